Background: an optimization exercise with open tools, aiming at a short achievable clock period and few clock cycles per item. Do not read the settings as production practice.
RTL that was checked went through simulation tests only; none was proved equivalent to the original.
Runs are listed by start time; runs that overlapped did not see each other's results, and the first one shown may already differ from the original design.
The series may have gaps, and a smaller design here may also do less where the tests do not look.
No functional check of the RTL was part of runs 2 to 4, 10, 12, 13, 15 to 18 and 21.
The clock input has no modelled driver; a real chip could not lean on it and would need a root buffer or a full tree.
Power and IR drop assume default switching activity.

$ cat design/flow/design.v
module mem_responder #(
    parameter int ADDR_BITS = 8,
    parameter int LATENCY   = 2
) (
    input  logic        clk,
    input  logic        reset,
    input  logic        req_valid,
    output logic        req_ready,
    input  logic        req_wr,
    input  logic [31:0] req_addr,
    input  logic [31:0] req_wdata,
    input  logic [3:0]  req_be,
    output logic        resp_valid,
    input  logic        resp_ready,
    output logic [31:0] resp_rdata,
    output logic        resp_err
);
    localparam int WORDS  = 64;
    localparam int QDEPTH = 8;      
    logic [31:0] mem_q [WORDS];
    logic        v0;
    logic        wr0;
    logic [31:0] a0;
    logic [31:0] d0;
    logic [3:0]  be0;
    logic        ready_q;
    logic        acc;
    assign acc = req_valid && ready_q;
    always_ff @(posedge clk) begin
        v0  <= acc && !reset;
        wr0 <= req_wr;
        a0  <= req_addr;
        d0  <= req_wdata;
        be0 <= req_be;
    end
    logic        be_ok0;
    logic        err0;
    always_comb begin
        case (be0)
            4'b0001, 4'b0010, 4'b0100, 4'b1000,
            4'b0011, 4'b1100, 4'b1111: be_ok0 = 1'b1;
            default:                   be_ok0 = 1'b0;
        endcase
        err0 = (a0[31:8] != 24'd0) || !be_ok0;
    end
    logic        v1;
    logic        err1;
    logic        rz1;        
    logic [5:0]  idx1;
    logic [31:0] d1;
    logic [3:0]  web1 [WORDS];
    always_ff @(posedge clk) begin
        v1   <= v0 && !reset;
        err1 <= err0;
        rz1  <= err0 || wr0;
        idx1 <= a0[7:2];
        d1   <= d0;
        for (int w = 0; w < WORDS; w++)
            web1[w] <= (v0 && wr0 && !err0 && a0[7:2] == 6'(w)) ? be0 : 4'b0000;
    end
    always_ff @(posedge clk) begin
        for (int w = 0; w < WORDS; w++)
            for (int b = 0; b < 4; b++)
                if (web1[w][b]) mem_q[w][8*b +: 8] <= d1[8*b +: 8];
    end
    logic        v2;
    logic        err2;
    logic        rz2;
    logic [2:0]  hi2;
    logic [31:0] rda2 [8];
    always_ff @(posedge clk) begin
        v2   <= v1 && !reset;
        err2 <= err1;
        rz2  <= rz1;
        hi2  <= idx1[5:3];
        for (int g = 0; g < 8; g++)
            rda2[g] <= mem_q[{3'(g), idx1[2:0]}];
    end
    logic        v3;
    logic        err3;
    logic [31:0] rd3;
    always_ff @(posedge clk) begin
        v3   <= v2 && !reset;
        err3 <= err2;
        rd3  <= rz2 ? 32'd0 : rda2[hi2];
    end
    logic        ov;
    logic [32:0] od;
    logic [32:0] fifo [QDEPTH];
    logic [2:0]  wp, rp;
    logic [3:0]  fcnt;
    logic [3:0]  cnt;           
    logic        take, refill, fnz, push, pop;
    logic [32:0] head;
    logic [3:0]  cnt_d;
    assign take   = ov && resp_ready;
    assign refill = !ov || resp_ready;
    assign fnz    = (fcnt != 4'd0);
    assign pop    = refill && fnz;
    assign push   = v3 && !(refill && !fnz);
    assign head   = fnz ? fifo[rp] : {err3, rd3};
    always_comb begin
        cnt_d = cnt;
        if (acc && !take)      cnt_d = cnt + 4'd1;
        else if (!acc && take) cnt_d = cnt - 4'd1;
    end
    always_ff @(posedge clk) begin
        if (v3) fifo[wp] <= {err3, rd3};
        if (refill) od <= head;
    end
    always_ff @(posedge clk) begin
        if (reset) begin
            ov      <= 1'b0;
            wp      <= 3'd0;
            rp      <= 3'd0;
            fcnt    <= 4'd0;
            cnt     <= 4'd0;
            ready_q <= 1'b1;
        end else begin
            if (refill) ov <= fnz || v3;
            if (push) wp <= wp + 3'd1;
            if (pop)  rp <= rp + 3'd1;
            if (push && !pop)      fcnt <= fcnt + 4'd1;
            else if (pop && !push) fcnt <= fcnt - 4'd1;
            cnt     <= cnt_d;
            ready_q <= (cnt_d < 4'(QDEPTH));
        end
    end
    assign req_ready  = ready_q;
    assign resp_valid = ov;
    assign resp_rdata = od[31:0];
    assign resp_err   = od[32];
endmodule
$ cat design/flow/run.sh
#!/bin/bash
# synth_recipe.tcl (not shown) runs the flow's synth.tcl, then flattens the netlist and writes it again
# the make line also repeats each setting of config.mk as NAME=value (left out here)
make -C /OpenROAD-flow-scripts/flow DESIGN_CONFIG=/design/flow/config.mk WORK_HOME=/design/flow/orfs CLKGATE_MAP_FILE= SYNTH_SCRIPT=/design/flow/synth_recipe.tcl finish
$ cat design/flow/config.mk
export PLATFORM = sky130hd
export DESIGN_NAME = mem_responder
export DESIGN_NICKNAME = mem_responder
export VERILOG_FILES = /design/flow/design.v
export SDC_FILE = /design/flow/constraint.sdc
export NUM_CORES = 4
export LEC_CHECK = 0
export CAP_MARGIN = 20
export CORE_MARGIN = 2
export CORE_UTILIZATION = 40
export SLEW_MARGIN = 20
$ cat design/flow/constraint.sdc
create_clock -name core_clock -period 5.0 [get_ports {clk}]
set_input_delay 1.0000 -clock core_clock [delete_from_list [all_inputs] [get_ports {clk}]]
set_output_delay 1.0000 -clock core_clock [all_outputs]
set_load 0.01 [all_outputs]
==> impl_metrics.ini, run 1 <==
[status]
status = complete, no violations

[placement]
io_buffer_count = 105
place_congestion = 0.841
placed_cells = 9611
placed_area_mm2 = 0.112
hpwl_um = 165000
dp_slack_ns = 1.54

[final_layout]
final_cells = 10200
n_fill_cell = 22500
area.sequential_mm2 = 0.0841
multi_input_area_mm2 = 0.0209
fin_area_mm2 = 0.122
nets = 6477
synthToLayoutAreaGrowth_pct = 14.4
drive_gt1_share_pct = 16.1

[clock_network]
cts.sinks = 3025
clockRootBuffer = clkbuf_16
holdBufCountCts = 0
cts-resized-gates = 0
cts_buffer_depth = 4
numCtsBuffers = 315
h-tree-depth = 5
cts_tree = built
clock_latency_ns = 0.95
cts_setup_buffers = 0
path_clk_slew_ns = 0.06

[power_and_ir_drop]
p_seq_share_pct = 51.3
switching_share_pct = 21.8
p_comb_share_pct = 6.3
p_clk_share_pct = 42.4
power.density_mw_per_mm2 = 443
p_sw_w = 0.0118
leakage_nw = 40.0
p_int_w = 0.0423
vdd_drop_max_mv = 0.407

[routing]
drc_errors = 0
routed_wl_um = 291000
drtAntennaViolNets = 0
via_per_inst = 5.65
drt-initial-drc-count = 7441
wl_per_cell_um = 28.6
drtPass1Iterations = 6
vias = 57500

[synth]
yosysSeqAreaShare_pct = 78.7
synth_cells = 6189
async_flop_share_pct = 0
yosysUniqueCellTypes = 64
synth_xor_area_share_pct = 0.0492
ys_warn_count = 4
synth_compound_area_share_pct = 7.15
synthMuxAreaShare_pct = 7.11
synth-simple-area-share_pct = 4.89
synth_comb_area_leader = compound AO/OA/AOI/OAI gates
syn_area_per_cell_um2 = 17.2
synthAdderAreaFrac_pct = 0.113
syn_area_mm2 = 0.107
syn_nets = 6271
ys_ff_latch = 3025
synth_area_leaders = edfxtp_1 (66%), dfxtp_1 (13%), mux4_2 (3.6%)
yosysTopAreaCellShare_pct = 66.0
synth_flop_cell = edfxtp_1
synth.largest_area_cell = edfxtp_1
synth_edf_count = 2345

[floorplanning]
initial_utilization_pct = 40.2
ios = 108
core_mm2 = 0.265
die-area_mm2 = 0.271
row_count = 189
dieHeight_um = 521
die_w_um = 521

[grt]
overflow = 0
grt_first_pass_wirelength_um = 412000
grt_pass1_vias = 56300
antenna_found_initial = 16
grt_usage_pct = 21.1
grt_max_degree = 112

[timing]
hold_slack_ns = 0.321
setup_ws_ns = 1.67
hold_viol = 0
max_freq_ghz = 0.300
slew_viol_final = 0
tightestPinTransition_ns = 1.31
rsz0062_at_grt = no
setup_viol = 0
clock_skew_ns = 0.0707
period_share_pct = 66.6
period_minus_slack_ns = 3.33
relSlewSlack_pct = 12.2
tns_ns = 0

[setup_path]
crit_buf_inv = 2
arrival_ns = 4.16
crit_chain = buf_4 -> buf_4 -> mux2_2 -> a221oi_1 -> o22ai_1 -> o21a_1
criticalPathCategory = flip-flop to flip-flop
cp_slowest_stage_delay_ns = 0.90
cp_common_cell = buf_4
crit_family = buffers and inverters
cp-end-kind = flip-flop
path_max_fanout = 42
crit_slowest_cell = dfxtp_4
required_ns = 5.83
critPathLaunchType = flip-flop

[worst_hold_path]
min_path_type = flip-flop to flip-flop

[flow_run]
maxCapViolations = 0
layout by cell type (no fill, tap or decap), drive strengths merged, types with 42 or more instances in the layout:
master,synthesis,routed
a31oi,68,68
nor2,657,657
a222oi,42,42
o2bb2ai,82,82
clkbuf,138,450
dfxtp,680,680
edfxtp,2345,2345
mux2,158,158
nand2b,60,60
a22o,104,104
o21ai,81,81
clkdlybuf4s50,0,105
buf,239,161
o221ai,140,140
nor2b,86,86
a21oi,180,180
mux4,169,169
mux2i,200,200
nand2,283,283
a22oi,112,112
clkinv,0,81
a221oi,94,94
per-stage QoR:
stage / util, % / power (W)
4_1_cts: 46.0 / 0.0545
3_3_place_gp: 42.2 / 0.0317
2_1_floorplan: - / 0.0302
6_report: 46.0 / 0.0542
5_1_grt: 46.0 / 0.0557
3_5_place_dp: 42.2 / 0.0318
power by group through the flow:
stage | Clock [W] | Sequential, W | Combinational [W]
5_1_grt | 0.0243 | 0.0278 | 0.00364
4_1_cts | 0.0233 | 0.0278 | 0.00344
3_3_place_gp | 0 | 0.0283 | 0.00340
2_1_floorplan | 0 | 0.0283 | 0.00199
3_5_place_dp | 0 | 0.0283 | 0.00343
6_report | 0.0230 | 0.0278 | 0.00341
per-layer routing:
metal | GRT usage (%) | vias to the layer above | wire length (µm)
met5 | 0 | - | 0
met4 | 7.54 | 0 | 10500
met3 | 4.11 | 527 | 25200
met2 | 33.3 | 2700 | 136000
met1 | 29.0 | 29800 | 119000
li1 | - | 24500 | -
flip-flops by register name, summed over array words and instances (netlist names), 4 cells and up, named ones only:
register and cells:
rd3 32, fifo 264, a0 30, rda2 256
cnt 4, idx1 6, d0 32, d1 32
be0 4, od 33, mem_q 2048, web1 256
fcnt 4
final cells by class:
cell class / count / share of cell area (%)
Clock inverter: 108 / 0.807
Tap cell: 3533 / 3.62
Clock buffer: 450 / 7.50
Timing Repair Buffer: 266 / 2.00
Multi-Input combinational cell: 2757 / 17.1
Inverter: 30 / 0.109
Sequential cell: 3025 / 68.9
Antenna cell: 1 / 0.00205
cells in the mapped netlist, drive strengths merged, types with 68 or more instances:
| cell type | instances |
|---|---|
| o221ai | 140 |
| o21ai | 81 |
| nor2b | 86 |
| nand2 | 283 |
| edfxtp | 2345 |
| clkbuf | 138 |
| a21oi | 180 |
| buf | 239 |
| mux2i | 200 |
| a221oi | 94 |
| mux4 | 169 |
| mux2 | 158 |
| a22o | 104 |
| a22oi | 112 |
| a31oi | 68 |
| o2bb2ai | 82 |
| dfxtp | 680 |
| nor2 | 657 |
path summary, 6_finish.rpt:
path | startpoint | cells after the start | endpoint | slack [ns]
hold reg to reg | d0[17] | 0 | d1[17] | 0.32
hold / removal | d0[17] | 0 | d1[17] | 0.32
setup reg to reg | idx1[0] | 6 | rda2[2][14] | 1.67
setup / recovery | idx1[0] | 6 | rda2[2][14] | 1.67
kinds of logic (layout without fill, tap and decap cells):
logic type	after synthesis	count (layout)
flops	3025	3025
simple gates	1204	1204
compound gates	1011	1011
mux	527	527
buf+inv	407	854
fa+ha+maj	9	9
xor+xnor	6	6
other cells	0	1
Testbench counts, summed over its fixed seeds: cycles 4,840, items 4,800.
==> inputs of run 2 (changes only) <==
--- a/design/flow/design.v
+++ b/design/flow/design.v
@@ -45,18 +45,17 @@
     end
     logic        v1;
     logic        err1;
-    logic        rz1;        
-    logic [5:0]  idx1;
     logic [31:0] d1;
-    logic [3:0]  web1 [WORDS];
+    logic [3:0]  web1 [WORDS];    
+    logic        rsel1 [WORDS];   
     always_ff @(posedge clk) begin
         v1   <= v0 && !reset;
         err1 <= err0;
-        rz1  <= err0 || wr0;
-        idx1 <= a0[7:2];
         d1   <= d0;
-        for (int w = 0; w < WORDS; w++)
-            web1[w] <= (v0 && wr0 && !err0 && a0[7:2] == 6'(w)) ? be0 : 4'b0000;
+        for (int w = 0; w < WORDS; w++) begin
+            web1[w]  <= (v0 && wr0 && !err0 && a0[7:2] == 6'(w)) ? be0 : 4'b0000;
+            rsel1[w] <= !wr0 && !err0 && a0[7:2] == 6'(w);
+        end
     end
     always_ff @(posedge clk) begin
         for (int w = 0; w < WORDS; w++)
@@ -65,24 +64,28 @@
     end
     logic        v2;
     logic        err2;
-    logic        rz2;
-    logic [2:0]  hi2;
     logic [31:0] rda2 [8];
     always_ff @(posedge clk) begin
         v2   <= v1 && !reset;
         err2 <= err1;
-        rz2  <= rz1;
-        hi2  <= idx1[5:3];
-        for (int g = 0; g < 8; g++)
-            rda2[g] <= mem_q[{3'(g), idx1[2:0]}];
+        for (int g = 0; g < 8; g++) begin
+            logic [31:0] acc_g;
+            acc_g = 32'd0;
+            for (int k = 0; k < 8; k++)
+                acc_g = acc_g | (mem_q[8*g+k] & {32{rsel1[8*g+k]}});
+            rda2[g] <= acc_g;
+        end
     end
     logic        v3;
     logic        err3;
     logic [31:0] rd3;
     always_ff @(posedge clk) begin
+        logic [31:0] acc_r;
+        acc_r = 32'd0;
+        for (int g = 0; g < 8; g++) acc_r = acc_r | rda2[g];
         v3   <= v2 && !reset;
         err3 <= err2;
-        rd3  <= rz2 ? 32'd0 : rda2[hi2];
+        rd3  <= acc_r;
     end
     logic        ov;
     logic [32:0] od;
--- a/design/flow/config.mk
+++ b/design/flow/config.mk
@@ -8,4 +8,6 @@
 export CAP_MARGIN = 20
 export CORE_MARGIN = 2
 export CORE_UTILIZATION = 40
+export SETUP_SLACK_MARGIN = 3
 export SLEW_MARGIN = 20
+export TNS_END_PERCENT = 100
==> run 2 against run 1 <==
  * Maximum frequency increased by 32%
  * Global-route usage decreased by 1.4 points
  * Via count decreased by 7.9%
  * Critical path type is now flip-flop to output pin
  * Largest power group unchanged
==> impl_metrics.ini, run 2 <==
[clock_network]
path_clk_slew_ns = 0.06
numCtsBuffers = 318
clock_latency_ns = 0.93
clockRootBuffer = clkbuf_16
h-tree-depth = 5
cts_buffer_depth = 4
holdBufCountCts = 0
cts_tree = built
cts.sinks = 3078

[synth]
synth_commonest_cells = edfxtp_1 (2345), a22oi_1 (1024), dfxtp_1 (733), nor2_1 (282), nand4_1 (265)
synth_edf_count = 2345
ys_warn_count = 5
synth_flop_cell = edfxtp_1
yosysTopAreaCellShare_pct = 69.9
ys_ff_latch = 3078
yosysMostFrequentCell = edfxtp_1
syn_nets = 5475
synth.largest_area_cell = edfxtp_1
yosysSeqAreaShare_pct = 84.4
async_flop_share_pct = 0
synth_area_leaders = edfxtp_1 (70%), dfxtp_1 (15%), a22oi_1 (7.6%)
yosysUniqueCellTypes = 46
synth_cells = 5392
syn_area_mm2 = 0.101
syn_area_per_cell_um2 = 18.7

[placement]
placed_cells = 8704
hpwl_um = 147000
dp_slack_ns = 1.75
place_congestion = 0.812
io_buffer_count = 105

[setup_path]
crit_chain = buf_2
criticalPathCategory = flip-flop to output pin
r2r.worst_path.cells = 10
required_ns = 4.00
crit_slowest_cell = edfxtp_1
arrival_ns = 1.52
crit_family = flip-flops
cp_num_cells = 1
r2r-end = fcnt[3]
r2r_slack_ns = 2.59
cp-end-kind = output pin
path_max_fanout = 1
critPathLaunchType = flip-flop
crit_buf_inv = 1
cp_slowest_stage_delay_ns = 0.43
r2r_start = fcnt[3]

[grt]
grt_pass1_vias = 51700
grt_first_pass_wirelength_um = 367000
grt_max_degree = 68
antenna_found_initial = 11
grt_usage_pct = 19.6
overflow = 0

[final_layout]
final_cells = 9391
nets = 5881
mostFrequentLayoutCell = edfxtp_1
largest_reg_flops = 2048
drive_gt1_share_pct = 18.4
synthToLayoutAreaGrowth_pct = 17.9
top_register = mem_q
top_regs = mem_q (2048), fifo (264)
final_cell_mix = edfxtp_1 (2345), a22oi_1 (1024), dfxtp_1 (683)

[routing]
via_per_inst = 5.64
drtAntennaViolNets = 0
vias = 53000
drc_errors = 0
drt-initial-drc-count = 6772
wl_per_cell_um = 28.2
routed_wl_um = 265000
drtPass1Iterations = 6

[floorplanning]
row_count = 184
die_w_um = 506
die-area_mm2 = 0.256
initial_utilization_pct = 40.2
dieHeight_um = 506
ios = 108
core_mm2 = 0.251

[power_and_ir_drop]
vdd_drop_max_mv = 0.350
leakage_nw = 38.3
power.density_mw_per_mm2 = 444

[timing]
setup_viol = 0
relSlewSlack_pct = 20.9
rsz0062_at_grt = yes
clock_skew_ns = 0.0686
tns_ns = 0
slew_viol_final = 0
period_minus_slack_ns = 2.52
max_freq_ghz = 0.397
period_share_pct = 50.4
setup_ws_ns = 2.48
tightestPinTransition_ns = 1.17
hold_viol = 0

[flow_run]
maxCapViolations = 0

[worst_hold_path]
min_path_type = flip-flop to flip-flop
holdPathStages = 0
hold_end = d1[15]
min_from = d0[15]

[status]
status = complete, no violations
-- run 2: cells by family (layout without fill, tap and decap cells) --
group,count (synthesis),in the layout,synth area share [%]
simple gates,834,841,4.40
compound gates,1074,1074,7.90
other cells,0,3,0
fa+ha+maj,10,10,0.132
buf+inv,287,928,1.26
flops,3078,3078,84.4
xor+xnor,7,7,0.0608
mux,102,102,1.83
-- run 2: metal layers --
metal  GRT usage (%)  wire length [µm]  vias up
met5               0                 0        -
met4            5.18              6580        0
met3            3.95             23900      415
met2            31.3            126000     2537
met1            27.6            109000    27400
li1                -                 -    22600
-- run 2: where the power goes --
group / switching (W) / internal, W
registers: 0.000152 / 0.0277
clock network: 0.00943 / 0.0135
logic: 0.00119 / 0.000812
total: 0.0108 / 0.0420
-- run 2: repair_timing --
item | CTS | global route
endpoints found under the setup margin | 404 | 325
gates cloned | 8 | 20
setup buffers | 59 | 35
resized for setup | 234 | 263
pin swaps | 21 | 104
-- run 2: final cells by class --
class | instances | area [µm²]
antenna | 3 | 7.51
clock buffer | 449 | 9020
clock inverter | 113 | 1090
fill | 20700 | 132000
inverter | 8 | 32.5
multi-input combinational | 2034 | 15700
sequential | 3078 | 85200
tap | 3348 | 4190
timing repair buffer | 358 | 3660
-- run 2: stage by stage --
| step | utilization [%] | instance area [µm²] | total power (W) | hold WS (ns) |
|---|---|---|---|---|
| after floorplan | - | 101000 | 0.0295 | 0.310 |
| after global placement | 42.3 | 106000 | 0.0302 | 0.310 |
| after detailed placement | 42.3 | 106000 | 0.0302 | 0.312 |
| after CTS | 46.7 | 117000 | 0.0530 | 0.323 |
| after global routing | 47.4 | 119000 | 0.0543 | 0.323 |
| final | 47.4 | 119000 | 0.0528 | 0.324 |
-- run 2: how the worst max path moves through the flow --
stage | startpoint | to | slack, ns
3_5_place_dp | resp_ready | fcnt[3] | 1.75
6_report | od[26] | resp_rdata[26] | 2.48
5_1_grt | od[30] | resp_rdata[30] | 2.42
4_1_cts | od[30] | resp_rdata[30] | 2.42
3_3_place_gp | resp_ready | fcnt[3] | 1.67
2_1_floorplan | resp_ready | fcnt[3] | 2.45
==> inputs of run 3 (changes only) <==
--- a/design/flow/config.mk
+++ b/design/flow/config.mk
@@ -7,7 +7,8 @@
 export LEC_CHECK = 0
 export CAP_MARGIN = 20
 export CORE_MARGIN = 2
-export CORE_UTILIZATION = 40
+export CORE_UTILIZATION = 65
+export PLACE_DENSITY = 0.75
 export SETUP_SLACK_MARGIN = 3
 export SLEW_MARGIN = 20
 export TNS_END_PERCENT = 100
==> run 3 against run 2 <==
  * Still clean
  * Area after synthesis stayed put
  * Sequential share of layout area is 1.3 points higher
  * Cell area fell by 1.7%
  * Count of clock-buffer cells in the layout shrank 7
  * Global-route usage increased by 13 points
  * Sequential power barely moved
  * Worst hold slack lost 0.0056 ns
  * Critical path type unchanged
  * Critical endpoint is now resp_rdata[5]
==> impl_metrics.ini, run 3 <==
[grt]
grt_max_degree = 68
antenna_found_initial = 21
grt_usage_pct = 32.3
grt_first_pass_wirelength_um = 367000
overflow = 0
grt_pass1_vias = 53700

[floorplanning]
dieHeight_um = 398
die_w_um = 398
row_count = 144
initial_utilization_pct = 65.4
die-area_mm2 = 0.158
core_mm2 = 0.154
ios = 108

[timing]
rsz0062_at_grt = yes
tns_ns = 0
period_share_pct = 50.5
clock_skew_ns = 0.0574
relSlewSlack_pct = 14.1
max_freq_ghz = 0.396
period_minus_slack_ns = 2.53
tightestPinTransition_ns = 1.28
setup_viol = 0
setup_ws_ns = 2.47
hold_slack_ns = 0.318
hold_viol = 0
slew_viol_final = 0

[synth]
yosysMostFrequentCell = edfxtp_1
yosysTopAreaCellShare_pct = 69.9
synth_cells = 5392
ys_warn_count = 5
synth_edf_count = 2345
yosysUniqueCellTypes = 46
synth_area_leaders = edfxtp_1 (70%), dfxtp_1 (15%), a22oi_1 (7.6%)
syn_area_per_cell_um2 = 18.7
syn_nets = 5475
synth_commonest_cells = edfxtp_1 (2345), a22oi_1 (1024), dfxtp_1 (733), nor2_1 (282), nand4_1 (265)
async_flop_share_pct = 0
syn_area_mm2 = 0.101
yosysSeqAreaShare_pct = 84.4
synth_flop_cell = edfxtp_1
synth.largest_area_cell = edfxtp_1
ys_ff_latch = 3078

[clock_network]
cts_buffer_depth = 4
clockRootBuffer = clkbuf_16
clock_latency_ns = 0.93
holdBufCountCts = 0
h-tree-depth = 5
numCtsBuffers = 300
path_clk_slew_ns = 0.06
cts_tree = built
cts.sinks = 3078

[routing]
vias = 55100
drtAntennaViolNets = 0
wl_per_cell_um = 32.9
drc_errors = 0
drtPass1Iterations = 6
routed_wl_um = 265000
drt-initial-drc-count = 7507
via_per_inst = 6.84

[final_layout]
nets = 5847
multi_input_area_mm2 = 0.0158
top_regs = mem_q (2048), fifo (264)
largest_reg_flops = 2048
n_fill_cell = 7872
top_register = mem_q
mostFrequentLayoutCell = edfxtp_1
synthToLayoutAreaGrowth_pct = 15.9
area.sequential_mm2 = 0.0852
drive_gt1_share_pct = 18.0
final_cell_mix = edfxtp_1 (2345), a22oi_1 (1024), dfxtp_1 (680)

[setup_path]
arrival_ns = 1.53
cp-end-kind = output pin
required_ns = 4.00
crit_slowest_cell = edfxtp_1
path_max_fanout = 1
crit_chain = buf_2
crit_buf_inv = 1
cp_slowest_stage_delay_ns = 0.46
crit_family = flip-flops
critPathLaunchType = flip-flop
criticalPathCategory = flip-flop to output pin

[power_and_ir_drop]
vdd_drop_max_mv = 0.440
power.density_mw_per_mm2 = 445
leakage_nw = 37.9

[placement]
io_buffer_count = 105
dp_slack_ns = 1.73
hpwl_um = 140000
place_congestion = 0.853

[flow_run]
maxCapViolations = 0

[worst_hold_path]
min_path_type = flip-flop to flip-flop

[status]
status = complete, no violations
-- run 3: cell counts after synthesis --
Identical to the previous run, type by type.
-- run 3: area by class of cell --
class | count | share of cell area, %
Sequential cell | 3078 | 72.9
Multi-Input combinational cell | 2037 | 13.5
Clock buffer | 442 | 7.55
Timing Repair Buffer | 339 | 3.09
Tap cell | 2044 | 2.19
Clock inverter | 87 | 0.659
Antenna cell | 18 | 0.0386
Inverter | 8 | 0.0278
-- run 3: stage by stage --
stage,util [%],power [W],area [µm²],instances
2_1_floorplan,-,0.0295,101000,5392
3_3_place_gp,67.7,0.0301,104000,7379
3_5_place_dp,67.7,0.0302,104000,7379
4_1_cts,74.8,0.0519,115000,7993
5_1_grt,75.8,0.0532,117000,8047
6_report,75.8,0.0520,117000,8053
-- run 3: power breakdown --
part / switching (W) / internal [W] / total, W
Clock: 0.00927 / 0.0128 / 0.0221
Combinational: 0.00114 / 0.000841 / 0.00198
Sequential: 0.000245 / 0.0277 / 0.0279
Total: 0.0107 / 0.0414 / 0.0520
-- run 3: cells by family (layout without fill, tap and decap cells) --
| logic type | Yosys count | count (layout) | share of synthesized area (%) |
|---|---|---|---|
| flip-flops | 3078 | 3078 | 84.4 |
| AND/OR/NAND/NOR | 834 | 844 | 4.40 |
| XOR/XNOR | 7 | 7 | 0.0608 |
| other | 0 | 18 | 0 |
| multiplexers | 102 | 102 | 1.83 |
| buffers and inverters | 287 | 876 | 1.26 |
| AO/OA/AOI/OAI | 1074 | 1074 | 7.90 |
| adder cells (fa/ha/maj) | 10 | 10 | 0.132 |
-- run 3: final timing paths --
check / startpoint / end / slack (ns) / cells past startpoint
max: od[5] / resp_rdata[5] / 2.47 / 1
max reg2reg: fcnt[2] / fcnt[3] / 2.52 / 10
min reg2reg: d0[10] / d1[10] / 0.32 / 0
min: d0[10] / d1[10] / 0.32 / 0
-- run 3: worst reg2reg max path, cell delays in order, from the launching register on --
cell	delay [ns]
dfxtp_4	0.35
or4_4	0.53
o21ai_4	0.17
inv_2	0.07
ha_4	0.17
inv_4	0.08
ha_4	0.22
a21oi_2	0.16
a211oi_1	0.10
a31oi_1	0.17
mux2_2	0.35
-- run 3: routing by layer --
metal	wire (µm)	vias to the layer above	global-route usage (%)	part of all wire, %
li1	-	22500	-	-
met3	32900	686	8.37	12
met4	13200	14	13.6	5.0
met5	95	-	0	0.036
met2	126000	4076	50.8	48
met1	92800	27900	43.6	35
-- run 3: what timing repair did --
| item | in CTS | in global routing |
|---|---|---|
| gates cloned | 11 | 11 |
| setup endpoints to repair | 447 | 270 |
| resized for setup | 247 | 256 |
| setup buffers | 74 | 30 |
| pin swaps | 29 | 114 |
==> inputs of run 4 (changes only) <==
==> design/flow/design.v (replaced) <==
module mem_responder #(
    parameter int ADDR_BITS = 8,
    parameter int LATENCY   = 2
) (
    input  logic        clk,
    input  logic        reset,
    input  logic        req_valid,
    output logic        req_ready,
    input  logic        req_wr,
    input  logic [31:0] req_addr,
    input  logic [31:0] req_wdata,
    input  logic [3:0]  req_be,
    output logic        resp_valid,
    input  logic        resp_ready,
    output logic [31:0] resp_rdata,
    output logic        resp_err
);
    localparam int WORDS  = 64;
    localparam int QDEPTH = 4;      
    localparam int QW     = $clog2(QDEPTH);
    logic [31:0] mem_q [WORDS];
    logic        ready_q;
    logic        acc;
    assign acc = req_valid && ready_q;
    logic        take_req;
    assign take_req = acc && !reset;
    logic        be_ok;
    logic        err;
    always_comb begin
        case (req_be)
            4'b0001, 4'b0010, 4'b0100, 4'b1000,
            4'b0011, 4'b1100, 4'b1111: be_ok = 1'b1;
            default:                   be_ok = 1'b0;
        endcase
        err = (req_addr[31:8] != 24'd0) || !be_ok;
    end
    logic        v1;
    logic        err1;
    logic [31:0] d1;
    logic [3:0]  web1 [WORDS];    
    logic        rsel1 [WORDS];   
    always_ff @(posedge clk) begin
        v1   <= take_req;
        err1 <= err;
        d1   <= req_wdata;
        for (int w = 0; w < WORDS; w++) begin
            web1[w]  <= (take_req && req_wr && !err && req_addr[7:2] == 6'(w)) ? req_be : 4'b0000;
            rsel1[w] <= !req_wr && !err && req_addr[7:2] == 6'(w);
        end
    end
    always_ff @(posedge clk) begin
        for (int w = 0; w < WORDS; w++)
            for (int b = 0; b < 4; b++)
                if (web1[w][b]) mem_q[w][8*b +: 8] <= d1[8*b +: 8];
    end
    logic        v2;
    logic        err2;
    logic [31:0] rda2 [8];
    always_ff @(posedge clk) begin
        v2   <= v1 && !reset;
        err2 <= err1;
        for (int g = 0; g < 8; g++) begin
            logic [31:0] acc_g;
            acc_g = 32'd0;
            for (int k = 0; k < 8; k++)
                acc_g = acc_g | (mem_q[8*g+k] & {32{rsel1[8*g+k]}});
            rda2[g] <= acc_g;
        end
    end
    logic [31:0] rd;
    always_comb begin
        rd = 32'd0;
        for (int g = 0; g < 8; g++) rd = rd | rda2[g];
    end
    logic          ov;
    logic [32:0]   od;
    logic [32:0]   fifo [QDEPTH];
    logic [QW-1:0] wp, rp, rp1;
    logic [QW:0]   qn;            
    logic [QW:0]   cnt;           
    logic        take;
    logic [32:0] inc;
    logic [32:0] head_keep, head_next;
    logic        ov_keep, ov_next;
    logic [QW:0] cnt_d;
    assign take = ov && resp_ready;
    assign inc  = {err2, rd};
    assign rp1  = rp + 1'b1;
    assign ov_keep   = (qn != '0) || v2;
    assign head_keep = (qn != '0) ? fifo[rp] : inc;
    assign ov_next   = (qn > (QW+1)'(1)) || v2;
    assign head_next = (qn > (QW+1)'(1)) ? fifo[rp1] : inc;
    always_comb begin
        cnt_d = cnt;
        if (acc && !take)      cnt_d = cnt + 1'b1;
        else if (!acc && take) cnt_d = cnt - 1'b1;
    end
    always_ff @(posedge clk) begin
        if (v2) fifo[wp] <= inc;
        od <= take ? head_next : head_keep;
    end
    always_ff @(posedge clk) begin
        if (reset) begin
            ov      <= 1'b0;
            wp      <= '0;
            rp      <= '0;
            qn      <= '0;
            cnt     <= '0;
            ready_q <= 1'b1;
        end else begin
            ov <= take ? ov_next : ov_keep;
            if (v2)   wp <= wp + 1'b1;
            if (take) rp <= rp1;
            if (v2 && !take)      qn <= qn + 1'b1;
            else if (take && !v2) qn <= qn - 1'b1;
            cnt     <= cnt_d;
            ready_q <= (cnt_d < (QW+1)'(QDEPTH));
        end
    end
    assign req_ready  = ready_q;
    assign resp_valid = ov;
    assign resp_rdata = od[31:0];
    assign resp_err   = od[32];
endmodule
==> design/flow/flow/run.sh (new file) <==
#!/bin/bash
# Own flow: the standard layout (standard.sh), with one change after clock
# tree synthesis (flow/post_cts_hook.tcl): the leaf buffers that ORFS's CTS made
# (each driving a cluster of flip-flop clock pins) are kept, and the levels
# above them are replaced by four buffers driven by the clock port, each at the
# centre of a group of nearby leaf buffers. Every register's clock passes
# through two buffer levels.
set -euo pipefail
W=$(pwd)
export POST_CTS_TCL="$W/flow/post_cts_hook.tcl"
bash "$W/standard.sh" > "$W/standard.log" 2>&1
==> design/flow/flow/post_cts.tcl (new file) <==

proc pc_center {inst} {
  set b [$inst getBBox]
  return [list [expr {([$b xMin] + [$b xMax]) / 2.0}] [expr {([$b yMin] + [$b yMax]) / 2.0}]]
}

# k-means on points {x y}; returns {assignment centres_x centres_y}
proc pc_kmeans {pts k iters} {
  set n [llength $pts]
  set k [expr {min($k, $n)}]
  # start from k points spread through the list sorted by angle around the centre
  set mx 0.0; set my 0.0
  foreach p $pts { set mx [expr {$mx + [lindex $p 0]}]; set my [expr {$my + [lindex $p 1]}] }
  set mx [expr {$mx / $n}]; set my [expr {$my / $n}]
  set keyed {}
  set i 0
  foreach p $pts {
    lappend keyed [list [expr {atan2([lindex $p 1] - $my, [lindex $p 0] - $mx)}] $i]
    incr i
  }
  set keyed [lsort -real -index 0 $keyed]
  set cx {}; set cy {}
  for {set c 0} {$c < $k} {incr c} {
    set idx [lindex $keyed [expr {int(($c + 0.5) * $n / $k)}] 1]
    lappend cx [expr {($mx + [lindex $pts $idx 0]) / 2.0}]
    lappend cy [expr {($my + [lindex $pts $idx 1]) / 2.0}]
  }
  for {set it 0} {$it < $iters} {incr it} {
    set asg {}
    foreach p $pts {
      lassign $p x y
      set best 0; set bd 1e30
      for {set c 0} {$c < $k} {incr c} {
        set dx [expr {$x - [lindex $cx $c]}]; set dy [expr {$y - [lindex $cy $c]}]
        set d [expr {$dx * $dx + $dy * $dy}]
        if {$d < $bd} { set bd $d; set best $c }
      }
      lappend asg $best
    }
    set sx [lrepeat $k 0.0]; set sy [lrepeat $k 0.0]; set sn [lrepeat $k 0]
    foreach p $pts a $asg {
      lset sx $a [expr {[lindex $sx $a] + [lindex $p 0]}]
      lset sy $a [expr {[lindex $sy $a] + [lindex $p 1]}]
      lset sn $a [expr {[lindex $sn $a] + 1}]
    }
    for {set c 0} {$c < $k} {incr c} {
      if {[lindex $sn $c] > 0} {
        lset cx $c [expr {[lindex $sx $c] / [lindex $sn $c]}]
        lset cy $c [expr {[lindex $sy $c] / [lindex $sn $c]}]
      }
    }
  }
  return [list $asg $cx $cy]
}

proc pc_out_net {inst} {
  foreach it [$inst getITerms] {
    if {[$it getIoType] eq "OUTPUT" && [$it getNet] ne "NULL"} { return [$it getNet] }
  }
  return ""
}

proc my_flatten_clock_top {ngroups buf} {
  set db [ord::get_db]
  set block [ord::get_db_block]
  set rnet [[$block findBTerm clk] getNet]
  # Walk the tree from the port
  set cells {}
  set todo [list $rnet]
  while {[llength $todo]} {
    set net [lindex $todo 0]; set todo [lrange $todo 1 end]
    foreach it [$net getITerms] {
      if {[$it getIoType] ne "INPUT"} continue
      set inst [$it getInst]
      if {[[$inst getMaster] isSequential]} continue
      lappend cells $inst
      set o [pc_out_net $inst]
      if {$o ne ""} { lappend todo $o }
    }
  }
  set leaves {}
  set others {}
  foreach inst $cells {
    set o [pc_out_net $inst]
    set isleaf 0
    if {$o ne ""} {
      foreach it [$o getITerms] {
        if {[$it getIoType] eq "INPUT" && [[[$it getInst] getMaster] isSequential]} { set isleaf 1; break }
      }
    }
    if {$isleaf} { lappend leaves $inst } else { lappend others $inst }
  }
  # A leaf whose net also feeds other tree cells would lose them: keep the tree then
  foreach inst $leaves {
    foreach it [[pc_out_net $inst] getITerms] {
      if {[$it getIoType] eq "INPUT" && ![[[$it getInst] getMaster] isSequential]} {
        if {[lsearch -exact $others [$it getInst]] >= 0 && [pc_out_net [$it getInst]] ne ""} {
          puts "post_cts: leaf [$inst getName] also drives tree cells, tree kept"
          return 0
        }
      }
    }
  }
  puts "post_cts: [llength $leaves] leaf buffers kept, [llength $others] upper tree cells removed"
  foreach inst $leaves { [$inst findITerm A] disconnect }
  set dead {}
  foreach inst $others {
    set o [pc_out_net $inst]
    if {$o ne ""} { lappend dead $o }
    odb::dbInst_destroy $inst
  }
  foreach net $dead { odb::dbNet_destroy $net }
  set pts {}
  foreach inst $leaves { lappend pts [pc_center $inst] }
  lassign [pc_kmeans $pts $ngroups 30] asg gx gy
  set m [$db findMaster $buf]
  set nets {}
  set sizes {}
  for {set g 0} {$g < [llength $gx]} {incr g} {
    set inst [odb::dbInst_create $block $m "clkbuf_top_$g"]
    set net [odb::dbNet_create $block "clknet_top_$g"]
    $net setSigType CLOCK
    set w [$m getWidth]; set h [$m getHeight]
    $inst setLocation [expr {int([lindex $gx $g] - $w / 2)}] [expr {int([lindex $gy $g] - $h / 2)}]
    $inst setPlacementStatus PLACED
    [$inst findITerm X] connect $net
    [$inst findITerm A] connect $rnet
    lappend nets $net
    lappend sizes 0
  }
  foreach inst $leaves a $asg {
    [$inst findITerm A] connect [lindex $nets $a]
    lset sizes $a [expr {[lindex $sizes $a] + 1}]
  }
  puts "post_cts: port drives [llength $nets] buffers, leaf buffers per group: $sizes"
  return 1
}
==> design/flow/flow/post_cts_hook.tcl (new file) <==
# Runs at the end of ORFS's cts.tcl (POST_CTS_TCL).
source [file join [file dirname $::env(POST_CTS_TCL)] post_cts.tcl]
if {[my_flatten_clock_top 4 sky130_fd_sc_hd__clkbuf_16]} {
  detailed_placement
  estimate_parasitics -placement
  repair_timing_helper
  detailed_placement
  check_placement -verbose
  estimate_parasitics -placement
  report_clock_latency
  report_worst_slack
}
==> design/flow/standard.sh (new file) <==
#!/bin/bash
# synth_recipe.tcl (not shown) runs the flow's synth.tcl, then flattens the netlist and writes it again
# the make line also repeats each setting of config.mk as NAME=value (left out here)
make -C /OpenROAD-flow-scripts/flow DESIGN_CONFIG=/design/flow/config.mk WORK_HOME=/design/flow/orfs CLKGATE_MAP_FILE= SYNTH_SCRIPT=/design/flow/synth_recipe.tcl "${@:-finish}"
--- a/design/flow/config.mk
+++ b/design/flow/config.mk
@@ -7,8 +7,9 @@
 export LEC_CHECK = 0
 export CAP_MARGIN = 20
 export CORE_MARGIN = 2
-export CORE_UTILIZATION = 65
-export PLACE_DENSITY = 0.75
+export CORE_UTILIZATION = 45
+export CTS_CLUSTER_DIAMETER = 100
+export CTS_CLUSTER_SIZE = 25
 export SETUP_SLACK_MARGIN = 3
 export SLEW_MARGIN = 20
 export TNS_END_PERCENT = 100
removed: design/flow/run.sh
==> run 4 against run 3 <==
  * Worst hold slack gained 0.032 ns
  * Synthesized cell count is 3.6% higher
  * Critical endpoint is now req_ready
  * Maximum frequency grew 19%
  * Still clean
  * Area after synthesis fell by 3.5%
  * Die area rose by 39%
  * Combinational power fell by 19%
  * Global-route usage shrank 8.8 points
  * Worst setup slack improved by 0.40 ns
  * Sequential share of layout area down 0.31 points
  * Total power is 27% lower
==> impl_metrics.ini, run 4 <==
[setup_path]
r2r_slack_ns = 3.05
crit_family = flip-flops
required_ns = 4.00
crit_chain = buf_6
path_max_fanout = 2
cp-end-kind = output pin
arrival_ns = 1.12
crit_buf_inv = 1
criticalPathCategory = flip-flop to output pin
critPathLaunchType = flip-flop
cp_slowest_stage_delay_ns = 0.36
r2r.worst_path.cells = 3
r2r-end = od[25]
crit_slowest_cell = dfxtp_4
crit_path_start = ready_q
r2r_start = rda2[1][25]

[timing]
setup_viol = 0
period_share_pct = 42.4
hold_viol = 0
period_minus_slack_ns = 2.12
max_freq_ghz = 0.471
slew_viol_final = 0
tightestPinTransition_ns = 1.15
rsz0062_at_grt = yes
tns_ns = 0
relSlewSlack_pct = 23.0
clock_skew_ns = 0.0872

[power_and_ir_drop]
leakage_nw = 33.6
power.density_mw_per_mm2 = 350
p_int_w = 0.0302
p_sw_w = 0.00775
p_clk_share_pct = 28.4
switching_share_pct = 20.4
vdd_drop_max_mv = 0.475
p_comb_share_pct = 4.2
p_seq_share_pct = 67.4

[synth]
synth_xor_area_share_pct = 0.0450
yosysMostFrequentCell = edfxtp_1
synthMuxAreaShare_pct = 1.58
synth.largest_area_cell = edfxtp_1
synth_edf_count = 2180
synthAdderAreaFrac_pct = 0.167
syn_area_mm2 = 0.0973
synth_area_leaders = edfxtp_1 (67%), dfxtp_1 (14%), a22oi_1 (7.9%)
ys_warn_count = 5
ys_ff_latch = 2839
synth_comb_area_leader = compound AO/OA/AOI/OAI gates
async_flop_share_pct = 0
synth_compound_area_share_pct = 8.66
synth_flop_cell = edfxtp_1
yosysUniqueCellTypes = 52
yosysSeqAreaShare_pct = 80.8
synth_cells = 5584
syn_area_per_cell_um2 = 17.4
yosysTopAreaCellShare_pct = 67.3
synth-simple-area-share_pct = 6.72
synth_commonest_cells = edfxtp_1 (2180), a22oi_1 (1024), dfxtp_1 (659), nor4_1 (373), clkbuf_1 (322)
syn_nets = 5670

[floorplanning]
die_w_um = 469
die-area_mm2 = 0.220
ios = 108
initial_utilization_pct = 45.3
row_count = 170
core_mm2 = 0.215
dieHeight_um = 469

[clock_network]
path_clk_slew_ns = 0.10
cts.sinks = 2839
clock_latency_ns = 0.68

[final_layout]
nets = 5730
mostFrequentLayoutCell = edfxtp_1
final_cell_mix = edfxtp_1 (2180), a22oi_1 (1024), dfxtp_1 (592)
multi_input_area_mm2 = 0.0186
synthToLayoutAreaGrowth_pct = 11.5
drive_gt1_share_pct = 14.2
area.sequential_mm2 = 0.0788
top_regs = mem_q (2048), rda2 (256), web1 (256)
final_core_util_pct = 50.5
n_fill_cell = 17500
top_register = mem_q
largest_reg_flops = 2048

[routing]
wl_per_cell_um = 31.8
drc_errors = 0
routed_wl_um = 270000
vias = 54400
drtPass1Iterations = 6
drt-initial-drc-count = 7158
via_per_inst = 6.42
drtAntennaViolNets = 0

[worst_hold_path]
holdPathStages = 0
min_from = err1
hold_end = err2
min_path_type = flip-flop to flip-flop

[grt]
grt_usage_pct = 23.6
antenna_found_initial = 18
grt_first_pass_wirelength_um = 376000
overflow = 0
grt_pass1_vias = 51800
grt_max_degree = 75

[placement]
place_congestion = 0.809
io_buffer_count = 105
hpwl_um = 151000

[flow_run]
maxCapViolations = 0

[status]
status = complete, no violations
run 4: through the flow:
stage	total power [W]	cell area (µm²)	std cells	worst slack [ns]	hold slack (ns)
after floorplan	0.0268	97900	5584	2.83	0.310
after global placement	0.0274	102000	8237	1.25	0.342
after detailed placement	0.0274	102000	8237	1.20	0.334
after global routing	0.0390	108000	8480	2.83	0.352
final	0.0380	108000	8482	2.88	0.350
run 4: area by class of cell, without the clock buffers:
class,instances,area share [%]
flip-flops and latches,2839,72.6
multi-input cells,2296,17.1
repair buffers,377,4.19
well taps,2838,3.27
plain buffers,4,0.0923
inverters,10,0.0496
repair inverters,1,0.00807
diodes,2,0.00461
run 4: kinds of logic (layout without fill, tap and decap cells):
| family | Yosys count | after routing |
|---|---|---|
| AND/OR/NAND/NOR | 1100 | 1105 |
| adder cells (fa/ha/maj) | 13 | 13 |
| other | 0 | 2 |
| XOR/XNOR | 5 | 5 |
| multiplexers | 69 | 69 |
| buffers and inverters | 455 | 507 |
| flip-flops | 2839 | 2839 |
| AO/OA/AOI/OAI | 1103 | 1104 |
run 4: worst max-delay path by stage:
| stage | end | slack [ns] | cells past startpoint |
|---|---|---|---|
| floorplan | cnt[2] | 2.83 | 7 |
| global placement | web1[28][3] | 1.25 | 5 |
| detailed placement | web1[28][3] | 1.20 | 5 |
| global route | req_ready | 2.83 | 1 |
| finish | req_ready | 2.88 | 1 |
run 4: power groups by stage:
stage / combinational [W] / sequential, W / clock [W]
global placement: 0.00127 / 0.0261 / 0
detailed placement: 0.00129 / 0.0262 / 0
global route: 0.00168 / 0.0256 / 0.0117
floorplan: 0.000696 / 0.0262 / 0
finish: 0.00160 / 0.0256 / 0.0108
run 4: metal layers:
metal	vias to the layer above	wire length (µm)	GRT usage, %
li1	22900	-	-
met1	28700	113000	33.8
met2	2544	129000	38.3
met3	354	20600	3.16
met4	2	7240	5.96
met5	-	13	0
==> inputs of run 5 (changes only) <==
--- a/design/flow/design.v
+++ b/design/flow/design.v
@@ -17,7 +17,7 @@
 );
     localparam int WORDS  = 64;
     localparam int QDEPTH = 4;      
-    localparam int QW     = $clog2(QDEPTH);
+    localparam int QW     = 2;        
     logic [31:0] mem_q [WORDS];
     logic        ready_q;
     logic        acc;
==> design/flow/run.sh (new file) <==
#!/bin/bash
# synth_recipe.tcl (not shown) runs the flow's synth.tcl, then flattens the netlist and writes it again
# the make line also repeats each setting of config.mk as NAME=value (left out here)
make -C /OpenROAD-flow-scripts/flow DESIGN_CONFIG=/design/flow/config.mk WORK_HOME=/design/flow/orfs CLKGATE_MAP_FILE= SYNTH_SCRIPT=/design/flow/synth_recipe.tcl finish
--- a/design/flow/config.mk
+++ b/design/flow/config.mk
@@ -8,8 +8,6 @@
 export CAP_MARGIN = 20
 export CORE_MARGIN = 2
 export CORE_UTILIZATION = 45
-export CTS_CLUSTER_DIAMETER = 100
-export CTS_CLUSTER_SIZE = 25
 export SETUP_SLACK_MARGIN = 3
 export SLEW_MARGIN = 20
 export TNS_END_PERCENT = 100
removed: design/flow/flow/run.sh
removed: design/flow/flow/post_cts.tcl
removed: design/flow/flow/post_cts_hook.tcl
removed: design/flow/standard.sh
==> run 5 against run 4 <==
  * Wire length down 2.3%
  * Still clean on timing, DRC and antenna
  * Utilization grew 1.9 points
  * Area after synthesis is the same
  * Critical path type unchanged
  * Clock skew is 0.035 ns lower
==> impl_metrics.ini, run 5 <==
[status]
status = complete, no violations

[setup_path]
crit_chain = buf_6
criticalPathCategory = flip-flop to output pin
critPathLaunchType = flip-flop
path_max_fanout = 2
arrival_ns = 1.37
cp_slowest_stage_delay_ns = 0.34
crit_family = flip-flops
crit_slowest_cell = dfxtp_4
required_ns = 4.00
crit_buf_inv = 1
cp-end-kind = output pin

[synth]
synthAdderAreaFrac_pct = 0.167
synth_compound_area_share_pct = 8.66
ys_ff_latch = 2839
ys_warn_count = 5
synth_edf_count = 2180
syn_area_mm2 = 0.0973
synth_comb_area_leader = compound AO/OA/AOI/OAI gates
synth_cells = 5584
async_flop_share_pct = 0
yosysTopAreaCellShare_pct = 67.3
synth_flop_cell = edfxtp_1
synth.largest_area_cell = edfxtp_1
yosysSeqAreaShare_pct = 80.8
synth_commonest_cells = edfxtp_1 (2180), a22oi_1 (1024), dfxtp_1 (659), nor4_1 (373), clkbuf_1 (322)
synth_area_leaders = edfxtp_1 (67%), dfxtp_1 (14%), a22oi_1 (7.9%)
syn_nets = 5670
synth_xor_area_share_pct = 0.0450
yosysUniqueCellTypes = 52
synthMuxAreaShare_pct = 1.58
synth-simple-area-share_pct = 6.72
syn_area_per_cell_um2 = 17.4
yosysMostFrequentCell = edfxtp_1

[timing]
period_minus_slack_ns = 2.37
clock_skew_ns = 0.0522
rsz0062_at_grt = yes
hold_slack_ns = 0.347
hold_viol = 0
max_freq_ghz = 0.422
setup_viol = 0
tightestPinTransition_ns = 1.14
tns_ns = 0
relSlewSlack_pct = 23.7
period_share_pct = 47.4
slew_viol_final = 0

[floorplanning]
core_mm2 = 0.215
initial_utilization_pct = 45.3
die_w_um = 469
dieHeight_um = 469
ios = 108
die-area_mm2 = 0.220
row_count = 170

[power_and_ir_drop]
p_clk_share_pct = 43.7
switching_share_pct = 20.1
p_sw_w = 0.00967
p_comb_share_pct = 3.0
p_seq_share_pct = 53.3
p_int_w = 0.0385
vdd_drop_max_mv = 0.397
power.density_mw_per_mm2 = 427
leakage_nw = 35.6

[clock_network]
cts_buffer_depth = 4
h-tree-depth = 5
cts_tree = built
cts.sinks = 2839
path_clk_slew_ns = 0.06
clock_latency_ns = 0.91
clockRootBuffer = clkbuf_16
numCtsBuffers = 294

[routing]
routed_wl_um = 263000
drt-initial-drc-count = 6721
vias = 54800
drtAntennaViolNets = 0
wl_per_cell_um = 29.8
drtPass1Iterations = 6
drc_errors = 0
via_per_inst = 6.21

[worst_hold_path]
min_path_type = flip-flop to flip-flop

[flow_run]
maxCapViolations = 0

[placement]
placed_cells = 8237
hpwl_um = 151000
place_congestion = 0.809
io_buffer_count = 105

[final_layout]
drive_gt1_share_pct = 15.4
largest_reg_flops = 2048
mostFrequentLayoutCell = edfxtp_1
final_cell_mix = edfxtp_1 (2180), a22oi_1 (1024), dfxtp_1 (592)
synthToLayoutAreaGrowth_pct = 15.7
nets = 5847
final_cells = 8820
top_register = mem_q
top_regs = mem_q (2048), rda2 (256), web1 (256)

[grt]
grt_max_degree = 81
grt_first_pass_wirelength_um = 375000
grt_pass1_vias = 52900
antenna_found_initial = 19
grt_usage_pct = 23.5
overflow = 0
-- run 5: cell counts after synthesis --
No cell type changed its count.
-- run 5: what timing repair did --
item / 4_1_cts / 5_1_grt
pin swaps: 15 / 4
setup endpoints to repair: 421 / 288
cloned: 14 / 1
setup buffers: 49 / 2
hold buffers: 0 / 0
resized for setup: 274 / 120
-- run 5: cell families (layout without fill, tap and decap cells) --
kind of cell	Yosys count	count (layout)
buffers and inverters	455	844
AND/OR/NAND/NOR	1100	1104
AO/OA/AOI/OAI	1103	1104
flip-flops	2839	2839
multiplexers	69	69
adder cells (fa/ha/maj)	13	13
XOR/XNOR	5	5
other	0	4
-- run 5: area by class of cell --
type                    count  area [µm²]
clock buffers             407        8120
clock inverters           106        1070
inverters                  10        53.8
multi-input cells        2295       17800
well taps                2838        3550
flip-flops and latches   2839       78800
fillers                 17100      102000
diodes                      4        10.0
repair buffers            321        3230
-- run 5: routing by layer --
layer	global-route usage, %	routed length, µm	share of wire, %
met1	33.0	109000	42
met2	37.8	126000	48
met3	4.07	20800	7.9
met4	6.80	7430	2.8
met5	0	23	0.0087
-- run 5: power by group through the flow --
stage / sequential [W] / clock, W / combinational (W)
final: 0.0256 / 0.0210 / 0.00145
after global routing: 0.0256 / 0.0222 / 0.00154
after CTS: 0.0256 / 0.0213 / 0.00142
after detailed placement: 0.0262 / 0 / 0.00129
after global placement: 0.0261 / 0 / 0.00127
after floorplan: 0.0262 / 0 / 0.000696
-- run 5: path summary, 6_finish.rpt --
check,slack [ns],from,endpoint,depth (start not counted)
worst max-delay path,2.63,ov,resp_valid,1
worst min-delay path,0.35,err1,err2,0
worst max register to register,2.98,rda2[2][1],od[1],3
worst min register to register,0.35,err1,err2,0
-- run 5: per-stage QoR --
| stage | setup WS (ns) | power, W | util (%) | area, µm² |
|---|---|---|---|---|
| detailed placement | 1.20 | 0.0274 | 47.3 | 102000 |
| floorplan | 2.83 | 0.0268 | - | 97900 |
| CTS | 2.57 | 0.0484 | 52.1 | 112000 |
| global placement | 1.25 | 0.0274 | 47.3 | 102000 |
| finish | 2.63 | 0.0481 | 52.4 | 113000 |
| global route | 2.59 | 0.0494 | 52.4 | 113000 |
Testbench counts for the RTL of run 5, summed over its fixed seeds: cycles 4,824, items 4,800.
==> inputs of run 6 (changes only) <==
--- a/design/flow/design.v
+++ b/design/flow/design.v
@@ -36,22 +36,24 @@
     end
     logic        v1;
     logic        err1;
+    logic        wen1;            
     logic [31:0] d1;
     logic [3:0]  web1 [WORDS];    
     logic        rsel1 [WORDS];   
     always_ff @(posedge clk) begin
         v1   <= take_req;
         err1 <= err;
+        wen1 <= take_req && req_wr && !err;
         d1   <= req_wdata;
         for (int w = 0; w < WORDS; w++) begin
-            web1[w]  <= (take_req && req_wr && !err && req_addr[7:2] == 6'(w)) ? req_be : 4'b0000;
-            rsel1[w] <= !req_wr && !err && req_addr[7:2] == 6'(w);
+            web1[w]  <= (req_wr && req_addr[7:2] == 6'(w)) ? req_be : 4'b0000;
+            rsel1[w] <= !req_wr && req_addr[7:2] == 6'(w);
         end
     end
     always_ff @(posedge clk) begin
         for (int w = 0; w < WORDS; w++)
             for (int b = 0; b < 4; b++)
-                if (web1[w][b]) mem_q[w][8*b +: 8] <= d1[8*b +: 8];
+                if (wen1 && web1[w][b]) mem_q[w][8*b +: 8] <= d1[8*b +: 8];
     end
     logic        v2;
     logic        err2;
@@ -71,6 +73,7 @@
     always_comb begin
         rd = 32'd0;
         for (int g = 0; g < 8; g++) rd = rd | rda2[g];
+        if (err2) rd = 32'd0;
     end
     logic          ov;
     logic [32:0]   od;
==> design/flow/flow/run.sh (new file) <==
#!/bin/bash
# Own flow: the standard layout (standard.sh), with one change after clock
# tree synthesis (flow/post_cts_hook.tcl, flow/post_cts.tcl): the leaf buffers
# that ORFS's CTS made (each driving a cluster of flip-flop clock pins) are
# kept, and the levels above them are rebuilt as 12 inverters, each at the
# centre of a group of nearby leaf buffers, driven by 4 inverters that the
# clock port drives. Every register's clock passes through the same three
# levels.
set -euo pipefail
W=$(pwd)
export POST_CTS_TCL="$W/flow/post_cts_hook.tcl"
bash "$W/standard.sh" > "$W/standard.log" 2>&1
==> design/flow/flow/post_cts.tcl (new file) <==

proc pc_center {inst} {
  set b [$inst getBBox]
  return [list [expr {([$b xMin] + [$b xMax]) / 2.0}] [expr {([$b yMin] + [$b yMax]) / 2.0}]]
}

# k-means on points {x y}; returns {assignment centres_x centres_y}
proc pc_kmeans {pts k iters} {
  set n [llength $pts]
  set k [expr {min($k, $n)}]
  # start from k points spread through the list sorted by angle around the centre
  set mx 0.0; set my 0.0
  foreach p $pts { set mx [expr {$mx + [lindex $p 0]}]; set my [expr {$my + [lindex $p 1]}] }
  set mx [expr {$mx / $n}]; set my [expr {$my / $n}]
  set keyed {}
  set i 0
  foreach p $pts {
    lappend keyed [list [expr {atan2([lindex $p 1] - $my, [lindex $p 0] - $mx)}] $i]
    incr i
  }
  set keyed [lsort -real -index 0 $keyed]
  set cx {}; set cy {}
  for {set c 0} {$c < $k} {incr c} {
    set idx [lindex $keyed [expr {int(($c + 0.5) * $n / $k)}] 1]
    lappend cx [expr {($mx + [lindex $pts $idx 0]) / 2.0}]
    lappend cy [expr {($my + [lindex $pts $idx 1]) / 2.0}]
  }
  for {set it 0} {$it < $iters} {incr it} {
    set asg {}
    foreach p $pts {
      lassign $p x y
      set best 0; set bd 1e30
      for {set c 0} {$c < $k} {incr c} {
        set dx [expr {$x - [lindex $cx $c]}]; set dy [expr {$y - [lindex $cy $c]}]
        set d [expr {$dx * $dx + $dy * $dy}]
        if {$d < $bd} { set bd $d; set best $c }
      }
      lappend asg $best
    }
    set sx [lrepeat $k 0.0]; set sy [lrepeat $k 0.0]; set sn [lrepeat $k 0]
    foreach p $pts a $asg {
      lset sx $a [expr {[lindex $sx $a] + [lindex $p 0]}]
      lset sy $a [expr {[lindex $sy $a] + [lindex $p 1]}]
      lset sn $a [expr {[lindex $sn $a] + 1}]
    }
    for {set c 0} {$c < $k} {incr c} {
      if {[lindex $sn $c] > 0} {
        lset cx $c [expr {[lindex $sx $c] / [lindex $sn $c]}]
        lset cy $c [expr {[lindex $sy $c] / [lindex $sn $c]}]
      }
    }
  }
  return [list $asg $cx $cy]
}

proc pc_out_net {inst} {
  foreach it [$inst getITerms] {
    if {[$it getIoType] eq "OUTPUT" && [$it getNet] ne "NULL"} { return [$it getNet] }
  }
  return ""
}

proc pc_in_term {inst} {
  foreach it [$inst getITerms] {
    if {[$it getIoType] eq "INPUT" && [[$it getMTerm] getSigType] ni {POWER GROUND}} { return $it }
  }
  error "no input on [$inst getName]"
}

proc my_rebuild_clock_top {leafcell levels} {
  set db [ord::get_db]
  set block [ord::get_db_block]
  set rnet [[$block findBTerm clk] getNet]
  # Walk the tree from the port
  set cells {}
  set todo [list $rnet]
  while {[llength $todo]} {
    set net [lindex $todo 0]; set todo [lrange $todo 1 end]
    foreach it [$net getITerms] {
      if {[$it getIoType] ne "INPUT"} continue
      set inst [$it getInst]
      if {[[$inst getMaster] isSequential]} continue
      lappend cells $inst
      set o [pc_out_net $inst]
      if {$o ne ""} { lappend todo $o }
    }
  }
  set leaves {}
  set others {}
  foreach inst $cells {
    set o [pc_out_net $inst]
    set isleaf 0
    if {$o ne ""} {
      foreach it [$o getITerms] {
        if {[$it getIoType] eq "INPUT" && [[[$it getInst] getMaster] isSequential]} { set isleaf 1; break }
      }
    }
    if {$isleaf} { lappend leaves $inst } else { lappend others $inst }
  }
  # A leaf whose net also feeds other tree cells would lose them: keep the tree then
  foreach inst $leaves {
    foreach it [[pc_out_net $inst] getITerms] {
      if {[$it getIoType] eq "INPUT" && ![[[$it getInst] getMaster] isSequential]} {
        if {[lsearch -exact $others [$it getInst]] >= 0 && [pc_out_net [$it getInst]] ne ""} {
          puts "post_cts: leaf [$inst getName] also drives tree cells, tree kept"
          return 0
        }
      }
    }
  }
  puts "post_cts: [llength $leaves] leaf buffers kept, [llength $others] upper tree cells removed"
  foreach inst $leaves { [pc_in_term $inst] disconnect }
  set dead {}
  foreach inst $others {
    set o [pc_out_net $inst]
    if {$o ne ""} { lappend dead $o }
    odb::dbInst_destroy $inst
  }
  foreach net $dead { odb::dbNet_destroy $net }
  if {$leafcell ne ""} {
    set lm [$db findMaster $leafcell]
    set new {}
    foreach inst $leaves { lappend new [pc_replace_cell $inst $lm] }
    set leaves $new
  }
  # Build the levels above the leaves, bottom up; the last level is driven by the port
  set nodes $leaves
  set lv 0
  foreach level $levels {
    lassign $level n cell
    set pts {}
    foreach inst $nodes { lappend pts [pc_center $inst] }
    lassign [pc_kmeans $pts $n 30] asg gx gy
    set m [$db findMaster $cell]
    set nets {}
    set made {}
    set sizes {}
    for {set g 0} {$g < [llength $gx]} {incr g} {
      set inst [odb::dbInst_create $block $m "clkbuf_top${lv}_$g"]
      set net [odb::dbNet_create $block "clknet_top${lv}_$g"]
      $net setSigType CLOCK
      set w [$m getWidth]; set h [$m getHeight]
      $inst setLocation [expr {int([lindex $gx $g] - $w / 2)}] [expr {int([lindex $gy $g] - $h / 2)}]
      $inst setPlacementStatus PLACED
      foreach it [$inst getITerms] {
        if {[[$it getMTerm] getSigType] in {POWER GROUND}} continue
        if {[$it getIoType] eq "OUTPUT"} { $it connect $net }
      }
      lappend nets $net
      lappend made $inst
      lappend sizes 0
    }
    foreach inst $nodes a $asg {
      [pc_in_term $inst] connect [lindex $nets $a]
      lset sizes $a [expr {[lindex $sizes $a] + 1}]
    }
    puts "post_cts: level $lv: [llength $made] x $cell, fanout $sizes"
    set nodes $made
    incr lv
  }
  foreach inst $nodes { [pc_in_term $inst] connect $rnet }
  puts "post_cts: port drives [llength $nodes] cells"
  return 1
}

# Replace a one-input, one-output cell by another of a different master
proc pc_replace_cell {inst master} {
  set block [ord::get_db_block]
  set name [$inst getName]
  set loc [$inst getLocation]
  set in [[pc_in_term $inst] getNet]
  set out [pc_out_net $inst]
  odb::dbInst_destroy $inst
  set new [odb::dbInst_create $block $master "${name}_r"]
  $new setLocation {*}$loc
  $new setPlacementStatus PLACED
  foreach it [$new getITerms] {
    if {[[$it getMTerm] getSigType] in {POWER GROUND}} continue
    if {[$it getIoType] eq "OUTPUT"} { $it connect $out }
    if {[$it getIoType] eq "INPUT" && $in ne "NULL"} { $it connect $in }
  }
  return $new
}
==> design/flow/flow/post_cts_hook.tcl (new file) <==
# Runs at the end of ORFS's cts.tcl (POST_CTS_TCL).
source [file join [file dirname $::env(POST_CTS_TCL)] post_cts.tcl]
# Leaf buffers as CTS made them; above them 12 inverters, then 4 inverters
# driven by the clock port (two inversions: the registers see the port's edge).
if {[my_rebuild_clock_top "" {{12 sky130_fd_sc_hd__clkinv_16} {4 sky130_fd_sc_hd__clkinv_16}}]} {
  detailed_placement
  estimate_parasitics -placement
  repair_timing_helper
  detailed_placement
  check_placement -verbose
  estimate_parasitics -placement
  report_clock_latency
  report_worst_slack
}
==> design/flow/standard.sh (new file) <==
#!/bin/bash
# synth_recipe.tcl (not shown) runs the flow's synth.tcl, then flattens the netlist and writes it again
# the make line also repeats each setting of config.mk as NAME=value (left out here)
make -C /OpenROAD-flow-scripts/flow DESIGN_CONFIG=/design/flow/config.mk WORK_HOME=/design/flow/orfs CLKGATE_MAP_FILE= SYNTH_SCRIPT=/design/flow/synth_recipe.tcl "${@:-finish}"
--- a/design/flow/config.mk
+++ b/design/flow/config.mk
@@ -8,6 +8,8 @@
 export CAP_MARGIN = 20
 export CORE_MARGIN = 2
 export CORE_UTILIZATION = 45
+export CTS_CLUSTER_DIAMETER = 100
+export CTS_CLUSTER_SIZE = 25
 export SETUP_SLACK_MARGIN = 3
 export SLEW_MARGIN = 20
 export TNS_END_PERCENT = 100
removed: design/flow/run.sh
==> run 6 against run 5 <==
  * Die area decreased by 0.80%
  * Maximum frequency increased by 17%
  * Register-to-register slack about the same
  * Cell area decreased by 6.5%
  * Critical path depth increased by 2
  * Total power decreased by 20%
  * Synthesized cell count decreased by 3.1%
  * Global-route usage decreased by 0.12 points
  * Combinational power decreased by 3%
  * Cell count decreased by 5.8%
  * Clock power decreased by 45%
  * Critical path type is now flip-flop to flip-flop
  * Largest cell class unchanged
==> impl_metrics.ini, run 6 <==
[placement]
hpwl_um = 160000
placed_area_mm2 = 0.101
io_buffer_count = 105
place_congestion = 0.822
dp_slack_ns = 1.16

[synth]
ys_warn_count = 5
syn_area_mm2 = 0.0965
yosysMostFrequentCell = edfxtp_1
synth.largest_area_cell = edfxtp_1
syn_nets = 5495
yosysUniqueCellTypes = 52
synthMuxAreaShare_pct = 1.59
synth_compound_area_share_pct = 8.58
yosysSeqAreaShare_pct = 81.5
syn_area_per_cell_um2 = 17.8
synthAdderAreaFrac_pct = 0.169
synth_cells = 5409
synth_area_leaders = edfxtp_1 (68%), dfxtp_1 (14%), a22oi_1 (8.0%)
synth_edf_count = 2180
synth_flop_cell = edfxtp_1
yosysTopAreaCellShare_pct = 67.8
ys_ff_latch = 2840
synth_comb_area_leader = compound AO/OA/AOI/OAI gates
synth_commonest_cells = edfxtp_1 (2180), a22oi_1 (1024), dfxtp_1 (660), and2_1 (509), clkbuf_1 (276)
synth-simple-area-share_pct = 6.59
async_flop_share_pct = 0
synth_xor_area_share_pct = 0.0454

[timing]
max_freq_ghz = 0.492
hold_viol = 0
setup_ws_ns = 2.97
tns_ns = 0
clock_skew_ns = 0.0875
rsz0062_at_grt = yes
hold_slack_ns = 0.339
tightestPinTransition_ns = 1.16
period_share_pct = 40.6
period_minus_slack_ns = 2.03
relSlewSlack_pct = 22.6
slew_viol_final = 0
setup_viol = 0

[floorplanning]
initial_utilization_pct = 45.4
core_mm2 = 0.213
die_w_um = 467
row_count = 169
ios = 108
die-area_mm2 = 0.218
dieHeight_um = 467

[routing]
m1WireLength_um = 109000
dr_wl_met2_um = 126000
drt-initial-drc-count = 5861
via_per_inst = 6.06
vias = 50400
drtPass1Iterations = 6
drtAntennaViolNets = 0
wl_met3_um = 17700
drc_errors = 0
wl_per_cell_um = 31.4
top_layer = met5
routed_wl_um = 261000

[setup_path]
criticalPathCategory = flip-flop to flip-flop
critPathLaunchType = flip-flop
arrival_ns = 2.34
path_max_fanout = 5
cp_slowest_stage_delay_ns = 0.69
crit_slowest_cell = nor4_2
required_ns = 5.31
cp-end-kind = flip-flop
crit_chain = nor4_2 -> a21oi_1 -> a221o_1

[grt]
grt_usage_pct = 23.4
overflow = 0
grt_pass1_vias = 48500
grt_max_degree = 114
grt_first_pass_wirelength_um = 365000
antenna_found_initial = 12

[final_layout]
top_register = mem_q
final_cell_mix = edfxtp_1 (2180), a22oi_1 (1024), dfxtp_1 (561)
synthToLayoutAreaGrowth_pct = 9.12
drive_gt1_share_pct = 13.6
mostFrequentLayoutCell = edfxtp_1
top_regs = mem_q (2048), rda2 (256), web1 (256)
fin_area_mm2 = 0.105
nets = 5568
largest_reg_flops = 2048

[worst_hold_path]
min_path_type = flip-flop to flip-flop

[clock_network]
clock_latency_ns = 0.45
path_clk_slew_ns = 0.10
cts.sinks = 2840

[power_and_ir_drop]
vdd_drop_max_mv = 0.373
power.density_mw_per_mm2 = 365
leakage_nw = 32.9

[status]
status = complete, no violations

[flow_run]
maxCapViolations = 0
-- run 6: area by class of cell, without the clock buffers --
cell class / count / area [µm²]
inverter: 26 / 520
timing repair buffer: 249 / 2270
multi-input combinational: 2250 / 17300
tap: 2821 / 3530
sequential: 2840 / 78800
antenna: 6 / 15.0
fill: 17500 / 107000
-- run 6: path summary, 6_finish.rpt --
kind                from     end  slack (ns)  depth (start not counted)
max          rda2[1][26]  od[26]        2.97                          3
min                 err1    err2        0.34                          0
max reg2reg  rda2[1][26]  od[26]        2.97                          3
min reg2reg         err1    err2        0.34                          0
-- run 6: through the flow --
step,util (%),cells,total power (W)
floorplan,-,5409,0.0267
global placement,47.4,8133,0.0274
detailed placement,47.4,8133,0.0274
global route,49.5,8303,0.0395
finish,49.5,8307,0.0385
-- run 6: power by group --
part	internal [W]	total (W)	switching [W]
Clock	0.00440	0.0115	0.00706
Sequential	0.0255	0.0256	0.000146
Combinational	0.000503	0.00140	0.000897
Total	0.0304	0.0385	0.00810
-- run 6: routing by layer --
metal  up-vias  track usage (%)
met3       313             2.63
li1      21500                -
met2      2004             38.4
met1     26500             33.3
met5         -                0
met4         4             6.15
-- run 6: worst max-delay path: cells and delay by family (launching register included) --
| family | cells | cell delay (ns) |
|---|---|---|
| AOI/OAI and AO/OA | 2 | 0.82 |
| and+or+nand+nor | 1 | 0.69 |
| DFF | 1 | 0.41 |
-- run 6: logic make-up after synthesis --
kind of cell,count (synthesis)
DFF,2840
AOI/OAI and AO/OA,1104
and+or+nand+nor,1058
buffers and inverters,320
muxes,69
adders and majority gates,13
xor gates and xnor gates,5
Testbench counts for the RTL of run 6, summed over its fixed seeds: cycles 4,824, items 4,800.
==> inputs of run 7 (changes only) <==
--- a/design/flow/config.mk
+++ b/design/flow/config.mk
@@ -10,6 +10,6 @@
 export CORE_UTILIZATION = 45
 export CTS_CLUSTER_DIAMETER = 100
 export CTS_CLUSTER_SIZE = 25
-export SETUP_SLACK_MARGIN = 3
+export SETUP_SLACK_MARGIN = 3.05
 export SLEW_MARGIN = 20
 export TNS_END_PERCENT = 100
==> run 7 against run 6 <==
  * Largest cell class unchanged
  * Still clean on timing, DRC and antenna
  * Sequential power about the same
  * Register-to-register slack better by 0.03 ns
  * Maximum frequency up 1.7%
  * Worst setup slack improved by 0.034 ns
  * Synthesized cell count stayed put
  * Global-route usage is 0.57 points higher
  * Clock power barely moved
  * Flip-flop and latch count did not move
  * Wire length is 2.6% higher
  * Total power up 0.39%
==> impl_metrics.ini, run 7 <==
[status]
status = complete, no violations

[timing]
tns_ns = 0
period_minus_slack_ns = 2.00
tightestPinTransition_ns = 1.08
hold_slack_ns = 0.339
clock_skew_ns = 0.108
setup_ws_ns = 3.00
max_freq_ghz = 0.501
rsz0062_at_grt = yes
hold_viol = 0
setup_viol = 0
relSlewSlack_pct = 28.3
period_share_pct = 39.9
slew_viol_final = 0

[floorplanning]
ios = 108
dieHeight_um = 467
die-area_mm2 = 0.218
row_count = 169
initial_utilization_pct = 45.4
core_mm2 = 0.213
die_w_um = 467

[grt]
grt_usage_pct = 24.0
grt_pass1_vias = 48400
grt_first_pass_wirelength_um = 371000
grt_max_degree = 129
antenna_found_initial = 26
overflow = 0

[synth]
syn_nets = 5495
syn_area_mm2 = 0.0965
synth_cells = 5409
async_flop_share_pct = 0
synth_edf_count = 2180
yosysUniqueCellTypes = 52
synth_area_leaders = edfxtp_1 (68%), dfxtp_1 (14%), a22oi_1 (8.0%)
ys_warn_count = 5
synth.largest_area_cell = edfxtp_1
yosysTopAreaCellShare_pct = 67.8
synth_commonest_cells = edfxtp_1 (2180), a22oi_1 (1024), dfxtp_1 (660), and2_1 (509), clkbuf_1 (276)
yosysSeqAreaShare_pct = 81.5
ys_ff_latch = 2840
syn_area_per_cell_um2 = 17.8
yosysMostFrequentCell = edfxtp_1
synth_flop_cell = edfxtp_1

[routing]
drc_errors = 0
via_per_inst = 6.16
drtPass1Iterations = 6
m1WireLength_um = 114000
wl_met3_um = 24400
drt-initial-drc-count = 6835
top_layer = met5
routed_wl_um = 267000
wl_per_cell_um = 32.2
drtAntennaViolNets = 0
dr_wl_met2_um = 121000
vias = 51100

[placement]
io_buffer_count = 105
hpwl_um = 156000
placed_area_mm2 = 0.101
place_congestion = 0.832
dp_slack_ns = 1.46

[setup_path]
cp-end-kind = flip-flop
critPathLaunchType = flip-flop
path_max_fanout = 5
criticalPathCategory = flip-flop to flip-flop
required_ns = 5.30
arrival_ns = 2.29

[power_and_ir_drop]
power_w = 0.0386
power.density_mw_per_mm2 = 366
leakage_nw = 33.0
vdd_drop_max_mv = 0.270

[final_layout]
final_cell_mix = edfxtp_1 (2180), a22oi_1 (1024), dfxtp_1 (539)
fin_area_mm2 = 0.106
synthToLayoutAreaGrowth_pct = 9.42
drive_gt1_share_pct = 14.8
top_regs = mem_q (2048), rda2 (256), web1 (256)
mostFrequentLayoutCell = edfxtp_1
nets = 5557
largest_reg_flops = 2048
top_register = mem_q
n_fill_cell = 17400

[worst_hold_path]
min_path_type = flip-flop to flip-flop

[clock_network]
path_clk_slew_ns = 0.10
cts.sinks = 2840
clock_latency_ns = 0.47

[flow_run]
maxCapViolations = 0
## run 7: cell type report, without the clock buffers
class                           instances  area (µm²)  area share [%]
Inverter                               26         520           0.493
Tap cell                             2821        3530            3.34
Antenna cell                           10        25.0          0.0237
Timing Repair Buffer                  235        2220            2.11
Multi-Input combinational cell       2251       17500            16.6
Sequential cell                      2840       78800            74.7
## run 7: cell families (layout without fill, tap and decap cells)
family / count (synthesis) / count (layout) / synth area share, %
flip-flops: 2840 / 2840 / 81.5
AO/OA/AOI/OAI: 1104 / 1104 / 8.58
buffers and inverters: 320 / 378 / 1.51
AND/OR/NAND/NOR: 1058 / 1060 / 6.59
adder cells (fa/ha/maj): 13 / 13 / 0.169
multiplexers: 69 / 69 / 1.59
XOR/XNOR: 5 / 5 / 0.0454
other: 0 / 10 / 0
## run 7: final timing paths
path	startpoint	end	slack, ns	depth (start not counted)
min	err1	err2	0.34	0
min reg2reg	err1	err2	0.34	0
max reg2reg	rda2[7][24]	od[24]	3.00	3
max	rda2[7][24]	od[24]	3.00	3
## run 7: stage by stage
stage | util (%) | std cells
floorplan | - | 5409
global placement | 47.3 | 8104
detailed placement | 47.3 | 8105
global route | 49.6 | 8293
finish | 49.6 | 8300
## run 7: critical path: stages, from the launching register on
cell and delay [ns]:
dfxtp_1 0.46, nor4_2 0.57, a21oi_1 0.41, a221o_1 0.39
## run 7: power by group
part | internal, W | leakage, nW | switching (W) | total, W
clock network | 0.00446 | 1.62 | 0.00710 | 0.0116
registers | 0.0255 | 25.0 | 0.000170 | 0.0256
logic | 0.000499 | 6.39 | 0.000930 | 0.00143
total | 0.0304 | 33.0 | 0.00820 | 0.0386
## run 7: per-layer routing
metal	GRT usage, %	vias up
met5	0	-
met4	6.08	6
met3	3.58	302
met2	36.6	2520
met1	36.1	26800
li1	-	21500
==> inputs of run 8 (changes only) <==
--- a/design/flow/config.mk
+++ b/design/flow/config.mk
@@ -10,6 +10,6 @@
 export CORE_UTILIZATION = 45
 export CTS_CLUSTER_DIAMETER = 100
 export CTS_CLUSTER_SIZE = 25
-export SETUP_SLACK_MARGIN = 3.05
+export SETUP_SLACK_MARGIN = 2.95
 export SLEW_MARGIN = 20
 export TNS_END_PERCENT = 100
==> run 8 against run 7 <==
  * Critical endpoint is now od[17]
  * Clock skew is 0.0089 ns higher
  * Synthesized cell count stayed put
  * Worst hold slack lost 0.018 ns
  * Die area unchanged
  * Global-route usage decreased by 1.1 points
  * Sequential share of layout area grew 0.34 points
  * Total power fell by 0.52%
  * Maximum frequency shrank 6.2%
  * Critical path depth did not move
  * Largest power group unchanged
  * Critical path type unchanged
  * Highest routed layer unchanged
  * Worst setup slack got worse by 0.13 ns
==> impl_metrics.ini, run 8 <==
[timing]
rsz0062_at_grt = no
period_minus_slack_ns = 2.13
tns_ns = 0
slew_viol_final = 0
clock_skew_ns = 0.117
max_freq_ghz = 0.470
setup_viol = 0
setup_ws_ns = 2.87
period_share_pct = 42.6
tightestPinTransition_ns = 1.15
hold_viol = 0
relSlewSlack_pct = 23.4

[final_layout]
synthToLayoutAreaGrowth_pct = 8.88
final_cell_mix = edfxtp_1 (2180), a22oi_1 (1024), dfxtp_1 (566)
mostFrequentLayoutCell = edfxtp_1
drive_gt1_share_pct = 12.5
top_register = mem_q
top_regs = mem_q (2048), rda2 (256), web1 (256)
nets = 5551
final_cells = 8298
largest_reg_flops = 2048

[grt]
overflow = 0
grt_use_met3_pct = 2.64
met2_usage_pct = 38.5
antenna_found_initial = 19
use_met1_pct = 31.7
grt_first_pass_wirelength_um = 358000
grt_max_degree = 113
top_usage_layer = met2
grt_pass1_vias = 47900
grt_usage_pct = 22.9

[routing]
drt-initial-drc-count = 5951
wl_per_cell_um = 30.8
drc_errors = 0
via_per_inst = 6.00
vias = 49800
drtPass1Iterations = 6
drtAntennaViolNets = 0
routed_wl_um = 255000

[setup_path]
required_ns = 5.35
path_max_fanout = 5
critPathLaunchType = flip-flop
arrival_ns = 2.48
cp-end-kind = flip-flop
criticalPathCategory = flip-flop to flip-flop

[synth]
synth_edf_count = 2180
yosysMostFrequentCell = edfxtp_1
syn_nets = 5495
yosysSeqAreaShare_pct = 81.5
synth_commonest_cells = edfxtp_1 (2180), a22oi_1 (1024), dfxtp_1 (660), and2_1 (509), clkbuf_1 (276)
yosysTopAreaCellShare_pct = 67.8
synth.largest_area_cell = edfxtp_1
async_flop_share_pct = 0
syn_area_per_cell_um2 = 17.8
syn_area_mm2 = 0.0965
synth_flop_cell = edfxtp_1
synth_area_leaders = edfxtp_1 (68%), dfxtp_1 (14%), a22oi_1 (8.0%)
synth_cells = 5409
ys_ff_latch = 2840
ys_warn_count = 5
yosysUniqueCellTypes = 52

[power_and_ir_drop]
power.density_mw_per_mm2 = 366
leakage_nw = 32.8
vdd_drop_max_mv = 0.313

[clock_network]
path_clk_slew_ns = 0.10
clock_latency_ns = 0.48
cts.sinks = 2840

[floorplanning]
core_mm2 = 0.213
die-area_mm2 = 0.218
ios = 108
dieHeight_um = 467
initial_utilization_pct = 45.4
row_count = 169
die_w_um = 467

[flow_run]
maxCapViolations = 0

[placement]
place_congestion = 0.833
dp_slack_ns = 1.54
io_buffer_count = 105
placed_cells = 8121
hpwl_um = 158000

[status]
status = complete, no violations

[worst_hold_path]
min_path_type = flip-flop to flip-flop
[run 8: cell counts after synthesis]
No cell type changed its count.
[run 8: routing by layer]
layer,up-vias,wire length [µm]
met4,2,6800
met5,-,13
met3,272,16100
met1,26200,105000
met2,1848,127000
li1,21500,-
[run 8: final timing paths]
kind	from	endpoint	slack, ns	depth (start not counted)
worst max-delay path	rda2[6][17]	od[17]	2.87	3
worst min-delay path	err1	err2	0.32	0
worst max register to register	rda2[6][17]	od[17]	2.87	3
worst min register to register	err1	err2	0.32	0
[run 8: metrics by stage]
stage          hold slack (ns)  util (%)  power, W  instance area [µm²]
2_1_floorplan            0.310         -    0.0267                96700
3_3_place_gp             0.316      47.3    0.0273               101000
3_5_place_dp             0.315      47.3    0.0274               101000
5_1_grt                  0.337      49.4    0.0395               105000
6_report                 0.321      49.4    0.0384               105000
[run 8: cell type report, without the clock buffers]
cell class,instances,area (µm²)
tap,2821,3530
inverter,26,522
multi-input combinational,2250,17200
antenna,14,35.0
fill,17500,108000
sequential,2840,78800
timing repair buffer,231,2080
[run 8: worst max-delay path, cell delays in order, from the launching register on]
cell and delay, ns:
dfxtp_1 0.43, nor4_2 0.94, a21oi_1 0.33, a221o_1 0.38
[run 8: logic make-up after synthesis]
| family | Yosys count | share of synthesized area [%] |
|---|---|---|
| xor+xnor | 5 | 0.0454 |
| simple gates | 1058 | 6.59 |
| fa+ha+maj | 13 | 0.169 |
| buf+inv | 320 | 1.51 |
| compound gates | 1104 | 8.58 |
| mux | 69 | 1.59 |
| flops | 2840 | 81.5 |
[run 8: power by group]
group / internal (W) / total, W / switching [W]
registers: 0.0255 / 0.0256 / 0.000166
clock network: 0.00443 / 0.0115 / 0.00705
logic: 0.000477 / 0.00131 / 0.000833
==> inputs of run 9 (changes only) <==
--- a/design/flow/flow/post_cts.tcl
+++ b/design/flow/flow/post_cts.tcl
@@ -36,6 +36,46 @@
         if {$d < $bd} { set bd $d; set best $c }
       }
       lappend asg $best
+    }
+    set sx [lrepeat $k 0.0]; set sy [lrepeat $k 0.0]; set sn [lrepeat $k 0]
+    foreach p $pts a $asg {
+      lset sx $a [expr {[lindex $sx $a] + [lindex $p 0]}]
+      lset sy $a [expr {[lindex $sy $a] + [lindex $p 1]}]
+      lset sn $a [expr {[lindex $sn $a] + 1}]
+    }
+    for {set c 0} {$c < $k} {incr c} {
+      if {[lindex $sn $c] > 0} {
+        lset cx $c [expr {[lindex $sx $c] / [lindex $sn $c]}]
+        lset cy $c [expr {[lindex $sy $c] / [lindex $sn $c]}]
+      }
+    }
+  }
+  return [list $asg $cx $cy]
+}
+
+# Balance a clustering: reassign points greedily by distance to the centres,
+# at most cap points per centre, then move the centres; a few rounds.
+proc pc_balance {pts cx cy cap rounds} {
+  set k [llength $cx]
+  for {set r 0} {$r < $rounds} {incr r} {
+    set pairs {}
+    set i 0
+    foreach p $pts {
+      lassign $p x y
+      for {set c 0} {$c < $k} {incr c} {
+        set dx [expr {$x - [lindex $cx $c]}]; set dy [expr {$y - [lindex $cy $c]}]
+        lappend pairs [list [expr {$dx * $dx + $dy * $dy}] $i $c]
+      }
+      incr i
+    }
+    set pairs [lsort -real -index 0 $pairs]
+    set asg [lrepeat [llength $pts] -1]
+    set used [lrepeat $k 0]
+    foreach pr $pairs {
+      lassign $pr d i c
+      if {[lindex $asg $i] >= 0 || [lindex $used $c] >= $cap} continue
+      lset asg $i $c
+      lset used $c [expr {[lindex $used $c] + 1}]
     }
     set sx [lrepeat $k 0.0]; set sy [lrepeat $k 0.0]; set sn [lrepeat $k 0]
     foreach p $pts a $asg {
@@ -131,6 +171,8 @@
     set pts {}
     foreach inst $nodes { lappend pts [pc_center $inst] }
     lassign [pc_kmeans $pts $n 30] asg gx gy
+    set cap [expr {int(ceil(double([llength $pts]) / [llength $gx]))}]
+    lassign [pc_balance $pts $gx $gy $cap 5] asg gx gy
     set m [$db findMaster $cell]
     set nets {}
     set made {}
--- a/design/flow/config.mk
+++ b/design/flow/config.mk
@@ -10,6 +10,6 @@
 export CORE_UTILIZATION = 45
 export CTS_CLUSTER_DIAMETER = 100
 export CTS_CLUSTER_SIZE = 25
-export SETUP_SLACK_MARGIN = 2.95
+export SETUP_SLACK_MARGIN = 3.1
 export SLEW_MARGIN = 20
 export TNS_END_PERCENT = 100
==> run 9 against run 8 <==
  * Critical path depth is 2 higher
  * Clock skew is 0.066 ns lower
  * Die area stayed put
  * Cell count up 0.18%
  * Area after synthesis unchanged
  * Wire length up 3.2%
  * Critical path type is now primary input to flip-flop
==> impl_metrics.ini, run 9 <==
[routing]
vias = 50300
drtAntennaViolNets = 0
wl_per_cell_um = 31.7
drt-initial-drc-count = 5693
drc_errors = 0
drtPass1Iterations = 5
via_per_inst = 6.05
routed_wl_um = 263000

[clock_network]
clock_latency_ns = 0.45
cts.sinks = 2840
path_clk_slew_ns = 0.10

[synth]
synthAdderAreaFrac_pct = 0.169
yosysSeqAreaShare_pct = 81.5
syn_area_per_cell_um2 = 17.8
async_flop_share_pct = 0
synth_commonest_cells = edfxtp_1 (2180), a22oi_1 (1024), dfxtp_1 (660), and2_1 (509), clkbuf_1 (276)
synth_cells = 5409
syn_area_mm2 = 0.0965
synth_comb_area_leader = compound AO/OA/AOI/OAI gates
synth_xor_area_share_pct = 0.0454
synthMuxAreaShare_pct = 1.59
synth_compound_area_share_pct = 8.58
synth-simple-area-share_pct = 6.59
syn_nets = 5495
synth_flop_cell = edfxtp_1
yosysMostFrequentCell = edfxtp_1
synth_edf_count = 2180
synth_area_leaders = edfxtp_1 (68%), dfxtp_1 (14%), a22oi_1 (8.0%)
yosysTopAreaCellShare_pct = 67.8
ys_warn_count = 5
ys_ff_latch = 2840
synth.largest_area_cell = edfxtp_1
yosysUniqueCellTypes = 52

[placement]
io_buffer_count = 105
hpwl_um = 158000
placed_cells = 8130
place_congestion = 0.827

[setup_path]
path_max_fanout = 8
criticalPathCategory = primary input to flip-flop
cp-end-kind = flip-flop
arrival_ns = 2.30
critPathLaunchType = primary input
required_ns = 5.37

[flow_run]
maxCapViolations = 0

[timing]
period_share_pct = 38.5
relSlewSlack_pct = 30.5
tns_ns = 0
clock_skew_ns = 0.0509
setup_viol = 0
period_minus_slack_ns = 1.92
slew_viol_final = 0
hold_viol = 0
hold_slack_ns = 0.348
tightestPinTransition_ns = 1.04
max_freq_ghz = 0.520
rsz0062_at_grt = yes

[grt]
overflow = 0
grt_max_degree = 108
antenna_found_initial = 14
grt_pass1_vias = 48600
grt_first_pass_wirelength_um = 368000
grt_usage_pct = 23.7

[final_layout]
area.sequential_mm2 = 0.0788
final_core_util_pct = 49.7
synthToLayoutAreaGrowth_pct = 9.49
mostFrequentLayoutCell = edfxtp_1
top_regs = mem_q (2048), rda2 (256), web1 (256)
final_cells = 8313
multi_input_area_mm2 = 0.0174
final_cell_mix = edfxtp_1 (2180), a22oi_1 (1024), dfxtp_1 (549)
nets = 5571
n_fill_cell = 17500
top_register = mem_q
drive_gt1_share_pct = 14.1
largest_reg_flops = 2048

[power_and_ir_drop]
p_clk_share_pct = 29.8
leakage_nw = 33.0
p_sw_w = 0.00815
power.density_mw_per_mm2 = 364
p_int_w = 0.0304
p_seq_share_pct = 66.5
vdd_drop_max_mv = 0.340
switching_share_pct = 21.2
p_comb_share_pct = 3.6
power_w = 0.0385

[worst_hold_path]
min_path_type = flip-flop to flip-flop

[status]
status = complete, no violations

[floorplanning]
ios = 108
die-area_mm2 = 0.218
initial_utilization_pct = 45.4
die_w_um = 467
core_mm2 = 0.213
row_count = 169
dieHeight_um = 467
==> run 9: power groups by stage <==
stage                     Combinational (W)  Sequential [W]  Clock, W
after detailed placement            0.00127          0.0262         0
after floorplan                    0.000571          0.0262         0
final                               0.00140          0.0256    0.0115
after global placement              0.00125          0.0262         0
after global routing                0.00148          0.0256    0.0125
==> run 9: per-stage QoR <==
step	cell area (µm²)	setup slack, ns
5_1_grt	106000	3.06
2_1_floorplan	97000	2.92
3_5_place_dp	101000	1.22
3_3_place_gp	101000	1.26
6_report	106000	3.08
==> run 9: worst paths after layout <==
| path | to | from | cells after the start | slack (ns) |
|---|---|---|---|---|
| worst max-delay path | web1[36][0] | req_addr[4] | 5 | 3.08 |
| worst max register to register | od[5] | rda2[3][5] | 3 | 3.08 |
| worst min-delay path | err2 | err1 | 0 | 0.35 |
| worst min register to register | err2 | err1 | 0 | 0.35 |
==> run 9: cells by family after synthesis <==
kind of cell	count (synthesis)
flip-flops	2840
AO/OA/AOI/OAI	1104
AND/OR/NAND/NOR	1058
buffers and inverters	320
multiplexers	69
adder cells (fa/ha/maj)	13
XOR/XNOR	5
==> run 9: layout make-up, without the clock buffers <==
| type | count | area share [%] |
|---|---|---|
| Tap cell | 2821 | 3.34 |
| Multi-Input combinational cell | 2250 | 16.5 |
| Antenna cell | 9 | 0.0213 |
| Timing Repair Buffer | 252 | 2.36 |
| Sequential cell | 2840 | 74.6 |
| Inverter | 26 | 0.493 |
==> run 9: worst max-delay path, cell delays in order <==
cell and delay, ns:
bufbuf_16 0.24, or4b_4 0.54, buf_6 0.19, nor2_4 0.16, and2_1 0.14
==> run 9: per-layer routing <==
metal | GRT usage (%) | part of all wire, % | up-vias
met5 | 0 | 0.0057 | -
met3 | 2.40 | 6.5 | 336
met2 | 39.7 | 49 | 2011
met4 | 7.69 | 3.4 | 2
met1 | 32.6 | 41 | 26500
li1 | - | - | 21500
==> inputs of run 10 (changes only) <==
--- a/design/flow/design.v
+++ b/design/flow/design.v
@@ -36,14 +36,15 @@
     end
     logic        v1;
     logic        err1;
-    logic        wen1;            
+    logic [7:0]  wen1;            
     logic [31:0] d1;
     logic [3:0]  web1 [WORDS];    
     logic        rsel1 [WORDS];   
     always_ff @(posedge clk) begin
         v1   <= take_req;
         err1 <= err;
-        wen1 <= take_req && req_wr && !err;
+        for (int g = 0; g < 8; g++)
+            wen1[g] <= take_req && req_wr && !err && req_addr[7:5] == 3'(g);
         d1   <= req_wdata;
         for (int w = 0; w < WORDS; w++) begin
             web1[w]  <= (req_wr && req_addr[7:2] == 6'(w)) ? req_be : 4'b0000;
@@ -53,7 +54,7 @@
     always_ff @(posedge clk) begin
         for (int w = 0; w < WORDS; w++)
             for (int b = 0; b < 4; b++)
-                if (wen1 && web1[w][b]) mem_q[w][8*b +: 8] <= d1[8*b +: 8];
+                if (wen1[w/8] && web1[w][b]) mem_q[w][8*b +: 8] <= d1[8*b +: 8];
     end
     logic        v2;
     logic        err2;
--- a/design/flow/flow/run.sh
+++ b/design/flow/flow/run.sh
@@ -5,8 +5,10 @@
 # kept, and the levels above them are rebuilt as 12 inverters, each at the
 # centre of a group of nearby leaf buffers, driven by 4 inverters that the
 # clock port drives. Every register's clock passes through the same three
-# levels.
+# levels. Ports are buffered with buf_6 cells (ORFS's buffer_ports picks
+# the smallest buffer otherwise, a slow delay cell on some inputs).
 set -euo pipefail
 W=$(pwd)
 export POST_CTS_TCL="$W/flow/post_cts_hook.tcl"
+export BUFFER_PORTS_ARGS="-buffer_cell sky130_fd_sc_hd__buf_6"
 bash "$W/standard.sh" > "$W/standard.log" 2>&1
--- a/design/flow/config.mk
+++ b/design/flow/config.mk
@@ -10,6 +10,6 @@
 export CORE_UTILIZATION = 45
 export CTS_CLUSTER_DIAMETER = 100
 export CTS_CLUSTER_SIZE = 25
-export SETUP_SLACK_MARGIN = 3.1
+export SETUP_SLACK_MARGIN = 3.2
 export SLEW_MARGIN = 20
 export TNS_END_PERCENT = 100
==> run 10 against run 9 <==
  * Still clean
  * Combinational power up 13%
  * Utilization up 0.16 points
  * Clock skew up 0.017 ns
  * Worst setup slack worse by 0.027 ns
  * Critical path type unchanged
  * Highest routed layer unchanged
==> impl_metrics.ini, run 10 <==
[status]
status = complete, no violations

[floorplanning]
initial_utilization_pct = 45.1
ios = 108
die-area_mm2 = 0.218
row_count = 170
core_mm2 = 0.214
dieHeight_um = 467
die_w_um = 467

[timing]
relSlewSlack_pct = 25.4
setup_viol = 0
tns_ns = 0
period_share_pct = 39.0
hold_viol = 0
period_minus_slack_ns = 1.95
slew_viol_final = 0
clock_skew_ns = 0.0681
rsz0062_at_grt = yes
tightestPinTransition_ns = 1.12
setup_ws_ns = 3.05
max_freq_ghz = 0.513

[synth]
syn_area_mm2 = 0.0966
synth.largest_area_cell = edfxtp_1
yosysTopAreaCellShare_pct = 67.8
synth_commonest_cells = edfxtp_1 (2180), a22oi_1 (1024), dfxtp_1 (667), and2_1 (508), clkbuf_1 (259)
syn_nets = 5501
yosysUniqueCellTypes = 45
yosysMostFrequentCell = edfxtp_1
ys_warn_count = 5
synth_flop_cell = edfxtp_1
synth_edf_count = 2180
syn_area_per_cell_um2 = 17.8
async_flop_share_pct = 0
ys_ff_latch = 2847
synth_cells = 5415
synth_area_leaders = edfxtp_1 (68%), dfxtp_1 (14%), a22oi_1 (8.0%)
yosysSeqAreaShare_pct = 81.6

[final_layout]
top_register = mem_q
mostFrequentLayoutCell = edfxtp_1
fin_area_mm2 = 0.107
final_core_util_pct = 49.8
top_regs = mem_q (2048), rda2 (256), web1 (256)
synthToLayoutAreaGrowth_pct = 10.4
drive_gt1_share_pct = 13.2
largest_reg_flops = 2048
final_cell_mix = edfxtp_1 (2180), a22oi_1 (1020), dfxtp_1 (542)
nets = 5590

[clock_network]
path_clk_slew_ns = 0.09
clock_latency_ns = 0.45
cts.sinks = 2847

[setup_path]
cp-end-kind = flip-flop
critPathLaunchType = primary input
crit_buf_inv = 2
crit_family = simple AND/OR/NAND/NOR gates
crit_chain = buf_6 -> or4_4 -> nor2_4 -> buf_12 -> nand3b_1 -> nor4_2
arrival_ns = 2.30
criticalPathCategory = primary input to flip-flop
path_max_fanout = 4
required_ns = 5.35
cp_slowest_stage_delay_ns = 0.53
r2r_slack_ns = 3.16
crit_slowest_cell = or4_4

[routing]
drtPass1Iterations = 6
wl_per_cell_um = 32.7
routed_wl_um = 273000
vias = 51200
drt-initial-drc-count = 6950
via_per_inst = 6.13
drc_errors = 0
drtAntennaViolNets = 0

[power_and_ir_drop]
power.density_mw_per_mm2 = 365
leakage_nw = 32.8
vdd_drop_max_mv = 0.223
power_w = 0.0390

[placement]
dp_slack_ns = 2.12
placed_area_mm2 = 0.101
io_buffer_count = 105
place_congestion = 0.844
hpwl_um = 162000

[worst_hold_path]
min_path_type = flip-flop to flip-flop

[grt]
grt_usage_pct = 24.3
grt_pass1_vias = 48500
grt_max_degree = 68
grt_first_pass_wirelength_um = 376000
overflow = 0
antenna_found_initial = 38

[flow_run]
maxCapViolations = 0
==> run 10: cell count changes in the layout (fill, tap and decap cells not counted), sizes merged, moves of 6 or more <==
cell           previous run  this run
nand2                     6        16
nand3                     3         9
nor2                    135       141
nor3                      0         7
clkdlybuf4s50            56         0
nor2b                     1        39
dfxtp                   660       667
nand4bb                   6         0
and3                     43         8
buf                     192       240
==> run 10: cell families (layout without fill, tap and decap cells) <==
family / count (synthesis) / in the layout / synth area share (%)
xor gates and xnor gates: 6 / 6 / 0.0544
muxes: 68 / 68 / 1.66
other: 0 / 8 / 0
adders and majority gates: 13 / 13 / 0.168
DFF: 2847 / 2847 / 81.6
AOI/OAI and AO/OA: 1104 / 1104 / 8.57
and+or+nand+nor: 1075 / 1075 / 6.58
buffers and inverters: 302 / 389 / 1.39
==> run 10: final cells by class, without the clock buffers <==
class                      instances  area, µm²
timing repair buffer             246       2810
inverter                          27        537
sequential                      2847      79000
antenna                            8       20.0
tap                             2838       3550
fill                           17500     107000
multi-input combinational       2266      17800
==> run 10: power breakdown <==
part	leakage, nW	internal [W]	total [W]	switching [W]
logic	6.36	0.000620	0.00158	0.000961
clock network	1.61	0.00443	0.0116	0.00712
registers	24.8	0.0256	0.0258	0.000251
total	32.8	0.0306	0.0390	0.00833
==> run 10: per-stage QoR <==
step / cells / hold WS (ns)
floorplan: 5415 / 0.310
global placement: 8154 / 0.312
detailed placement: 8156 / 0.315
global route: 8343 / 0.335
finish: 8348 / 0.330
==> run 10: worst paths after layout <==
kind / startpoint / endpoint / depth (start not counted)
worst min register to register: err1 / err2 / 0
worst max-delay path: req_addr[24] / wen1[0] / 6
worst min-delay path: err1 / err2 / 0
worst max register to register: rsel1[1] / rda2[0][12] / 3
==> run 10: worst reg2reg max path, cell delays in order, from the launching register on <==
cell and delay [ns]:
dfxtp_1 0.32, buf_6 0.20, a22oi_1 0.27, nand4_1 0.66
==> run 10: per-layer routing <==
metal | global-route usage [%] | vias up | wire length, µm
met1 | 36.0 | 26900 | 114000
met2 | 37.9 | 2422 | 126000
met4 | 5.74 | 12 | 7020
li1 | - | 21600 | -
met5 | 0 | - | 72
met3 | 3.81 | 320 | 25100
==> inputs of run 11 (changes only) <==
--- a/design/flow/design.v
+++ b/design/flow/design.v
@@ -36,15 +36,14 @@
     end
     logic        v1;
     logic        err1;
-    logic [7:0]  wen1;            
+    logic        wen1;            
     logic [31:0] d1;
     logic [3:0]  web1 [WORDS];    
     logic        rsel1 [WORDS];   
     always_ff @(posedge clk) begin
         v1   <= take_req;
         err1 <= err;
-        for (int g = 0; g < 8; g++)
-            wen1[g] <= take_req && req_wr && !err && req_addr[7:5] == 3'(g);
+        wen1 <= take_req && req_wr && !err;
         d1   <= req_wdata;
         for (int w = 0; w < WORDS; w++) begin
             web1[w]  <= (req_wr && req_addr[7:2] == 6'(w)) ? req_be : 4'b0000;
@@ -54,7 +53,7 @@
     always_ff @(posedge clk) begin
         for (int w = 0; w < WORDS; w++)
             for (int b = 0; b < 4; b++)
-                if (wen1[w/8] && web1[w][b]) mem_q[w][8*b +: 8] <= d1[8*b +: 8];
+                if (wen1 && web1[w][b]) mem_q[w][8*b +: 8] <= d1[8*b +: 8];
     end
     logic        v2;
     logic        err2;
==> design/flow/flow/run.sh (replaced) <==
#!/bin/bash
# Own flow: the standard layout (standard.sh), with one change after clock
# tree synthesis (flow/post_cts_hook.tcl, flow/post_cts.tcl): the leaf buffers
# that ORFS's CTS made (each driving a cluster of flip-flop clock pins) are
# kept, and the levels above them are rebuilt as 12 inverters, each at the
# centre of a group of nearby leaf buffers, driven by 4 inverters that the
# clock port drives. Every register's clock passes through the same three
# levels.
set -euo pipefail
W=$(pwd)
export POST_CTS_TCL="$W/flow/post_cts_hook.tcl"
bash "$W/standard.sh" > "$W/standard.log" 2>&1
==> run 11 against run 10 <==
  * Die area decreased by 0.10%
  * Worst setup slack better by 0.052 ns
  * Total power shrank 0.75%
  * Sequential power about the same
  * Maximum frequency grew 2.7%
  * Global-route usage down 0.36 points
  * Utilization up 0.19 points
  * Flip-flop and latch count fell by 7
==> impl_metrics.ini, run 11 <==
[status]
status = complete, no violations

[routing]
drtAntennaViolNets = 0
vias = 50800
drtPass1Iterations = 5
via_per_inst = 6.10
drc_errors = 0
drt-initial-drc-count = 6163
routed_wl_um = 268000
wl_per_cell_um = 32.1

[final_layout]
top_regs = mem_q (2048), rda2 (256), web1 (256)
top_register = mem_q
mostFrequentLayoutCell = edfxtp_1
final_cells = 8341
largest_reg_flops = 2048
fin_area_mm2 = 0.106
drive_gt1_share_pct = 13.7
final_core_util_pct = 50.0
nets = 5601
n_fill_cell = 17300
final_cell_mix = edfxtp_1 (2180), a22oi_1 (1023), dfxtp_1 (555)
synthToLayoutAreaGrowth_pct = 10.3
multi_input_area_mm2 = 0.0178
area.sequential_mm2 = 0.0788

[setup_path]
required_ns = 4.00
crit_chain = buf_6
crit_path_start = od[12]
cp-end-kind = output pin
criticalPathCategory = flip-flop to output pin
crit_slowest_cell = dfxtp_2
r2r.worst_path.cells = 3
crit_end = resp_rdata[12]
critPathLaunchType = flip-flop
r2r_start = rda2[2][9]
cp_slowest_stage_delay_ns = 0.34
cp_num_cells = 1
path_max_fanout = 1
crit_family = flip-flops
r2r_slack_ns = 3.14
arrival_ns = 0.90
r2r-end = od[9]
crit_buf_inv = 1

[placement]
io_buffer_count = 105
place_congestion = 0.862
hpwl_um = 158000
placed_cells = 8128
placed_area_mm2 = 0.101

[synth]
syn_area_mm2 = 0.0965
ys_ff_latch = 2840
synth.largest_area_cell = edfxtp_1
yosysUniqueCellTypes = 52
synth_commonest_cells = edfxtp_1 (2180), a22oi_1 (1024), dfxtp_1 (660), and2_1 (509), clkbuf_1 (276)
yosysMostFrequentCell = edfxtp_1
yosysSeqAreaShare_pct = 81.5
synth_flop_cell = edfxtp_1
synth_cells = 5409
syn_nets = 5495
yosysTopAreaCellShare_pct = 67.8
synth_area_leaders = edfxtp_1 (68%), dfxtp_1 (14%), a22oi_1 (8.0%)
async_flop_share_pct = 0
ys_warn_count = 5
syn_area_per_cell_um2 = 17.8
synth_edf_count = 2180

[grt]
grt_pass1_vias = 48200
overflow = 0
grt_first_pass_wirelength_um = 372000
grt_max_degree = 65
antenna_found_initial = 12
grt_usage_pct = 24.0

[clock_network]
cts.sinks = 2840
clock_latency_ns = 0.44
path_clk_slew_ns = 0.10

[power_and_ir_drop]
vdd_drop_max_mv = 0.217
leakage_nw = 33.3
power_w = 0.0387
p_sw_w = 0.00825
switching_share_pct = 21.3
p_comb_share_pct = 3.9
p_clk_share_pct = 29.9
p_seq_share_pct = 66.2
p_int_w = 0.0304
power.density_mw_per_mm2 = 363

[floorplanning]
initial_utilization_pct = 45.4
die-area_mm2 = 0.218
dieHeight_um = 467
core_mm2 = 0.213
ios = 108
row_count = 169
die_w_um = 467

[timing]
clock_skew_ns = 0.0615
tightestPinTransition_ns = 1.03
relSlewSlack_pct = 31.2
hold_viol = 0
setup_viol = 0
slew_viol_final = 0
period_share_pct = 38.0
period_minus_slack_ns = 1.90
tns_ns = 0
rsz0062_at_grt = yes
max_freq_ghz = 0.527

[flow_run]
maxCapViolations = 0

[worst_hold_path]
min_from = err1
min_path_type = flip-flop to flip-flop
[run 11: cell families (layout without fill, tap and decap cells)]
logic type / Yosys count / after routing / share of synthesized area (%)
adder cells (fa/ha/maj): 13 / 13 / 0.169
flip-flops: 2840 / 2840 / 81.5
AND/OR/NAND/NOR: 1058 / 1061 / 6.59
XOR/XNOR: 5 / 5 / 0.0454
other: 0 / 7 / 0
AO/OA/AOI/OAI: 1104 / 1105 / 8.58
multiplexers: 69 / 69 / 1.59
buffers and inverters: 320 / 420 / 1.51
[run 11: worst min path at each step]
| stage | endpoint | slack (ns) | cells after the start |
|---|---|---|---|
| global route | err2 | 0.35 | 0 |
| global placement | err2 | 0.32 | 0 |
| floorplan | err2 | 0.31 | 0 |
| detailed placement | err2 | 0.32 | 0 |
| finish | err2 | 0.34 | 0 |
[run 11: layout make-up, without the clock buffers]
class	count	area share, %
diodes	7	0.0165
inverters	26	0.489
multi-input cells	2253	16.7
flip-flops and latches	2840	74.1
well taps	2821	3.32
repair buffers	278	2.65
[run 11: stage by stage]
| stage | worst slack [ns] | hold WS, ns |
|---|---|---|
| 2_1_floorplan | 2.92 | 0.310 |
| 3_3_place_gp | 1.40 | 0.317 |
| 3_5_place_dp | 1.32 | 0.319 |
| 5_1_grt | 3.05 | 0.348 |
| 6_report | 3.10 | 0.344 |
[run 11: layer usage]
layer	routed length (µm)	vias up	part of all wire, %	global-route usage [%]
met5	18	-	0.0067	0
met2	126000	2175	47	37.8
li1	-	21600	-	-
met1	113000	26800	42	34.9
met4	7560	4	2.8	6.59
met3	21900	270	8.2	3.46
[run 11: power by group through the flow]
| stage | clock, W | sequential (W) | combinational, W |
|---|---|---|---|
| 6_report | 0.0116 | 0.0256 | 0.00150 |
| 5_1_grt | 0.0125 | 0.0256 | 0.00157 |
| 3_5_place_dp | 0 | 0.0261 | 0.00130 |
| 3_3_place_gp | 0 | 0.0261 | 0.00128 |
| 2_1_floorplan | 0 | 0.0262 | 0.000577 |
Testbench counts for the RTL of run 11, summed over its fixed seeds: cycles 4,824, items 4,800.
==> inputs of run 12 (changes only) <==
--- a/design/flow/design.v
+++ b/design/flow/design.v
@@ -25,54 +25,60 @@
     logic        take_req;
     assign take_req = acc && !reset;
     logic        be_ok;
-    logic        err;
     always_comb begin
         case (req_be)
             4'b0001, 4'b0010, 4'b0100, 4'b1000,
             4'b0011, 4'b1100, 4'b1111: be_ok = 1'b1;
             default:                   be_ok = 1'b0;
         endcase
-        err = (req_addr[31:8] != 24'd0) || !be_ok;
     end
     logic        v1;
-    logic        err1;
-    logic        wen1;            
+    logic        wr1;             
+    logic        hi1;             
+    logic        beok1;           
     logic [31:0] d1;
-    logic [3:0]  web1 [WORDS];    
+    logic [3:0]  be1;             
+    logic        we1 [WORDS];     
     logic        rsel1 [WORDS];   
     always_ff @(posedge clk) begin
-        v1   <= take_req;
-        err1 <= err;
-        wen1 <= take_req && req_wr && !err;
-        d1   <= req_wdata;
+        v1    <= take_req;
+        wr1   <= take_req && req_wr;
+        hi1   <= (req_addr[31:8] != 24'd0);
+        beok1 <= be_ok;
+        d1    <= req_wdata;
+        be1   <= req_be;
         for (int w = 0; w < WORDS; w++) begin
-            web1[w]  <= (req_wr && req_addr[7:2] == 6'(w)) ? req_be : 4'b0000;
+            we1[w]   <= req_wr && req_addr[7:2] == 6'(w);
             rsel1[w] <= !req_wr && req_addr[7:2] == 6'(w);
         end
     end
+    logic        err1;
+    logic        wen1;            
+    assign err1 = hi1 || !beok1;
+    assign wen1 = wr1 && !err1;
     always_ff @(posedge clk) begin
         for (int w = 0; w < WORDS; w++)
             for (int b = 0; b < 4; b++)
-                if (wen1 && web1[w][b]) mem_q[w][8*b +: 8] <= d1[8*b +: 8];
+                if (wen1 && we1[w] && be1[b]) mem_q[w][8*b +: 8] <= d1[8*b +: 8];
     end
     logic        v2;
     logic        err2;
-    logic [31:0] rda2 [8];
+    logic [31:0] rda2 [4];
     always_ff @(posedge clk) begin
         v2   <= v1 && !reset;
         err2 <= err1;
-        for (int g = 0; g < 8; g++) begin
+        for (int g = 0; g < 4; g++) begin
             logic [31:0] acc_g;
             acc_g = 32'd0;
-            for (int k = 0; k < 8; k++)
-                acc_g = acc_g | (mem_q[8*g+k] & {32{rsel1[8*g+k]}});
+            for (int k = 0; k < 16; k++)
+                acc_g = acc_g | (mem_q[16*g+k] & {32{rsel1[16*g+k]}});
             rda2[g] <= acc_g;
         end
     end
     logic [31:0] rd;
     always_comb begin
         rd = 32'd0;
-        for (int g = 0; g < 8; g++) rd = rd | rda2[g];
+        for (int g = 0; g < 4; g++) rd = rd | rda2[g];
         if (err2) rd = 32'd0;
     end
     logic          ov;
--- a/design/flow/flow/run.sh
+++ b/design/flow/flow/run.sh
@@ -5,8 +5,10 @@
 # kept, and the levels above them are rebuilt as 12 inverters, each at the
 # centre of a group of nearby leaf buffers, driven by 4 inverters that the
 # clock port drives. Every register's clock passes through the same three
-# levels.
+# levels. Ports are buffered with buf_6 cells (ORFS's buffer_ports picks
+# the smallest buffer otherwise, a slow delay cell on some inputs).
 set -euo pipefail
 W=$(pwd)
 export POST_CTS_TCL="$W/flow/post_cts_hook.tcl"
+export BUFFER_PORTS_ARGS="-buffer_cell sky130_fd_sc_hd__buf_6"
 bash "$W/standard.sh" > "$W/standard.log" 2>&1
==> run 12 against run 11 <==
  * Utilization increased by 1.1 points
  * Area after synthesis fell by 7.9%
  * Maximum frequency fell by 6.9%
  * First-iteration DRC count increased by 18%
  * Critical endpoint is now rda2[2][31]
  * Combinational power up 24%
  * Highest routed layer unchanged
  * Die area shrank 7.8%
==> impl_metrics.ini, run 12 <==
[status]
status = complete, no violations

[final_layout]
final_core_util_pct = 51.1
top_regs = mem_q (2048), fifo (132), rda2 (128)
top_register = mem_q
final_cell_mix = edfxtp_1 (2180), a22o_1 (498), a221oi_1 (425)
final_cells = 7549
n_fill_cell = 15600
fin_area_mm2 = 0.101
drive_gt1_share_pct = 21.5
synthToLayoutAreaGrowth_pct = 13.2
mostFrequentLayoutCell = edfxtp_1
nets = 4987
largest_reg_flops = 2048

[placement]
io_buffer_count = 105
place_congestion = 0.858
hpwl_um = 151000
placed_area_mm2 = 0.0932
placed_cells = 7300

[synth]
synth_cells = 4740
synth_edf_count = 2180
yosysUniqueCellTypes = 48
syn_nets = 4826
syn_area_mm2 = 0.0889
async_flop_share_pct = 0
synth.largest_area_cell = edfxtp_1
yosysMostFrequentCell = edfxtp_1
yosysTopAreaCellShare_pct = 73.6
synth_area_leaders = edfxtp_1 (74%), dfxtp_1 (7.8%), a221oi_1 (5.0%)
ys_warn_count = 5
syn_area_per_cell_um2 = 18.8
synth_commonest_cells = edfxtp_1 (2180), a221oi_1 (512), a22o_1 (512), dfxtp_1 (345), clkbuf_1 (271)
ys_ff_latch = 2525
yosysSeqAreaShare_pct = 81.4
synth_flop_cell = edfxtp_1

[floorplanning]
row_count = 163
die_w_um = 449
die-area_mm2 = 0.201
initial_utilization_pct = 45.2
ios = 108
dieHeight_um = 449
core_mm2 = 0.197

[timing]
tightestPinTransition_ns = 1.07
relSlewSlack_pct = 28.2
hold_slack_ns = 0.453
period_share_pct = 40.8
hold_viol = 0
setup_viol = 0
max_freq_ghz = 0.491
clock_skew_ns = 0.0503
rsz0062_at_grt = yes
tns_ns = 0
slew_viol_final = 0
period_minus_slack_ns = 2.04

[power_and_ir_drop]
p_sw_w = 0.00775
leakage_nw = 32.0
p_int_w = 0.0277
switching_share_pct = 21.9
vdd_drop_max_mv = 0.210
p_seq_share_pct = 65.6
power.density_mw_per_mm2 = 352
p_clk_share_pct = 29.2
p_comb_share_pct = 5.2

[grt]
overflow = 0
grt_first_pass_wirelength_um = 369000
antenna_found_initial = 24
grt_usage_pct = 25.8
grt_pass1_vias = 46900
grt_max_degree = 65

[routing]
drc_errors = 0
vias = 49600
drt-initial-drc-count = 7277
routed_wl_um = 269000
via_per_inst = 6.57
drtAntennaViolNets = 0
wl_per_cell_um = 35.7
drtPass1Iterations = 5

[setup_path]
path_max_fanout = 4
criticalPathCategory = flip-flop to flip-flop
arrival_ns = 2.07
cp-end-kind = flip-flop
required_ns = 5.04
critPathLaunchType = flip-flop

[flow_run]
maxCapViolations = 0

[clock_network]
path_clk_slew_ns = 0.09
cts.sinks = 2525
clock_latency_ns = 0.44

[worst_hold_path]
min_path_type = flip-flop to flip-flop
run 12: metal layers:
layer | global-route usage (%) | share of wire (%) | vias to the layer above
met5 | 0 | 0.020 | -
met4 | 7.60 | 3.4 | 8
met3 | 4.00 | 9.2 | 416
met2 | 41.2 | 48 | 2631
met1 | 36.7 | 40 | 26400
li1 | - | - | 20200
run 12: through the flow:
| stage | power (W) | worst slack, ns |
|---|---|---|
| after global routing | 0.0362 | 3.05 |
| after floorplan | 0.0244 | 2.87 |
| final | 0.0354 | 2.96 |
| after detailed placement | 0.0254 | 2.19 |
| after global placement | 0.0253 | 2.22 |
run 12: layout make-up, without the clock buffers:
cell class / count / area (µm²) / share of cell area (%)
multi-input cells: 1875 / 17300 / 17.2
well taps: 2640 / 3300 / 3.28
flip-flops and latches: 2525 / 72500 / 72.1
repair buffers: 340 / 4280 / 4.25
diodes: 10 / 25.0 / 0.0249
inverters: 56 / 647 / 0.643
repair inverters: 1 / 8.76 / 0.00870
run 12: worst paths after layout:
| check | startpoint | to | slack [ns] | depth (start not counted) |
|---|---|---|---|---|
| max reg2reg | rsel1[32] | rda2[2][31] | 2.96 | 5 |
| min reg2reg | v1 | v2 | 0.45 | 1 |
| min | v1 | v2 | 0.45 | 1 |
| max | rsel1[32] | rda2[2][31] | 2.96 | 5 |
run 12: cell families (layout without fill, tap and decap cells):
kind of cell    count (synthesis)  in the layout  synth area share, %
simple gates                  683            685                 4.31
other cells                     0             10                    0
flops                        2525           2525                 81.4
xor+xnor                        5              5               0.0493
buf+inv                       342            499                 1.52
fa+ha+maj                      13             13                0.183
compound gates               1103           1103                 10.8
mux                            69             69                 1.74
run 12: worst max-delay path: stages, from the launching register on:
cell and delay (ns):
dfxtp_4 0.36, buf_12 0.13, buf_4 0.13, a22o_1 0.24
a221oi_2 0.17, nand4_1 0.60
run 12: power by group through the flow:
stage / clock [W] / combinational (W) / sequential, W
final: 0.0103 / 0.00186 / 0.0232
after detailed placement: 0 / 0.00166 / 0.0237
after global placement: 0 / 0.00163 / 0.0237
after floorplan: 0 / 0.000651 / 0.0237
after global routing: 0.0111 / 0.00193 / 0.0232
==> inputs of run 13 (changes only) <==
--- a/design/flow/config.mk
+++ b/design/flow/config.mk
@@ -7,7 +7,7 @@
 export LEC_CHECK = 0
 export CAP_MARGIN = 20
 export CORE_MARGIN = 2
-export CORE_UTILIZATION = 45
+export CORE_UTILIZATION = 60
 export CTS_CLUSTER_DIAMETER = 100
 export CTS_CLUSTER_SIZE = 25
 export SETUP_SLACK_MARGIN = 3.2
==> run 13 against run 12 <==
  * Still clean
  * Clock skew fell by 0.020 ns
  * First-iteration DRC count rose by 8.1%
  * Register-to-register slack improved by 0.08 ns
  * Worst hold slack got worse by 0.0024 ns
  * Wire length rose by 2.5%
  * Largest cell class unchanged
  * Highest routed layer unchanged
==> impl_metrics.ini, run 13 <==
[synth]
yosysMostFrequentCell = edfxtp_1
yosysTopAreaCellShare_pct = 73.6
syn_nets = 4826
ys_ff_latch = 2525
synth_cells = 4740
synth.largest_area_cell = edfxtp_1
async_flop_share_pct = 0
syn_area_per_cell_um2 = 18.8
synth_commonest_cells = edfxtp_1 (2180), a221oi_1 (512), a22o_1 (512), dfxtp_1 (345), clkbuf_1 (271)
synth_area_leaders = edfxtp_1 (74%), dfxtp_1 (7.8%), a221oi_1 (5.0%)
synth_flop_cell = edfxtp_1
synth_edf_count = 2180
yosysUniqueCellTypes = 48
yosysSeqAreaShare_pct = 81.4
ys_warn_count = 5
syn_area_mm2 = 0.0889

[final_layout]
drive_gt1_share_pct = 21.3
largest_reg_flops = 2048
n_fill_cell = 9594
synthToLayoutAreaGrowth_pct = 12.5
final_cell_mix = edfxtp_1 (2180), a22o_1 (509), a221oi_1 (420)
nets = 4989
top_regs = mem_q (2048), fifo (132), rda2 (128)
mostFrequentLayoutCell = edfxtp_1
top_register = mem_q

[routing]
wl_met3_um = 32700
via_per_inst = 7.35
top_layer = met5
vias = 50300
dr_wl_met2_um = 127000
drt-initial-drc-count = 7868
m1WireLength_um = 106000
wl_per_cell_um = 40.4
routed_wl_um = 276000
drtAntennaViolNets = 0
drtPass1Iterations = 5
drc_errors = 0

[setup_path]
critPathLaunchType = primary input
cp-end-kind = flip-flop
arrival_ns = 2.37
required_ns = 5.33
criticalPathCategory = primary input to flip-flop
path_max_fanout = 8

[flow_run]
maxCapViolations = 0

[placement]
place_congestion = 0.856
io_buffer_count = 105
hpwl_um = 152000

[status]
status = complete, no violations

[timing]
relSlewSlack_pct = 32.8
period_share_pct = 40.9
period_minus_slack_ns = 2.04
setup_viol = 0
tns_ns = 0
tightestPinTransition_ns = 1.01
clock_skew_ns = 0.0302
max_freq_ghz = 0.489
rsz0062_at_grt = yes
hold_viol = 0
slew_viol_final = 0

[grt]
grt_max_degree = 65
antenna_found_initial = 17
overflow = 0
grt_usage_pct = 35.9
grt_first_pass_wirelength_um = 375000
grt_pass1_vias = 46700

[clock_network]
clock_latency_ns = 0.43
path_clk_slew_ns = 0.10
cts.sinks = 2525

[floorplanning]
row_count = 141
dieHeight_um = 389
die-area_mm2 = 0.151
initial_utilization_pct = 60.3
core_mm2 = 0.147
die_w_um = 389
ios = 108

[power_and_ir_drop]
p_seq_share_pct = 65.7
p_sw_w = 0.00777
leakage_nw = 31.8
vdd_drop_max_mv = 0.265
power.density_mw_per_mm2 = 355
p_comb_share_pct = 5.4
p_int_w = 0.0277
power_w = 0.0355
p_clk_share_pct = 29.0
switching_share_pct = 21.9

[worst_hold_path]
min_path_type = flip-flop to flip-flop
run 13: cells by family (layout without fill, tap and decap cells):
| kind of cell | count (synthesis) | in the layout | share of synthesized area [%] |
|---|---|---|---|
| simple gates | 683 | 685 | 4.31 |
| fa+ha+maj | 13 | 13 | 0.183 |
| compound gates | 1103 | 1103 | 10.8 |
| xor+xnor | 5 | 5 | 0.0493 |
| flops | 2525 | 2525 | 81.4 |
| buf+inv | 342 | 501 | 1.52 |
| mux | 69 | 69 | 1.74 |
| other cells | 0 | 9 | 0 |
run 13: critical path, cell delays in order:
cell	delay [ns]
buf_6	0.11
nor2b_1	0.39
nand2_2	0.52
nor2_1	0.34
run 13: power groups by stage:
stage	Combinational, W	Clock (W)	Sequential, W
final	0.00190	0.0103	0.0233
after detailed placement	0.00161	0	0.0238
after global placement	0.00158	0	0.0238
after floorplan	0.000651	0	0.0237
after global routing	0.00198	0.0109	0.0233
run 13: path summary, 6_finish.rpt:
path	start	endpoint	slack, ns	depth (start not counted)
worst min-delay path	v1	v2	0.45	1
worst max register to register	hi1	mem_q[22][18]	3.04	9
worst min register to register	v1	v2	0.45	1
worst max-delay path	req_addr[3]	rsel1[34]	2.96	4
run 13: final cells by class, without the clock buffers:
type | instances | area [µm²] | area share [%]
Multi-Input combinational cell | 1875 | 17400 | 17.4
Inverter | 56 | 647 | 0.647
Timing Repair Buffer | 343 | 4480 | 4.48
Antenna cell | 9 | 22.5 | 0.0225
Timing Repair inverter | 1 | 8.76 | 0.00875
Tap cell | 1930 | 2410 | 2.41
Sequential cell | 2525 | 72500 | 72.5
run 13: layer usage:
metal	GRT usage (%)	up-vias
met2	55.1	3205
li1	-	20200
met5	0	-
met1	53.0	26400
met3	7.02	495
met4	10.7	16
run 13: through the flow:
stage / hold WS, ns / util [%] / instance area, µm² / worst slack (ns) / instances
finish: 0.451 / 67.8 / 100000 / 2.96 / 6840
global route: 0.457 / 67.8 / 100000 / 3.00 / 6831
detailed placement: 0.422 / 62.6 / 92400 / 2.15 / 6594
global placement: 0.416 / 62.6 / 92400 / 2.18 / 6594
floorplan: 0.378 / - / 89100 / 2.87 / 4740
==> inputs of run 14 (changes only) <==
==> design/flow/design.v: back to that of run 6 <==
==> design/flow/flow/run.sh (replaced) <==
#!/bin/bash
# Own flow: the standard layout (standard.sh), with one change after clock
# tree synthesis (flow/post_cts_hook.tcl, flow/post_cts.tcl): the leaf buffers
# that ORFS's CTS made (each driving a cluster of flip-flop clock pins) are
# kept, and the levels above them are rebuilt as 12 inverters, each at the
# centre of a group of nearby leaf buffers, driven by 4 inverters that the
# clock port drives. Every register's clock passes through the same three
# levels.
set -euo pipefail
W=$(pwd)
export POST_CTS_TCL="$W/flow/post_cts_hook.tcl"
bash "$W/standard.sh" > "$W/standard.log" 2>&1
==> run 14 against run 13 <==
  * Total power rose by 8.2%
  * Cell count grew 12%
  * Wire length down 4.8%
  * Still clean
  * Global-route usage fell by 4.1 points
  * Register-to-register slack better by 0.13 ns
  * Critical path type unchanged
  * Synthesized cell count up 14%
  * Flip-flop and latch count grew 315
  * Highest routed layer unchanged
  * Worst hold slack worse by 0.12 ns
  * Sequential power grew 9.9%
  * Clock power grew 11%
  * Utilization fell by 2.1 points
==> impl_metrics.ini, run 14 <==
[status]
status = complete, no violations

[routing]
m1WireLength_um = 107000
drt-initial-drc-count = 6272
dr_wl_met2_um = 128000
via_per_inst = 6.60
drc_errors = 0
routed_wl_um = 263000
vias = 50700
wl_met3_um = 18700
wl_per_cell_um = 34.2
top_layer = met5
drtAntennaViolNets = 0
drtPass1Iterations = 6

[setup_path]
r2r-end = od[28]
r2r.worst_path.cells = 3
cp-end-kind = flip-flop
crit_end = web1[40][3]
r2r_slack_ns = 3.17
criticalPathCategory = primary input to flip-flop
critPathLaunchType = primary input
path_max_fanout = 7
crit_path_start = req_addr[4]
r2r_start = rda2[7][28]
arrival_ns = 2.26
required_ns = 5.35

[final_layout]
drive_gt1_share_pct = 15.5
n_fill_cell = 11000
final_cell_mix = edfxtp_1 (2180), a22oi_1 (1024), dfxtp_1 (549)
nets = 5605
largest_reg_flops = 2048
top_register = mem_q
top_regs = mem_q (2048), rda2 (256), web1 (256)
final_core_util_pct = 65.8
synthToLayoutAreaGrowth_pct = 9.16
mostFrequentLayoutCell = edfxtp_1

[timing]
relSlewSlack_pct = 29.7
setup_viol = 0
rsz0062_at_grt = yes
slew_viol_final = 0
hold_slack_ns = 0.334
period_share_pct = 38.3
clock_skew_ns = 0.0427
tightestPinTransition_ns = 1.05
tns_ns = 0
period_minus_slack_ns = 1.91
max_freq_ghz = 0.523
hold_viol = 0

[grt]
grt_first_pass_wirelength_um = 365000
overflow = 0
grt_usage_pct = 31.8
grt_pass1_vias = 47900
antenna_found_initial = 15
grt_max_degree = 96

[synth]
yosysMostFrequentCell = edfxtp_1
synth_cells = 5409
syn_nets = 5495
syn_area_mm2 = 0.0965
synth.largest_area_cell = edfxtp_1
async_flop_share_pct = 0
syn_area_per_cell_um2 = 17.8
ys_ff_latch = 2840
yosysTopAreaCellShare_pct = 67.8
synth_commonest_cells = edfxtp_1 (2180), a22oi_1 (1024), dfxtp_1 (660), and2_1 (509), clkbuf_1 (276)
yosysSeqAreaShare_pct = 81.5
synth_area_leaders = edfxtp_1 (68%), dfxtp_1 (14%), a22oi_1 (8.0%)
synth_flop_cell = edfxtp_1
yosysUniqueCellTypes = 52
ys_warn_count = 5
synth_edf_count = 2180

[floorplanning]
die_w_um = 405
initial_utilization_pct = 60.2
row_count = 147
core_mm2 = 0.160
ios = 108
dieHeight_um = 405
die-area_mm2 = 0.164

[flow_run]
maxCapViolations = 0

[clock_network]
path_clk_slew_ns = 0.10
clock_latency_ns = 0.44
cts.sinks = 2840

[power_and_ir_drop]
vdd_drop_max_mv = 0.327
leakage_nw = 33.2
power.density_mw_per_mm2 = 365
power_w = 0.0384

[worst_hold_path]
holdPathStages = 0
min_path_type = flip-flop to flip-flop

[placement]
place_congestion = 0.832
hpwl_um = 160000
io_buffer_count = 105
## run 14: cell count changes after synthesis, moves of 32 or more
cell | previous run | this run
a21oi_1 | 3 | 37
nand4_1 | 129 | 259
a22o_1 | 512 | 0
dfxtp_1 | 345 | 660
and2_1 | 6 | 509
a22oi_1 | 0 | 1024
nor4_1 | 38 | 72
a221o_1 | 0 | 32
and3_1 | 262 | 43
a221oi_1 | 512 | 0
## run 14: how the worst min path moves through the flow
stage          start   end  slack [ns]
2_1_floorplan   err1  err2        0.31
3_3_place_gp    err1  err2        0.31
3_5_place_dp    err1  err2        0.32
5_1_grt         err1  err2        0.34
6_report        err1  err2        0.33
## run 14: kinds of logic after synthesis
logic type / share of synthesized area, %
buffers and inverters: 1.51
DFF: 81.5
and+or+nand+nor: 6.59
muxes: 1.59
adders and majority gates: 0.169
xor gates and xnor gates: 0.0454
AOI/OAI and AO/OA: 8.58
## run 14: worst max-delay path, stage by stage
cell and delay, ns:
buf_12 0.11, or4b_4 0.70, nor2_4 0.27, and2_1 0.15
## run 14: area by class of cell, without the clock buffers
type / count / area, µm² / area share (%)
sequential: 2840 / 78800 / 74.8
inverter: 26 / 520 / 0.494
timing repair buffer: 284 / 2730 / 2.59
multi-input combinational: 2253 / 17700 / 16.8
tap: 2160 / 2700 / 2.57
antenna: 4 / 10.0 / 0.00950
## run 14: routing by layer
metal  GRT usage, %  vias to the layer above
met3           3.92                      319
met2           51.8                     2102
li1               -                    21600
met4           9.62                        4
met1           45.5                    26700
met5              0                        -
## run 14: through the flow
| step | instance area [µm²] | instances | setup WS (ns) |
|---|---|---|---|
| after global placement | 100000 | 7484 | 1.04 |
| after detailed placement | 100000 | 7484 | 1.00 |
| after global routing | 105000 | 7677 | 3.06 |
| after floorplan | 97000 | 5409 | 2.92 |
| final | 105000 | 7681 | 3.09 |
## run 14: where the power goes
group | internal, W | leakage (nW) | switching [W]
combinational | 0.000510 | 6.70 | 0.000937
sequential | 0.0255 | 24.9 | 0.000136
clock | 0.00437 | 1.59 | 0.00700
Testbench counts for the RTL of run 14, summed over its fixed seeds: cycles 4,824, items 4,800.
==> inputs of run 15 (changes only) <==
--- a/design/flow/design.v
+++ b/design/flow/design.v
@@ -16,23 +16,35 @@
     output logic        resp_err
 );
     localparam int WORDS  = 64;
-    localparam int QDEPTH = 4;      
-    localparam int QW     = 2;        
+    localparam int QDEPTH = 5;      
+    localparam int QW     = 3;      
     logic [31:0] mem_q [WORDS];
     logic        ready_q;
     logic        acc;
     assign acc = req_valid && ready_q;
     logic        take_req;
     assign take_req = acc && !reset;
+    logic        v0;
+    logic        wr0;
+    logic [31:0] a0;
+    logic [31:0] d0;
+    logic [3:0]  be0;
+    always_ff @(posedge clk) begin
+        v0  <= take_req;
+        wr0 <= req_wr;
+        a0  <= req_addr;
+        d0  <= req_wdata;
+        be0 <= req_be;
+    end
     logic        be_ok;
     logic        err;
     always_comb begin
-        case (req_be)
+        case (be0)
             4'b0001, 4'b0010, 4'b0100, 4'b1000,
             4'b0011, 4'b1100, 4'b1111: be_ok = 1'b1;
             default:                   be_ok = 1'b0;
         endcase
-        err = (req_addr[31:8] != 24'd0) || !be_ok;
+        err = (a0[31:8] != 24'd0) || !be_ok;
     end
     logic        v1;
     logic        err1;
@@ -41,13 +53,13 @@
     logic [3:0]  web1 [WORDS];    
     logic        rsel1 [WORDS];   
     always_ff @(posedge clk) begin
-        v1   <= take_req;
+        v1   <= v0 && !reset;
         err1 <= err;
-        wen1 <= take_req && req_wr && !err;
-        d1   <= req_wdata;
+        wen1 <= v0 && wr0 && !err;
+        d1   <= d0;
         for (int w = 0; w < WORDS; w++) begin
-            web1[w]  <= (req_wr && req_addr[7:2] == 6'(w)) ? req_be : 4'b0000;
-            rsel1[w] <= !req_wr && req_addr[7:2] == 6'(w);
+            web1[w]  <= (wr0 && a0[7:2] == 6'(w)) ? be0 : 4'b0000;
+            rsel1[w] <= !wr0 && a0[7:2] == 6'(w);
         end
     end
     always_ff @(posedge clk) begin
@@ -88,7 +100,7 @@
     logic [QW:0] cnt_d;
     assign take = ov && resp_ready;
     assign inc  = {err2, rd};
-    assign rp1  = rp + 1'b1;
+    assign rp1  = (rp == QW'(QDEPTH - 1)) ? '0 : rp + 1'b1;
     assign ov_keep   = (qn != '0) || v2;
     assign head_keep = (qn != '0) ? fifo[rp] : inc;
     assign ov_next   = (qn > (QW+1)'(1)) || v2;
@@ -112,7 +124,7 @@
             ready_q <= 1'b1;
         end else begin
             ov <= take ? ov_next : ov_keep;
-            if (v2)   wp <= wp + 1'b1;
+            if (v2)   wp <= (wp == QW'(QDEPTH - 1)) ? '0 : wp + 1'b1;
             if (take) rp <= rp1;
             if (v2 && !take)      qn <= qn + 1'b1;
             else if (take && !v2) qn <= qn - 1'b1;
--- a/design/flow/flow/run.sh
+++ b/design/flow/flow/run.sh
@@ -5,8 +5,10 @@
 # kept, and the levels above them are rebuilt as 12 inverters, each at the
 # centre of a group of nearby leaf buffers, driven by 4 inverters that the
 # clock port drives. Every register's clock passes through the same three
-# levels.
+# levels. Ports are buffered with buf_6 cells (ORFS's buffer_ports picks
+# the smallest buffer otherwise, a slow delay cell on some inputs).
 set -euo pipefail
 W=$(pwd)
 export POST_CTS_TCL="$W/flow/post_cts_hook.tcl"
+export BUFFER_PORTS_ARGS="-buffer_cell sky130_fd_sc_hd__buf_6"
 bash "$W/standard.sh" > "$W/standard.log" 2>&1
==> run 15 against run 14 <==
  * Wire length increased by 1.6%
  * Still clean on timing, DRC and antenna
  * Global-route usage decreased by 0.46 points
  * Critical path depth increased by 7
  * Clock power about the same
  * Synthesized cell count increased by 5.0%
==> impl_metrics.ini, run 15 <==
[setup_path]
cp_slowest_stage_delay_ns = 0.25
criticalPathCategory = primary input to flip-flop
required_ns = 5.32
cp-end-kind = flip-flop
path_max_fanout = 5
arrival_ns = 2.30
crit_slowest_cell = or2_4
cp_common_cell = buf_12
critPathLaunchType = primary input
crit_chain = buf_6 -> and2_4 -> inv_8 -> a21oi_4 -> buf_12 -> or2_4 -> buf_12 -> buf_12 -> buf_16 -> o21ai_2 -> a31oi_1
r2r.worst_path.cells = 11

[synth]
yosysSeqAreaShare_pct = 81.6
synthMuxAreaShare_pct = 1.94
synth.largest_area_cell = edfxtp_1
syn_area_mm2 = 0.0994
synth_xor_area_share_pct = 0.0440
synth_comb_area_leader = compound AO/OA/AOI/OAI gates
ys_ff_latch = 2946
async_flop_share_pct = 0
yosysMostFrequentCell = edfxtp_1
yosysTopAreaCellShare_pct = 66.8
synth_compound_area_share_pct = 8.44
syn_area_per_cell_um2 = 17.5
synth-simple-area-share_pct = 6.56
synthAdderAreaFrac_pct = 0.138
synth_flop_cell = edfxtp_1
synth_cells = 5677
synth_commonest_cells = edfxtp_1 (2213), a22oi_1 (1027), dfxtp_1 (733), and2_1 (506), clkbuf_1 (277)
syn_nets = 5761
synth_edf_count = 2213
ys_warn_count = 5
synth_area_leaders = edfxtp_1 (67%), dfxtp_1 (15%), a22oi_1 (7.8%)
yosysUniqueCellTypes = 43

[clock_network]
clock_latency_ns = 0.46
cts.sinks = 2946
path_clk_slew_ns = 0.10

[final_layout]
drive_gt1_share_pct = 16.9
n_fill_cell = 11200
final_cell_mix = edfxtp_1 (2213), a22oi_1 (1025), dfxtp_1 (593)
nets = 5870
fin_area_mm2 = 0.109
largest_reg_flops = 2048
mostFrequentLayoutCell = edfxtp_1
top_register = mem_q
top_regs = mem_q (2048), rda2 (256), web1 (256)
synthToLayoutAreaGrowth_pct = 9.55

[routing]
vias = 52600
drtPass1Iterations = 5
wl_per_cell_um = 33.4
routed_wl_um = 267000
drtAntennaViolNets = 0
drt-initial-drc-count = 7028
drc_errors = 0
via_per_inst = 6.59

[grt]
grt_usage_pct = 31.3
grt_first_pass_wirelength_um = 372000
antenna_found_initial = 21
grt_max_degree = 71
grt_pass1_vias = 49600
overflow = 0

[timing]
setup_viol = 0
hold_viol = 0
relSlewSlack_pct = 24.7
clock_skew_ns = 0.0512
tightestPinTransition_ns = 1.12
rsz0062_at_grt = yes
tns_ns = 0
period_minus_slack_ns = 1.97
max_freq_ghz = 0.507
slew_viol_final = 0
period_share_pct = 39.5

[worst_hold_path]
holdPathStages = 0
min_path_type = flip-flop to flip-flop

[status]
status = complete, no violations

[power_and_ir_drop]
switching_share_pct = 22.1
power_w = 0.0418
p_seq_share_pct = 64.0
leakage_nw = 34.4
p_comb_share_pct = 8.0
power.density_mw_per_mm2 = 384
p_clk_share_pct = 28.1
p_int_w = 0.0326
vdd_drop_max_mv = 0.426
p_sw_w = 0.00925

[floorplanning]
initial_utilization_pct = 60.3
ios = 108
core_mm2 = 0.165
row_count = 149
dieHeight_um = 411
die-area_mm2 = 0.169
die_w_um = 411

[placement]
hpwl_um = 157000
place_congestion = 0.825
io_buffer_count = 105
placed_area_mm2 = 0.103

[flow_run]
maxCapViolations = 0
run 15: cell count changes after synthesis, sizes merged, moves of 8 or more:
cell and change:
nor2 +13, dfxtp +73, mux2i +33, clkbuf -13, o21ai +33, and3 -32
a31oi +33, edfxtp +33, nand2 +114, buf +8, a221o -32, nand3 +9
run 15: cell families (layout without fill, tap and decap cells):
group,count (synthesis),count (layout)
buffers and inverters,314,417
AND/OR/NAND/NOR,1151,1154
other,0,9
XOR/XNOR,5,5
adder cells (fa/ha/maj),11,11
flip-flops,2946,2946
AO/OA/AOI/OAI,1146,1146
multiplexers,104,105
run 15: path summary, 6_finish.rpt:
check,from,to,slack (ns)
worst max-delay path,resp_ready,od[16],3.03
worst max register to register,qn[0],od[27],3.09
worst min-delay path,d0[10],d1[10],0.33
worst min register to register,d0[10],d1[10],0.33
run 15: layout make-up, without the clock buffers:
cell class	instances	area, µm²	share of cell area (%)
Sequential cell	2946	81400	74.7
Inverter	26	531	0.487
Tap cell	2189	2740	2.51
Multi-Input combinational cell	2421	18400	16.9
Timing Repair Buffer	273	2980	2.73
Antenna cell	9	22.5	0.0207
run 15: critical path, delay by kind of cell:
kind,cells,cell delay (ns)
AND/OR/NAND/NOR,2,0.41
buffers and inverters,6,0.70
AO/OA/AOI/OAI,3,0.19
run 15: through the flow:
stage	util, %	cells	setup WS, ns	hold slack, ns
global route	66.1	7973	2.99	0.334
global placement	62.7	7778	1.77	0.310
finish	66.1	7982	3.03	0.329
floorplan	-	5677	2.71	0.310
detailed placement	62.7	7779	1.73	0.312
run 15: per-layer routing:
metal	share of wire, %	vias to the layer above	routed length (µm)	track usage, %
met1	42	27500	112000	47.3
met4	3.2	0	8440	9.03
met2	45	2398	121000	46.9
met3	9.6	295	25500	6.25
li1	-	22500	-	-
met5	0	-	0	0
run 15: power groups by stage:
stage | registers [W] | logic (W) | clock network (W)
global route | 0.0268 | 0.00351 | 0.0126
finish | 0.0268 | 0.00333 | 0.0117
detailed placement | 0.0273 | 0.00232 | 0
floorplan | 0.0273 | 0.00125 | 0
global placement | 0.0273 | 0.00227 | 0
==> inputs of run 16 (changes only) <==
--- a/design/flow/design.v
+++ b/design/flow/design.v
@@ -16,35 +16,23 @@
     output logic        resp_err
 );
     localparam int WORDS  = 64;
-    localparam int QDEPTH = 5;      
-    localparam int QW     = 3;      
+    localparam int QDEPTH = 4;      
+    localparam int QW     = 2;        
     logic [31:0] mem_q [WORDS];
     logic        ready_q;
     logic        acc;
     assign acc = req_valid && ready_q;
     logic        take_req;
     assign take_req = acc && !reset;
-    logic        v0;
-    logic        wr0;
-    logic [31:0] a0;
-    logic [31:0] d0;
-    logic [3:0]  be0;
-    always_ff @(posedge clk) begin
-        v0  <= take_req;
-        wr0 <= req_wr;
-        a0  <= req_addr;
-        d0  <= req_wdata;
-        be0 <= req_be;
-    end
     logic        be_ok;
     logic        err;
     always_comb begin
-        case (be0)
+        case (req_be)
             4'b0001, 4'b0010, 4'b0100, 4'b1000,
             4'b0011, 4'b1100, 4'b1111: be_ok = 1'b1;
             default:                   be_ok = 1'b0;
         endcase
-        err = (a0[31:8] != 24'd0) || !be_ok;
+        err = (req_addr[31:8] != 24'd0) || !be_ok;
     end
     logic        v1;
     logic        err1;
@@ -52,14 +40,22 @@
     logic [31:0] d1;
     logic [3:0]  web1 [WORDS];    
     logic        rsel1 [WORDS];   
+    logic [7:0] pre_lo, pre_wr, pre_rd;
+    always_comb begin
+        for (int i = 0; i < 8; i++) begin
+            pre_lo[i] = (req_addr[4:2] == 3'(i));
+            pre_wr[i] = req_wr && (req_addr[7:5] == 3'(i));
+            pre_rd[i] = !req_wr && (req_addr[7:5] == 3'(i));
+        end
+    end
     always_ff @(posedge clk) begin
-        v1   <= v0 && !reset;
+        v1   <= take_req;
         err1 <= err;
-        wen1 <= v0 && wr0 && !err;
-        d1   <= d0;
+        wen1 <= take_req && req_wr && !err;
+        d1   <= req_wdata;
         for (int w = 0; w < WORDS; w++) begin
-            web1[w]  <= (wr0 && a0[7:2] == 6'(w)) ? be0 : 4'b0000;
-            rsel1[w] <= !wr0 && a0[7:2] == 6'(w);
+            web1[w]  <= (pre_wr[w/8] && pre_lo[w%8]) ? req_be : 4'b0000;
+            rsel1[w] <= pre_rd[w/8] && pre_lo[w%8];
         end
     end
     always_ff @(posedge clk) begin
@@ -100,7 +96,7 @@
     logic [QW:0] cnt_d;
     assign take = ov && resp_ready;
     assign inc  = {err2, rd};
-    assign rp1  = (rp == QW'(QDEPTH - 1)) ? '0 : rp + 1'b1;
+    assign rp1  = rp + 1'b1;
     assign ov_keep   = (qn != '0) || v2;
     assign head_keep = (qn != '0) ? fifo[rp] : inc;
     assign ov_next   = (qn > (QW+1)'(1)) || v2;
@@ -124,7 +120,7 @@
             ready_q <= 1'b1;
         end else begin
             ov <= take ? ov_next : ov_keep;
-            if (v2)   wp <= (wp == QW'(QDEPTH - 1)) ? '0 : wp + 1'b1;
+            if (v2)   wp <= wp + 1'b1;
             if (take) rp <= rp1;
             if (v2 && !take)      qn <= qn + 1'b1;
             else if (take && !v2) qn <= qn - 1'b1;
==> run 16 against run 15 <==
  * Synthesized cell count decreased by 4.7%
  * Flip-flop and latch count decreased by 106
  * Sequential share of layout area increased by 0.30 points
  * Combinational power decreased by 43%
  * Largest cell class unchanged
  * Utilization decreased by 0.35 points
  * Area after synthesis decreased by 3.1%
  * Critical endpoint is now resp_rdata[23]
  * Still clean on timing, DRC and antenna
==> impl_metrics.ini, run 16 <==
[power_and_ir_drop]
p_comb_share_pct = 4.9
power_w = 0.0390
vdd_drop_max_mv = 0.354
p_int_w = 0.0308
p_seq_share_pct = 66.0
p_sw_w = 0.00827
leakage_nw = 33.1
switching_share_pct = 21.2
p_clk_share_pct = 29.1
power.density_mw_per_mm2 = 371

[grt]
grt_first_pass_wirelength_um = 362000
grt_max_degree = 129
overflow = 0
antenna_found_initial = 19
grt_usage_pct = 31.6
grt_pass1_vias = 47500

[clock_network]
cts.sinks = 2840
path_clk_slew_ns = 0.10
clock_latency_ns = 0.43

[floorplanning]
row_count = 147
core_mm2 = 0.160
ios = 108
die-area_mm2 = 0.164
initial_utilization_pct = 60.2
die_w_um = 405
dieHeight_um = 405

[setup_path]
required_ns = 4.00
r2r_start = wen1
r2r-end = mem_q[43][10]
crit_slowest_cell = dfxtp_4
r2r_slack_ns = 3.14
crit_family = flip-flops
criticalPathCategory = flip-flop to output pin
path_max_fanout = 1
arrival_ns = 0.92
cp-end-kind = output pin
cp_slowest_stage_delay_ns = 0.37
critPathLaunchType = flip-flop
crit_path_start = od[23]
crit_chain = buf_6
crit_buf_inv = 1
r2r.worst_path.cells = 2

[synth]
ys_warn_count = 5
syn_area_per_cell_um2 = 17.8
synth_edf_count = 2180
syn_area_mm2 = 0.0963
yosysTopAreaCellShare_pct = 68.0
yosysMostFrequentCell = edfxtp_1
synth_area_leaders = edfxtp_1 (68%), dfxtp_1 (14%), a22oi_1 (8.0%)
synth_commonest_cells = edfxtp_1 (2180), a22oi_1 (1024), dfxtp_1 (660), and2_1 (518), clkbuf_1 (276)
yosysUniqueCellTypes = 49
async_flop_share_pct = 0
ys_ff_latch = 2840
syn_nets = 5494
synth.largest_area_cell = edfxtp_1
synth_flop_cell = edfxtp_1
yosysSeqAreaShare_pct = 81.7
synth_cells = 5408

[final_layout]
top_register = mem_q
fin_area_mm2 = 0.105
synthToLayoutAreaGrowth_pct = 9.21
mostFrequentLayoutCell = edfxtp_1
n_fill_cell = 10900
largest_reg_flops = 2048
top_regs = mem_q (2048), rda2 (256), web1 (256)
nets = 5550
area.sequential_mm2 = 0.0789
drive_gt1_share_pct = 17.7
final_cell_mix = edfxtp_1 (2180), a22oi_1 (1024), dfxtp_1 (523)
multi_input_area_mm2 = 0.0179

[timing]
hold_viol = 0
relSlewSlack_pct = 30.3
clock_skew_ns = 0.0353
max_freq_ghz = 0.520
tns_ns = 0
rsz0062_at_grt = yes
hold_slack_ns = 0.334
setup_ws_ns = 3.08
period_minus_slack_ns = 1.92
tightestPinTransition_ns = 1.05
period_share_pct = 38.5
setup_viol = 0
slew_viol_final = 0

[routing]
drt-initial-drc-count = 6696
via_per_inst = 6.71
wl_per_cell_um = 34.6
drtAntennaViolNets = 0
routed_wl_um = 261000
vias = 50700
drtPass1Iterations = 6
drc_errors = 0

[worst_hold_path]
min_path_type = flip-flop to flip-flop
hold_end = err2
min_from = err1
holdPathStages = 0

[placement]
place_congestion = 0.846
hpwl_um = 149000
dp_slack_ns = 1.92
placed_area_mm2 = 0.100
io_buffer_count = 105

[flow_run]
maxCapViolations = 0

[status]
status = complete, no violations
## run 16: changes by cell type in the layout (fill, tap and decap cells not counted), sizes merged, moves of 33 or more
cell,before,now
edfxtp,2213,2180
a31oi,33,0
dfxtp,733,660
buf,269,224
mux2i,36,3
nand2,119,9
## run 16: how the worst max path moves through the flow
stage	end	slack (ns)	depth (start not counted)
6_report	resp_rdata[23]	3.08	1
5_1_grt	resp_rdata[23]	3.04	1
3_5_place_dp	web1[59][1]	1.92	5
3_3_place_gp	web1[59][3]	1.94	5
2_1_floorplan	cnt[2]	2.83	7
## run 16: final cells by class, without the clock buffers
class	count	share of cell area (%)
Timing Repair inverter	1	0.00832
Antenna cell	7	0.0166
Sequential cell	2840	75.0
Tap cell	2086	2.48
Multi-Input combinational cell	2255	17.0
Timing Repair Buffer	227	2.30
Inverter	25	0.504
## run 16: routing by layer
metal | part of all wire (%) | routed length, µm | GRT usage (%) | vias up
li1 | - | - | - | 21500
met1 | 43 | 111000 | 49.5 | 26400
met2 | 44 | 116000 | 46.5 | 2551
met3 | 10 | 26400 | 5.44 | 272
met4 | 2.9 | 7690 | 8.31 | 4
met5 | 0.0088 | 23 | 0 | -
## run 16: power by group through the flow
stage | clock, W | combinational [W] | sequential, W
detailed placement | 0 | 0.00176 | 0.0263
finish | 0.0114 | 0.00191 | 0.0258
floorplan | 0 | 0.000816 | 0.0263
global route | 0.0122 | 0.00200 | 0.0258
global placement | 0 | 0.00174 | 0.0263
## run 16: per-stage QoR
| stage | instances | util, % |
|---|---|---|
| after floorplan | 5408 | - |
| after global placement | 7369 | 62.6 |
| after detailed placement | 7369 | 62.6 |
| after global routing | 7548 | 65.7 |
| final | 7555 | 65.7 |
## run 16: cells by family after synthesis
family / count (synthesis) / synth area share [%]
xor gates and xnor gates: 5 / 0.0455
and+or+nand+nor: 1062 / 6.57
muxes: 69 / 1.58
buffers and inverters: 313 / 1.31
AOI/OAI and AO/OA: 1106 / 8.65
adders and majority gates: 13 / 0.169
DFF: 2840 / 81.7
==> inputs of run 17 (changes only) <==
--- a/design/flow/design.v
+++ b/design/flow/design.v
@@ -38,7 +38,8 @@
     logic        err1;
     logic        wen1;            
     logic [31:0] d1;
-    logic [3:0]  web1 [WORDS];    
+    logic        we1 [WORDS];     
+    logic [3:0]  be1;             
     logic        rsel1 [WORDS];   
     logic [7:0] pre_lo, pre_wr, pre_rd;
     always_comb begin
@@ -53,15 +54,16 @@
         err1 <= err;
         wen1 <= take_req && req_wr && !err;
         d1   <= req_wdata;
+        be1  <= req_be;
         for (int w = 0; w < WORDS; w++) begin
-            web1[w]  <= (pre_wr[w/8] && pre_lo[w%8]) ? req_be : 4'b0000;
+            we1[w]   <= pre_wr[w/8] && pre_lo[w%8];
             rsel1[w] <= pre_rd[w/8] && pre_lo[w%8];
         end
     end
     always_ff @(posedge clk) begin
         for (int w = 0; w < WORDS; w++)
             for (int b = 0; b < 4; b++)
-                if (wen1 && web1[w][b]) mem_q[w][8*b +: 8] <= d1[8*b +: 8];
+                if (wen1 && we1[w] && be1[b]) mem_q[w][8*b +: 8] <= d1[8*b +: 8];
     end
     logic        v2;
     logic        err2;
==> run 17 against run 16 <==
  * Combinational power hardly changed
  * Die area is 5.6% lower
  * Cell area is 6.1% lower
  * Worst hold slack better by 0.088 ns
  * Largest power group unchanged
  * Highest routed layer unchanged
==> impl_metrics.ini, run 17 <==
[synth]
yosysMostFrequentCell = edfxtp_1
syn_area_mm2 = 0.0909
syn_nets = 5041
synthAdderAreaFrac_pct = 0.179
synth.largest_area_cell = edfxtp_1
synth_flop_cell = edfxtp_1
synth_commonest_cells = edfxtp_1 (2180), a22oi_1 (1024), dfxtp_1 (472), clkbuf_1 (270), and3_1 (263)
synth_edf_count = 2180
synth_compound_area_share_pct = 9.15
synth-simple-area-share_pct = 5.16
synth_area_leaders = edfxtp_1 (72%), dfxtp_1 (10%), a22oi_1 (8.5%)
yosysUniqueCellTypes = 43
synth_cells = 4955
ys_warn_count = 5
yosysSeqAreaShare_pct = 82.4
synth_xor_area_share_pct = 0.0482
ys_ff_latch = 2652
syn_area_per_cell_um2 = 18.3
async_flop_share_pct = 0
synthMuxAreaShare_pct = 1.68
synth_comb_area_leader = compound AO/OA/AOI/OAI gates
yosysTopAreaCellShare_pct = 72.0

[setup_path]
path_max_fanout = 1
cp-end-kind = output pin
crit_buf_inv = 1
crit_slowest_cell = dfxtp_4
cp_slowest_stage_delay_ns = 0.38
arrival_ns = 0.90
required_ns = 4.00
crit_chain = buf_6
critPathLaunchType = flip-flop
criticalPathCategory = flip-flop to output pin
crit_family = flip-flops

[floorplanning]
initial_utilization_pct = 60.5
die_w_um = 393
row_count = 142
ios = 108
die-area_mm2 = 0.155
dieHeight_um = 393
core_mm2 = 0.150

[routing]
vias = 48700
drt-initial-drc-count = 6182
routed_wl_um = 255000
wl_per_cell_um = 36.2
drc_errors = 0
via_per_inst = 6.92
drtAntennaViolNets = 0
drtPass1Iterations = 5

[final_layout]
synthToLayoutAreaGrowth_pct = 8.69
top_register = mem_q
mostFrequentLayoutCell = edfxtp_1
final_cell_mix = edfxtp_1 (2180), a22oi_1 (1024), dfxtp_1 (348)
top_regs = mem_q (2048), rda2 (256), fifo (132)
final_core_util_pct = 65.8
nets = 5104
n_fill_cell = 10200
drive_gt1_share_pct = 16.9
largest_reg_flops = 2048

[power_and_ir_drop]
power.density_mw_per_mm2 = 374
vdd_drop_max_mv = 0.346
leakage_nw = 31.0

[status]
status = complete, no violations

[grt]
grt_pass1_vias = 46200
grt_usage_pct = 33.0
grt_first_pass_wirelength_um = 353000
grt_max_degree = 89
overflow = 0
antenna_found_initial = 16

[clock_network]
cts.sinks = 2652
clock_latency_ns = 0.43
path_clk_slew_ns = 0.10

[timing]
setup_ws_ns = 3.10
clock_skew_ns = 0.0745
setup_viol = 0
slew_viol_final = 0
relSlewSlack_pct = 27.2
tightestPinTransition_ns = 1.09
rsz0062_at_grt = yes
tns_ns = 0
period_minus_slack_ns = 1.90
hold_viol = 0
period_share_pct = 38.0
max_freq_ghz = 0.526

[flow_run]
maxCapViolations = 0

[worst_hold_path]
min_path_type = flip-flop to flip-flop

[placement]
place_congestion = 0.842
io_buffer_count = 105
hpwl_um = 148000
dp_slack_ns = 2.40
## run 17: changes by cell type after synthesis, sizes merged, moves of 3 or more
cell,previous run,this run
and2,519,7
and3,6,263
buf,28,23
clkbuf,276,270
dfxtp,660,472
nand2,9,13
nand3,5,9
nand4b,3,0
nand4bb,3,0
## run 17: cell type report, without the clock buffers
class	instances	area, µm²	share of cell area, %
Antenna cell	10	25.0	0.0253
Inverter	25	531	0.537
Multi-Input combinational cell	2000	15500	15.7
Sequential cell	2652	75100	76.0
Tap cell	2016	2520	2.55
Timing Repair Buffer	231	2380	2.41
Timing Repair inverter	1	8.76	0.00887
## run 17: metal layers
layer / vias up / GRT usage (%) / wire length [µm]
met5: - / 0 / 46
met4: 6 / 12.2 / 11300
met3: 418 / 5.58 / 22700
met2: 2414 / 52.1 / 121000
met1: 25500 / 46.9 / 100000
li1: 20400 / - / -
## run 17: report_power, final
part	switching, W	total, W	internal, W
combinational	0.00104	0.00193	0.000891
clock	0.00661	0.0107	0.00411
sequential	0.000207	0.0243	0.0241
## run 17: cells by family after synthesis
logic type                 after synthesis
adders and majority gates               13
AOI/OAI and AO/OA                     1105
xor gates and xnor gates                 5
muxes                                   69
and+or+nand+nor                        808
buffers and inverters                  303
DFF                                   2652
## run 17: worst register-to-register path: stages, from the launching register on
cell     delay (ns)
dfxtp_4        0.38
inv_1          0.08
ha_1           0.20
a21oi_1        0.09
a211o_4        0.42
buf_12         0.17
buf_16         0.14
o221a_4        0.25
## run 17: worst paths after layout
check	slack, ns	depth (start not counted)	end	startpoint
min reg2reg	0.42	0	err2	err1
max	3.10	1	resp_rdata[7]	od[7]
max reg2reg	3.17	7	od[15]	qn[0]
min	0.42	0	err2	err1
## run 17: through the flow
step                std cells  hold WS [ns]  area, µm²  power, W
global placement         6877         0.415      94500    0.0264
global route             7032         0.432      98800    0.0379
floorplan                4955         0.310      91300    0.0255
detailed placement       6877         0.408      94500    0.0265
finish                   7042         0.422      98800    0.0369
==> inputs of run 18 (changes only) <==
--- a/design/flow/flow/run.sh
+++ b/design/flow/flow/run.sh
@@ -5,7 +5,8 @@
 # kept, and the levels above them are rebuilt as 12 inverters, each at the
 # centre of a group of nearby leaf buffers, driven by 4 inverters that the
 # clock port drives. Every register's clock passes through the same three
-# levels. Ports are buffered with buf_6 cells (ORFS's buffer_ports picks
+# levels. Each output port's buffer is then placed beside the flip-flop
+# that drives it. Ports are buffered with buf_6 cells (ORFS's buffer_ports picks
 # the smallest buffer otherwise, a slow delay cell on some inputs).
 set -euo pipefail
 W=$(pwd)
--- a/design/flow/flow/post_cts.tcl
+++ b/design/flow/flow/post_cts.tcl
@@ -223,3 +223,32 @@
   }
   return $new
 }
+
+# Place each output port's buffer beside the flip-flop that drives it, so the
+# flip-flop sees a short wire and the buffer drives the wire to the pin.
+proc my_pull_output_buffers {} {
+  set block [ord::get_db_block]
+  set moved 0
+  foreach bt [$block getBTerms] {
+    if {[$bt getIoType] ne "OUTPUT"} continue
+    set net [$bt getNet]
+    if {$net eq "NULL"} continue
+    set buf ""
+    foreach it [$net getITerms] {
+      if {[$it getIoType] eq "OUTPUT"} { set buf [$it getInst] }
+    }
+    if {$buf eq ""} continue
+    set in [[pc_in_term $buf] getNet]
+    if {$in eq "NULL"} continue
+    set ff ""
+    foreach it [$in getITerms] {
+      if {[$it getIoType] eq "OUTPUT"} { set ff [$it getInst] }
+    }
+    if {$ff eq "" || ![[$ff getMaster] isSequential]} continue
+    set fb [$ff getBBox]
+    $buf setLocation [$fb xMax] [$fb yMin]
+    $buf setPlacementStatus PLACED
+    incr moved
+  }
+  puts "post_cts: moved $moved output buffers beside their flip-flops"
+}
--- a/design/flow/flow/post_cts_hook.tcl
+++ b/design/flow/flow/post_cts_hook.tcl
@@ -3,6 +3,7 @@
 # Leaf buffers as CTS made them; above them 12 inverters, then 4 inverters
 # driven by the clock port (two inversions: the registers see the port's edge).
 if {[my_rebuild_clock_top "" {{12 sky130_fd_sc_hd__clkinv_16} {4 sky130_fd_sc_hd__clkinv_16}}]} {
+  my_pull_output_buffers
   detailed_placement
   estimate_parasitics -placement
   repair_timing_helper
==> run 18 against run 17 <==
  * Still clean on timing, DRC and antenna
  * Clock power about the same
  * Cell area is essentially flat
  * Worst hold slack about the same
  * Maximum frequency increased by 0.59%
  * Wire length is essentially flat
  * Area after synthesis unchanged
  * Total power about the same
  * Combinational power increased by 3%
  * Sequential power about the same
  * Global-route usage about the same
  * Cell count hardly changed
  * Critical path type is now primary input to flip-flop
  * Largest power group unchanged
==> impl_metrics.ini, run 18 <==
[placement]
io_buffer_count = 105
dp_slack_ns = 2.40
hpwl_um = 148000
place_congestion = 0.842

[power_and_ir_drop]
power_w = 0.0369
vdd_drop_max_mv = 0.343
leakage_nw = 31.0
power.density_mw_per_mm2 = 374

[timing]
hold_viol = 0
relSlewSlack_pct = 26.8
setup_ws_ns = 3.11
setup_viol = 0
tns_ns = 0
period_minus_slack_ns = 1.89
period_share_pct = 37.8
max_freq_ghz = 0.529
rsz0062_at_grt = yes
clock_skew_ns = 0.0758
slew_viol_final = 0
tightestPinTransition_ns = 1.10

[routing]
via_per_inst = 6.92
drc_errors = 0
drtAntennaViolNets = 0
drt-initial-drc-count = 6223
routed_wl_um = 255000
vias = 48700
drtPass1Iterations = 5
wl_per_cell_um = 36.1

[synth]
yosysUniqueCellTypes = 43
yosysTopAreaCellShare_pct = 72.0
yosysMostFrequentCell = edfxtp_1
async_flop_share_pct = 0
ys_warn_count = 5
syn_area_mm2 = 0.0909
synth_flop_cell = edfxtp_1
synth_commonest_cells = edfxtp_1 (2180), a22oi_1 (1024), dfxtp_1 (472), clkbuf_1 (270), and3_1 (263)
ys_ff_latch = 2652
synth_area_leaders = edfxtp_1 (72%), dfxtp_1 (10%), a22oi_1 (8.5%)
syn_nets = 5041
syn_area_per_cell_um2 = 18.3
synth_cells = 4955
yosysSeqAreaShare_pct = 82.4
synth.largest_area_cell = edfxtp_1
synth_edf_count = 2180

[final_layout]
nets = 5108
drive_gt1_share_pct = 17.0
top_regs = mem_q (2048), rda2 (256), fifo (132)
final_cell_mix = edfxtp_1 (2180), a22oi_1 (1024), dfxtp_1 (348)
synthToLayoutAreaGrowth_pct = 8.74
top_register = mem_q
mostFrequentLayoutCell = edfxtp_1
largest_reg_flops = 2048

[grt]
grt_first_pass_wirelength_um = 354000
grt_max_degree = 89
overflow = 0
antenna_found_initial = 20
grt_pass1_vias = 46200
grt_usage_pct = 33.0

[setup_path]
path_max_fanout = 5
r2r_slack_ns = 3.17
critPathLaunchType = primary input
criticalPathCategory = primary input to flip-flop
required_ns = 5.32
arrival_ns = 2.21
cp-end-kind = flip-flop

[floorplanning]
dieHeight_um = 393
die-area_mm2 = 0.155
ios = 108
core_mm2 = 0.150
row_count = 142
initial_utilization_pct = 60.5
die_w_um = 393

[worst_hold_path]
min_path_type = flip-flop to flip-flop

[status]
status = complete, no violations

[flow_run]
maxCapViolations = 0

[clock_network]
cts.sinks = 2652
path_clk_slew_ns = 0.10
clock_latency_ns = 0.44
## run 18: cell counts after synthesis
Identical to the previous run, type by type.
## run 18: path summary, 6_finish.rpt
| path | start | cells after the start | endpoint |
|---|---|---|---|
| hold / removal | mem_q[59][6] | 2 | rda2[7][6] |
| hold reg to reg | mem_q[59][6] | 2 | rda2[7][6] |
| setup / recovery | resp_ready | 8 | cnt[2] |
| setup reg to reg | qn[1] | 7 | od[6] |
## run 18: metrics by stage
stage               instance area, µm²  util (%)  std cells  hold slack (ns)
floorplan                        91300         -       4955            0.310
global route                     98800      65.8       7036            0.432
global placement                 94500      62.9       6877            0.415
finish                           98800      65.8       7045            0.422
detailed placement               94500      63.0       6877            0.408
## run 18: kinds of logic (layout without fill, tap and decap cells)
| logic type | count (synthesis) | after routing | share of synthesized area (%) |
|---|---|---|---|
| adders and majority gates | 13 | 13 | 0.179 |
| and+or+nand+nor | 808 | 808 | 5.16 |
| xor gates and xnor gates | 5 | 5 | 0.0482 |
| AOI/OAI and AO/OA | 1105 | 1105 | 9.15 |
| other | 0 | 9 | 0 |
| buffers and inverters | 303 | 368 | 1.37 |
| muxes | 69 | 69 | 1.68 |
| DFF | 2652 | 2652 | 82.4 |
## run 18: worst max-delay path, cell delays in order
cell and delay, ns:
buf_8 0.11, nand2_8 0.09, inv_16 0.03, buf_8 0.12
ha_4 0.15, and3b_1 0.16, or3_4 0.37, and3_4 0.17
## run 18: layer usage
layer  routed length [µm]  track usage, %
met1                98500            47.0
met2               120000            52.0
met3                24100            5.66
met4                11600            12.4
met5                   46               0
## run 18: final cells by class, without the clock buffers
cell class                      count  area (µm²)
Sequential cell                  2652       75100
Fill cell                       10200       51300
Multi-Input combinational cell   2000       15600
Tap cell                         2016        2520
Timing Repair Buffer              235        2410
Inverter                           25         531
Antenna cell                        9        22.5
Timing Repair inverter              1        8.76
## run 18: report_power, final
group / total (W) / switching (W) / internal, W
clock network: 0.0107 / 0.00661 / 0.00411
logic: 0.00198 / 0.00108 / 0.000901
registers: 0.0242 / 0.000183 / 0.0240
==> inputs of run 19 (changes only) <==
--- a/design/flow/design.v
+++ b/design/flow/design.v
@@ -103,14 +103,25 @@
     assign head_keep = (qn != '0) ? fifo[rp] : inc;
     assign ov_next   = (qn > (QW+1)'(1)) || v2;
     assign head_next = (qn > (QW+1)'(1)) ? fifo[rp1] : inc;
+    logic [QW:0] cnt_up, cnt_dn;
+    logic        rdy_same, rdy_up, rdy_dn, rdy_d;
+    assign cnt_up   = cnt + 1'b1;
+    assign cnt_dn   = cnt - 1'b1;
+    assign rdy_same = (cnt < (QW+1)'(QDEPTH));
+    assign rdy_up   = (cnt_up < (QW+1)'(QDEPTH));
+    assign rdy_dn   = (cnt_dn < (QW+1)'(QDEPTH));
     always_comb begin
-        cnt_d = cnt;
-        if (acc && !take)      cnt_d = cnt + 1'b1;
-        else if (!acc && take) cnt_d = cnt - 1'b1;
+        if (acc) begin
+            cnt_d = take ? cnt : cnt_up;
+            rdy_d = take ? rdy_same : rdy_up;
+        end else begin
+            cnt_d = take ? cnt_dn : cnt;
+            rdy_d = take ? rdy_dn : rdy_same;
+        end
     end
     always_ff @(posedge clk) begin
         if (v2) fifo[wp] <= inc;
-        od <= take ? head_next : head_keep;
+        od <= resp_ready ? head_next : head_keep;
     end
     always_ff @(posedge clk) begin
         if (reset) begin
@@ -121,13 +132,13 @@
             cnt     <= '0;
             ready_q <= 1'b1;
         end else begin
-            ov <= take ? ov_next : ov_keep;
+            ov <= resp_ready ? ov_next : ov_keep;
             if (v2)   wp <= wp + 1'b1;
             if (take) rp <= rp1;
             if (v2 && !take)      qn <= qn + 1'b1;
             else if (take && !v2) qn <= qn - 1'b1;
             cnt     <= cnt_d;
-            ready_q <= (cnt_d < (QW+1)'(QDEPTH));
+            ready_q <= rdy_d;
         end
     end
     assign req_ready  = ready_q;
==> run 19 against run 18 <==
  * Sequential share of layout area rose by 0.27 points
  * Critical path type is now flip-flop to output pin
  * Critical endpoint is now resp_valid
  * Highest routed layer unchanged
  * Cell area is 0.36% lower
  * Via count down 0.90%
  * Flip-flop and latch count unchanged
  * Still clean
  * Register-to-register slack improved by 0.02 ns
==> impl_metrics.ini, run 19 <==
[status]
status = complete, no violations

[setup_path]
critPathLaunchType = flip-flop
criticalPathCategory = flip-flop to output pin
path_max_fanout = 2
cp_slowest_stage_delay_ns = 0.35
crit_buf_inv = 1
crit_chain = buf_6
cp-end-kind = output pin
r2r_slack_ns = 3.19
crit_family = flip-flops
required_ns = 4.00
arrival_ns = 0.88
crit_slowest_cell = dfxtp_4

[floorplanning]
ios = 108
die-area_mm2 = 0.154
row_count = 142
initial_utilization_pct = 60.5
die_w_um = 393
core_mm2 = 0.150
dieHeight_um = 393

[power_and_ir_drop]
leakage_nw = 30.7
vdd_drop_max_mv = 0.342
power_w = 0.0366
power.density_mw_per_mm2 = 372

[clock_network]
clock_latency_ns = 0.42
cts.sinks = 2652
path_clk_slew_ns = 0.10

[synth]
synth_flop_cell = edfxtp_1
ys_ff_latch = 2652
yosysTopAreaCellShare_pct = 72.1
syn_area_per_cell_um2 = 18.2
synth_edf_count = 2180
syn_area_mm2 = 0.0908
synth_commonest_cells = edfxtp_1 (2180), a22oi_1 (1024), dfxtp_1 (472), clkbuf_1 (266), nand4_1 (259)
synth_area_leaders = edfxtp_1 (72%), dfxtp_1 (10%), a22oi_1 (8.5%)
synth_cells = 4978
yosysUniqueCellTypes = 41
synth.largest_area_cell = edfxtp_1
yosysMostFrequentCell = edfxtp_1
async_flop_share_pct = 0
ys_warn_count = 5
yosysSeqAreaShare_pct = 82.5
syn_nets = 5062

[final_layout]
final_cell_mix = edfxtp_1 (2180), a22oi_1 (1024), dfxtp_1 (342)
n_fill_cell = 10200
nets = 5085
synthToLayoutAreaGrowth_pct = 8.45
largest_reg_flops = 2048
top_regs = mem_q (2048), rda2 (256), fifo (132)
top_register = mem_q
fin_area_mm2 = 0.0985
drive_gt1_share_pct = 15.7
mostFrequentLayoutCell = edfxtp_1

[routing]
vias = 48300
wl_per_cell_um = 35.9
drt-initial-drc-count = 6425
via_per_inst = 6.87
drc_errors = 0
drtAntennaViolNets = 0
routed_wl_um = 252000
drtPass1Iterations = 5

[grt]
use_met1_pct = 50.3
antenna_found_initial = 17
grt_pass1_vias = 45100
grt_max_degree = 97
met2_usage_pct = 48.4
overflow = 0
grt_use_met3_pct = 6.45
top_usage_layer = met1
grt_first_pass_wirelength_um = 349000
grt_usage_pct = 32.7

[timing]
setup_viol = 0
clock_skew_ns = 0.0719
rsz0062_at_grt = yes
period_minus_slack_ns = 1.88
hold_viol = 0
tns_ns = 0
relSlewSlack_pct = 32.1
slew_viol_final = 0
period_share_pct = 37.5
max_freq_ghz = 0.533
tightestPinTransition_ns = 1.02

[placement]
place_congestion = 0.841
placed_area_mm2 = 0.0941
hpwl_um = 149000
io_buffer_count = 105

[flow_run]
maxCapViolations = 0

[worst_hold_path]
min_path_type = flip-flop to flip-flop
[run 19: path summary, 6_finish.rpt]
check                   from    endpoint  depth (start not counted)
hold / removal          err1        err2                          0
hold reg to reg         err1        err2                          0
setup / recovery          ov  resp_valid                          1
setup reg to reg  rda2[4][6]  fifo[1][6]                          2
[run 19: kinds of logic (layout without fill, tap and decap cells)]
kind of cell | count (synthesis) | after routing | share of synthesized area, %
AOI/OAI and AO/OA | 1104 | 1104 | 9.01
xor gates and xnor gates | 8 | 8 | 0.0772
adders and majority gates | 11 | 11 | 0.152
buffers and inverters | 300 | 321 | 1.39
DFF | 2652 | 2652 | 82.5
muxes | 69 | 69 | 1.71
other | 0 | 10 | 0
and+or+nand+nor | 834 | 834 | 5.16
[run 19: routing by layer]
metal / vias up / wire (µm)
met5: - / 82
met4: 6 / 7130
met3: 257 / 26900
met2: 2586 / 113000
met1: 25100 / 105000
li1: 20300 / -
[run 19: metrics by stage]
stage	std cells	hold WS, ns	utilization (%)	worst slack, ns
after global routing	7015	0.345	65.6	3.09
final	7025	0.336	65.6	3.12
after floorplan	4978	0.310	-	3.04
after detailed placement	6879	0.313	62.7	2.40
after global placement	6879	0.311	62.7	2.42
[run 19: layout make-up, without the clock buffers]
class / instances / area, µm² / area share [%]
inverters: 23 / 507 / 0.515
repair buffers: 191 / 1970 / 2.00
diodes: 10 / 25.0 / 0.0254
well taps: 2016 / 2520 / 2.56
flip-flops and latches: 2652 / 75100 / 76.3
multi-input cells: 2026 / 15700 / 15.9
[run 19: power breakdown]
group | switching (W) | internal (W)
Combinational | 0.000983 | 0.000630
Sequential | 0.000219 | 0.0241
Clock | 0.00658 | 0.00412
Testbench counts for the RTL of run 19, summed over its fixed seeds: cycles 4,824, items 4,800.
==> inputs of run 20 (changes only) <==
--- a/design/flow/flow/run.sh
+++ b/design/flow/flow/run.sh
@@ -5,8 +5,7 @@
 # kept, and the levels above them are rebuilt as 12 inverters, each at the
 # centre of a group of nearby leaf buffers, driven by 4 inverters that the
 # clock port drives. Every register's clock passes through the same three
-# levels. Each output port's buffer is then placed beside the flip-flop
-# that drives it. Ports are buffered with buf_6 cells (ORFS's buffer_ports picks
+# levels. Ports are buffered with buf_6 cells (ORFS's buffer_ports picks
 # the smallest buffer otherwise, a slow delay cell on some inputs).
 set -euo pipefail
 W=$(pwd)
--- a/design/flow/flow/post_cts_hook.tcl
+++ b/design/flow/flow/post_cts_hook.tcl
@@ -3,7 +3,6 @@
 # Leaf buffers as CTS made them; above them 12 inverters, then 4 inverters
 # driven by the clock port (two inversions: the registers see the port's edge).
 if {[my_rebuild_clock_top "" {{12 sky130_fd_sc_hd__clkinv_16} {4 sky130_fd_sc_hd__clkinv_16}}]} {
-  my_pull_output_buffers
   detailed_placement
   estimate_parasitics -placement
   repair_timing_helper
==> run 20 against run 19 <==
  * Maximum frequency fell by 0.14%
  * Worst setup slack got worse by 0.0027 ns
  * Sequential power barely moved
  * Area after synthesis did not move
  * Wire length barely moved
  * Cell count barely moved
  * Utilization barely moved
  * Largest power group unchanged
  * Critical path type unchanged
  * Sequential share of layout area barely moved
  * Cell area barely moved
  * Critical path depth did not move
==> impl_metrics.ini, run 20 <==
[setup_path]
cp_slowest_stage_delay_ns = 0.36
required_ns = 4.00
arrival_ns = 0.88
cp-end-kind = output pin
criticalPathCategory = flip-flop to output pin
critPathLaunchType = flip-flop
r2r_slack_ns = 3.17
r2r.worst_path.cells = 2
crit_family = flip-flops
r2r-end = fifo[1][6]
crit_chain = buf_6
path_max_fanout = 2
r2r_start = rda2[4][6]
crit_buf_inv = 1
crit_slowest_cell = dfxtp_4

[synth]
yosysUniqueCellTypes = 41
yosysMostFrequentCell = edfxtp_1
syn_area_mm2 = 0.0908
synth_flop_cell = edfxtp_1
synth_cells = 4978
synth_area_leaders = edfxtp_1 (72%), dfxtp_1 (10%), a22oi_1 (8.5%)
syn_area_per_cell_um2 = 18.2
syn_nets = 5062
synth_commonest_cells = edfxtp_1 (2180), a22oi_1 (1024), dfxtp_1 (472), clkbuf_1 (266), nand4_1 (259)
async_flop_share_pct = 0
ys_ff_latch = 2652
synth_edf_count = 2180
yosysSeqAreaShare_pct = 82.5
yosysTopAreaCellShare_pct = 72.1
synth.largest_area_cell = edfxtp_1
ys_warn_count = 5

[final_layout]
final_cell_mix = edfxtp_1 (2180), a22oi_1 (1024), dfxtp_1 (342)
top_regs = mem_q (2048), rda2 (256), fifo (132)
nets = 5085
largest_reg_flops = 2048
synthToLayoutAreaGrowth_pct = 8.44
final_core_util_pct = 65.6
drive_gt1_share_pct = 15.7
mostFrequentLayoutCell = edfxtp_1
top_register = mem_q

[floorplanning]
initial_utilization_pct = 60.5
core_mm2 = 0.150
row_count = 142
die-area_mm2 = 0.154
dieHeight_um = 393
ios = 108
die_w_um = 393

[timing]
tightestPinTransition_ns = 1.01
period_share_pct = 37.6
slew_viol_final = 0
period_minus_slack_ns = 1.88
max_freq_ghz = 0.532
setup_viol = 0
hold_viol = 0
rsz0062_at_grt = yes
relSlewSlack_pct = 32.6
tns_ns = 0
clock_skew_ns = 0.0669

[worst_hold_path]
hold_end = err2
min_path_type = flip-flop to flip-flop
min_from = err1
holdPathStages = 0

[routing]
drc_errors = 0
drt-initial-drc-count = 6500
drtPass1Iterations = 8
wl_per_cell_um = 35.9
via_per_inst = 6.88
vias = 48300
routed_wl_um = 252000
drtAntennaViolNets = 0

[grt]
grt_pass1_vias = 45100
overflow = 0
grt_usage_pct = 32.6
grt_max_degree = 97
antenna_found_initial = 17
grt_first_pass_wirelength_um = 349000

[power_and_ir_drop]
p_clk_share_pct = 29.2
power.density_mw_per_mm2 = 371
vdd_drop_max_mv = 0.344
p_int_w = 0.0288
p_comb_share_pct = 4.3
leakage_nw = 30.7
p_seq_share_pct = 66.4
p_sw_w = 0.00778
switching_share_pct = 21.3

[placement]
place_congestion = 0.841
hpwl_um = 149000
io_buffer_count = 105

[flow_run]
maxCapViolations = 0

[status]
status = complete, no violations

[clock_network]
cts.sinks = 2652
path_clk_slew_ns = 0.10
clock_latency_ns = 0.42
## run 20: cell counts after synthesis
No cell type changed its count.
## run 20: how the worst max path moves through the flow
stage | from | to | cells past startpoint
6_report | ov | resp_valid | 1
3_3_place_gp | req_wr | we1[38] | 4
5_1_grt | ov | resp_valid | 1
2_1_floorplan | resp_ready | qn[2] | 5
3_5_place_dp | req_wr | we1[34] | 4
## run 20: cell type report, without the clock buffers
cell class / count / area (µm²)
diodes: 7 / 17.5
fillers: 10200 / 51700
inverters: 23 / 507
multi-input cells: 2026 / 15700
flip-flops and latches: 2652 / 75100
well taps: 2016 / 2520
repair buffers: 191 / 1970
## run 20: metal layers
layer  track usage (%)  wire, µm  vias to the layer above
met4              8.27      7200                        8
met2              48.4    113000                     2638
met1              50.3    104000                    25100
met3              6.45     27300                      266
met5                 0       210                        -
li1                  -         -                    20300
## run 20: power by group through the flow
stage               Clock (W)  Sequential, W  Combinational (W)
floorplan                   0         0.0248           0.000618
detailed placement          0         0.0248            0.00151
global placement            0         0.0248            0.00149
global route           0.0115         0.0243            0.00170
finish                 0.0107         0.0243            0.00159
## run 20: cells by family (layout without fill, tap and decap cells)
logic type	count (synthesis)	count (layout)	share of synthesized area [%]
compound gates	1104	1104	9.01
xor+xnor	8	8	0.0772
fa+ha+maj	11	11	0.152
buf+inv	300	321	1.39
flops	2652	2652	82.5
mux	69	69	1.71
other cells	0	7	0
simple gates	834	834	5.16
## run 20: metrics by stage
step / hold WS (ns) / instances / cell area (µm²) / power, W / worst slack (ns)
final: 0.337 / 7022 / 98500 / 0.0366 / 3.12
after global routing: 0.345 / 7015 / 98500 / 0.0376 / 3.09
after detailed placement: 0.313 / 6879 / 94100 / 0.0263 / 2.40
after global placement: 0.311 / 6879 / 94100 / 0.0263 / 2.42
after floorplan: 0.310 / 4978 / 91000 / 0.0254 / 3.04
==> inputs of run 21 (changes only) <==
--- a/design/flow/design.v
+++ b/design/flow/design.v
@@ -21,7 +21,8 @@
     logic [31:0] mem_q [WORDS];
     logic        ready_q;
     logic        acc;
-    assign acc = req_valid && ready_q;
+    logic        rdy_now;
+    assign acc = req_valid && rdy_now;
     logic        take_req;
     assign take_req = acc && !reset;
     logic        be_ok;
@@ -96,7 +97,7 @@
     logic [32:0] head_keep, head_next;
     logic        ov_keep, ov_next;
     logic [QW:0] cnt_d;
-    assign take = ov && resp_ready;
+    assign take = (qn != '0) && resp_ready;
     assign inc  = {err2, rd};
     assign rp1  = rp + 1'b1;
     assign ov_keep   = (qn != '0) || v2;
@@ -108,6 +109,7 @@
     assign cnt_up   = cnt + 1'b1;
     assign cnt_dn   = cnt - 1'b1;
     assign rdy_same = (cnt < (QW+1)'(QDEPTH));
+    assign rdy_now  = rdy_same;
     assign rdy_up   = (cnt_up < (QW+1)'(QDEPTH));
     assign rdy_dn   = (cnt_dn < (QW+1)'(QDEPTH));
     always_comb begin
==> run 21 against run 20 <==
  * Worst hold slack lost 0.014 ns
  * Clock power barely moved
  * Register-to-register slack better by 0.03 ns
  * Global-route usage fell by 1.7 points
  * Die area about the same
  * Cell count up 0.28%
  * Utilization decreased by 0.21 points
  * Total power grew 2.0%
  * Cell area decreased by 0.33%
  * Highest routed layer unchanged
==> impl_metrics.ini, run 21 <==
[setup_path]
path_max_fanout = 1
required_ns = 4.00
cp_slowest_stage_delay_ns = 0.37
r2r.worst_path.cells = 2
cp_num_cells = 1
crit_end = resp_rdata[3]
criticalPathCategory = flip-flop to output pin
crit_path_start = od[3]
crit_chain = buf_6
crit_buf_inv = 1
crit_slowest_cell = dfxtp_2
r2r_slack_ns = 3.20
arrival_ns = 0.91
cp-end-kind = output pin
r2r-end = mem_q[48][30]
critPathLaunchType = flip-flop
crit_family = flip-flops
r2r_start = be1[3]

[timing]
tightestPinTransition_ns = 0.998
relSlewSlack_pct = 33.5
setup_ws_ns = 3.09
max_freq_ghz = 0.524
clock_skew_ns = 0.0660
setup_viol = 0
tns_ns = 0
hold_slack_ns = 0.323
period_share_pct = 38.2
rsz0062_at_grt = yes
hold_viol = 0
slew_viol_final = 0
period_minus_slack_ns = 1.91

[power_and_ir_drop]
vdd_drop_max_mv = 0.370
p_comb_share_pct = 6.4
p_int_w = 0.0292
switching_share_pct = 21.8
p_seq_share_pct = 65.1
p_clk_share_pct = 28.6
leakage_nw = 31.0
p_sw_w = 0.00814
power.density_mw_per_mm2 = 380

[synth]
async_flop_share_pct = 0
synth_commonest_cells = edfxtp_1 (2180), a22oi_1 (1024), dfxtp_1 (472), clkbuf_1 (271), nand4_1 (259)
syn_area_per_cell_um2 = 18.2
yosysTopAreaCellShare_pct = 72.1
yosysSeqAreaShare_pct = 82.5
ys_warn_count = 5
synth.largest_area_cell = edfxtp_1
syn_nets = 5061
synth_flop_cell = edfxtp_1
synth_edf_count = 2180
yosysMostFrequentCell = edfxtp_1
syn_area_mm2 = 0.0908
synth_area_leaders = edfxtp_1 (72%), dfxtp_1 (10%), a22oi_1 (8.5%)
ys_ff_latch = 2652
yosysUniqueCellTypes = 42
synth_cells = 4977

[grt]
overflow = 0
grt_max_degree = 129
antenna_found_initial = 12
grt_usage_pct = 31.0
grt_first_pass_wirelength_um = 335000
grt_pass1_vias = 44900

[clock_network]
cts.sinks = 2652
path_clk_slew_ns = 0.10
clock_latency_ns = 0.42

[routing]
via_per_inst = 6.86
wl_per_cell_um = 34.1
drc_errors = 0
routed_wl_um = 240000
drtPass1Iterations = 5
drtAntennaViolNets = 0
drt-initial-drc-count = 6343
vias = 48300

[floorplanning]
die-area_mm2 = 0.154
core_mm2 = 0.150
row_count = 142
die_w_um = 393
dieHeight_um = 393
ios = 108
initial_utilization_pct = 60.5

[final_layout]
top_regs = mem_q (2048), rda2 (256), fifo (132)
synthToLayoutAreaGrowth_pct = 8.10
drive_gt1_share_pct = 14.0
final_cells = 7042
mostFrequentLayoutCell = edfxtp_1
final_cell_mix = edfxtp_1 (2180), a22oi_1 (1024), dfxtp_1 (352)
n_fill_cell = 10300
top_register = mem_q
area.sequential_mm2 = 0.0751
nets = 5110
multi_input_area_mm2 = 0.0151
largest_reg_flops = 2048

[flow_run]
maxCapViolations = 0

[worst_hold_path]
min_path_type = flip-flop to flip-flop
min_from = err1

[status]
status = complete, no violations

[placement]
place_congestion = 0.890
io_buffer_count = 105
dp_slack_ns = 2.50
hpwl_um = 141000
placed_cells = 6895
[run 21: through the flow]
step	utilization [%]	power (W)	area (µm²)
floorplan	-	0.0259	90900
global placement	62.7	0.0268	94200
detailed placement	62.7	0.0269	94200
global route	65.4	0.0383	98100
finish	65.4	0.0373	98200
[run 21: worst min path at each step]
stage           end  cells past startpoint
2_1_floorplan  err2                      0
3_3_place_gp   err2                      0
3_5_place_dp   err2                      0
5_1_grt        err2                      0
6_report       err2                      0
[run 21: cell type report, without the clock buffers]
class	count	share of cell area [%]
timing repair buffer	213	2.15
tap	2016	2.57
sequential	2652	76.5
antenna	2	0.00510
inverter	51	0.631
multi-input combinational	2001	15.4
[run 21: logic make-up after synthesis]
group / Yosys count / share of synthesized area [%]
flip-flops: 2652 / 82.5
AND/OR/NAND/NOR: 780 / 4.96
XOR/XNOR: 7 / 0.0675
AO/OA/AOI/OAI: 1129 / 9.14
multiplexers: 68 / 1.72
adder cells (fa/ha/maj): 12 / 0.164
buffers and inverters: 329 / 1.45
[run 21: routing by layer]
layer | GRT usage, % | part of all wire [%] | vias to the layer above | wire, µm
met5 | 0 | 0.013 | - | 31
met4 | 7.00 | 2.4 | 2 | 5800
li1 | - | - | 20300 | -
met1 | 50.7 | 44 | 25300 | 106000
met2 | 43.9 | 43 | 2368 | 104000
met3 | 5.09 | 10 | 230 | 24600
[run 21: power by group through the flow]
stage	logic, W	clock network, W	registers [W]
final	0.00237	0.0107	0.0243
after global routing	0.00252	0.0115	0.0243
after detailed placement	0.00209	0	0.0248
after global placement	0.00205	0	0.0248
after floorplan	0.00116	0	0.0248

## what the ideal ports hide
Ports are ideal in the flow. The routed layouts listed here were re-timed in OpenROAD. Step 1 (the two cells are an assumption about what drives the block):
set clk [get_ports {clk}]
set_driving_cell -lib_cell sky130_fd_sc_hd__clkbuf_16 $clk
set_driving_cell -lib_cell sky130_fd_sc_hd__buf_2 [delete_from_list [all_inputs] $clk]
Step 2 times the ports against the registers' clock, not the clock port: input delays grow and output delays shrink by t, the midpoint of the rising clock arrivals with the driver on. Three values: no drivers, after step 1, after step 2; two values: the first two.
run | t, ns | setup slack, ns | clock arrival spread, ns | worst slew at a driven data input, ns
run 1 | 1.007 | 1.672 / 1.672 / 1.487 | 0.075 / 0.075 | 0.13
run 2 | 0.989 | 2.480 / 2.391 / 1.964 | 0.085 / 0.086 | 0.05
run 3 | 0.981 | 2.474 / 2.397 / 1.706 | 0.063 / 0.062 | 0.07
run 4 | 0.827 | 2.878 / 2.694 / 2.278 | 0.092 / 0.091 | 0.18
run 5 | 0.977 | 2.628 / 2.547 / 1.992 | 0.068 / 0.068 | 0.13
run 6 | 0.722 | 2.968 / 2.751 / 2.506 | 0.109 / 0.110 | 0.11
run 7 | 0.730 | 3.003 / 2.756 / 2.474 | 0.111 / 0.111 | 0.16
run 8 | 0.739 | 2.872 / 2.740 / 2.403 | 0.120 / 0.137 | 0.16
run 9 | 0.733 | 3.076 / 2.795 / 2.468 | 0.059 / 0.058 | 0.18
run 10 | 0.728 | 3.049 / 2.757 / 2.468 | 0.071 / 0.069 | 0.37
run 11 | 0.732 | 3.101 / 2.780 / 2.618 | 0.063 / 0.063 | 0.23
run 12 | 0.719 | 2.961 / 2.783 / 2.741 | 0.055 / 0.054 | 0.07
run 13 | 0.718 | 2.956 / 2.799 / 2.380 | 0.032 / 0.034 | 0.16
run 14 | 0.730 | 3.087 / 2.778 / 2.533 | 0.048 / 0.044 | 0.23
run 15 | 0.744 | 3.026 / 2.753 / 2.559 | 0.051 / 0.051 | 0.07
run 16 | 0.720 | 3.077 / 2.772 / 2.567 | 0.038 / 0.037 | 0.26
run 17 | 0.720 | 3.099 / 2.787 / 2.660 | 0.098 / 0.098 | 0.12
run 18 | 0.722 | 3.110 / 2.797 / 2.660 | 0.095 / 0.098 | 0.13
run 19 | 0.700 | 3.123 / 2.810 / 2.757 | 0.078 / 0.078 | 0.19
run 20 | 0.703 | 3.120 / 2.806 / 2.768 | 0.076 / 0.076 | 0.17
run 21 | 0.699 | 3.090 / 2.784 / 2.693 | 0.078 / 0.077 | 0.21
After both steps every run listed still meets setup and hold. For run 3, which loses most, drivers alone change the setup slack by -0.077 ns; drivers and shift together by -0.768 ns.
